This design comes from an exercise in tuning for small area on the open sky130 flow, not from production work.
Where RTL was checked, it was by simulation tests only, not by an equivalence proof against the original.
Order is by start time. A run may have started before the one above it ended, and the first run may already hold edits.
Some runs may be left out. An edit can pass the tests and still lose a function that they never use.
Function not checked in runs 2 to 6, 12 and 13: the RTL went through the layout flow alone.
Power and IR drop assume default switching activity.

### flow/run.sh
#!/bin/bash
# synth_recipe.tcl (not shown) runs the flow's synth.tcl, then flattens the netlist and writes it again
# the make line also repeats each setting of config.mk as NAME=value (left out here)
make -C /OpenROAD-flow-scripts/flow DESIGN_CONFIG=/design/flow/config.mk WORK_HOME=/design/flow/orfs CLKGATE_MAP_FILE= SYNTH_SCRIPT=/design/flow/synth_recipe.tcl finish
### flow/design.v
module npu_ctrl #(
    parameter int unsigned N     = 4,
    parameter int unsigned KTAPS = 3
) (
    input  logic        clk,
    input  logic        rst_n,
    input  logic        npu_start_matrix_mul,
    input  logic        npu_start_conv,
    output logic        npu_done,
    output logic        busy,
    input  logic [63:0] a_base,
    input  logic [63:0] b_base,
    input  logic [63:0] c_base,
    output logic        mem_req,
    output logic        mem_we,
    output logic [63:0] mem_addr,
    output logic [63:0] mem_wdata,
    input  logic        mem_ready,
    input  logic        mem_rvalid,
    input  logic [63:0] mem_rdata
);
    localparam int unsigned DW   = 64;
    localparam int unsigned MAXD = (N > KTAPS) ? N : KTAPS;
    localparam int unsigned IW   = $clog2(MAXD + 1);
    typedef enum logic [2:0] {
        S_IDLE, S_RD_A, S_WT_A, S_RD_B, S_WT_B, S_WR, S_DONE
    } state_e;
    typedef enum logic {OP_MM, OP_CONV} op_e;
    state_e          state_q, state_d;
    op_e             op_q, op_d;
    logic [IW-1:0]   i_q, i_d, j_q, j_d, k_q, k_d;
    logic [DW-1:0]   acc_q, acc_d, a_reg_q, a_reg_d;
    logic [DW-1:0]   a_base_q, a_base_d, b_base_q, b_base_d, c_base_q, c_base_d;
    logic            req_q, req_d, we_q, we_d, done_q, done_d;
    logic [DW-1:0]   addr_q, addr_d, wdata_q, wdata_d;
    logic [IW-1:0]   k_last, i_adv, j_adv;
    logic [DW-1:0]   a_off, b_off, c_off;
    always_comb begin
        state_d  = state_q;
        op_d     = op_q;
        i_d      = i_q;
        j_d      = j_q;
        k_d      = k_q;
        acc_d    = acc_q;
        a_reg_d  = a_reg_q;
        a_base_d = a_base_q;
        b_base_d = b_base_q;
        c_base_d = c_base_q;
        addr_d   = addr_q;
        wdata_d  = wdata_q;
        i_adv    = i_q;
        j_adv    = j_q;
        k_last   = (op_q == OP_CONV) ? IW'(KTAPS - 1) : IW'(N - 1);
        unique case (state_q)
            S_IDLE: begin
                if (npu_start_matrix_mul || npu_start_conv) begin
                    a_base_d = a_base;
                    b_base_d = b_base;
                    c_base_d = c_base;
                    i_d      = '0;
                    j_d      = '0;
                    k_d      = '0;
                    acc_d    = '0;
                    state_d  = S_RD_A;
                    op_d     = npu_start_matrix_mul ? OP_MM : OP_CONV;
                end
            end
            S_RD_A: if (mem_ready) state_d = S_WT_A;
            S_WT_A: begin
                if (mem_rvalid) begin
                    a_reg_d = mem_rdata;
                    state_d = S_RD_B;
                end
            end
            S_RD_B: if (mem_ready) state_d = S_WT_B;
            S_WT_B: begin
                if (mem_rvalid) begin
                    acc_d = acc_q + DW'(a_reg_q * mem_rdata);
                    if (k_q == k_last) begin
                        state_d = S_WR;
                    end else begin
                        k_d     = k_q + IW'(1);
                        state_d = S_RD_A;
                    end
                end
            end
            S_WR: begin
                if (mem_ready) begin
                    if (op_q == OP_CONV) begin
                        i_adv = i_q + IW'(1);
                    end else if (j_q == IW'(N - 1)) begin
                        j_adv = '0;
                        i_adv = i_q + IW'(1);
                    end else begin
                        j_adv = j_q + IW'(1);
                    end
                    i_d     = i_adv;
                    j_d     = j_adv;
                    k_d     = '0;
                    acc_d   = '0;
                    state_d = (i_adv == IW'(N)) ? S_DONE : S_RD_A;
                end
            end
            S_DONE:  state_d = S_IDLE;
            default: state_d = S_IDLE;
        endcase
        a_off = DW'(i_d) * DW'(N) + DW'(k_d);
        b_off = DW'(k_d) * DW'(N) + DW'(j_d);
        c_off = DW'(i_d) * DW'(N) + DW'(j_d);
        if (op_d == OP_CONV) begin
            a_off = DW'(i_d) + DW'(k_d);
            b_off = DW'(k_d);
            c_off = DW'(i_d);
        end
        req_d  = (state_d == S_RD_A) || (state_d == S_RD_B) || (state_d == S_WR);
        we_d   = (state_d == S_WR);
        done_d = (state_d == S_DONE);
        unique case (state_d)
            S_RD_A:  addr_d = a_base_d + (a_off << 3);
            S_RD_B:  addr_d = b_base_d + (b_off << 3);
            S_WR:    addr_d = c_base_d + (c_off << 3);
            default: addr_d = addr_q;
        endcase
        if (state_d == S_WR) wdata_d = acc_d;
    end
    always_ff @(posedge clk or negedge rst_n) begin
        if (!rst_n) begin
            state_q  <= S_IDLE;
            op_q     <= OP_MM;
            i_q      <= '0;
            j_q      <= '0;
            k_q      <= '0;
            acc_q    <= '0;
            a_reg_q  <= '0;
            a_base_q <= '0;
            b_base_q <= '0;
            c_base_q <= '0;
            req_q    <= 1'b0;
            we_q     <= 1'b0;
            done_q   <= 1'b0;
            addr_q   <= '0;
            wdata_q  <= '0;
        end else begin
            state_q  <= state_d;
            op_q     <= op_d;
            i_q      <= i_d;
            j_q      <= j_d;
            k_q      <= k_d;
            acc_q    <= acc_d;
            a_reg_q  <= a_reg_d;
            a_base_q <= a_base_d;
            b_base_q <= b_base_d;
            c_base_q <= c_base_d;
            req_q    <= req_d;
            we_q     <= we_d;
            done_q   <= done_d;
            addr_q   <= addr_d;
            wdata_q  <= wdata_d;
        end
    end
    assign npu_done  = done_q;
    assign busy      = (state_q != S_IDLE);
    assign mem_req   = req_q;
    assign mem_we    = we_q;
    assign mem_addr  = addr_q;
    assign mem_wdata = wdata_q;
endmodule
### flow/config.mk
export PLATFORM = sky130hd
export DESIGN_NAME = npu_ctrl
export DESIGN_NICKNAME = npu_ctrl
export VERILOG_FILES = /design/flow/design.v
export SDC_FILE = /design/flow/constraint.sdc
export NUM_CORES = 4
export LEC_CHECK = 0
export CAP_MARGIN = 20
export CORE_MARGIN = 2
export CORE_UTILIZATION = 40
export SLEW_MARGIN = 20
### flow/constraint.sdc
create_clock -name core_clock -period 20.0 [get_ports {clk}]
set_input_delay 4.0000 -clock core_clock [delete_from_list [all_inputs] [get_ports {clk}]]
set_output_delay 4.0000 -clock core_clock [all_outputs]
set_load 0.01 [all_outputs]
==> impl_metrics.toml, run 1 <==
[logic_synthesis]
seq_area_frac_synth = 0.1330
syn-num-nets = 12066
synth_cell_types = 78
ys.flop_type = "dfrtp_1"
synth-seq-cells = 464
yosysWarningCount = 1
synth_area_per_cell_um2 = 9.137
synth_edf_count = 0
synth_area_leader_cell = "fa_1"
synth_top_area_frac = 0.4350
synthCells = 9556
netlist_area_um2 = 87310
async_flop_share = 1.000
synthTopCellsByArea = "fa_1 43%, dfrtp_1 13%, inv_1 7.9%, nand2_1 7.7%, and2_1 7.4%"

[grt]
globalRouteOverflowTotal = 0
antenna_found_initial = 48
grt_usage = 0.2777
grt_max_degree = 109
grt_pass1_vias = 72112
grt_pass1_wl_um = 461800

[clocking]
cts_setup_buffers = 0
clockRootBuffer = "clkbuf_16"
cts_buffers = 66
cts_tree = "built"
holdBufCountCts = 0
post_cts_resized = 0
ctsHtreeMaxLevel = 3
cts_buffer_depth = 3
cts.sinks = 464
clk_pin_slew_worst_paths_ns = 0.06
clock_latency_ns = 0.69

[placement]
hpwl_um = 236300
portBuffers = 393
gp_congestion = 0.9428
place_inst = 12361

[routing]
drt_iter0_markers = 5860
vias_per_cell = 5.314
firstDrtPassIters = 8
wl_per_cell_um = 24.23
antenna_left = 0
drc = 0
vias = 66413
wl_um = 302800

[layout]
finish.utilization = 0.4420
nets = 12085
area_delta_synth_final_pct = 9.950
regArea_um2 = 11640
fill_cells = 20974
final_cells = 12498
multiInputGateArea_um2 = 66680
drive_above_1_share = 0.04301

[worst_setup_path]
path_class = "in2reg"
crit_arrival_ns = 14.00
worst-r2r-setup-slack_ns = 9.58
worst-path-max-fanout = 63
end_kind = "register"
crit_path_top_delay_cell = "o31ai_1"
critPathMaxStageDelay_ns = 0.74
critPathLaunchType = "input port"
cp_data_required_time_ns = 20.51
cp_common_cell = "fa_1"

[timing]
hold_violations = 0
finalSetupViolCount = 0
fin_skew_ns = 0.02349
fmax_mhz = 74.16
relSlewSlack = 0.2151
min_period_ns = 13.48
rsz0062_at_grt = "false"
final.setup.tns_ns = 0
tightest_slew_ns = 1.174
period_share = 0.6742
maxSlewViolCount = 0

[status]
outcome = "timing/DRC/antenna clean"

[worst_hold_path]
hp-class = "reg2reg"

[die]
die-area_um2 = 222000
start_util = 0.4020
die_h_um = 471.2
core-area_um2 = 217200
rows = 171
io_pins = 394
die_w_um = 471.2

[run]
max_cap_violations = 0
-- critical path, delay by kind of cell --
kind                       cells  cell delay, ns
AOI/OAI and AO/OA              6            2.24
xor gates and xnor gates       1            0.17
adders and majority gates     11            5.47
buffers and inverters          7            1.13
and+or+nand+nor                5            0.93
-- layer usage --
metal | wire length, µm | GRT usage | vias to the layer above
li1 | - | - | 28208
met1 | 124300 | 0.3741 | 34510
met2 | 134000 | 0.4301 | 3126
met3 | 32700 | 0.07780 | 527
met4 | 11580 | 0.09488 | 42
met5 | 277 | 0 | -
-- registers in the layout (all words and copies together) (netlist names) --
signal,cells
a_base_q,64
a_reg_q,64
acc_q,64
addr_q,64
b_base_q,64
c_base_q,64
wdata_q,64
i_q,3
j_q,3
k_q,3
state_q,3
done_q,1
op_q,1
req_q,1
we_q,1
-- synth_stat cells (96+ instances only) --
library cell  number
inv_1           1827
nand2_1         1785
clkbuf_1         544
ha_1             351
nor2_1           213
a21oi_1          178
nand3_1          104
xnor2_1          260
dfrtp_1          464
and2_1          1034
fa_1            1897
xor2_1            96
o21ai_0          136
-- per-stage QoR --
step                cell area, µm²  setup WS, ns  hold slack [ns]
CTS                          95950         6.592           0.4756
finish                       96000         6.516           0.4738
detailed placement           93620         5.908           0.4619
floorplan                    87310         7.479           0.4409
global route                 95950         6.083           0.4853
global placement             93610         5.876           0.4561
-- cells by family after synthesis --
kind of cell,count (synthesis),share of synthesized area
AOI/OAI and AO/OA,583,0.04180
xor gates and xnor gates,356,0.03571
adders and majority gates,2248,0.4853
buffers and inverters,2409,0.1040
DFF,464,0.1330
muxes,153,0.01896
and+or+nand+nor,3343,0.1813
-- final timing paths --
check | start | endpoint | cells after the start
setup / recovery | mem_rdata[2] | wdata_q[62] | 30
max in group asynchronous | rst_n | a_reg_q[1] | 4
setup reg to reg | a_reg_q[5] | wdata_q[62] | 31
min in group asynchronous | rst_n | c_base_q[57] | 1
hold / removal | wdata_q[33] | wdata_q[33] | 2
hold reg to reg | wdata_q[33] | wdata_q[33] | 2
-- final cells by class --
cell class / count / share of cell area
clock inverters: 24 / 0.003962
clock buffers: 95 / 0.02033
well taps: 2854 / 0.03720
diodes: 18 / 0.0004692
inverters: 1831 / 0.07162
multi-input cells: 6683 / 0.6946
flip-flops and latches: 464 / 0.1212
repair buffers: 529 / 0.05058
-- cell usage in the layout (no fill, tap or decap), types with 135 or more instances in the layout --
| master | instances |
|---|---|
| a21oi_1 | 177 |
| and2_1 | 1033 |
| clkdlybuf4s50_1 | 368 |
| dfrtp_1 | 447 |
| fa_1 | 1897 |
| ha_1 | 351 |
| inv_1 | 1827 |
| nand2_1 | 1782 |
| nor2_1 | 211 |
| o21ai_0 | 135 |
| xnor2_1 | 260 |
Power of run 1 is left out: the tool's default activity adds up to more than one toggle a clock period on the data nets, which glitch-free logic cannot reach.
==> inputs of run 2 (changes only) <==
==> flow/design.v (replaced) <==
module npu_ctrl #(
    parameter int unsigned N     = 4,
    parameter int unsigned KTAPS = 3
) (
    input  logic        clk,
    input  logic        rst_n,
    input  logic        npu_start_matrix_mul,
    input  logic        npu_start_conv,
    output logic        npu_done,
    output logic        busy,
    input  logic [63:0] a_base,
    input  logic [63:0] b_base,
    input  logic [63:0] c_base,
    output logic        mem_req,
    output logic        mem_we,
    output logic [63:0] mem_addr,
    output logic [63:0] mem_wdata,
    input  logic        mem_ready,
    input  logic        mem_rvalid,
    input  logic [63:0] mem_rdata
);
    localparam logic [1:0] S_IDLE = 2'd0, S_RUN = 2'd1, S_WR = 2'd2;
    logic [1:0]  st_q;
    logic        conv_q;         
    logic [3:0]  e_q;            
    logic [5:0]  t_q;            
    logic [1:0]  k_q;            
    logic        ty_q;           
    logic [1:0]  out_q;          
    logic        bit_q;          
    logic [63:0] acc_q;
    logic [63:0] ab_q, bb_q, cb_q;
    wire run  = (st_q == S_RUN);
    wire wr   = (st_q == S_WR);
    wire idle = (st_q == S_IDLE);
    wire       k_last   = conv_q ? (k_q == 2'd2) : (k_q == 2'd3);
    wire [1:0] k_next   = k_last ? 2'd0 : k_q + 2'd1;
    wire       resp_end = ty_q & k_last & (t_q == 6'd63);
    wire       o        = out_q[0];
    wire       ty_i     = ty_q ^ o;
    wire [1:0] k_i      = (o & ty_q) ? k_next : k_q;
    wire       rd_req   = run & ~out_q[1] & ~(o & resp_end);
    wire [1:0] ei = e_q[3:2];
    wire [1:0] ej = e_q[1:0];
    logic [3:0]  off;
    logic [63:0] base;
    always_comb begin
        if (wr) begin
            base = cb_q;
            off  = conv_q ? {2'b00, ei} : e_q;
        end else if (ty_i) begin
            base = ab_q;
            off  = conv_q ? {2'b00, ei} + {2'b00, k_i} : {ei, k_i};
        end else begin
            base = bb_q;
            off  = conv_q ? {2'b00, k_i} : {k_i, ej};
        end
    end
    assign mem_req   = rd_req | wr;
    assign mem_we    = wr;
    assign mem_addr  = base + {56'd0, off, 3'b000};
    assign mem_wdata = acc_q;
    assign busy      = ~idle;
    wire e_last = (ei == 2'd3) & (conv_q | (ej == 2'd3));
    assign npu_done = wr & mem_ready & e_last;
    wire rsp = run & mem_rvalid;
    wire dbl = rsp & ~ty_q & (k_q == 2'd0);
    wire add = rsp & ty_q & bit_q;
    wire [63:0] addend = ({64{dbl}} & acc_q) | ({64{add}} & mem_rdata);
    always_ff @(posedge clk) begin
        acc_q <= acc_q + addend;
        if (rsp & ~ty_q) bit_q <= mem_rdata[6'd63 - t_q];
        if (idle) begin
            ab_q   <= a_base;
            bb_q   <= b_base;
            cb_q   <= c_base;
            conv_q <= ~npu_start_matrix_mul;
        end
    end
    always_ff @(posedge clk or negedge rst_n) begin
        if (!rst_n) begin
            st_q  <= S_IDLE;
            e_q   <= 4'd0;
            t_q   <= 6'd0;
            k_q   <= 2'd0;
            ty_q  <= 1'b0;
            out_q <= 2'd0;
        end else begin
            out_q <= out_q + {1'b0, rd_req & mem_ready} - {1'b0, rsp};
            if (rsp) begin
                ty_q <= ~ty_q;
                if (ty_q) begin
                    k_q <= k_next;
                    if (k_last) t_q <= t_q + 6'd1;
                end
            end
            unique case (st_q)
                S_IDLE: if (npu_start_matrix_mul || npu_start_conv) st_q <= S_RUN;
                S_RUN:  if (rsp && resp_end) st_q <= S_WR;
                S_WR: begin
                    if (mem_ready) begin
                        e_q  <= e_q + (conv_q ? 4'd4 : 4'd1);
                        st_q <= e_last ? S_IDLE : S_RUN;
                    end
                end
                default: st_q <= S_IDLE;
            endcase
        end
    end
endmodule
==> run 2 against run 1 <==
Still clean. Maximum frequency increased by 33%. Clock skew decreased by 0.0011 ns. First-iteration DRC count decreased by 88%. Via count decreased by 81%. Critical endpoint is now mem_addr[59]. Largest cell class unchanged.
==> impl_metrics.toml, run 2 <==
[status]
outcome = "timing/DRC/antenna clean"

[timing]
relSlewSlack = 0.3315
hold_violations = 0
min_period_ns = 10.11
tightest_slew_ns = 1.003
layout_setup_ws_ns = 9.888
rsz0062_at_grt = "false"
maxSlewViolCount = 0
final.setup.tns_ns = 0
fmax_mhz = 98.89
period_share = 0.5056
finalSetupViolCount = 0
fin_skew_ns = 0.02237

[grt]
grt_usage = 0.2390
grt_pass1_wl_um = 75320
globalRouteOverflowTotal = 0
grt_pass1_vias = 13134
antenna_found_initial = 5
grt_max_degree = 71

[clocking]
holdBufCountCts = 0
cts_buffers = 34
ctsHtreeMaxLevel = 2
clockRootBuffer = "clkbuf_16"
clk_pin_slew_worst_paths_ns = 0.06
cts_buffer_depth = 3
cts.sinks = 275
post_cts_resized = 0
clock_latency_ns = 0.55
cts_setup_buffers = 0
cts_tree = "built"

[power_and_ir_drop]
p_per_area_nw_per_um2 = 148.5
pwr-share-seq = 0.251
switching_share = 0.3969
peakVddDrop_v = 0.00008732
combinationalPowerShare = 0.543
p_int_w = 0.001909
clockPowerShare = 0.206
p_sw_w = 0.001256
p_leak_nw = 8.127

[logic_synthesis]
synthTopCellsByArea = "edfxtp_1 37%, dfxtp_1 8.1%, ha_1 6.1%, mux2i_1 5.2%, xnor2_1 4.6%"
synthCells = 1454
netlist_area_um2 = 15760
synth_area_per_cell_um2 = 10.84
async_flop_share = 0.06182
synth_area_leader_cell = "edfxtp_1"
synth-seq-cells = 275
yosysWarningCount = 1
netlist_top_cells_count = "194 x edfxtp_1, 116 x a21oi_1, 114 x nand2_1"
synth_edf_count = 194
synth_top_area_frac = 0.3698
ys.flop_type = "edfxtp_1"
seq_area_frac_synth = 0.4781
syn-num-nets = 1796
synth_cell_types = 74
yosysMostFrequentCell = "edfxtp_1"

[worst_hold_path]
hp-start = "out_q[1]"
hold_path_depth = 1
hp-class = "reg2reg"
worstHoldEndpoint = "out_q[1]"

[routing]
wl_met1_um = 20900
antenna_left = 0
wl_per_cell_um = 21.13
firstDrtPassIters = 5
drt_iter0_markers = 709
wl_um = 50170
vias = 12888
vias_per_cell = 5.427
drc = 0
dr_wl_met3_um = 4012
routed.top_layer = "met5"
wl_met2_um = 23590

[layout]
drive_above_1_share = 0.06371
final_common_cell = "clkdlybuf4s50_1"
final_cells = 2375
fill_cells = 3365
area_delta_synth_final_pct = 35.25
nets = 2168
final_cell_mix = "393 x clkdlybuf4s50_1, 194 x edfxtp_1, 116 x a21oi_1, 114 x nand2_1, 110 x nor2_1"

[run]
max_cap_violations = 0

[worst_setup_path]
path_class = "reg2out"
end_kind = "primary output"
worst-r2r-setup-slack_ns = 14.83
cp_data_required_time_ns = 16.00
critPathLaunchType = "register"
crit_arrival_ns = 6.11
rr_startpoint = "st_q[1]"
r2r_cells = 17
r2r_end = "acc_q[56]"
worst-path-max-fanout = 42

[die]
die_h_um = 202.5
die_w_um = 202.5
rows = 72
io_pins = 394
die-area_um2 = 40990
start_util = 0.4067
core-area_um2 = 38740

[placement]
portBuffers = 393
gp_congestion = 0.8852
hpwl_um = 38500
place_inst = 2308
pre_cts_slack_ns = 10.39
[run 2: changes by cell type after synthesis, moves of 447 or more]
cell / previous run / this run
fa_1: 1897 / 3
nand2_1: 1785 / 114
clkbuf_1: 544 / 44
inv_1: 1827 / 35
dfrtp_1: 464 / 17
and2_1: 1034 / 4
[run 2: stage by stage]
stage	hold slack, ns	cell area [µm²]	power (W)	utilization
after global placement	0.4695	20120	0.002506	0.5194
after global routing	0.4969	21300	0.003360	0.5500
final	0.4747	21310	0.003165	0.5501
after CTS	0.4770	21300	0.003181	0.5498
after floorplan	0.4413	15760	0.001858	-
after detailed placement	0.4615	20120	0.002516	0.5194
[run 2: how the worst max path moves through the flow]
stage | start | depth (start not counted) | endpoint | slack, ns
CTS | ty_q | 17 | mem_addr[59] | 9.76
floorplan | ty_q | 21 | mem_addr[59] | 10.65
detailed placement | ty_q | 17 | mem_addr[59] | 10.39
global route | ty_q | 17 | mem_addr[59] | 9.40
global placement | ty_q | 17 | mem_addr[59] | 10.44
finish | ty_q | 17 | mem_addr[59] | 9.89
[run 2: power groups by stage]
stage,clock [W],sequential (W),combinational (W)
floorplan,0,0.000790,0.00107
global placement,0,0.000804,0.00170
detailed placement,0,0.000806,0.00171
CTS,0.000666,0.000795,0.00172
global route,0.000689,0.000804,0.00187
finish,0.000651,0.000794,0.00172
[run 2: critical path, stage by stage, from the launching register on]
cell and delay [ns]:
dfrtp_1 0.45, ha_4 0.67, buf_4 0.63, nor2_1 0.14
a21oi_1 0.14, a21oi_1 0.08, a21oi_1 0.19, ha_1 0.21
fa_1 0.21, a21o_1 0.13, a21oi_1 0.08, or3_1 0.47
nor4_2 0.30, buf_4 0.20, nor2b_1 0.59, nor3b_1 0.31
xnor2_1 0.15, clkdlybuf4s50_1 0.59
[run 2: kinds of logic (layout without fill, tap and decap cells)]
family / count (synthesis) / after routing / share of synthesized area
AND/OR/NAND/NOR: 372 / 372 / 0.1133
buffers and inverters: 101 / 499 / 0.02811
flip-flops: 275 / 275 / 0.4781
XOR/XNOR: 127 / 127 / 0.07060
other: 0 / 5 / 0
multiplexers: 120 / 120 / 0.08497
adder cells (fa/ha/maj): 80 / 80 / 0.06496
AO/OA/AOI/OAI: 379 / 379 / 0.1599
[run 2: routing by layer]
metal | GRT usage | up-vias
met1 | 0.2998 | 6100
met3 | 0.06148 | 93
met2 | 0.3940 | 486
met5 | 0 | -
li1 | - | 6205
met4 | 0.09645 | 4
[run 2: final cells by class]
type,count,area (µm²),share of cell area
Multi-Input combinational cell,1078,7804,0.3662
Clock buffer,47,960.9,0.04509
Tap cell,518,648.1,0.03042
Inverter,36,140.1,0.006576
Timing Repair Buffer,401,3994,0.1874
Clock inverter,15,216.5,0.01016
Sequential cell,275,7533,0.3535
Antenna cell,5,12.51,0.0005872
==> inputs of run 3 (changes only) <==
==> flow/flow/run.sh (new file) <==
#!/bin/bash
set -euo pipefail
bash standard.sh \
  "BUFFER_PORTS_ARGS=-buffer_cell sky130_fd_sc_hd__buf_1" \
  "CTS_ARGS=-sink_clustering_enable -repair_clock_nets -dont_use_dummy_load -buf_list sky130_fd_sc_hd__clkbuf_4 sky130_fd_sc_hd__clkbuf_8" \
  finish > standard_flow.log 2>&1
==> flow/standard.sh (new file) <==
#!/bin/bash
# synth_recipe.tcl (not shown) runs the flow's synth.tcl, then flattens the netlist and writes it again
# the make line also repeats each setting of config.mk as NAME=value (left out here)
make -C /OpenROAD-flow-scripts/flow DESIGN_CONFIG=/design/flow/config.mk WORK_HOME=/design/flow/orfs CLKGATE_MAP_FILE= SYNTH_SCRIPT=/design/flow/synth_recipe.tcl "${@:-finish}"
--- a/flow/config.mk
+++ b/flow/config.mk
@@ -6,4 +6,5 @@
 export NUM_CORES = 4
 export LEC_CHECK = 0
+export ABC_AREA = 1
 export CAP_MARGIN = 20
 export CORE_MARGIN = 2
removed: flow/run.sh
==> run 3 against run 2 <==
The run now fails in clock tree synthesis (4_1_cts). Synthesized area grew 22%. Synthesized cell count grew 91%.
==> impl_metrics.toml, run 3 <==
[logic_synthesis]
synth_area_per_cell_um2 = 6.944
netlist_area_um2 = 19300
seq_area_frac_synth = 0.3903
synthCells = 2779
yosysWarningCount = 1
async_flop_share = 0.06182
synth_area_leader_cell = "edfxtp_1"
syn-num-nets = 3121
synth_cell_types = 46
yosysMostFrequentCell = "nand2_1"
synth_top_area_frac = 0.3019
netlist_top_cells_count = "1068 x nand2_1, 425 x inv_1, 263 x nor2_1"
synth-seq-cells = 275
synth_edf_count = 194
synthTopCellsByArea = "edfxtp_1 30%, nand2_1 21%, inv_1 8.3%, dfxtp_1 6.6%, nor2_1 5.1%"
ys.flop_type = "edfxtp_1"

[die]
rows = 80
start_util = 0.4050
die_w_um = 223.6
die_h_um = 223.6
io_pins = 394

[status]
tool.error = "[ERROR STA-0564] clock_tree_synthesis positional arguments not supported."
failed_stage = "clock tree synthesis (4_1_cts)"
outcome = "stopped before the end"

[placement]
portBuffers = 393
gp_congestion = 1.002
hpwl_um = 58510
==> run 3: cell types whose count changed after synthesis, sizes merged, moves of 17 or more <==
cell and change:
nand3 +131, clkbuf -24, xnor2 -71, inv +400, a21o -27, nor2 +185
nand2 +970, a22o -17, mux2 -30, a21oi -17, mux2i -82
==> run 3: how the worst min path moves through the flow <==
stage / end / slack [ns]
after floorplan: e_q[0] / 0.47
after global placement: acc_q[0] / 0.50
after detailed placement: acc_q[0] / 0.51
==> run 3: cells by family after synthesis <==
family | synth area share
buf+inv | 0.1035
compound gates | 0.08675
flops | 0.3903
xor+xnor | 0.03268
fa+ha+maj | 0.05304
simple gates | 0.3337
==> run 3: per-stage QoR <==
step           hold slack, ns  utilization  cells  worst slack [ns]  area [µm²]
2_1_floorplan          0.4670            -   2779             6.516       19300
3_3_place_gp           0.4999       0.4464   3741             11.38       21270
3_5_place_dp           0.5063       0.4464   3741             11.37       21270
==> inputs of run 4 (changes only) <==
--- a/flow/design.v
+++ b/flow/design.v
@@ -68,6 +68,13 @@
     wire add = rsp & ty_q & bit_q;
     wire [63:0] addend = ({64{dbl}} & acc_q) | ({64{add}} & mem_rdata);
+    logic [64:0] cy;
+    logic [63:0] sum;
+    assign cy[0] = 1'b0;
+    for (genvar b = 0; b < 64; b++) begin : g_fa
+        assign sum[b]  = acc_q[b] ^ addend[b] ^ cy[b];
+        assign cy[b+1] = (acc_q[b] & addend[b]) | (cy[b] & (acc_q[b] ^ addend[b]));
+    end
     always_ff @(posedge clk) begin
-        acc_q <= acc_q + addend;
+        acc_q <= sum;
         if (rsp & ~ty_q) bit_q <= mem_rdata[6'd63 - t_q];
         if (idle) begin
==> run 4 against run 3 <==
The run again fails in clock tree synthesis (4_1_cts). Synthesized area shrank 19%. Synthesized cell count shrank 33%.
==> impl_metrics.toml, run 4 <==
[status]
outcome = "stopped before the end"
failed_stage = "clock tree synthesis (4_1_cts)"
tool.error = "[ERROR STA-0564] clock_tree_synthesis positional arguments not supported."

[die]
io_pins = 394
die_h_um = 201.8
start_util = 0.4048
rows = 72
die_w_um = 201.8

[logic_synthesis]
ys.flop_type = "edfxtp_1"
synth-seq-cells = 275
async_flop_share = 0.06182
synth_cell_types = 45
seq_area_frac_synth = 0.4814
netlist_top_cells_count = "522 x nand2_1, 383 x inv_1, 194 x edfxtp_1"
yosysMostFrequentCell = "nand2_1"
syn-num-nets = 2200
synth_edf_count = 194
synth_area_leader_cell = "edfxtp_1"
synth_area_per_cell_um2 = 8.416
synthCells = 1859
synthTopCellsByArea = "edfxtp_1 37%, nand2_1 13%, inv_1 9.2%, dfxtp_1 8.2%, fa_1 8.2%"
netlist_area_um2 = 15650
synth_top_area_frac = 0.3724
yosysWarningCount = 1

[placement]
portBuffers = 393
hpwl_um = 37510
place_inst = 2765
gp_congestion = 0.9127
placed_cell_area_um2 = 17980
==> run 4: through the flow <==
stage | setup slack [ns] | utilization
global placement | -6.651 | 0.4653
detailed placement | -7.035 | 0.4653
floorplan | -6.180 | -
==> run 4: logic make-up after synthesis <==
family,count (synthesis),share of synthesized area
muxes,1,0.0006398
and+or+nand+nor,855,0.2286
AOI/OAI and AO/OA,167,0.05910
xor gates and xnor gates,40,0.02239
buffers and inverters,442,0.1139
adders and majority gates,79,0.09389
DFF,275,0.4814
==> run 4: worst min-delay path by stage <==
stage	to	depth (start not counted)
after floorplan	t_q[5]	1
after global placement	t_q[3]	1
after detailed placement	t_q[3]	1
==> inputs of run 5 (changes only) <==
==> flow/flow/run.sh (replaced) <==
#!/bin/bash
set -euo pipefail
bash standard.sh \
  "BUFFER_PORTS_ARGS=-buffer_cell sky130_fd_sc_hd__buf_1" \
  "CTS_ARGS=-sink_clustering_enable -repair_clock_nets -dont_use_dummy_load -buf_list {sky130_fd_sc_hd__clkbuf_4 sky130_fd_sc_hd__clkbuf_8}" \
  finish > standard_flow.log 2>&1
==> run 5 against run 4 <==
Synthesized cell count unchanged. Synthesized area unchanged. The layout now fails its checks (setup timing).
==> impl_metrics.toml, run 5 <==
[status]
outcome = "failed layout checks"
so_faults = "setup timing"

[worst_setup_path]
worst-r2r-setup-slack_ns = -3.33
path_depth = 71
r2r_cells = 71
critPathLaunchType = "input port"
worst-path-max-fanout = 3
crit_arrival_ns = 26.77
startpoint = "mem_rvalid"
path_class = "in2reg"
cp-endpoint = "acc_q[62]"
cp_num_buf_inv = 5
end_kind = "register"
r2r_end = "acc_q[62]"
critPathTopFamily = "adder cells"
crit_path_top_delay_cell = "fa_2"
cp_data_required_time_ns = 20.52
critPathMaxStageDelay_ns = 0.53
cp_common_cell = "fa_2"
rr_startpoint = "st_q[1]"

[power_and_ir_drop]
peakVddDrop_v = 0.0001003
p_per_area_nw_per_um2 = 161.5
p_leak_nw = 7.836
totalPowerFinal_w = 0.003022

[clocking]
clk_pin_slew_worst_paths_ns = 0.05
cts.sinks = 275
cts_buffers = 49
holdBufCountCts = 0
ctsHtreeMaxLevel = 2
cts_buffer_depth = 3
clock_latency_ns = 0.62
clockRootBuffer = "clkbuf_8"
cts_tree = "built"

[die]
die_w_um = 201.8
core-area_um2 = 38650
rows = 72
die_h_um = 201.8
die-area_um2 = 40710
start_util = 0.4048
io_pins = 394

[timing]
rsz0062_at_grt = "true"
tightest_slew_ns = 1.020
fin_skew_ns = 0.02729
min_period_ns = 26.25
layout_setup_ws_ns = -6.249
period_share = 1.312
fmax_mhz = 38.10
relSlewSlack = 0.3202
maxSlewViolCount = 0
hold_violations = 0
finalSetupViolCount = 19

[grt]
grt_usage = 0.2410
globalRouteOverflowTotal = 0
grt_max_degree = 85
grt_pass1_wl_um = 75380
grt_pass1_vias = 13354
antenna_found_initial = 7

[logic_synthesis]
seq_area_frac_synth = 0.4814
synth_area_per_cell_um2 = 8.416
netlist_top_cells_count = "522 x nand2_1, 383 x inv_1, 194 x edfxtp_1"
synthTopCellsByArea = "edfxtp_1 37%, nand2_1 13%, inv_1 9.2%, dfxtp_1 8.2%, fa_1 8.2%"
synth_area_leader_cell = "edfxtp_1"
synthCells = 1859
yosysWarningCount = 1
synth_edf_count = 194
synth_top_area_frac = 0.3724
ys.flop_type = "edfxtp_1"
synth-seq-cells = 275
netlist_area_um2 = 15650
synth_cell_types = 45
async_flop_share = 0.06182
syn-num-nets = 2200
yosysMostFrequentCell = "nand2_1"

[placement]
hpwl_um = 37510
gp_congestion = 0.9127
pre_cts_slack_ns = -7.035
portBuffers = 393

[layout]
final_common_cell = "nand2_1"
final_cell_mix = "520 x nand2_1, 391 x buf_1, 370 x inv_1, 194 x edfxtp_1, 145 x nor2_1"
finish.utilization = 0.4842
area_delta_synth_final_pct = 19.62
drive_above_1_share = 0.1053
nets = 2642

[worst_hold_path]
hp-start = "t_q[3]"
hp-class = "reg2reg"

[routing]
vias = 13369
wl_per_cell_um = 17.20
antenna_left = 0
vias_per_cell = 4.736
firstDrtPassIters = 5
drt_iter0_markers = 777
drc = 0
wl_um = 48560

[run]
max_cap_violations = 0
## run 5: report_power, final
part | internal, W | switching, W | leakage, nW
Clock | 0.000214 | 0.000210 | 0.352
Combinational | 0.000563 | 0.00121 | 4.97
Sequential | 0.000757 | 0.0000667 | 2.52
Total | 0.00153 | 0.00149 | 7.84
## run 5: final cells by class
class / instances / area [µm²]
multi-input cells: 1142 / 6521
repair buffers: 438 / 1826
fillers: 3905 / 19930
clock buffers: 49 / 674.4
flip-flops and latches: 275 / 7532
inverters: 395 / 1498
diodes: 6 / 15.01
well taps: 518 / 648.1
## run 5: worst min path at each step
stage	endpoint	slack [ns]	depth (start not counted)
floorplan	t_q[5]	0.48	1
global placement	t_q[3]	0.50	1
detailed placement	t_q[3]	0.51	1
CTS	t_q[3]	0.52	1
global route	t_q[3]	0.54	1
finish	t_q[3]	0.52	1
## run 5: repair_timing
action | 4_1_cts | 5_1_grt
endpoints found under the setup margin | 20 | 20
pin swaps | 1 | 0
gates resized for setup | 8 | 9
setup buffers | 2 | 1
## run 5: logic make-up after synthesis
group,synth area share
compound gates,0.05910
buf+inv,0.1139
xor+xnor,0.02239
mux,0.0006398
flops,0.4814
simple gates,0.2286
fa+ha+maj,0.09389
## run 5: metrics by stage
step | instances | TNS [ns] | area, µm² | hold WS, ns
finish | 2823 | -65.05 | 18710 | 0.5225
global route | 2821 | -73.17 | 18710 | 0.5432
CTS | 2816 | -64.07 | 18690 | 0.5209
detailed placement | 2765 | -81.21 | 17980 | 0.5120
global placement | 2765 | -73.63 | 17980 | 0.5024
floorplan | 1859 | -65.48 | 15840 | 0.4816
## run 5: metal layers
layer  global-route usage  vias up  wire [µm]
li1                     -     6622          -
met1               0.3069     6250      20320
met2               0.4107      430      23820
met3              0.05676       65       3310
met4              0.06749        2       1103
met5                    0        -         13
==> inputs of run 6 (changes only) <==
--- a/flow/design.v
+++ b/flow/design.v
@@ -68,13 +68,6 @@
     wire add = rsp & ty_q & bit_q;
     wire [63:0] addend = ({64{dbl}} & acc_q) | ({64{add}} & mem_rdata);
-    logic [64:0] cy;
-    logic [63:0] sum;
-    assign cy[0] = 1'b0;
-    for (genvar b = 0; b < 64; b++) begin : g_fa
-        assign sum[b]  = acc_q[b] ^ addend[b] ^ cy[b];
-        assign cy[b+1] = (acc_q[b] & addend[b]) | (cy[b] & (acc_q[b] ^ addend[b]));
-    end
     always_ff @(posedge clk) begin
-        acc_q <= sum;
+        acc_q <= acc_q + addend;
         if (rsp & ~ty_q) bit_q <= mem_rdata[6'd63 - t_q];
         if (idle) begin
==> run 6 against run 5 <==
The run now finishes clean. Synthesized area up 23%. Flip-flop and latch count unchanged. First-iteration DRC count up 110%. Largest cell class is now multi-input combinational cells. Largest power group unchanged.
==> impl_metrics.toml, run 6 <==
[logic_synthesis]
synth_edf_count = 194
syn-num-nets = 3121
synth_area_per_cell_um2 = 6.944
synthCells = 2779
yosysWarningCount = 1
synth_cell_types = 46
seq_area_frac_synth = 0.3903
synth-seq-cells = 275
yosysMostFrequentCell = "nand2_1"
netlist_area_um2 = 19300
ys.flop_type = "edfxtp_1"
netlist_top_cells_count = "1068 x nand2_1, 425 x inv_1, 263 x nor2_1"
async_flop_share = 0.06182
synth_area_leader_cell = "edfxtp_1"
synth_top_area_frac = 0.3019
synthTopCellsByArea = "edfxtp_1 30%, nand2_1 21%, inv_1 8.3%, dfxtp_1 6.6%, nor2_1 5.1%"

[routing]
antenna_left = 0
vias_per_cell = 5.136
drc = 0
vias = 19502
wl_per_cell_um = 19.22
wl_um = 72970
firstDrtPassIters = 5
drt_iter0_markers = 1600

[grt]
grt_pass1_wl_um = 109200
grt_usage = 0.2879
grt_max_degree = 182
globalRouteOverflowTotal = 0
grt_pass1_vias = 19085
antenna_found_initial = 4

[timing]
finalSetupViolCount = 0
maxSlewViolCount = 0
rsz0062_at_grt = "false"
fmax_mhz = 108.8
fin_skew_ns = 0.03178
period_share = 0.4597
min_period_ns = 9.193
relSlewSlack = 0.2140
layout_setup_ws_ns = 10.81
tightest_slew_ns = 1.179
final.setup.tns_ns = 0
hold_violations = 0

[clocking]
holdBufCountCts = 0
cts_buffers = 52
cts_buffer_depth = 3
clockRootBuffer = "clkbuf_8"
post_cts_resized = 0
clk_pin_slew_worst_paths_ns = 0.06
clock_latency_ns = 0.62
cts.sinks = 275
cts_setup_buffers = 0
cts_tree = "built"
ctsHtreeMaxLevel = 2

[power_and_ir_drop]
p_int_w = 0.001771
pwr-share-seq = 0.256
combinationalPowerShare = 0.628
peakVddDrop_v = 0.0001353
p_sw_w = 0.002113
p_per_area_nw_per_um2 = 176.6
switching_share = 0.5440
p_leak_nw = 10.50
clockPowerShare = 0.117

[placement]
placed_cell_area_um2 = 21270
gp_congestion = 1.002
hpwl_um = 58510
pre_cts_slack_ns = 11.37
portBuffers = 393

[worst_setup_path]
cp_data_required_time_ns = 16.00
worst-path-max-fanout = 71
critPathLaunchType = "register"
end_kind = "primary output"
crit_arrival_ns = 5.19
path_class = "reg2out"
worst-r2r-setup-slack_ns = 15.09

[die]
rows = 80
start_util = 0.4050
die-area_um2 = 50020
core-area_um2 = 47650
die_w_um = 223.6
io_pins = 394
die_h_um = 223.6

[layout]
design_area_um2 = 22000
final_common_cell = "nand2_1"
finish.utilization = 0.4617
final_cell_mix = "1068 x nand2_1, 425 x inv_1, 392 x buf_1, 262 x nor2_1, 194 x edfxtp_1"
nets = 3522
drive_above_1_share = 0.04122
area_delta_synth_final_pct = 13.99

[status]
outcome = "timing/DRC/antenna clean"

[worst_hold_path]
hp-class = "reg2reg"

[run]
max_cap_violations = 0
## run 6: cell types whose count changed after synthesis, sizes merged, moves of 13 or more
cell    before   now
a21oi       42    99
a22o         0    48
fa          64     3
ha          15    77
inv        394   436
nand2      533  1084
nand3      109   146
nor2       178   296
nor3         8    22
o21bai       4    17
o22ai       34    13
xor2        20    61
## run 6: worst paths after layout
path | startpoint | endpoint | cells after the start
worst max-delay path | st_q[1] | mem_addr[47] | 17
worst min-delay path | acc_q[0] | acc_q[0] | 1
worst max register to register | st_q[1] | acc_q[56] | 23
worst min register to register | acc_q[0] | acc_q[0] | 1
max in group asynchronous | rst_n | t_q[5] | 1
min in group asynchronous | rst_n | e_q[2] | 1
## run 6: through the flow
| stage | hold WS, ns | cells | power, W |
|---|---|---|---|
| after floorplan | 0.4670 | 2779 | 0.002621 |
| after global placement | 0.4999 | 3741 | 0.003395 |
| after detailed placement | 0.5063 | 3741 | 0.003412 |
| after CTS | 0.5219 | 3793 | 0.003881 |
| after global routing | 0.5448 | 3794 | 0.004200 |
| final | 0.5183 | 3797 | 0.003884 |
## run 6: cell type report
cell class / count / area (µm²)
fill: 4976 / 25650
multi-input combinational: 2013 / 9777
sequential: 275 / 7532
inverter: 438 / 1652
timing repair buffer: 400 / 1541
tap: 615 / 769.5
clock buffer: 52 / 715.7
antenna: 4 / 10.01
## run 6: logic make-up (layout without fill, tap and decap cells)
family / after synthesis / after routing / synth area share
simple gates: 1587 / 1587 / 0.3337
buf+inv: 491 / 890 / 0.1035
compound gates: 274 / 274 / 0.08675
flops: 275 / 275 / 0.3903
fa+ha+maj: 80 / 80 / 0.05304
other cells: 0 / 4 / 0
xor+xnor: 72 / 72 / 0.03268
## run 6: power groups by stage
stage / registers, W / logic (W) / clock network (W)
after floorplan: 0.00102 / 0.00160 / 0
after global placement: 0.000994 / 0.00240 / 0
after detailed placement: 0.00100 / 0.00241 / 0
after CTS: 0.000989 / 0.00243 / 0.000465
after global routing: 0.00101 / 0.00270 / 0.000488
final: 0.000993 / 0.00244 / 0.000453
## run 6: critical path, cell delays in order, from the launching register on
cell and delay [ns]:
dfrtp_1 0.45, nand2_4 0.34, inv_4 0.71, nor2_1 0.33
inv_1 0.23, a21oi_1 0.06, a221oi_1 0.31, ha_1 0.26
fa_1 0.22, nand3_1 0.08, nand2_1 0.25, nand3_2 0.21
nor2_4 0.27, nand2_1 0.14, nor2_2 0.32, nand3b_1 0.11
nand2_1 0.08, buf_1 0.15
## run 6: layer usage
metal / vias to the layer above / routed length [µm] / part of all wire / global-route usage
met5: - / 0 / 0 / 0
met4: 0 / 2921 / 0.040 / 0.1088
met3: 147 / 5308 / 0.073 / 0.05247
met2: 762 / 34370 / 0.47 / 0.4929
met1: 9021 / 30370 / 0.42 / 0.3616
li1: 9572 / - / - / -
==> inputs of run 7 (changes only) <==
--- a/flow/design.v
+++ b/flow/design.v
@@ -20,5 +20,5 @@
     input  logic [63:0] mem_rdata
 );
-    localparam logic [1:0] S_IDLE = 2'd0, S_RUN = 2'd1, S_WR = 2'd2;
+    localparam logic [1:0] S_IDLE = 2'd0, S_RUN = 2'd1, S_WR = 2'd2, S_FIX = 2'd3;
     logic [1:0]  st_q;
     logic        conv_q;         
@@ -30,4 +30,5 @@
     logic        bit_q;          
     logic [63:0] acc_q;
+    logic        cy_q;           
     logic [63:0] ab_q, bb_q, cb_q;
     wire run  = (st_q == S_RUN);
@@ -67,7 +68,16 @@
     wire dbl = rsp & ~ty_q & (k_q == 2'd0);
     wire add = rsp & ty_q & bit_q;
-    wire [63:0] addend = ({64{dbl}} & acc_q) | ({64{add}} & mem_rdata);
+    wire [63:0] addend = {64{add}} & mem_rdata;
+    logic [64:0] cy;
+    logic [63:0] sum;
+    for (genvar b = 0; b < 64; b++) begin : g_fa
+        wire cin = (b == 0) ? 1'b0 : (b == 32) ? cy_q : cy[b];
+        assign sum[b]  = acc_q[b] ^ addend[b] ^ cin;
+        assign cy[b+1] = (acc_q[b] & addend[b]) | (cin & (acc_q[b] ^ addend[b]));
+    end
+    assign cy[0] = 1'b0;
     always_ff @(posedge clk) begin
-        acc_q <= acc_q + addend;
+        acc_q <= dbl ? {sum[62:0], 1'b0} : sum;
+        cy_q  <= cy[32];
         if (rsp & ~ty_q) bit_q <= mem_rdata[6'd63 - t_q];
         if (idle) begin
@@ -97,5 +107,6 @@
             unique case (st_q)
                 S_IDLE: if (npu_start_matrix_mul || npu_start_conv) st_q <= S_RUN;
-                S_RUN:  if (rsp && resp_end) st_q <= S_WR;
+                S_RUN:  if (rsp && resp_end) st_q <= S_FIX;
+                S_FIX:  st_q <= S_WR;
                 S_WR: begin
                     if (mem_ready) begin
==> flow/flow/run.sh (replaced) <==
#!/bin/bash
set -euo pipefail
bash standard.sh \
  "BUFFER_PORTS_ARGS=-buffer_cell sky130_fd_sc_hd__buf_1" \
  "CTS_ARGS=-sink_clustering_enable -repair_clock_nets -dont_use_dummy_load -sink_clustering_size 18 -sink_clustering_max_diameter 80 -buf_list {sky130_fd_sc_hd__clkbuf_4 sky130_fd_sc_hd__clkbuf_8}" \
  finish > standard_flow.log 2>&1
--- a/flow/config.mk
+++ b/flow/config.mk
@@ -6,5 +6,4 @@
 export NUM_CORES = 4
 export LEC_CHECK = 0
-export ABC_AREA = 1
 export CAP_MARGIN = 20
 export CORE_MARGIN = 2
==> run 7 against run 6 <==
Synthesized area decreased by 27%. Flip-flop and latch count increased by 1. Utilization increased by 0.81 points. Largest power group unchanged. Worst hold slack got worse by 0.037 ns. Cell count decreased by 51%. Largest cell class is now sequential cells. Clock skew increased by 0.035 ns. Synthesized cell count decreased by 64%. Setup slack got worse by 7.7 ns. Sequential share of layout area increased by 12 points. Global-route usage decreased by 9.7 points. Sequential power decreased by 2%. Highest routed layer is now met5.
==> impl_metrics.toml, run 7 <==
[die]
die-area_um2 = 36890
core-area_um2 = 34710
die_h_um = 192.1
start_util = 0.4076
rows = 68
io_pins = 394
die_w_um = 192.1

[logic_synthesis]
synthTopCellsByArea = "edfxtp_1 41%, dfxtp_1 9.2%, fa_1 9.1%, mux2_2 6.7%, mux2i_1 4.7%"
synth-seq-cells = 276
yosysMostFrequentCell = "edfxtp_1"
netlist_top_cells_count = "194 x edfxtp_1, 84 x mux2_2, 68 x nand2_1"
syn-num-nets = 1356
synth_edf_count = 194
synthCells = 1010
netlist_area_um2 = 14150
async_flop_share = 0.06159
yosysWarningCount = 1
synth_area_per_cell_um2 = 14.01
seq_area_frac_synth = 0.5338
ys.flop_type = "edfxtp_1"
synth_area_leader_cell = "edfxtp_1"
synth_top_area_frac = 0.4117
synth_cell_types = 61

[grt]
grt_max_degree = 80
grt_usage = 0.1914
grt_pass1_vias = 9508
antenna_found_initial = 7
globalRouteOverflowTotal = 0
grt_pass1_wl_um = 53880

[clocking]
post_cts_resized = 0
cts.sinks = 276
clock_latency_ns = 0.57
ctsHtreeMaxLevel = 1
clk_pin_slew_worst_paths_ns = 0.12
cts_tree = "built"
holdBufCountCts = 0
cts_buffer_depth = 3
cts_buffers = 20
clockRootBuffer = "clkbuf_8"
cts_setup_buffers = 0

[timing]
layout_setup_ws_ns = 3.100
tightest_slew_ns = 1.032
fmax_mhz = 59.17
period_share = 0.8450
relSlewSlack = 0.3122
min_period_ns = 16.90
maxSlewViolCount = 0
finalSetupViolCount = 0
fin_skew_ns = 0.06638
hold_violations = 0
rsz0062_at_grt = "false"
final.setup.tns_ns = 0

[status]
outcome = "timing/DRC/antenna clean"

[routing]
wl_per_cell_um = 19.64
vias_per_cell = 4.999
firstDrtPassIters = 5
drt_iter0_markers = 459
antenna_left = 0
vias = 9243
wl_um = 36320
drc = 0

[worst_setup_path]
worst-path-max-fanout = 64
path_class = "in2reg"
critPathMaxStageDelay_ns = 0.42
end_kind = "register"
crit_path_top_delay_cell = "fa_1"
cp_common_cell = "fa_1"
crit_arrival_ns = 17.37
cp_data_required_time_ns = 20.47
critPathLaunchType = "input port"

[layout]
final_cell_mix = "392 x buf_1, 194 x edfxtp_1, 84 x mux2_2, 67 x mux2i_1, 67 x nand2_1"
finish.utilization = 0.4698
nets = 1738
fill_cells = 3261
final_common_cell = "buf_1"
drive_above_1_share = 0.1151
area_delta_synth_final_pct = 15.25

[placement]
hpwl_um = 27550
pre_cts_slack_ns = 2.707
portBuffers = 393
gp_congestion = 0.8408

[power_and_ir_drop]
p_leak_nw = 5.967
peakVddDrop_v = 0.00009193
p_per_area_nw_per_um2 = 166.1
totalPowerFinal_w = 0.002709

[worst_hold_path]
hp-class = "reg2reg"

[run]
max_cap_violations = 0
[run 7: critical path: cells and delay by family]
kind	cells	cell delay [ns]
buffers and inverters	8	0.74
adders and majority gates	32	11.91
AOI/OAI and AO/OA	1	0.13
and+or+nand+nor	3	0.51
[run 7: metrics by stage]
step,hold slack (ns),instance area (µm²),std cells
floorplan,0.4461,14150,1010
finish,0.4815,16310,1849
global route,0.5156,16300,1848
detailed placement,0.4695,16020,1825
CTS,0.4866,16300,1845
global placement,0.4662,16020,1825
[run 7: kinds of logic (layout without fill, tap and decap cells)]
family / Yosys count / after routing / share of synthesized area
compound gates: 66 / 66 / 0.02662
xor+xnor: 72 / 72 / 0.04457
fa+ha+maj: 84 / 84 / 0.1082
buf+inv: 76 / 456 / 0.02812
flops: 276 / 276 / 0.5338
mux: 184 / 184 / 0.1568
other cells: 0 / 4 / 0
simple gates: 252 / 252 / 0.1019
[run 7: path summary, 6_finish.rpt]
check | endpoint | cells past startpoint | slack (ns) | from
setup reg to reg | acc_q[31] | 45 | 5.79 | st_q[1]
hold / removal | out_q[1] | 1 | 0.48 | out_q[1]
min in group asynchronous | t_q[4] | 1 | 3.36 | rst_n
max in group asynchronous | k_q[0] | 1 | 16.24 | rst_n
hold reg to reg | out_q[1] | 1 | 0.48 | out_q[1]
setup / recovery | acc_q[31] | 44 | 3.10 | mem_rvalid
[run 7: power by group]
part           switching, W  internal (W)  total, W  leakage (nW)
combinational      0.000885      0.000581   0.00147          3.23
sequential         0.000112      0.000863  0.000975          2.59
clock              0.000178     0.0000903  0.000268         0.144
[run 7: routing by layer]
metal	track usage	wire length, µm	vias to the layer above
met5	0	36	-
met4	0.05109	789	6
met3	0.04933	3120	51
met2	0.3242	17390	307
met1	0.2435	14990	4498
li1	-	-	4381
[run 7: final cells by class]
class | instances | area, µm² | area share
well taps | 455 | 569.3 | 0.03491
repair buffers | 402 | 1544 | 0.09468
multi-input cells | 658 | 6228 | 0.3820
inverters | 34 | 127.6 | 0.007826
clock buffers | 20 | 275.3 | 0.01688
flip-flops and latches | 276 | 7552 | 0.4631
diodes | 4 | 10.01 | 0.0006138
==> inputs of run 8 (changes only) <==
==> flow/flow/run.sh (replaced) <==
#!/bin/bash
set -euo pipefail
bash standard.sh \
  "BUFFER_PORTS_ARGS=-buffer_cell sky130_fd_sc_hd__buf_1" \
  "CTS_ARGS=-sink_clustering_enable -repair_clock_nets -dont_use_dummy_load -sink_clustering_size 28 -sink_clustering_max_diameter 120 -buf_list {sky130_fd_sc_hd__clkbuf_16}" \
  finish > standard_flow.log 2>&1
==> run 8 against run 7 <==
Clock power rose by about 10%. Cell count down 0.38%. Non-clock buffer count did not move. Register-to-register slack is essentially flat. Synthesized cell count unchanged. Synthesized area did not move. Total power grew 0.98%. Global-route usage fell by 0.11 points. Critical path type unchanged. Largest power group unchanged.
==> impl_metrics.toml, run 8 <==
[worst_setup_path]
cp_common_cell = "fa_1"
crit_path_top_delay_cell = "fa_1"
worst-r2r-setup-slack_ns = 5.80
end_kind = "register"
critPathMaxStageDelay_ns = 0.43
startpoint = "mem_rvalid"
crit_arrival_ns = 17.37
worst-path-max-fanout = 64
path_class = "in2reg"
r2r_cells = 45
cp_data_required_time_ns = 20.43
r2r_end = "acc_q[31]"
rr_startpoint = "st_q[1]"
critPathLaunchType = "input port"

[routing]
drc = 0
wl_um = 36100
drt_iter0_markers = 447
wl_per_cell_um = 19.60
vias = 9202
vias_per_cell = 4.996
firstDrtPassIters = 4
antenna_left = 0

[clocking]
clk_pin_slew_worst_paths_ns = 0.11
cts.sinks = 276
cts_buffers = 13
cts_buffer_depth = 3
post_cts_resized = 0
clock_latency_ns = 0.51
clockRootBuffer = "clkbuf_16"
ctsHtreeMaxLevel = 1
cts_setup_buffers = 0
holdBufCountCts = 0
cts_tree = "built"

[layout]
final_cell_mix = "392 x buf_1, 194 x edfxtp_1, 84 x mux2_2, 67 x mux2i_1, 67 x nand2_1"
design_area_um2 = 16360
final_common_cell = "buf_1"
fill_cells = 3246
nets = 1731
area_delta_synth_final_pct = 15.61
drive_above_1_share = 0.1106

[placement]
hpwl_um = 27550
placed_cell_area_um2 = 16020
portBuffers = 393
gp_congestion = 0.8408

[logic_synthesis]
synth_cell_types = 61
netlist_area_um2 = 14150
synth_area_per_cell_um2 = 14.01
seq_area_frac_synth = 0.5338
async_flop_share = 0.06159
syn-num-nets = 1356
synth_area_leader_cell = "edfxtp_1"
synth_edf_count = 194
yosysWarningCount = 1
synth-seq-cells = 276
netlist_top_cells_count = "194 x edfxtp_1, 84 x mux2_2, 68 x nand2_1"
synth_top_area_frac = 0.4117
yosysMostFrequentCell = "edfxtp_1"
ys.flop_type = "edfxtp_1"
synthCells = 1010
synthTopCellsByArea = "edfxtp_1 41%, dfxtp_1 9.2%, fa_1 9.1%, mux2_2 6.7%, mux2i_1 4.7%"

[timing]
maxSlewViolCount = 0
finalSetupViolCount = 0
relSlewSlack = 0.3143
hold_violations = 0
hold_slack_ns = 0.4810
fin_skew_ns = 0.01243
tightest_slew_ns = 1.029
fmax_mhz = 59.03
rsz0062_at_grt = "false"
final.setup.tns_ns = 0
period_share = 0.8470
min_period_ns = 16.94

[power_and_ir_drop]
switching_share = 0.4290
p_leak_nw = 5.983
p_per_area_nw_per_um2 = 167.3
pwr-share-seq = 0.356
peakVddDrop_v = 0.00009234
clockPowerShare = 0.108
p_int_w = 0.001562
p_sw_w = 0.001174
combinationalPowerShare = 0.536

[die]
rows = 68
die-area_um2 = 36890
start_util = 0.4076
die_w_um = 192.1
die_h_um = 192.1
core-area_um2 = 34710
io_pins = 394

[grt]
grt_usage = 0.1903
grt_pass1_vias = 9438
antenna_found_initial = 7
grt_pass1_wl_um = 53620
globalRouteOverflowTotal = 0
grt_max_degree = 80

[worst_hold_path]
hp-start = "out_q[1]"
hp-class = "reg2reg"
hold_path_depth = 1
worstHoldEndpoint = "out_q[1]"

[run]
max_cap_violations = 0

[status]
outcome = "timing/DRC/antenna clean"
[run 8: kinds of logic after synthesis]
group | Yosys count | share of synthesized area
flops | 276 | 0.5338
simple gates | 252 | 0.1019
xor+xnor | 72 | 0.04457
mux | 184 | 0.1568
buf+inv | 76 | 0.02812
compound gates | 66 | 0.02662
fa+ha+maj | 84 | 0.1082
[run 8: worst max-delay path by stage]
stage | to | slack [ns] | cells past startpoint
floorplan | acc_q[32] | 3.30 | 44
CTS | acc_q[31] | 3.13 | 44
global route | acc_q[31] | 2.52 | 44
detailed placement | acc_q[31] | 2.71 | 44
finish | acc_q[31] | 3.06 | 44
global placement | acc_q[32] | 2.79 | 44
[run 8: layout make-up]
| cell class | instances | area, µm² | share of cell area |
|---|---|---|---|
| Multi-Input combinational cell | 658 | 6228 | 0.3808 |
| Tap cell | 455 | 569.3 | 0.03480 |
| Clock buffer | 13 | 325.3 | 0.01989 |
| Inverter | 34 | 127.6 | 0.007802 |
| Sequential cell | 276 | 7552 | 0.4617 |
| Antenna cell | 4 | 10.01 | 0.0006119 |
| Timing Repair Buffer | 402 | 1544 | 0.09439 |
[run 8: per-layer routing]
metal,vias to the layer above,part of all wire,track usage
li1,4369,-,-
met1,4464,0.41,0.2438
met2,317,0.48,0.3228
met3,46,0.088,0.04824
met4,6,0.018,0.04698
met5,-,0.0011,0
[run 8: power by group through the flow]
stage / clock network (W) / logic (W) / registers (W)
detailed placement: 0 / 0.00149 / 0.000990
CTS: 0.000306 / 0.00149 / 0.000980
global placement: 0 / 0.00147 / 0.000989
floorplan: 0 / 0.00102 / 0.00102
global route: 0.000323 / 0.00162 / 0.00100
finish: 0.000295 / 0.00147 / 0.000975
[run 8: worst max-delay path: cells and delay by family]
kind / cells / cell delay (ns)
buffers and inverters: 8 / 0.74
and+or+nand+nor: 3 / 0.51
AOI/OAI and AO/OA: 1 / 0.13
adders and majority gates: 32 / 11.92
[run 8: through the flow]
stage | setup WS, ns | total power [W] | util | cells
6_report | 3.059 | 0.002736 | 0.4712 | 1842
2_1_floorplan | 3.305 | 0.002046 | - | 1010
5_1_grt | 2.516 | 0.002946 | 0.4711 | 1841
4_1_cts | 3.133 | 0.002778 | 0.4709 | 1838
3_5_place_dp | 2.707 | 0.002478 | 0.4615 | 1825
3_3_place_gp | 2.791 | 0.002460 | 0.4615 | 1825
==> inputs of run 9 (changes only) <==
==> flow/design.v (replaced) <==
module npu_ctrl #(
    parameter int unsigned N     = 4,
    parameter int unsigned KTAPS = 3
) (
    input  logic        clk,
    input  logic        rst_n,
    input  logic        npu_start_matrix_mul,
    input  logic        npu_start_conv,
    output logic        npu_done,
    output logic        busy,
    input  logic [63:0] a_base,
    input  logic [63:0] b_base,
    input  logic [63:0] c_base,
    output logic        mem_req,
    output logic        mem_we,
    output logic [63:0] mem_addr,
    output logic [63:0] mem_wdata,
    input  logic        mem_ready,
    input  logic        mem_rvalid,
    input  logic [63:0] mem_rdata
);
    localparam logic [1:0] S_IDLE = 2'd0, S_RUN = 2'd1, S_WR = 2'd2, S_FIX = 2'd3;
    logic [1:0]  st_q;
    logic        conv_q;         
    logic [3:0]  e_q;            
    logic [5:0]  t_q;            
    logic [2:0]  p_q;            
    logic [1:0]  out_q;          
    logic        bit0_q, bit1_q;  
    logic [63:0] acc_q;
    logic        cy_q;           
    logic [63:0] ab_q, bb_q, cb_q;
    wire run  = (st_q == S_RUN);
    wire wr   = (st_q == S_WR);
    wire idle = (st_q == S_IDLE);
    wire       ty_r     = p_q[2] ? p_q[0] : p_q[1];
    wire       p_last   = conv_q ? (p_q == 3'd5) : (p_q == 3'd7);
    wire [2:0] p_next   = p_last ? 3'd0 : p_q + 3'd1;
    wire       resp_end = p_last & (t_q == 6'd63);
    wire       o        = out_q[0];
    wire [2:0] p_i      = o ? p_next : p_q;
    wire       ty_i     = p_i[2] ? p_i[0] : p_i[1];
    wire [1:0] k_i      = p_i[2] ? {1'b1, p_i[1]} : {1'b0, p_i[0]};
    wire       rd_req   = run & ~out_q[1] & ~(o & resp_end);
    wire [1:0] ei = e_q[3:2];
    wire [1:0] ej = e_q[1:0];
    logic [3:0] off;
    always_comb begin
        if (wr)        off = conv_q ? {2'b00, ei} : e_q;
        else if (ty_i) off = conv_q ? {2'b00, ei} + {2'b00, k_i} : {ei, k_i};
        else           off = conv_q ? {2'b00, k_i} : {k_i, ej};
    end
    wire sel_c = wr;
    wire sel_a = ~wr & ty_i;
    wire sel_b = ~wr & ~ty_i;
    logic [64:3] acy;
    assign acy[3] = 1'b0;
    for (genvar b = 0; b < 64; b++) begin : g_addr
        if (b < 3) begin : g_lo
            assign mem_addr[b] = (sel_a & ab_q[b]) | (sel_b & bb_q[b]) | (sel_c & cb_q[b]);
        end else if (b < 7) begin : g_off
            wire m = (sel_a & ab_q[b]) | (sel_b & bb_q[b]) | (sel_c & cb_q[b]);
            assign mem_addr[b] = m ^ off[b-3] ^ acy[b];
            assign acy[b+1]    = (m & off[b-3]) | (acy[b] & (m ^ off[b-3]));
        end else begin : g_inc
            npu_ctrl_abit u_abit (
                .a  (ab_q[b]), .b (bb_q[b]), .c (cb_q[b]),
                .sa (sel_a), .sb (sel_b), .sc (sel_c),
                .ci (acy[b]),
                .s  (mem_addr[b]),
                .co (acy[b+1])
            );
        end
    end
    assign mem_req   = rd_req | wr;
    assign mem_we    = wr;
    assign mem_wdata = acc_q;
    assign busy      = ~idle;
    wire e_last = (ei == 2'd3) & (conv_q | (ej == 2'd3));
    assign npu_done = wr & mem_ready & e_last;
    wire rsp = run & mem_rvalid;
    wire dbl = rsp & (p_q == 3'd1);
    wire add = rsp & ty_r & ((p_q == 3'd3) ? bit1_q : bit0_q);
    wire [63:0] addend = ({64{dbl}} & acc_q) | ({64{add}} & mem_rdata);
    logic [64:0] cy;
    logic [63:0] sum;
    for (genvar b = 0; b < 64; b++) begin : g_fa
        npu_ctrl_fa u_fa (
            .a  (acc_q[b]),
            .b  (addend[b]),
            .ci ((b == 0) ? 1'b0 : (b == 32) ? cy_q : cy[b]),
            .s  (sum[b]),
            .co (cy[b+1])
        );
    end
    assign cy[0] = 1'b0;
    wire bsel = mem_rdata[6'd63 - t_q];
    always_ff @(posedge clk) begin
        acc_q <= sum;
        cy_q  <= cy[32];
        if (rsp & ~ty_r) begin
            if (p_q == 3'd1) bit1_q <= bsel;
            else             bit0_q <= bsel;
        end
        if (idle) begin
            ab_q   <= a_base;
            bb_q   <= b_base;
            cb_q   <= c_base;
            conv_q <= ~npu_start_matrix_mul;
        end
    end
    always_ff @(posedge clk or negedge rst_n) begin
        if (!rst_n) begin
            st_q  <= S_IDLE;
            e_q   <= 4'd0;
            t_q   <= 6'd0;
            p_q   <= 3'd0;
            out_q <= 2'd0;
        end else begin
            out_q <= out_q + {1'b0, rd_req & mem_ready} - {1'b0, rsp};
            if (rsp) begin
                p_q <= p_next;
                if (p_last) t_q <= t_q + 6'd1;
            end
            unique case (st_q)
                S_IDLE: if (npu_start_matrix_mul || npu_start_conv) st_q <= S_RUN;
                S_RUN:  if (rsp && resp_end) st_q <= S_FIX;
                S_FIX:  st_q <= S_WR;
                S_WR: begin
                    if (mem_ready) begin
                        e_q  <= e_q + (conv_q ? 4'd4 : 4'd1);
                        st_q <= e_last ? S_IDLE : S_RUN;
                    end
                end
                default: st_q <= S_IDLE;
            endcase
        end
    end
endmodule
module npu_ctrl_fa (
    input  logic a,
    input  logic b,
    input  logic ci,
    output logic s,
    output logic co
);
    assign s  = a ^ b ^ ci;
    assign co = (a & b) | (ci & (a ^ b));
endmodule
module npu_ctrl_abit (
    input  logic a,
    input  logic b,
    input  logic c,
    input  logic sa,
    input  logic sb,
    input  logic sc,
    input  logic ci,
    output logic s,
    output logic co
);
    wire m = (sa & a) | (sb & b) | (sc & c);
    assign s  = m ^ ci;
    assign co = m & ci;
endmodule
--- a/flow/config.mk
+++ b/flow/config.mk
@@ -10,2 +10,4 @@
 export CORE_UTILIZATION = 40
 export SLEW_MARGIN = 20
+export SYNTH_HIERARCHICAL = 1
+export SYNTH_MINIMUM_KEEP_SIZE = 0
==> run 9 against run 8 <==
Still clean on timing, DRC and antenna. Synthesized area fell by 11%. Setup slack got worse by 2.4 ns. Maximum frequency fell by 12%. First-iteration DRC count rose by 55%. Combinational power fell by 23%. Sequential share of layout area rose by 4.4 points. Critical path depth rose by 29. Utilization rose by 0.81 points. Flip-flop and latch count rose by 1. Die area fell by 11%. Design area fell by 8.3%. Global-route usage rose by 0.94 points. Critical endpoint is now mem_addr[63]. Largest cell class unchanged.
==> impl_metrics.toml, run 9 <==
[grt]
globalRouteOverflowTotal = 0
grt_pass1_wl_um = 50540
grt_usage = 0.1997
grt_pass1_vias = 8622
antenna_found_initial = 5
grt_max_degree = 111

[routing]
firstDrtPassIters = 8
wl_per_cell_um = 21.02
drt_iter0_markers = 692
vias = 8502
vias_per_cell = 5.307
wl_um = 33680
antenna_left = 0
drc = 0

[timing]
fmax_mhz = 51.69
finalSetupViolCount = 0
final.setup.tns_ns = 0
layout_setup_ws_ns = 0.6524
min_period_ns = 19.35
maxSlewViolCount = 0
tightest_slew_ns = 1.057
hold_violations = 0
fin_skew_ns = 0.01602
relSlewSlack = 0.2955
rsz0062_at_grt = "false"
period_share = 0.9674

[clocking]
clk_pin_slew_worst_paths_ns = 0.11
cts_buffers = 13
cts_buffer_depth = 3
holdBufCountCts = 0
cts.sinks = 277
ctsHtreeMaxLevel = 1
clock_latency_ns = 0.50
cts_tree = "built"
clockRootBuffer = "clkbuf_16"

[logic_synthesis]
async_flop_share = 0.06137
synth_edf_count = 195
yosysWarningCount = 7
synth_cell_types = 54
synth_top_area_frac = 0.4638
synth-seq-cells = 277
syn-num-nets = 1196
synth_area_per_cell_um2 = 15.84
netlist_top_cells_count = "195 x edfxtp_1, 72 x inv_1, 69 x ha_1"
netlist_area_um2 = 12620
synth_area_leader_cell = "edfxtp_1"
yosysMostFrequentCell = "edfxtp_1"
ys.flop_type = "edfxtp_1"
seq_area_frac_synth = 0.6006
synthTopCellsByArea = "edfxtp_1 46%, fa_1 11%, dfxtp_1 10%, ha_1 6.8%, a222oi_1 4.5%"
synthCells = 797

[power_and_ir_drop]
p_leak_nw = 5.745
peakVddDrop_v = 0.00007565
p_per_area_nw_per_um2 = 148.5

[layout]
final_cell_mix = "392 x buf_1, 195 x edfxtp_1, 71 x inv_1, 67 x fa_1, 66 x ha_1"
final_common_cell = "buf_1"
nets = 1598
drive_above_1_share = 0.06683
area_delta_synth_final_pct = 18.87
fill_cells = 2883

[die]
die_h_um = 181.7
io_pins = 394
rows = 65
start_util = 0.4032
core-area_um2 = 31310
die-area_um2 = 33000
die_w_um = 181.7

[worst_setup_path]
crit_path_top_delay_cell = "fa_1"
cp_common_cell = "ha_1"
end_kind = "primary output"
cp_data_required_time_ns = 16.00
crit_arrival_ns = 15.35
path_class = "reg2out"
critPathLaunchType = "register"
worst-path-max-fanout = 5
critPathMaxStageDelay_ns = 0.48

[placement]
portBuffers = 393
gp_congestion = 0.8187
hpwl_um = 25330
pre_cts_slack_ns = 0.6580

[run]
max_cap_violations = 0

[status]
outcome = "timing/DRC/antenna clean"

[worst_hold_path]
hp-class = "reg2reg"
[run 9: report_power, final]
part	switching, W	leakage [nW]	internal [W]	total [W]
logic	0.000686	3.07	0.000443	0.00113
registers	0.000103	2.51	0.000706	0.000809
clock network	0.000173	0.160	0.000118	0.000291
total	0.000962	5.75	0.00127	0.00223
[run 9: modules after synthesis (local to each module, per instance)]
module,cell area [µm²],cells inside,copies in the design,flops+latches
npu_ctrl_abit,26.28,3,57,0
npu_ctrl_fa,20.02,1,64,0
npu_ctrl,9846,562,1,277
[run 9: final timing paths]
check,start,endpoint,slack [ns],cells past startpoint
worst max register to register,p_q[0],acc_q[63],5.31,38
min in group asynchronous,rst_n,t_q[5],3.64,1
worst min register to register,out_q[1],out_q[1],0.49,1
worst min-delay path,out_q[1],out_q[1],0.49,1
worst max-delay path,p_q[0],mem_addr[63],0.65,73
max in group asynchronous,rst_n,p_q[2],15.69,1
[run 9: area by class of cell]
| cell class | instances | area (µm²) | area share |
|---|---|---|---|
| Sequential cell | 277 | 7586 | 0.5055 |
| Multi-Input combinational cell | 420 | 4672 | 0.3113 |
| Timing Repair Buffer | 414 | 1634 | 0.1089 |
| Tap cell | 402 | 503.0 | 0.03352 |
| Clock buffer | 13 | 325.3 | 0.02168 |
| Inverter | 73 | 279.0 | 0.01859 |
| Antenna cell | 3 | 7.507 | 0.0005002 |
[run 9: timing repair]
action                     4_1_cts  5_1_grt
setup buffers                    0       10
resized for setup                0       11
setup endpoints to repair        0        3
[run 9: cells by family (layout without fill, tap and decap cells)]
family,count (synthesis),after routing,synth area share
fa+ha+maj,137,137,0.1762
other cells,1,4,0.0002970
mux,24,24,0.03588
xor+xnor,12,12,0.008921
flops,277,277,0.6006
simple gates,82,82,0.03043
compound gates,164,164,0.1134
buf+inv,100,500,0.03429
[run 9: worst max-delay path, delay by kind of cell (launching register included)]
family	cells	cell delay, ns
fa+ha+maj	64	13.35
mux	3	0.54
flops	1	0.46
buf+inv	4	0.30
compound gates	1	0.13
simple gates	1	0.06
[run 9: routing by layer]
metal	track usage	routed length, µm
met5	0	23
met1	0.2359	12540
met4	0.05724	977
met3	0.06819	3657
met2	0.3465	16490
[run 9: metrics by stage]
stage / power (W) / instances / area [µm²] / util / hold slack, ns
2_1_floorplan: 0.001538 / 797 / 12620 / - / 0.4466
3_3_place_gp: 0.001918 / 1576 / 14550 / 0.4648 / 0.4743
3_5_place_dp: 0.001941 / 1576 / 14550 / 0.4648 / 0.4738
4_1_cts: 0.002236 / 1589 / 14880 / 0.4752 / 0.4924
5_1_grt: 0.002422 / 1600 / 15000 / 0.4791 / 0.5207
6_report: 0.002228 / 1602 / 15010 / 0.4793 / 0.4895
==> inputs of run 10 (changes only) <==
==> flow/flow/run.sh (replaced) <==
#!/bin/bash
set -euo pipefail
bash standard.sh \
  "BUFFER_PORTS_ARGS=-buffer_cell sky130_fd_sc_hd__buf_1" \
  "CTS_ARGS=-sink_clustering_enable -repair_clock_nets -dont_use_dummy_load -sink_clustering_size 20 -sink_clustering_max_diameter 60 -buf_list {sky130_fd_sc_hd__clkbuf_8}" \
  finish > standard_flow.log 2>&1
==> run 10 against run 9 <==
Setup slack improved by 0.017 ns. Clock-buffer cell count grew 16. Total power increased by 1.1%. Utilization rose by 0.27 points. Combinational power hardly changed. Synthesized cell count did not move. Flip-flop and latch count is the same. Critical path depth up 1. Worst hold slack got worse by 0.0046 ns. Sequential power barely moved. Largest cell class unchanged.
==> impl_metrics.toml, run 10 <==
[timing]
maxSlewViolCount = 0
rsz0062_at_grt = "false"
period_share = 0.9665
final.setup.tns_ns = 0
fin_skew_ns = 0.06348
tightest_slew_ns = 1.068
min_period_ns = 19.33
finalSetupViolCount = 0
relSlewSlack = 0.2879
fmax_mhz = 51.73
hold_violations = 0

[grt]
globalRouteOverflowTotal = 0
antenna_found_initial = 6
grt_pass1_vias = 8764
grt_max_degree = 111
grt_usage = 0.2022
grt_pass1_wl_um = 51020

[clocking]
clock_latency_ns = 0.59
cts_buffers = 29
cts_tree = "built"
cts.sinks = 277
ctsHtreeMaxLevel = 1
clockRootBuffer = "clkbuf_8"
clk_pin_slew_worst_paths_ns = 0.07
holdBufCountCts = 0
cts_buffer_depth = 3

[routing]
wl_per_cell_um = 20.99
drt_iter0_markers = 627
wl_um = 33980
firstDrtPassIters = 5
vias_per_cell = 5.306
vias = 8591
antenna_left = 0
drc = 0

[logic_synthesis]
netlist_top_cells_count = "195 x edfxtp_1, 72 x inv_1, 69 x ha_1"
synthTopCellsByArea = "edfxtp_1 46%, fa_1 11%, dfxtp_1 10%, ha_1 6.8%, a222oi_1 4.5%"
synth_cell_types = 54
yosysWarningCount = 7
synth_top_area_frac = 0.4638
synth-seq-cells = 277
synth_area_leader_cell = "edfxtp_1"
ys.flop_type = "edfxtp_1"
synth_area_per_cell_um2 = 15.84
yosysMostFrequentCell = "edfxtp_1"
async_flop_share = 0.06137
syn-num-nets = 1196
seq_area_frac_synth = 0.6006
synthCells = 797
synth_edf_count = 195
netlist_area_um2 = 12620

[worst_setup_path]
end_kind = "primary output"
critPathTopFamily = "adder cells"
cp_data_required_time_ns = 16.00
critPathLaunchType = "register"
crit_arrival_ns = 15.33
worst-path-max-fanout = 6
cp_common_cell = "ha_1"
crit_path_top_delay_cell = "fa_1"
cp_num_buf_inv = 5
path_class = "reg2out"
critPathMaxStageDelay_ns = 0.48

[layout]
fill_cells = 2883
final_cell_mix = "392 x buf_1, 195 x edfxtp_1, 71 x inv_1, 66 x fa_1, 65 x dfxtp_1"
area_delta_synth_final_pct = 19.53
final_common_cell = "buf_1"
finish.utilization = 0.4820
nets = 1614
drive_above_1_share = 0.08162

[placement]
portBuffers = 393
gp_congestion = 0.8187
hpwl_um = 25330

[worst_hold_path]
hp-class = "reg2reg"

[die]
io_pins = 394
die_w_um = 181.7
die_h_um = 181.7
core-area_um2 = 31310
start_util = 0.4032
die-area_um2 = 33000
rows = 65

[status]
outcome = "timing/DRC/antenna clean"

[power_and_ir_drop]
p_leak_nw = 5.788
p_per_area_nw_per_um2 = 149.2
peakVddDrop_v = 0.00007677

[run]
max_cap_violations = 0
[run 10: worst paths after layout]
path / from / depth (start not counted) / slack (ns) / endpoint
setup / recovery: p_q[1] / 74 / 0.67 / mem_addr[63]
hold reg to reg: out_q[1] / 1 / 0.48 / out_q[1]
hold / removal: out_q[1] / 1 / 0.48 / out_q[1]
min in group asynchronous: rst_n / 1 / 3.54 / t_q[0]
max in group asynchronous: rst_n / 1 / 15.75 / p_q[2]
setup reg to reg: p_q[0] / 38 / 5.28 / acc_q[63]
[run 10: cell type report]
type,instances,area (µm²),share of cell area
inverter,73,279.0,0.01849
tap,402,503.0,0.03333
sequential,277,7586,0.5027
timing repair buffer,414,1634,0.1083
clock buffer,29,399.1,0.02645
antenna,4,10.01,0.0006633
multi-input combinational,420,4679,0.3101
[run 10: repair_timing]
| item | 4_1_cts | 5_1_grt |
|---|---|---|
| endpoints found under the hold margin | 0 | 0 |
| gates resized for setup | 0 | 14 |
| setup endpoints to repair | 0 | 3 |
| setup buffers | 0 | 10 |
[run 10: metal layers]
metal | GRT usage | up-vias | part of all wire
met1 | 0.2360 | 4208 | 0.36
met4 | 0.07447 | 4 | 0.035
met5 | 0 | - | 0.00068
met3 | 0.06959 | 70 | 0.11
met2 | 0.3459 | 398 | 0.49
li1 | - | 3911 | -
[run 10: cells by family after synthesis]
| logic type | synth area share |
|---|---|
| buf+inv | 0.03429 |
| mux | 0.03588 |
| flops | 0.6006 |
| compound gates | 0.1134 |
| fa+ha+maj | 0.1762 |
| other cells | 0.0002970 |
| simple gates | 0.03043 |
| xor+xnor | 0.008921 |
[run 10: stage by stage]
step | hold WS, ns | setup WS, ns | instances | area, µm² | power [W]
finish | 0.4848 | 0.6696 | 1619 | 15090 | 0.002252
global route | 0.5161 | 0.007711 | 1617 | 15090 | 0.002450
CTS | 0.4877 | 0.01321 | 1605 | 14950 | 0.002257
detailed placement | 0.4738 | 0.6580 | 1576 | 14550 | 0.001941
global placement | 0.4743 | 0.8871 | 1576 | 14550 | 0.001918
floorplan | 0.4466 | 0.5794 | 797 | 12620 | 0.001538
[run 10: modules after synthesis (local to each module, per instance)]
module,cells,area (µm²)
npu_ctrl_fa,1,20.02
npu_ctrl_abit,3,26.28
npu_ctrl,562,9846
[run 10: power breakdown]
group	leakage [nW]	internal, W	switching [W]	total, W
Sequential	2.51	0.000706	0.000104	0.000810
Clock	0.209	0.000128	0.000182	0.000310
Combinational	3.07	0.000444	0.000688	0.00113
Total	5.79	0.00128	0.000974	0.00225
==> inputs of run 11 (changes only) <==
==> flow/flow/run.sh (replaced) <==
#!/bin/bash
set -euo pipefail
bash standard.sh \
  "BUFFER_PORTS_ARGS=-buffer_cell sky130_fd_sc_hd__buf_1" \
  "CTS_ARGS=-sink_clustering_enable -repair_clock_nets -dont_use_dummy_load -sink_clustering_size 28 -sink_clustering_max_diameter 120 -buf_list {sky130_fd_sc_hd__clkbuf_16}" \
  finish > standard_flow.log 2>&1
--- a/flow/config.mk
+++ b/flow/config.mk
@@ -8,5 +8,5 @@
 export CAP_MARGIN = 20
 export CORE_MARGIN = 2
-export CORE_UTILIZATION = 40
+export CORE_UTILIZATION = 65
 export SLEW_MARGIN = 20
 export SYNTH_HIERARCHICAL = 1
==> run 11 against run 10 <==
Setup slack worse by 0.080 ns. Wire length is 6.4% lower. Die area is 38% lower. Critical path type unchanged. Critical endpoint unchanged. Largest power group unchanged. Highest routed layer is now met4.
==> impl_metrics.toml, run 11 <==
[die]
io_pins = 394
die_w_um = 143.4
start_util = 0.6682
die_h_um = 143.4
die-area_um2 = 20550
core-area_um2 = 18890
rows = 50

[clocking]
clock_latency_ns = 0.48
clockRootBuffer = "clkbuf_16"
cts_buffer_depth = 3
cts_tree = "built"
cts.sinks = 277
ctsHtreeMaxLevel = 1
clk_pin_slew_worst_paths_ns = 0.11
holdBufCountCts = 0
cts_buffers = 13

[power_and_ir_drop]
peakVddDrop_v = 0.00009696
totalPowerFinal_w = 0.002202
p_leak_nw = 5.735
p_per_area_nw_per_um2 = 148.3

[layout]
final_cell_mix = "392 x buf_1, 195 x edfxtp_1, 71 x inv_1, 66 x fa_1, 65 x dfxtp_1"
drive_above_1_share = 0.07023
multiInputGateArea_um2 = 4687
final_common_cell = "buf_1"
regArea_um2 = 7586
finish.utilization = 0.7860
area_delta_synth_final_pct = 17.62
nets = 1597
final_cells = 1464
fill_cells = 1223

[grt]
grt_pass1_vias = 8626
grt_usage = 0.2996
grt_pass1_wl_um = 46240
antenna_found_initial = 6
globalRouteOverflowTotal = 0
grt_max_degree = 71

[routing]
drc = 0
wl_um = 31810
antenna_left = 0
vias_per_cell = 5.872
drt_iter0_markers = 706
firstDrtPassIters = 8
wl_per_cell_um = 21.73
vias = 8596

[worst_setup_path]
path_class = "reg2out"
critPathLaunchType = "register"
end_kind = "primary output"
critPathMaxStageDelay_ns = 0.48
cp_common_cell = "ha_1"
worst-path-max-fanout = 6
crit_arrival_ns = 15.41
crit_path_top_delay_cell = "dfrtp_2"
cp_data_required_time_ns = 16.00

[timing]
fmax_mhz = 51.52
maxSlewViolCount = 0
tightest_slew_ns = 0.9983
finalSetupViolCount = 0
hold_violations = 0
relSlewSlack = 0.3345
min_period_ns = 19.41
fin_skew_ns = 0.01462
layout_setup_ws_ns = 0.5893
period_share = 0.9705
final.setup.tns_ns = 0

[run]
max_cap_violations = 0

[logic_synthesis]
ys.flop_type = "edfxtp_1"
synthCells = 797
yosysWarningCount = 7
synth_top_area_frac = 0.4638
synth_simple_gate_area_frac = 0.03043
synth-compound-area-share = 0.1134
synth_comb_area_leader = "adder cells"
synth_adder_area_share = 0.1762
synth_edf_count = 195
yosysMostFrequentCell = "edfxtp_1"
yosys-mux-area-fraction = 0.03588
syn-num-nets = 1196
synth_area_leader_cell = "edfxtp_1"
async_flop_share = 0.06137
synthTopCellsByArea = "edfxtp_1 46%, fa_1 11%, dfxtp_1 10%, ha_1 6.8%, a222oi_1 4.5%"
netlist_area_um2 = 12620
synth_area_per_cell_um2 = 15.84
synth_cell_types = 54
netlist_top_cells_count = "195 x edfxtp_1, 72 x inv_1, 69 x ha_1"
seq_area_frac_synth = 0.6006
synth-xor-area-share = 0.008920
synth-seq-cells = 277

[placement]
gp_congestion = 0.9106
place_inst = 1433
portBuffers = 393
hpwl_um = 23590
pre_cts_slack_ns = 0.6153

[status]
outcome = "timing/DRC/antenna clean"

[worst_hold_path]
hp-class = "reg2reg"
[run 11: worst max-delay path, delay by kind of cell (launching register included)]
kind            cells  cell delay [ns]
mux                 3             0.56
flops               1             0.48
fa+ha+maj          62            12.88
xor+xnor            1             0.14
compound gates      1             0.12
buf+inv             5             0.47
simple gates        2             0.26
[run 11: layout make-up]
class,count,share of cell area
tap,260,0.02191
antenna,8,0.001348
inverter,73,0.01879
timing repair buffer,413,0.1095
clock buffer,13,0.02191
multi-input combinational,420,0.3156
sequential,277,0.5109
[run 11: kinds of logic after synthesis]
family                   Yosys count
flip-flops                       277
AO/OA/AOI/OAI                    164
other                              1
AND/OR/NAND/NOR                   82
adder cells (fa/ha/maj)          137
XOR/XNOR                          12
buffers and inverters            100
multiplexers                      24
[run 11: per-stage QoR]
step           hold slack [ns]  instance area, µm²
5_1_grt                 0.5164               14840
4_1_cts                 0.5001               14690
6_report                0.5016               14850
3_3_place_gp            0.4784               14370
3_5_place_dp            0.4874               14370
2_1_floorplan           0.4466               12620
[run 11: modules after synthesis, one instance, submodules excluded]
module,cells,flops+latches
npu_ctrl_fa,1,0
npu_ctrl_abit,3,0
npu_ctrl,562,277
[run 11: layer usage]
metal | GRT usage | share of wire | vias up
li1 | - | - | 3885
met1 | 0.3695 | 0.35 | 4216
met2 | 0.5038 | 0.50 | 434
met3 | 0.08897 | 0.11 | 61
met4 | 0.1146 | 0.037 | 0
met5 | 0 | 0 | -
[run 11: where the power goes]
| part | internal [W] | total (W) | switching [W] |
|---|---|---|---|
| combinational | 0.000442 | 0.00111 | 0.000670 |
| clock | 0.000118 | 0.000282 | 0.000164 |
| sequential | 0.000706 | 0.000808 | 0.000102 |
[run 11: path summary, 6_finish.rpt]
kind / from / end / slack [ns] / cells after the start
max in group asynchronous: rst_n / p_q[0] / 15.69 / 1
max reg2reg: p_q[2] / acc_q[31] / 5.45 / 38
min in group asynchronous: rst_n / st_q[1] / 3.65 / 1
min: cy_q / acc_q[32] / 0.50 / 1
max: p_q[1] / mem_addr[63] / 0.59 / 74
min reg2reg: cy_q / acc_q[32] / 0.50 / 1
[run 11: what timing repair did]
item                       CTS  global route
setup buffers                0            10
resized for setup            0            16
setup endpoints to repair    0             3
==> inputs of run 12 (changes only) <==
--- a/flow/design.v
+++ b/flow/design.v
@@ -54,23 +54,29 @@
     wire sel_a = ~wr & ty_i;
     wire sel_b = ~wr & ~ty_i;
-    logic [64:3] acy;
+    logic [7:3] acy;
     assign acy[3] = 1'b0;
-    for (genvar b = 0; b < 64; b++) begin : g_addr
+    for (genvar b = 0; b < 7; b++) begin : g_addr
+        wire m = (sel_a & ab_q[b]) | (sel_b & bb_q[b]) | (sel_c & cb_q[b]);
         if (b < 3) begin : g_lo
-            assign mem_addr[b] = (sel_a & ab_q[b]) | (sel_b & bb_q[b]) | (sel_c & cb_q[b]);
-        end else if (b < 7) begin : g_off
-            wire m = (sel_a & ab_q[b]) | (sel_b & bb_q[b]) | (sel_c & cb_q[b]);
+            assign mem_addr[b] = m;
+        end else begin : g_off
             assign mem_addr[b] = m ^ off[b-3] ^ acy[b];
             assign acy[b+1]    = (m & off[b-3]) | (acy[b] & (m ^ off[b-3]));
-        end else begin : g_inc
-            npu_ctrl_abit u_abit (
-                .a  (ab_q[b]), .b (bb_q[b]), .c (cb_q[b]),
-                .sa (sel_a), .sb (sel_b), .sc (sel_c),
-                .ci (acy[b]),
-                .s  (mem_addr[b]),
-                .co (acy[b+1])
-            );
         end
     end
+    logic [7:0] gcy;
+    assign gcy[0] = acy[7];
+    for (genvar g = 0; g < 7; g++) begin : g_inc
+        wire all1;
+        npu_ctrl_agrp u_agrp (
+            .a  (ab_q[8*g+14:8*g+7]), .b (bb_q[8*g+14:8*g+7]), .c (cb_q[8*g+14:8*g+7]),
+            .sa (sel_a), .sb (sel_b), .sc (sel_c),
+            .ci (gcy[g]),
+            .s  (mem_addr[8*g+14:8*g+7]),
+            .p  (all1)
+        );
+        assign gcy[g+1] = gcy[g] & all1;
+    end
+    assign mem_addr[63] = ((sel_a & ab_q[63]) | (sel_b & bb_q[63]) | (sel_c & cb_q[63])) ^ gcy[7];
     assign mem_req   = rd_req | wr;
     assign mem_we    = wr;
@@ -148,17 +154,22 @@
     assign co = (a & b) | (ci & (a ^ b));
 endmodule
-module npu_ctrl_abit (
-    input  logic a,
-    input  logic b,
-    input  logic c,
-    input  logic sa,
-    input  logic sb,
-    input  logic sc,
-    input  logic ci,
-    output logic s,
-    output logic co
+module npu_ctrl_agrp (
+    input  logic [7:0] a,
+    input  logic [7:0] b,
+    input  logic [7:0] c,
+    input  logic       sa,
+    input  logic       sb,
+    input  logic       sc,
+    input  logic       ci,
+    output logic [7:0] s,
+    output logic       p
 );
-    wire m = (sa & a) | (sb & b) | (sc & c);
-    assign s  = m ^ ci;
-    assign co = m & ci;
+    wire  [7:0] m = ({8{sa}} & a) | ({8{sb}} & b) | ({8{sc}} & c);
+    logic [8:0] cy;
+    assign cy[0] = ci;
+    for (genvar i = 0; i < 8; i++) begin : g_bit
+        assign s[i]    = m[i] ^ cy[i];
+        assign cy[i+1] = m[i] & cy[i];
+    end
+    assign p = &m;
 endmodule
--- a/flow/config.mk
+++ b/flow/config.mk
@@ -8,5 +8,5 @@
 export CAP_MARGIN = 20
 export CORE_MARGIN = 2
-export CORE_UTILIZATION = 65
+export CORE_UTILIZATION = 40
 export SLEW_MARGIN = 20
 export SYNTH_HIERARCHICAL = 1
==> run 12 against run 11 <==
Sequential power rose by 1%. Highest routed layer unchanged. Largest cell class unchanged. Register-to-register slack got worse by 0.05 ns. Design area rose by 1.5%. Wire length rose by 7.3%.
==> impl_metrics.toml, run 12 <==
[status]
outcome = "timing/DRC/antenna clean"

[logic_synthesis]
synth_area_per_cell_um2 = 15.17
synth-compound-area-share = 0.1199
synth_simple_gate_area_frac = 0.04216
synth-seq-cells = 277
yosysWarningCount = 7
synth-xor-area-share = 0.01357
synth_cell_types = 55
synthCells = 851
ys.flop_type = "edfxtp_1"
synth_top_area_frac = 0.4536
synth_edf_count = 195
yosysMostFrequentCell = "edfxtp_1"
async_flop_share = 0.06137
yosys-mux-area-fraction = 0.03373
synthTopCellsByArea = "edfxtp_1 45%, fa_1 11%, dfxtp_1 10%, ha_1 5.9%, a22o_1 4.4%"
netlist_area_um2 = 12910
synth_adder_area_share = 0.1646
seq_area_frac_synth = 0.5873
synth_area_leader_cell = "edfxtp_1"
synth_comb_area_leader = "adder cells"
netlist_top_cells_count = "195 x edfxtp_1, 71 x inv_1, 68 x fa_1"
syn-num-nets = 1242

[die]
io_pins = 394
core-area_um2 = 31640
die_w_um = 183.7
die_h_um = 183.7
die-area_um2 = 33730
rows = 65
start_util = 0.4081

[routing]
drt_iter0_markers = 791
wl_um = 34120
vias = 8792
vias_per_cell = 5.410
antenna_left = 0
firstDrtPassIters = 8
wl_per_cell_um = 21.00
drc = 0

[grt]
grt_pass1_wl_um = 50800
grt_usage = 0.1966
antenna_found_initial = 3
grt_max_degree = 72
globalRouteOverflowTotal = 0
grt_pass1_vias = 8910

[worst_setup_path]
crit_path_top_delay_cell = "fa_1"
crit_arrival_ns = 17.88
worst-path-max-fanout = 35
cp_common_cell = "fa_1"
end_kind = "register"
critPathMaxStageDelay_ns = 0.46
cp_data_required_time_ns = 20.35
critPathLaunchType = "input port"
path_class = "in2reg"

[clocking]
clockRootBuffer = "clkbuf_16"
cts_buffer_depth = 3
cts_setup_buffers = 0
clock_latency_ns = 0.51
holdBufCountCts = 0
cts_buffers = 13
ctsHtreeMaxLevel = 1
clk_pin_slew_worst_paths_ns = 0.11
cts_tree = "built"
post_cts_resized = 0
cts.sinks = 277

[placement]
gp_congestion = 0.8588
portBuffers = 393
hpwl_um = 25610

[power_and_ir_drop]
p_leak_nw = 5.568
peakVddDrop_v = 0.0001382
totalPowerFinal_w = 0.002321
p_per_area_nw_per_um2 = 154.0

[timing]
period_share = 0.8766
min_period_ns = 17.53
fin_skew_ns = 0.04055
maxSlewViolCount = 0
fmax_mhz = 57.04
relSlewSlack = 0.3692
final.setup.tns_ns = 0
hold_violations = 0
tightest_slew_ns = 0.9462
rsz0062_at_grt = "false"
finalSetupViolCount = 0

[worst_hold_path]
hp-class = "reg2reg"

[layout]
multiInputGateArea_um2 = 4840
nets = 1613
area_delta_synth_final_pct = 16.73
fill_cells = 2914
final_cell_mix = "392 x buf_1, 195 x edfxtp_1, 68 x fa_1, 67 x inv_1"
final_common_cell = "buf_1"
regArea_um2 = 7582
drive_above_1_share = 0.04590

[run]
max_cap_violations = 0
[run 12: cell types whose count changed in the layout (fill, tap and decap cells not counted), sizes merged, moves of 4 or more]
cell | before | now
or4 | 0 | 14
ha | 69 | 61
nand2b | 1 | 6
and2 | 1 | 7
buf | 412 | 400
nand2 | 32 | 19
xnor2 | 9 | 16
o21ai | 6 | 11
diode | 8 | 3
a21oi | 11 | 15
a211oi | 2 | 7
[run 12: power breakdown]
group	leakage (nW)	total, W	switching [W]	internal (W)
clock network	0.160	0.000290	0.000172	0.000118
registers	2.51	0.000816	0.000111	0.000705
logic	2.89	0.00122	0.000759	0.000456
[run 12: cell families (layout without fill, tap and decap cells)]
logic type      Yosys count  after routing
fa+ha+maj               129            129
simple gates            102            102
compound gates          182            182
buf+inv                 117            486
xor+xnor                 20             20
flops                   277            277
other cells               1              4
mux                      23             23
[run 12: critical path: cells and delay by family]
family          cells  cell delay, ns
simple gates        2            0.66
compound gates      1            0.29
fa+ha+maj          32           12.74
buf+inv             2            0.19
[run 12: path summary, 6_finish.rpt]
kind                            startpoint   endpoint  slack (ns)  depth (start not counted)
worst max-delay path            mem_rvalid  acc_q[31]        2.47                         37
worst min-delay path              out_q[1]   out_q[1]        0.50                          1
worst max register to register      p_q[1]  acc_q[31]        5.40                         37
worst min register to register    out_q[1]   out_q[1]        0.50                          1
max in group asynchronous            rst_n     t_q[0]       16.23                          1
min in group asynchronous            rst_n     t_q[2]        3.42                          1
[run 12: area by class of cell]
type                            instances  share of cell area
Sequential cell                       277              0.5032
Multi-Input combinational cell        457              0.3212
Timing Repair Buffer                  401              0.1020
Tap cell                              402             0.03338
Clock buffer                           13             0.02159
Inverter                               72             0.01827
Antenna cell                            3           0.0004982
[run 12: metrics by stage]
| stage | util | hold WS (ns) | setup slack, ns | instances | cell area [µm²] |
|---|---|---|---|---|---|
| floorplan | - | 0.4463 | 2.699 | 851 | 12910 |
| global placement | 0.4658 | 0.4778 | 2.258 | 1609 | 14740 |
| detailed placement | 0.4658 | 0.4843 | 1.995 | 1609 | 14740 |
| CTS | 0.4761 | 0.5038 | 2.499 | 1622 | 15060 |
| global route | 0.4763 | 0.5501 | 2.068 | 1624 | 15070 |
| finish | 0.4763 | 0.5001 | 2.467 | 1625 | 15070 |
[run 12: routing by layer]
layer | wire length (µm) | part of all wire | vias to the layer above | track usage
met1 | 13830 | 0.41 | 4348 | 0.2550
met4 | 728 | 0.021 | 0 | 0.04992
li1 | - | - | 4027 | -
met3 | 3288 | 0.096 | 39 | 0.05111
met2 | 16280 | 0.48 | 378 | 0.3294
met5 | 0 | 0 | - | 0
[run 12: modules after synthesis (local to each module, per instance)]
module	flip-flops and latches	copies in the design	cells inside	cell area [µm²]
npu_ctrl	277	1	591	10010
npu_ctrl_agrp	0	7	28	231.5
npu_ctrl_fa	0	64	1	20.02
==> inputs of run 13 (changes only) <==
--- a/flow/design.v
+++ b/flow/design.v
@@ -47,6 +47,6 @@
     logic [3:0] off;
     always_comb begin
-        if (wr)        off = conv_q ? {2'b00, ei} : e_q;
-        else if (ty_i) off = conv_q ? {2'b00, ei} + {2'b00, k_i} : {ei, k_i};
+        if (wr)        off = e_q;
+        else if (ty_i) off = conv_q ? {2'b00, ej} + {2'b00, k_i} : {ei, k_i};
         else           off = conv_q ? {2'b00, k_i} : {k_i, ej};
     end
@@ -54,34 +54,28 @@
     wire sel_a = ~wr & ty_i;
     wire sel_b = ~wr & ~ty_i;
-    logic [7:3] acy;
+    logic [64:3] acy;
     assign acy[3] = 1'b0;
-    for (genvar b = 0; b < 7; b++) begin : g_addr
-        wire m = (sel_a & ab_q[b]) | (sel_b & bb_q[b]) | (sel_c & cb_q[b]);
+    for (genvar b = 0; b < 64; b++) begin : g_addr
         if (b < 3) begin : g_lo
-            assign mem_addr[b] = m;
-        end else begin : g_off
+            assign mem_addr[b] = (sel_a & ab_q[b]) | (sel_b & bb_q[b]) | (sel_c & cb_q[b]);
+        end else if (b < 7) begin : g_off
+            wire m = (sel_a & ab_q[b]) | (sel_b & bb_q[b]) | (sel_c & cb_q[b]);
             assign mem_addr[b] = m ^ off[b-3] ^ acy[b];
             assign acy[b+1]    = (m & off[b-3]) | (acy[b] & (m ^ off[b-3]));
+        end else begin : g_inc
+            npu_ctrl_abit u_abit (
+                .a  (ab_q[b]), .b (bb_q[b]), .c (cb_q[b]),
+                .sa (sel_a), .sb (sel_b), .sc (sel_c),
+                .ci (acy[b]),
+                .s  (mem_addr[b]),
+                .co (acy[b+1])
+            );
         end
     end
-    logic [7:0] gcy;
-    assign gcy[0] = acy[7];
-    for (genvar g = 0; g < 7; g++) begin : g_inc
-        wire all1;
-        npu_ctrl_agrp u_agrp (
-            .a  (ab_q[8*g+14:8*g+7]), .b (bb_q[8*g+14:8*g+7]), .c (cb_q[8*g+14:8*g+7]),
-            .sa (sel_a), .sb (sel_b), .sc (sel_c),
-            .ci (gcy[g]),
-            .s  (mem_addr[8*g+14:8*g+7]),
-            .p  (all1)
-        );
-        assign gcy[g+1] = gcy[g] & all1;
-    end
-    assign mem_addr[63] = ((sel_a & ab_q[63]) | (sel_b & bb_q[63]) | (sel_c & cb_q[63])) ^ gcy[7];
     assign mem_req   = rd_req | wr;
     assign mem_we    = wr;
     assign mem_wdata = acc_q;
     assign busy      = ~idle;
-    wire e_last = (ei == 2'd3) & (conv_q | (ej == 2'd3));
+    wire e_last = (ej == 2'd3) & (conv_q | (ei == 2'd3));
     assign npu_done = wr & mem_ready & e_last;
     wire rsp = run & mem_rvalid;
@@ -125,8 +119,7 @@
         end else begin
             out_q <= out_q + {1'b0, rd_req & mem_ready} - {1'b0, rsp};
-            if (rsp) begin
-                p_q <= p_next;
-                if (p_last) t_q <= t_q + 6'd1;
-            end
+            p_q   <= (rsp & p_last) ? 3'd0 : p_q + {2'b00, rsp};
+            t_q   <= t_q + {5'd0, rsp & p_last};
+            e_q   <= idle ? 4'd0 : e_q + {3'd0, wr & mem_ready};
             unique case (st_q)
                 S_IDLE: if (npu_start_matrix_mul || npu_start_conv) st_q <= S_RUN;
@@ -134,8 +127,5 @@
                 S_FIX:  st_q <= S_WR;
                 S_WR: begin
-                    if (mem_ready) begin
-                        e_q  <= e_q + (conv_q ? 4'd4 : 4'd1);
-                        st_q <= e_last ? S_IDLE : S_RUN;
-                    end
+                    if (mem_ready) st_q <= e_last ? S_IDLE : S_RUN;
                 end
                 default: st_q <= S_IDLE;
@@ -154,22 +144,17 @@
     assign co = (a & b) | (ci & (a ^ b));
 endmodule
-module npu_ctrl_agrp (
-    input  logic [7:0] a,
-    input  logic [7:0] b,
-    input  logic [7:0] c,
-    input  logic       sa,
-    input  logic       sb,
-    input  logic       sc,
-    input  logic       ci,
-    output logic [7:0] s,
-    output logic       p
+module npu_ctrl_abit (
+    input  logic a,
+    input  logic b,
+    input  logic c,
+    input  logic sa,
+    input  logic sb,
+    input  logic sc,
+    input  logic ci,
+    output logic s,
+    output logic co
 );
-    wire  [7:0] m = ({8{sa}} & a) | ({8{sb}} & b) | ({8{sc}} & c);
-    logic [8:0] cy;
-    assign cy[0] = ci;
-    for (genvar i = 0; i < 8; i++) begin : g_bit
-        assign s[i]    = m[i] ^ cy[i];
-        assign cy[i+1] = m[i] & cy[i];
-    end
-    assign p = &m;
+    wire m = (sa & a) | (sb & b) | (sc & c);
+    assign s  = m ^ ci;
+    assign co = m & ci;
 endmodule
==> run 13 against run 12 <==
Clock skew down 0.026 ns. Total power up 2.7%. First-iteration DRC count down 17%. Sequential power down 0.5%. Clock power about the same. Still clean. Critical endpoint is now mem_addr[63]. Synthesized area down 2.8%. Worst hold slack worse by 0.021 ns. Maximum frequency down 9.2%. Synthesized cell count down 7.2%. Critical path type is now reg2out. Critical path depth up 36.
==> impl_metrics.toml, run 13 <==
[die]
core-area_um2 = 30750
rows = 64
die-area_um2 = 32800
start_util = 0.4081
die_w_um = 181.1
io_pins = 394
die_h_um = 181.1

[worst_setup_path]
cp_common_cell = "ha_1"
crit_arrival_ns = 15.32
critPathMaxStageDelay_ns = 0.47
path_class = "reg2out"
crit_path_top_delay_cell = "dfrtp_2"
r2r_cells = 37
worst-path-max-fanout = 7
r2r_end = "acc_q[31]"
worst-r2r-setup-slack_ns = 5.27
cp_data_required_time_ns = 16.00
critPathLaunchType = "register"
rr_startpoint = "st_q[0]"
end_kind = "primary output"

[timing]
final.setup.tns_ns = 0
tightest_slew_ns = 1.010
finalSetupViolCount = 0
fin_skew_ns = 0.01500
hold_violations = 0
fmax_mhz = 51.76
relSlewSlack = 0.3266
maxSlewViolCount = 0
period_share = 0.9660
hold_slack_ns = 0.4787
min_period_ns = 19.32

[logic_synthesis]
synth_simple_gate_area_frac = 0.02762
synth_top_area_frac = 0.4666
syn-num-nets = 1190
synth_area_leader_cell = "edfxtp_1"
synthTopCellsByArea = "edfxtp_1 47%, fa_1 11%, dfxtp_1 10%, ha_1 7.0%, a222oi_1 4.5%"
yosysMostFrequentCell = "edfxtp_1"
yosysWarningCount = 7
synth_cell_types = 54
netlist_area_um2 = 12550
synth-xor-area-share = 0.007678
yosys-mux-area-fraction = 0.03709
ys.flop_type = "edfxtp_1"
synth_area_per_cell_um2 = 15.88
synth_comb_area_leader = "adder cells"
seq_area_frac_synth = 0.6042
async_flop_share = 0.06137
synth-seq-cells = 277
synthCells = 790
synth_edf_count = 195
synth_adder_area_share = 0.1783
synth-compound-area-share = 0.1131
netlist_top_cells_count = "195 x edfxtp_1, 73 x inv_1, 70 x ha_1"

[placement]
portBuffers = 393
place_inst = 1565
hpwl_um = 25090
placed_cell_area_um2 = 14540
gp_congestion = 0.8342

[clocking]
cts_buffers = 13
cts_tree = "built"
clk_pin_slew_worst_paths_ns = 0.10
cts_buffer_depth = 3
holdBufCountCts = 0
clock_latency_ns = 0.49
cts.sinks = 277
clockRootBuffer = "clkbuf_16"
ctsHtreeMaxLevel = 1

[routing]
antenna_left = 0
wl_per_cell_um = 21.35
wl_met1_um = 13200
firstDrtPassIters = 8
drt_iter0_markers = 655
routed.top_layer = "met5"
vias = 8530
wl_um = 33950
wl_met2_um = 16990
dr_wl_met3_um = 3257
drc = 0
vias_per_cell = 5.365

[layout]
final_common_cell = "buf_1"
final_cell_mix = "391 x buf_1, 195 x edfxtp_1, 71 x inv_1, 65 x fa_1, 65 x dfxtp_1"
regArea_um2 = 7586
fill_cells = 2813
nets = 1594
design_area_um2 = 15010
drive_above_1_share = 0.07802
area_delta_synth_final_pct = 19.65
multiInputGateArea_um2 = 4658
final_cells = 1590

[grt]
antenna_found_initial = 2
grt_pass1_wl_um = 51660
grt_max_degree = 190
grt_pass1_vias = 8842
globalRouteOverflowTotal = 0
grt_usage = 0.2026

[power_and_ir_drop]
p_sw_w = 0.001056
pwr-share-seq = 0.340
p_per_area_nw_per_um2 = 158.8
p_leak_nw = 5.707
switching_share = 0.4430
peakVddDrop_v = 0.00008048
clockPowerShare = 0.121
p_int_w = 0.001328
combinationalPowerShare = 0.538

[run]
max_cap_violations = 0

[worst_hold_path]
hp-class = "reg2reg"
worstHoldEndpoint = "out_q[1]"
hp-start = "out_q[1]"
hold_path_depth = 1

[status]
outcome = "timing/DRC/antenna clean"
[run 13: layout make-up]
type,instances,share of cell area
Sequential cell,277,0.5053
Timing Repair Buffer,417,0.1112
Clock buffer,13,0.02167
Antenna cell,2,0.0003333
Multi-Input combinational cell,412,0.3103
Tap cell,396,0.03300
Inverter,73,0.01825
[run 13: routing by layer]
layer  GRT usage  vias up
li1            -     3856
met3     0.05362       27
met5           0        -
met1      0.2559     4262
met2      0.3536      383
met4     0.03740        2
[run 13: per-module statistics from Yosys (local to each module, per instance)]
module,flip-flops and latches,cells inside
npu_ctrl,277,555
npu_ctrl_fa,0,1
npu_ctrl_abit,0,3
[run 13: worst max-delay path by stage]
stage	endpoint	startpoint	slack (ns)
2_1_floorplan	mem_addr[63]	p_q[1]	0.18
3_5_place_dp	mem_addr[63]	p_q[0]	0.39
4_1_cts	mem_addr[63]	p_q[0]	0.02
3_3_place_gp	mem_addr[63]	p_q[0]	0.65
6_report	mem_addr[63]	p_q[0]	0.68
5_1_grt	mem_addr[63]	p_q[0]	-0.06
[run 13: cells by family (layout without fill, tap and decap cells)]
| group | Yosys count | in the layout |
|---|---|---|
| flops | 277 | 277 |
| compound gates | 158 | 158 |
| fa+ha+maj | 138 | 138 |
| buf+inv | 101 | 503 |
| simple gates | 77 | 77 |
| mux | 27 | 27 |
| xor+xnor | 11 | 11 |
| other cells | 1 | 3 |
[run 13: timing repair]
action                                  CTS  global route
endpoints found under the setup margin    1             4
resized for setup                         2            26
setup buffers                             1             9
pin swaps                                 1             4
[run 13: stage by stage]
stage / power (W) / util / setup WS, ns
6_report: 0.002384 / 0.4883 / 0.6806
3_5_place_dp: 0.002089 / 0.4729 / 0.3943
5_1_grt: 0.002588 / 0.4882 / -0.06229
4_1_cts: 0.002389 / 0.4838 / 0.02282
3_3_place_gp: 0.002067 / 0.4729 / 0.6503
2_1_floorplan: 0.001632 / - / 0.1765
[run 13: power by group through the flow]
stage	clock network, W	registers, W	logic, W
6_report	0.000289	0.000812	0.00128
3_5_place_dp	0	0.000827	0.00126
5_1_grt	0.000318	0.000832	0.00144
4_1_cts	0.000302	0.000818	0.00127
3_3_place_gp	0	0.000826	0.00124
2_1_floorplan	0	0.000826	0.000806
[run 13: worst max-delay path, delay by kind of cell, from the launching register on]
kind	cells	cell delay, ns
adders and majority gates	64	13.10
AOI/OAI and AO/OA	4	0.77
DFF	1	0.47
buffers and inverters	4	0.30
muxes	1	0.22
==> inputs of run 14 (changes only) <==
--- a/flow/design.v
+++ b/flow/design.v
@@ -26,4 +26,5 @@
     logic [5:0]  t_q;            
     logic [2:0]  p_q;            
+    logic [2:0]  pi_q;           
     logic [1:0]  out_q;          
     logic        bit0_q, bit1_q;  
@@ -39,8 +40,9 @@
     wire       resp_end = p_last & (t_q == 6'd63);
     wire       o        = out_q[0];
-    wire [2:0] p_i      = o ? p_next : p_q;
-    wire       ty_i     = p_i[2] ? p_i[0] : p_i[1];
-    wire [1:0] k_i      = p_i[2] ? {1'b1, p_i[1]} : {1'b0, p_i[0]};
+    wire       ty_i     = pi_q[2] ? pi_q[0] : pi_q[1];
+    wire [1:0] k_i      = pi_q[2] ? {1'b1, pi_q[1]} : {1'b0, pi_q[0]};
+    wire       pi_last  = conv_q ? (pi_q == 3'd5) : (pi_q == 3'd7);
     wire       rd_req   = run & ~out_q[1] & ~(o & resp_end);
+    wire       rd_acc   = rd_req & mem_ready;
     wire [1:0] ei = e_q[3:2];
     wire [1:0] ej = e_q[1:0];
@@ -116,7 +118,9 @@
             t_q   <= 6'd0;
             p_q   <= 3'd0;
+            pi_q  <= 3'd0;
             out_q <= 2'd0;
         end else begin
-            out_q <= out_q + {1'b0, rd_req & mem_ready} - {1'b0, rsp};
+            out_q <= out_q + {1'b0, rd_acc} - {1'b0, rsp};
+            pi_q  <= (rd_acc & pi_last) ? 3'd0 : pi_q + {2'b00, rd_acc};
             p_q   <= (rsp & p_last) ? 3'd0 : p_q + {2'b00, rsp};
             t_q   <= t_q + {5'd0, rsp & p_last};
==> run 14 against run 13 <==
Worst hold slack improved by 0.021 ns. Wire length shrank 1.6%. Via count grew 0.48%. Critical endpoint unchanged. Still clean on timing, DRC and antenna. Die area rose by 0.54%. Sequential share of layout area up 0.80 points. Clock power hardly changed. Utilization fell by 1.2 points. Critical path type unchanged. Critical path depth down 4.
==> impl_metrics.toml, run 14 <==
[status]
outcome = "timing/DRC/antenna clean"

[power_and_ir_drop]
clockPowerShare = 0.153
p_int_w = 0.001145
p_per_area_nw_per_um2 = 127.5
peakVddDrop_v = 0.00008276
totalPowerFinal_w = 0.001903
p_sw_w = 0.0007578
p_leak_nw = 5.731
switching_share = 0.3982
pwr-share-seq = 0.429
combinationalPowerShare = 0.418

[worst_hold_path]
hp-start = "out_q[1]"
hp-class = "reg2reg"
hold_path_depth = 1
worstHoldEndpoint = "out_q[1]"

[logic_synthesis]
seq_area_frac_synth = 0.6069
netlist_area_um2 = 12620
synth_area_per_cell_um2 = 15.60
synth_cell_types = 45
synth-seq-cells = 280
ys.flop_type = "edfxtp_1"
synthTopCellsByArea = "edfxtp_1 46%, fa_1 11%, dfxtp_1 10%, ha_1 6.8%, a22o_1 4.6%"
async_flop_share = 0.07143
yosysWarningCount = 7
synthCells = 809
yosysMostFrequentCell = "edfxtp_1"
synth_top_area_frac = 0.4641
synth_edf_count = 195
syn-num-nets = 1208
synth_area_leader_cell = "edfxtp_1"
netlist_top_cells_count = "195 x edfxtp_1, 70 x inv_1, 69 x ha_1"

[placement]
place_inst = 1584
pre_cts_slack_ns = 1.295
gp_congestion = 0.8390
portBuffers = 393
hpwl_um = 25090

[routing]
antenna_left = 0
drt_iter0_markers = 796
wl_um = 33400
drc = 0
vias_per_cell = 5.350
vias = 8571
firstDrtPassIters = 8
wl_per_cell_um = 20.85

[timing]
fmax_mhz = 52.25
rsz0062_at_grt = "false"
relSlewSlack = 0.2840
finalSetupViolCount = 0
min_period_ns = 19.14
period_share = 0.9570
final.setup.tns_ns = 0
layout_setup_ws_ns = 0.8597
hold_violations = 0
tightest_slew_ns = 1.074
maxSlewViolCount = 0
fin_skew_ns = 0.02085

[worst_setup_path]
path_class = "reg2out"
cp_data_required_time_ns = 16.00
critPathMaxStageDelay_ns = 0.51
end_kind = "primary output"
rr_startpoint = "p_q[1]"
crit_arrival_ns = 15.14
cp_common_cell = "ha_1"
r2r_end = "acc_q[31]"
crit_path_top_delay_cell = "dfrtp_1"
critPathLaunchType = "register"
worst-path-max-fanout = 10
r2r_cells = 37
worst-r2r-setup-slack_ns = 5.71

[die]
core-area_um2 = 31310
die_h_um = 181.6
die-area_um2 = 32980
rows = 65
io_pins = 394
start_util = 0.4030
die_w_um = 181.6

[clocking]
holdBufCountCts = 0
cts_tree = "built"
cts.sinks = 280
clockRootBuffer = "clkbuf_16"
post_cts_resized = 0
cts_buffer_depth = 3
clk_pin_slew_worst_paths_ns = 0.11
clock_latency_ns = 0.49
cts_setup_buffers = 0
ctsHtreeMaxLevel = 1
cts_buffers = 13

[grt]
antenna_found_initial = 6
grt_pass1_vias = 8732
grt_usage = 0.1981
grt_max_degree = 85
globalRouteOverflowTotal = 0
grt_pass1_wl_um = 50550

[layout]
drive_above_1_share = 0.03515
final_common_cell = "buf_1"
nets = 1596
area_delta_synth_final_pct = 18.25
fill_cells = 2887
final_cell_mix = "392 x buf_1, 195 x edfxtp_1, 69 x inv_1, 69 x ha_1, 68 x fa_1"
final_cells = 1602

[run]
max_cap_violations = 0
-- run 14: cell count changes in the layout (fill, tap and decap cells not counted), sizes merged, moves of 4 or more --
cell / before / now
buf: 416 / 403
mux4: 15 / 10
nand2: 26 / 32
nand3b: 1 / 6
nor2: 25 / 19
nor2b: 6 / 10
nor3b: 0 / 5
o21ai: 3 / 9
-- run 14: worst max path at each step --
stage / from / slack, ns / cells after the start / endpoint
floorplan: st_q[0] / 1.87 / 63 / mem_addr[63]
finish: pi_q[2] / 0.86 / 69 / mem_addr[63]
global placement: pi_q[2] / 1.52 / 69 / mem_addr[63]
global route: pi_q[2] / 0.09 / 69 / mem_addr[63]
detailed placement: pi_q[2] / 1.30 / 69 / mem_addr[63]
CTS: pi_q[2] / 0.74 / 69 / mem_addr[63]
-- run 14: through the flow --
stage / area, µm² / util / hold WS (ns)
6_report: 14920 / 0.4765 / 0.4998
5_1_grt: 14910 / 0.4763 / 0.5256
4_1_cts: 14910 / 0.4760 / 0.5021
3_5_place_dp: 14580 / 0.4657 / 0.4818
3_3_place_gp: 14580 / 0.4657 / 0.4752
2_1_floorplan: 12620 / - / 0.4466
-- run 14: kinds of logic (layout without fill, tap and decap cells) --
logic type	after synthesis	in the layout	share of synthesized area
other	1	6	0.0002972
AND/OR/NAND/NOR	91	91	0.03590
buffers and inverters	101	487	0.03173
flip-flops	280	280	0.6069
XOR/XNOR	12	12	0.008330
AO/OA/AOI/OAI	164	164	0.1111
multiplexers	23	23	0.02945
adder cells (fa/ha/maj)	137	137	0.1763
-- run 14: area by class of cell --
class | count | area (µm²) | share of cell area
flip-flops and latches | 280 | 7657 | 0.5133
multi-input cells | 428 | 4599 | 0.3083
repair buffers | 404 | 1559 | 0.1045
well taps | 402 | 503.0 | 0.03371
clock buffers | 13 | 325.3 | 0.02180
inverters | 70 | 262.8 | 0.01761
diodes | 5 | 12.51 | 0.0008386
-- run 14: worst max-delay path: cells and delay by family (launching register included) --
family,cells,cell delay [ns]
compound gates,4,0.84
fa+ha+maj,62,13.01
buf+inv,3,0.27
flops,1,0.51
-- run 14: power groups by stage --
stage | sequential, W | clock, W | combinational (W)
4_1_cts | 0.000820 | 0.000303 | 0.000812
2_1_floorplan | 0.000838 | 0 | 0.000501
3_5_place_dp | 0.000831 | 0 | 0.000807
6_report | 0.000817 | 0.000291 | 0.000795
5_1_grt | 0.000837 | 0.000318 | 0.000902
3_3_place_gp | 0.000829 | 0 | 0.000782
-- run 14: per-module statistics from Yosys, one instance, submodules excluded --
module,flip-flops and latches,copies in the design,cells inside
npu_ctrl_fa,0,64,1
npu_ctrl,280,1,574
npu_ctrl_abit,0,57,3
-- run 14: per-layer routing --
| metal | global-route usage | wire length [µm] |
|---|---|---|
| met3 | 0.05776 | 3331 |
| met2 | 0.3310 | 16080 |
| met5 | 0 | 27 |
| met1 | 0.2522 | 13090 |
| met4 | 0.05496 | 861 |
==> inputs of run 15 (changes only) <==
--- a/flow/design.v
+++ b/flow/design.v
@@ -35,12 +35,12 @@
     wire wr   = (st_q == S_WR);
     wire idle = (st_q == S_IDLE);
-    wire       ty_r     = p_q[2] ? p_q[0] : p_q[1];
-    wire       p_last   = conv_q ? (p_q == 3'd5) : (p_q == 3'd7);
-    wire [2:0] p_next   = p_last ? 3'd0 : p_q + 3'd1;
+    wire       ty_r     = p_q[1];
+    wire       p_last   = p_q[2] & p_q[1] & (p_q[0] | conv_q);
+    wire [2:0] p_step   = (conv_q & p_q[2]) ? 3'd2 : 3'd1;
     wire       resp_end = p_last & (t_q == 6'd63);
     wire       o        = out_q[0];
-    wire       ty_i     = pi_q[2] ? pi_q[0] : pi_q[1];
-    wire [1:0] k_i      = pi_q[2] ? {1'b1, pi_q[1]} : {1'b0, pi_q[0]};
-    wire       pi_last  = conv_q ? (pi_q == 3'd5) : (pi_q == 3'd7);
+    wire       ty_i     = pi_q[1];
+    wire [1:0] k_i      = {pi_q[2], pi_q[0]};
+    wire [2:0] pi_step  = (conv_q & pi_q[2]) ? 3'd2 : 3'd1;
     wire       rd_req   = run & ~out_q[1] & ~(o & resp_end);
     wire       rd_acc   = rd_req & mem_ready;
@@ -83,5 +83,5 @@
     wire rsp = run & mem_rvalid;
     wire dbl = rsp & (p_q == 3'd1);
-    wire add = rsp & ty_r & ((p_q == 3'd3) ? bit1_q : bit0_q);
+    wire add = rsp & ty_r & (p_q[0] ? bit1_q : bit0_q);
     wire [63:0] addend = ({64{dbl}} & acc_q) | ({64{add}} & mem_rdata);
     logic [64:0] cy;
@@ -102,6 +102,6 @@
         cy_q  <= cy[32];
         if (rsp & ~ty_r) begin
-            if (p_q == 3'd1) bit1_q <= bsel;
-            else             bit0_q <= bsel;
+            if (p_q[0]) bit1_q <= bsel;
+            else        bit0_q <= bsel;
         end
         if (idle) begin
@@ -122,6 +122,6 @@
         end else begin
             out_q <= out_q + {1'b0, rd_acc} - {1'b0, rsp};
-            pi_q  <= (rd_acc & pi_last) ? 3'd0 : pi_q + {2'b00, rd_acc};
-            p_q   <= (rsp & p_last) ? 3'd0 : p_q + {2'b00, rsp};
+            if (rd_acc) pi_q <= pi_q + pi_step;
+            if (rsp) p_q <= p_q + p_step;
             t_q   <= t_q + {5'd0, rsp & p_last};
             e_q   <= idle ? 4'd0 : e_q + {3'd0, wr & mem_ready};
==> run 15 against run 14 <==
Clock-buffer cell count unchanged. Sequential power hardly changed. Non-clock buffer count up 3. Largest power group unchanged. Flip-flop and latch count is the same. Total power down 8.6%. Maximum frequency up 1.5%. Design area down 0.33%. Synthesized area down 0.60%. Via count is 3.9% lower.
==> impl_metrics.toml, run 15 <==
[logic_synthesis]
synth_area_per_cell_um2 = 16.20
yosysMostFrequentCell = "edfxtp_1"
async_flop_share = 0.07143
ys.flop_type = "edfxtp_1"
synth_top_area_frac = 0.4669
netlist_area_um2 = 12540
synthCells = 774
synthTopCellsByArea = "edfxtp_1 47%, fa_1 11%, dfxtp_1 10%, ha_1 6.7%, a222oi_1 4.5%"
seq_area_frac_synth = 0.6105
synth_edf_count = 195
synth-seq-cells = 280
synth_area_leader_cell = "edfxtp_1"
yosysWarningCount = 7
netlist_top_cells_count = "195 x edfxtp_1, 71 x inv_1, 70 x fa_1"
synth_cell_types = 42
syn-num-nets = 1173

[power_and_ir_drop]
peakVddDrop_v = 0.00006170
combinationalPowerShare = 0.361
switching_share = 0.3713
p_int_w = 0.001093
p_leak_nw = 5.730
p_sw_w = 0.0006457
clockPowerShare = 0.168
pwr-share-seq = 0.470
p_per_area_nw_per_um2 = 116.9

[routing]
drt_iter0_markers = 631
firstDrtPassIters = 5
wl_um = 33510
drc = 0
antenna_left = 0
wl_per_cell_um = 21.37
vias = 8237
vias_per_cell = 5.253

[clocking]
cts_tree = "built"
cts_setup_buffers = 0
clock_latency_ns = 0.49
cts.sinks = 280
cts_buffers = 13
holdBufCountCts = 0
post_cts_resized = 0
clk_pin_slew_worst_paths_ns = 0.11
clockRootBuffer = "clkbuf_16"
cts_buffer_depth = 3
ctsHtreeMaxLevel = 1

[worst_setup_path]
critPathMaxStageDelay_ns = 0.84
worst-r2r-setup-slack_ns = 5.55
path_class = "reg2out"
critPathLaunchType = "register"
worst-path-max-fanout = 15
cp_data_required_time_ns = 16.00
r2r_end = "acc_q[63]"
crit_path_top_delay_cell = "dfrtp_1"
rr_startpoint = "st_q[1]"
end_kind = "primary output"
r2r_cells = 37
cp_common_cell = "ha_1"
crit_arrival_ns = 14.86

[layout]
fill_cells = 2815
area_delta_synth_final_pct = 18.57
final_cell_mix = "393 x buf_1, 195 x edfxtp_1, 71 x inv_1, 70 x fa_1, 67 x ha_1"
final_cells = 1568
finish.utilization = 0.4836
drive_above_1_share = 0.04110
nets = 1569
final_common_cell = "buf_1"

[timing]
layout_setup_ws_ns = 1.139
rsz0062_at_grt = "false"
maxSlewViolCount = 0
tightest_slew_ns = 1.033
min_period_ns = 18.86
relSlewSlack = 0.3114
hold_violations = 0
period_share = 0.9431
fin_skew_ns = 0.02497
hold_slack_ns = 0.5122
final.setup.tns_ns = 0
fmax_mhz = 53.02
finalSetupViolCount = 0

[die]
die_h_um = 181.1
io_pins = 394
die-area_um2 = 32790
start_util = 0.4079
rows = 64
die_w_um = 181.1
core-area_um2 = 30750

[run]
max_cap_violations = 0

[grt]
globalRouteOverflowTotal = 0
grt_usage = 0.1991
grt_pass1_vias = 8387
grt_max_degree = 85
grt_pass1_wl_um = 50340
antenna_found_initial = 3

[worst_hold_path]
hold_path_depth = 1
hp-class = "reg2reg"
worstHoldEndpoint = "acc_q[32]"
hp-start = "cy_q"

[placement]
hpwl_um = 25030
pre_cts_slack_ns = 1.540
portBuffers = 393
place_inst = 1551
gp_congestion = 0.7968

[status]
outcome = "timing/DRC/antenna clean"
[run 15: how the worst max path moves through the flow]
stage              endpoint     from
3_5_place_dp   mem_addr[63]  pi_q[1]
4_1_cts        mem_addr[63]  pi_q[1]
6_report       mem_addr[63]  pi_q[1]
3_3_place_gp   mem_addr[63]  pi_q[1]
2_1_floorplan  mem_addr[63]  st_q[1]
5_1_grt        mem_addr[63]  pi_q[1]
[run 15: Yosys stat by module (local to each module, per instance)]
module | copies in the design | area, µm² | flip-flops and latches
npu_ctrl | 1 | 9763 | 280
npu_ctrl_abit | 57 | 26.28 | 0
npu_ctrl_fa | 64 | 20.02 | 0
[run 15: cell type report]
type / instances / area (µm²) / share of cell area
multi-input cells: 397 / 4536 / 0.3050
clock buffers: 13 / 325.3 / 0.02188
repair buffers: 407 / 1580 / 0.1063
flip-flops and latches: 280 / 7657 / 0.5149
well taps: 396 / 495.5 / 0.03332
diodes: 4 / 10.01 / 0.0006731
inverters: 71 / 266.5 / 0.01792
[run 15: worst max-delay path, delay by kind of cell, from the launching register on]
| kind | cells | cell delay, ns |
|---|---|---|
| fa+ha+maj | 61 | 12.49 |
| compound gates | 2 | 0.27 |
| simple gates | 1 | 0.20 |
| buf+inv | 4 | 0.56 |
| flops | 1 | 0.84 |
[run 15: through the flow]
| stage | area [µm²] | total power, W |
|---|---|---|
| 6_report | 14870 | 0.001739 |
| 3_3_place_gp | 14540 | 0.001456 |
| 2_1_floorplan | 12540 | 0.001227 |
| 5_1_grt | 14870 | 0.001873 |
| 4_1_cts | 14860 | 0.001768 |
| 3_5_place_dp | 14540 | 0.001473 |
[run 15: routing by layer]
metal	track usage	vias to the layer above	part of all wire
met5	0	-	0.00039
met4	0.04488	2	0.019
met3	0.05120	33	0.087
met2	0.3454	328	0.50
met1	0.2515	4092	0.40
li1	-	3782	-
[run 15: kinds of logic (layout without fill, tap and decap cells)]
family | count (synthesis) | count (layout) | share of synthesized area
mux | 33 | 33 | 0.04330
flops | 280 | 280 | 0.6105
simple gates | 66 | 66 | 0.02484
fa+ha+maj | 137 | 137 | 0.1786
buf+inv | 97 | 491 | 0.03093
other cells | 1 | 5 | 0.0002990
compound gates | 150 | 150 | 0.1046
xor+xnor | 10 | 10 | 0.006984
[run 15: power groups by stage]
stage          Sequential, W  Clock [W]  Combinational, W
2_1_floorplan       0.000838          0          0.000389
3_3_place_gp        0.000832          0          0.000624
3_5_place_dp        0.000832          0          0.000642
4_1_cts             0.000822   0.000304          0.000642
5_1_grt             0.000838   0.000321          0.000714
6_report            0.000818   0.000293          0.000628
==> inputs of run 16 (changes only) <==
--- a/flow/config.mk
+++ b/flow/config.mk
@@ -6,8 +6,8 @@
 export NUM_CORES = 4
 export LEC_CHECK = 0
-export CAP_MARGIN = 20
+export CAP_MARGIN = 5
 export CORE_MARGIN = 2
 export CORE_UTILIZATION = 40
-export SLEW_MARGIN = 20
+export SLEW_MARGIN = 5
 export SYNTH_HIERARCHICAL = 1
 export SYNTH_MINIMUM_KEEP_SIZE = 0
==> run 16 against run 15 <==
Worst hold slack is the same. Sequential power about the same. Via count did not move. Critical path type unchanged. Synthesized cell count is the same.
==> impl_metrics.toml, run 16 <==
[logic_synthesis]
synth_simple_gate_area_frac = 0.02484
yosys-mux-area-fraction = 0.04330
synth_area_per_cell_um2 = 16.20
synth-seq-cells = 280
synth_adder_area_share = 0.1786
ys.flop_type = "edfxtp_1"
netlist_top_cells_count = "195 x edfxtp_1, 71 x inv_1, 70 x fa_1"
synthCells = 774
netlist_area_um2 = 12540
synth_cell_types = 42
synthTopCellsByArea = "edfxtp_1 47%, fa_1 11%, dfxtp_1 10%, ha_1 6.7%, a222oi_1 4.5%"
yosysMostFrequentCell = "edfxtp_1"
seq_area_frac_synth = 0.6105
synth_edf_count = 195
syn-num-nets = 1173
yosysWarningCount = 7
synth-xor-area-share = 0.006983
async_flop_share = 0.07143
synth-compound-area-share = 0.1045
synth_top_area_frac = 0.4669
synth_area_leader_cell = "edfxtp_1"
synth_comb_area_leader = "adder cells"

[timing]
final.setup.tns_ns = 0
fin_skew_ns = 0.02497
fmax_mhz = 53.02
hold_violations = 0
finalSetupViolCount = 0
period_share = 0.9431
tightest_slew_ns = 1.033
rsz0062_at_grt = "false"
relSlewSlack = 0.3114
min_period_ns = 18.86
maxSlewViolCount = 0

[die]
rows = 64
die_w_um = 181.1
die-area_um2 = 32790
die_h_um = 181.1
io_pins = 394
core-area_um2 = 30750
start_util = 0.4079

[clocking]
holdBufCountCts = 0
clk_pin_slew_worst_paths_ns = 0.11
ctsHtreeMaxLevel = 1
cts.sinks = 280
clockRootBuffer = "clkbuf_16"
cts_tree = "built"
cts_buffer_depth = 3
clock_latency_ns = 0.49
post_cts_resized = 0
cts_buffers = 13
cts_setup_buffers = 0

[worst_setup_path]
critPathLaunchType = "register"
crit_arrival_ns = 14.86
end_kind = "primary output"
path_class = "reg2out"
r2r_cells = 37
crit_path_top_delay_cell = "dfrtp_1"
cp_data_required_time_ns = 16.00
critPathMaxStageDelay_ns = 0.84
cp_common_cell = "ha_1"
worst-path-max-fanout = 15

[layout]
drive_above_1_share = 0.04110
finish.utilization = 0.4836
nets = 1569
area_delta_synth_final_pct = 18.57
final_common_cell = "buf_1"
final_cell_mix = "393 x buf_1, 195 x edfxtp_1, 71 x inv_1, 70 x fa_1, 67 x ha_1"
final_cells = 1568

[worst_hold_path]
hp-class = "reg2reg"
hold_path_depth = 1

[routing]
drt_iter0_markers = 631
antenna_left = 0
wl_per_cell_um = 21.37
vias = 8237
wl_um = 33510
drc = 0
vias_per_cell = 5.253
firstDrtPassIters = 5

[placement]
gp_congestion = 0.7968
place_inst = 1551
hpwl_um = 25030
portBuffers = 393

[power_and_ir_drop]
p_leak_nw = 5.730
peakVddDrop_v = 0.00006170
p_per_area_nw_per_um2 = 116.9

[grt]
grt_usage = 0.1991
antenna_found_initial = 3
grt_pass1_vias = 8387
grt_pass1_wl_um = 50340
globalRouteOverflowTotal = 0
grt_max_degree = 85

[run]
max_cap_violations = 0

[status]
outcome = "timing/DRC/antenna clean"
==> run 16: cell counts in the layout (fill, tap and decap cells not counted) <==
Identical to the previous run, type by type.
==> run 16: modules after synthesis, one instance, submodules excluded <==
module	cells	copies in the design
npu_ctrl	539	1
npu_ctrl_fa	1	64
npu_ctrl_abit	3	57
==> run 16: critical path, delay by kind of cell (launching register included) <==
| kind | cells | cell delay [ns] |
|---|---|---|
| simple gates | 1 | 0.20 |
| fa+ha+maj | 61 | 12.49 |
| flops | 1 | 0.84 |
| buf+inv | 4 | 0.56 |
| compound gates | 2 | 0.27 |
==> run 16: through the flow <==
stage	worst slack (ns)	area, µm²	hold WS [ns]	power (W)
floorplan	2.288	12540	0.4720	0.001227
global placement	1.718	14540	0.4945	0.001456
detailed placement	1.540	14540	0.4895	0.001473
CTS	0.9881	14860	0.5143	0.001768
global route	0.4054	14870	0.5436	0.001873
finish	1.139	14870	0.5122	0.001739
==> run 16: metal layers <==
metal	GRT usage	wire [µm]	part of all wire
met1	0.2515	13350	0.40
met5	0	13	0.00039
met2	0.3454	16600	0.50
met3	0.05120	2924	0.087
met4	0.04488	622	0.019
==> run 16: final cells by class <==
type / instances / area (µm²)
fill: 2815 / 15880
sequential: 280 / 7657
multi-input combinational: 397 / 4536
timing repair buffer: 407 / 1580
tap: 396 / 495.5
clock buffer: 13 / 325.3
inverter: 71 / 266.5
antenna: 4 / 10.01
==> run 16: worst paths after layout <==
path                       startpoint  slack [ns]      endpoint
max                           pi_q[1]        1.14  mem_addr[63]
min                              cy_q        0.51     acc_q[32]
max reg2reg                   st_q[1]        5.55     acc_q[63]
min reg2reg                      cy_q        0.51     acc_q[32]
max in group asynchronous       rst_n       16.33        p_q[1]
min in group asynchronous       rst_n        3.45        t_q[1]
==> run 16: cells by family after synthesis <==
logic type               after synthesis
AO/OA/AOI/OAI                        150
XOR/XNOR                              10
adder cells (fa/ha/maj)              137
buffers and inverters                 97
flip-flops                           280
multiplexers                          33
other                                  1
AND/OR/NAND/NOR                       66
==> run 16: power by group <==
part	internal [W]	switching (W)	total, W	leakage [nW]
registers	0.000713	0.000105	0.000818	2.55
clock network	0.000118	0.000174	0.000293	0.160
logic	0.000262	0.000366	0.000628	3.02
==> inputs of run 17 (changes only) <==
==> flow/flow/run.sh (replaced) <==
#!/bin/bash
set -euo pipefail
bash standard.sh \
  "BUFFER_PORTS_ARGS=-buffer_cell sky130_fd_sc_hd__buf_1" \
  "CTS_ARGS=-sink_clustering_enable -repair_clock_nets -dont_use_dummy_load -sink_clustering_size 28 -sink_clustering_max_diameter 120 -buf_list {sky130_fd_sc_hd__clkbuf_8 sky130_fd_sc_hd__clkbuf_16} -root_buf sky130_fd_sc_hd__clkbuf_8 -tree_buf sky130_fd_sc_hd__clkbuf_8 -sink_clustering_buffer sky130_fd_sc_hd__clkbuf_16" \
  finish > standard_flow.log 2>&1
--- a/flow/config.mk
+++ b/flow/config.mk
@@ -6,8 +6,8 @@
 export NUM_CORES = 4
 export LEC_CHECK = 0
-export CAP_MARGIN = 5
+export CAP_MARGIN = 20
 export CORE_MARGIN = 2
 export CORE_UTILIZATION = 40
-export SLEW_MARGIN = 5
+export SLEW_MARGIN = 20
 export SYNTH_HIERARCHICAL = 1
 export SYNTH_MINIMUM_KEEP_SIZE = 0
==> run 17 against run 16 <==
Combinational power about the same. Largest cell class unchanged. Sequential power about the same. Worst hold slack about the same. First-iteration DRC count down 0.79%. Design area down 0.21%. Wire length about the same. Clock-buffer cell count unchanged. Non-clock buffer count unchanged. Sequential share of layout area up 0.11 points. Synthesized area unchanged. Die area unchanged.
==> impl_metrics.toml, run 17 <==
[worst_setup_path]
cp_common_cell = "ha_1"
crit_arrival_ns = 14.90
path_class = "reg2out"
critPathLaunchType = "register"
critPathMaxStageDelay_ns = 0.84
end_kind = "primary output"
cp_data_required_time_ns = 16.00
crit_path_top_delay_cell = "dfrtp_1"
worst-path-max-fanout = 15

[clocking]
cts_tree = "built"
clockRootBuffer = "clkbuf_8"
ctsHtreeMaxLevel = 1
cts_buffer_depth = 3
cts_setup_buffers = 0
cts_buffers = 13
clk_pin_slew_worst_paths_ns = 0.11
post_cts_resized = 0
cts.sinks = 280
holdBufCountCts = 0
clock_latency_ns = 0.55

[timing]
layout_setup_ws_ns = 1.098
maxSlewViolCount = 0
rsz0062_at_grt = "false"
relSlewSlack = 0.3059
min_period_ns = 18.90
fmax_mhz = 52.91
fin_skew_ns = 0.03071
hold_violations = 0
final.setup.tns_ns = 0
finalSetupViolCount = 0
period_share = 0.9451
tightest_slew_ns = 1.041

[grt]
antenna_found_initial = 3
grt_max_degree = 85
grt_pass1_vias = 8391
globalRouteOverflowTotal = 0
grt_pass1_wl_um = 50340
grt_usage = 0.1992

[routing]
wl_um = 33530
wl_met2_um = 16600
wl_met1_um = 13190
dr_wl_met3_um = 3155
drt_iter0_markers = 626
vias_per_cell = 5.245
wl_per_cell_um = 21.37
routed.top_layer = "met5"
vias = 8229
antenna_left = 0
drc = 0
firstDrtPassIters = 5

[logic_synthesis]
ys.flop_type = "edfxtp_1"
yosysMostFrequentCell = "edfxtp_1"
synthCells = 774
synth-seq-cells = 280
async_flop_share = 0.07143
synth_area_per_cell_um2 = 16.20
synthTopCellsByArea = "edfxtp_1 47%, fa_1 11%, dfxtp_1 10%, ha_1 6.7%, a222oi_1 4.5%"
netlist_area_um2 = 12540
netlist_top_cells_count = "195 x edfxtp_1, 71 x inv_1, 70 x fa_1"
syn-num-nets = 1173
synth_area_leader_cell = "edfxtp_1"
yosysWarningCount = 7
seq_area_frac_synth = 0.6105
synth_edf_count = 195
synth_cell_types = 42
synth_top_area_frac = 0.4669

[layout]
area_delta_synth_final_pct = 18.32
multiInputGateArea_um2 = 4536
fill_cells = 2817
nets = 1569
drive_above_1_share = 0.04110
regArea_um2 = 7657
final_cell_mix = "393 x buf_1, 195 x edfxtp_1, 71 x inv_1, 70 x fa_1, 67 x ha_1"
final_common_cell = "buf_1"

[die]
rows = 64
die-area_um2 = 32790
core-area_um2 = 30750
start_util = 0.4079
die_h_um = 181.1
die_w_um = 181.1
io_pins = 394

[power_and_ir_drop]
p_per_area_nw_per_um2 = 116.2
peakVddDrop_v = 0.00006165
p_leak_nw = 5.715

[status]
outcome = "timing/DRC/antenna clean"

[run]
max_cap_violations = 0

[worst_hold_path]
hp-class = "reg2reg"

[placement]
pre_cts_slack_ns = 1.540
portBuffers = 393
gp_congestion = 0.7968
hpwl_um = 25030
[run 17: cell types whose count changed in the layout (fill, tap and decap cells not counted)]
| cell | before | now |
|---|---|---|
| clkbuf_16 | 13 | 10 |
| clkbuf_8 | 0 | 3 |
| diode_2 | 4 | 5 |
[run 17: worst paths after layout]
path / start / end / slack, ns / cells past startpoint
worst max-delay path: pi_q[1] / mem_addr[63] / 1.10 / 68
min in group asynchronous: rst_n / t_q[1] / 3.40 / 2
worst max register to register: st_q[1] / acc_q[63] / 5.55 / 37
worst min-delay path: cy_q / acc_q[32] / 0.51 / 1
worst min register to register: cy_q / acc_q[32] / 0.51 / 1
max in group asynchronous: rst_n / p_q[1] / 16.38 / 2
[run 17: metal layers]
| metal | GRT usage | up-vias |
|---|---|---|
| li1 | - | 3781 |
| met1 | 0.2515 | 4072 |
| met2 | 0.3454 | 342 |
| met3 | 0.05080 | 32 |
| met4 | 0.04585 | 2 |
| met5 | 0 | - |
[run 17: critical path: cells and delay by family, from the launching register on]
kind                     cells  cell delay, ns
AO/OA/AOI/OAI                2            0.27
flip-flops                   1            0.84
buffers and inverters        4            0.56
AND/OR/NAND/NOR              1            0.20
adder cells (fa/ha/maj)     61           12.48
[run 17: modules after synthesis (local to each module, per instance)]
module | area, µm² | cells inside
npu_ctrl | 9763 | 539
npu_ctrl_abit | 26.28 | 3
npu_ctrl_fa | 20.02 | 1
[run 17: area by class of cell]
cell class                 instances  share of cell area
antenna                            5           0.0008432
clock buffer                      13             0.01965
inverter                          71             0.01796
multi-input combinational        397              0.3056
sequential                       280              0.5160
tap                              396             0.03339
timing repair buffer             407              0.1065
[run 17: report_power, final]
part	total (W)	switching (W)	internal [W]	leakage [nW]
clock	0.000278	0.000173	0.000105	0.145
sequential	0.000818	0.000105	0.000713	2.55
combinational	0.000628	0.000366	0.000262	3.02
[run 17: kinds of logic (layout without fill, tap and decap cells)]
| group | Yosys count | after routing | share of synthesized area |
|---|---|---|---|
| DFF | 280 | 280 | 0.6105 |
| AOI/OAI and AO/OA | 150 | 150 | 0.1046 |
| and+or+nand+nor | 66 | 66 | 0.02484 |
| adders and majority gates | 137 | 137 | 0.1786 |
| muxes | 33 | 33 | 0.04330 |
| buffers and inverters | 97 | 491 | 0.03093 |
| xor gates and xnor gates | 10 | 10 | 0.006984 |
| other | 1 | 6 | 0.0002990 |
[run 17: per-stage QoR]
stage / total power, W / utilization / area, µm² / std cells / hold WS, ns
after floorplan: 0.001227 / - / 12540 / 774 / 0.4720
after global placement: 0.001456 / 0.4727 / 14540 / 1551 / 0.4945
after detailed placement: 0.001473 / 0.4727 / 14540 / 1551 / 0.4895
after CTS: 0.001753 / 0.4822 / 14830 / 1564 / 0.5145
after global routing: 0.001858 / 0.4823 / 14830 / 1566 / 0.5436
final: 0.001724 / 0.4826 / 14840 / 1569 / 0.5123
==> inputs of run 18 (changes only) <==
--- a/flow/design.v
+++ b/flow/design.v
@@ -27,5 +27,4 @@
     logic [2:0]  p_q;            
     logic [2:0]  pi_q;           
-    logic [1:0]  out_q;          
     logic        bit0_q, bit1_q;  
     logic [63:0] acc_q;
@@ -36,12 +35,9 @@
     wire idle = (st_q == S_IDLE);
     wire       ty_r     = p_q[1];
-    wire       p_last   = p_q[2] & p_q[1] & (p_q[0] | conv_q);
-    wire [2:0] p_step   = (conv_q & p_q[2]) ? 3'd2 : 3'd1;
-    wire       resp_end = p_last & (t_q == 6'd63);
-    wire       o        = out_q[0];
+    wire       resp_end = (p_q == 3'd7) & (t_q == 6'd63);
+    wire [2:0] inflight = pi_q - p_q;
     wire       ty_i     = pi_q[1];
-    wire [1:0] k_i      = {pi_q[2], pi_q[0]};
-    wire [2:0] pi_step  = (conv_q & pi_q[2]) ? 3'd2 : 3'd1;
-    wire       rd_req   = run & ~out_q[1] & ~(o & resp_end);
+    wire [1:0] k_i      = {pi_q[2], pi_q[0] & ~(conv_q & pi_q[2])};
+    wire       rd_req   = run & ~inflight[1] & ~(inflight[0] & resp_end);
     wire       rd_acc   = rd_req & mem_ready;
     wire [1:0] ei = e_q[3:2];
@@ -83,5 +79,5 @@
     wire rsp = run & mem_rvalid;
     wire dbl = rsp & (p_q == 3'd1);
-    wire add = rsp & ty_r & (p_q[0] ? bit1_q : bit0_q);
+    wire add = rsp & ty_r & (p_q[0] ? bit1_q & ~(conv_q & p_q[2]) : bit0_q);
     wire [63:0] addend = ({64{dbl}} & acc_q) | ({64{add}} & mem_rdata);
     logic [64:0] cy;
@@ -119,10 +115,8 @@
             p_q   <= 3'd0;
             pi_q  <= 3'd0;
-            out_q <= 2'd0;
         end else begin
-            out_q <= out_q + {1'b0, rd_acc} - {1'b0, rsp};
-            if (rd_acc) pi_q <= pi_q + pi_step;
-            if (rsp) p_q <= p_q + p_step;
-            t_q   <= t_q + {5'd0, rsp & p_last};
+            pi_q  <= pi_q + {2'd0, rd_acc};
+            p_q   <= p_q + {2'd0, rsp};
+            t_q   <= t_q + {5'd0, rsp & (p_q == 3'd7)};
             e_q   <= idle ? 4'd0 : e_q + {3'd0, wr & mem_ready};
             unique case (st_q)
==> run 18 against run 17 <==
Synthesized area decreased by 0.99%. Clock-buffer cell count unchanged. Sequential share of layout area increased by 0.18 points. Wire length decreased by 2.2%. Register-to-register slack about the same. Critical path depth increased by 1. Cell count decreased by 1.5%. Clock skew decreased by 0.016 ns. Maximum frequency decreased by 1.1%. Worst hold slack improved by 0.0026 ns. Synthesized cell count decreased by 2.6%. Clock power decreased by 2%.
==> impl_metrics.toml, run 18 <==
[status]
outcome = "timing/DRC/antenna clean"

[clocking]
clk_pin_slew_worst_paths_ns = 0.11
cts_buffers = 13
clockRootBuffer = "clkbuf_8"
ctsHtreeMaxLevel = 1
cts.sinks = 278
clock_latency_ns = 0.52
cts_buffer_depth = 3
holdBufCountCts = 0
cts_tree = "built"

[die]
start_util = 0.4060
rows = 64
die_h_um = 180.2
die_w_um = 180.2
io_pins = 394
die-area_um2 = 32470
core-area_um2 = 30590

[logic_synthesis]
netlist_area_um2 = 12420
synth_top_area_frac = 0.4715
yosysWarningCount = 7
synth_edf_count = 195
yosysMostFrequentCell = "edfxtp_1"
ys.flop_type = "edfxtp_1"
synth-seq-cells = 278
synthTopCellsByArea = "edfxtp_1 47%, fa_1 11%, dfxtp_1 10%, ha_1 6.9%, a222oi_1 4.6%"
synth_area_per_cell_um2 = 16.47
synthCells = 754
seq_area_frac_synth = 0.6126
synth_cell_types = 44
netlist_top_cells_count = "195 x edfxtp_1, 69 x inv_1, 68 x fa_1, 68 x ha_1, 65 x dfxtp_1"
async_flop_share = 0.06475
synth_area_leader_cell = "edfxtp_1"
syn-num-nets = 1152

[grt]
antenna_found_initial = 4
grt_pass1_vias = 8463
grt_usage = 0.1981
grt_pass1_wl_um = 49980
globalRouteOverflowTotal = 0
grt_max_degree = 84

[timing]
finalSetupViolCount = 0
fin_skew_ns = 0.01463
min_period_ns = 19.11
hold_violations = 0
hold_slack_ns = 0.5149
final.setup.tns_ns = 0
relSlewSlack = 0.2639
maxSlewViolCount = 0
tightest_slew_ns = 1.104
rsz0062_at_grt = "false"
period_share = 0.9553
fmax_mhz = 52.34

[worst_setup_path]
critPathTopFamily = "adder cells"
path_class = "reg2out"
crit_path_top_delay_cell = "dfrtp_1"
end_kind = "primary output"
critPathMaxStageDelay_ns = 0.47
cp_data_required_time_ns = 16.00
critPathLaunchType = "register"
startpoint = "pi_q[2]"
cp_num_buf_inv = 3
worst-path-max-fanout = 5
crit_arrival_ns = 15.11
cp_common_cell = "ha_1"
rr_startpoint = "conv_q"

[layout]
final_cells = 1546
nets = 1546
fill_cells = 2766
drive_above_1_share = 0.03403
area_delta_synth_final_pct = 18.30
final_cell_mix = "392 x buf_1, 195 x edfxtp_1, 69 x inv_1, 68 x fa_1, 68 x ha_1"
finish.utilization = 0.4802
final_common_cell = "buf_1"
multiInputGateArea_um2 = 4468
regArea_um2 = 7607

[routing]
firstDrtPassIters = 6
antenna_left = 0
drc = 0
wl_um = 32800
drt_iter0_markers = 801
vias = 8181
wl_per_cell_um = 21.22
vias_per_cell = 5.292

[placement]
gp_congestion = 0.8272
hpwl_um = 24540
place_inst = 1528
portBuffers = 393

[power_and_ir_drop]
peakVddDrop_v = 0.00006463
p_per_area_nw_per_um2 = 144.3
p_leak_nw = 5.718

[run]
max_cap_violations = 0

[worst_hold_path]
hp-start = "cy_q"
hp-class = "reg2reg"
## run 18: cell count changes after synthesis, sizes merged, moves of 3 or more
cell and change:
nand2b +3, clkbuf +10, buf -11, mux2i -6, a22oi +8, nand2 -11
mux2 -5
## run 18: cells by family (layout without fill, tap and decap cells)
group           Yosys count  count (layout)  share of synthesized area
flops                   278             278                     0.6126
compound gates          157             157                     0.1100
fa+ha+maj               136             136                     0.1781
buf+inv                  94             486                    0.03103
simple gates             54              54                    0.02217
mux                      23              23                    0.03799
xor+xnor                 11              11                   0.007758
other cells               1               5                  0.0003020
## run 18: modules after synthesis (local to each module, per instance)
| module | cells inside | cell area, µm² |
|---|---|---|
| npu_ctrl_fa | 1 | 20.02 |
| npu_ctrl | 519 | 9639 |
| npu_ctrl_abit | 3 | 26.28 |
## run 18: power breakdown
group,switching (W),internal [W]
Combinational,0.000538,0.000301
Clock,0.000168,0.000104
Sequential,0.000147,0.000860
## run 18: stage by stage
| step | cell area [µm²] | setup WS (ns) | total power (W) |
|---|---|---|---|
| 6_report | 14690 | 0.8932 | 0.002119 |
| 5_1_grt | 14690 | 0.1391 | 0.002290 |
| 4_1_cts | 14670 | 0.6283 | 0.002151 |
| 3_5_place_dp | 14380 | 1.219 | 0.001876 |
| 3_3_place_gp | 14380 | 1.470 | 0.001857 |
| 2_1_floorplan | 12420 | 2.162 | 0.001579 |
## run 18: layer usage
layer | global-route usage | wire, µm
met2 | 0.3444 | 16270
met1 | 0.2466 | 12640
met4 | 0.04419 | 585
met3 | 0.05497 | 3302
met5 | 0 | 0
## run 18: cell type report
type	count	share of cell area
antenna	4	0.0006814
multi-input combinational	382	0.3041
sequential	278	0.5178
timing repair buffer	404	0.1061
clock buffer	13	0.01985
tap	396	0.03373
inverter	69	0.01763
## run 18: path summary, 6_finish.rpt
path,to,slack (ns),depth (start not counted)
setup / recovery,mem_addr[63],0.89,69
max in group asynchronous,e_q[1],16.27,1
min in group asynchronous,st_q[0],3.41,1
hold reg to reg,acc_q[32],0.51,1
hold / removal,acc_q[32],0.51,1
setup reg to reg,acc_q[63],5.54,38
## run 18: repair_timing
| item | CTS | global route |
|---|---|---|
| setup endpoints to repair | 0 | 1 |
| resized for setup | 0 | 0 |
| setup buffers | 0 | 1 |
==> inputs of run 19 (changes only) <==
==> flow/flow/run.sh (replaced) <==
#!/bin/bash
set -euo pipefail
bash standard.sh \
  "BUFFER_PORTS_ARGS=-buffer_cell sky130_fd_sc_hd__buf_1" \
  "CTS_ARGS=-sink_clustering_enable -repair_clock_nets -dont_use_dummy_load -sink_clustering_size 28 -sink_clustering_max_diameter 120 -buf_list {sky130_fd_sc_hd__clkbuf_4 sky130_fd_sc_hd__clkbuf_16} -root_buf sky130_fd_sc_hd__clkbuf_4 -tree_buf sky130_fd_sc_hd__clkbuf_4 -sink_clustering_buffer sky130_fd_sc_hd__clkbuf_16" \
  finish > standard_flow.log 2>&1
==> run 19 against run 18 <==
Design area fell by 0.11%. Synthesized cell count did not move. Clock-buffer cell count did not move. Cell count barely moved. Clock skew shrank 0.0035 ns. Critical path type unchanged. Highest routed layer unchanged.
==> impl_metrics.toml, run 19 <==
[logic_synthesis]
synth-seq-cells = 278
synthTopCellsByArea = "edfxtp_1 47%, fa_1 11%, dfxtp_1 10%, ha_1 6.9%, a222oi_1 4.6%"
async_flop_share = 0.06475
yosysMostFrequentCell = "edfxtp_1"
netlist_top_cells_count = "195 x edfxtp_1, 69 x inv_1, 68 x fa_1, 68 x ha_1, 65 x dfxtp_1"
synth_area_per_cell_um2 = 16.47
yosysWarningCount = 7
netlist_area_um2 = 12420
synth_top_area_frac = 0.4715
synthCells = 754
ys.flop_type = "edfxtp_1"
synth_cell_types = 44
synth_area_leader_cell = "edfxtp_1"
seq_area_frac_synth = 0.6126
syn-num-nets = 1152
synth_edf_count = 195

[placement]
placed_cell_area_um2 = 14380
pre_cts_slack_ns = 1.219
gp_congestion = 0.8272
place_inst = 1528
hpwl_um = 24540
portBuffers = 393

[die]
die_w_um = 180.2
die-area_um2 = 32470
io_pins = 394
die_h_um = 180.2
core-area_um2 = 30590
start_util = 0.4060
rows = 64

[run]
max_cap_violations = 0

[worst_setup_path]
crit_path_top_delay_cell = "dfrtp_1"
cp_data_required_time_ns = 16.00
critPathTopFamily = "adder cells"
critPathLaunchType = "register"
r2r_cells = 38
crit_arrival_ns = 15.21
worst-path-max-fanout = 5
rr_startpoint = "conv_q"
critPathMaxStageDelay_ns = 0.46
worst-r2r-setup-slack_ns = 5.53
cp_common_cell = "ha_1"
end_kind = "primary output"
cp_num_buf_inv = 3
r2r_end = "acc_q[63]"
path_class = "reg2out"

[clocking]
cts_tree = "built"
clk_pin_slew_worst_paths_ns = 0.11
cts_buffer_depth = 3
cts.sinks = 278
cts_buffers = 13
clockRootBuffer = "clkbuf_4"
ctsHtreeMaxLevel = 1
post_cts_resized = 0
clock_latency_ns = 0.63
holdBufCountCts = 0

[timing]
fmax_mhz = 52.05
fin_skew_ns = 0.01114
relSlewSlack = 0.2557
period_share = 0.9606
final.setup.tns_ns = 0
tightest_slew_ns = 1.117
layout_setup_ws_ns = 0.7879
hold_violations = 0
maxSlewViolCount = 0
min_period_ns = 19.21
finalSetupViolCount = 0
rsz0062_at_grt = "false"

[layout]
area_delta_synth_final_pct = 18.17
drive_above_1_share = 0.03403
finish.utilization = 0.4797
multiInputGateArea_um2 = 4468
design_area_um2 = 14670
final_cells = 1547
nets = 1546
final_cell_mix = "392 x buf_1, 195 x edfxtp_1, 69 x inv_1, 68 x fa_1, 68 x ha_1"
final_common_cell = "buf_1"
fill_cells = 2767
regArea_um2 = 7607

[power_and_ir_drop]
p_per_area_nw_per_um2 = 144.0
p_leak_nw = 5.710
peakVddDrop_v = 0.00006454

[worst_hold_path]
hp-class = "reg2reg"
hp-start = "cy_q"
hold_path_depth = 1
worstHoldEndpoint = "acc_q[32]"

[routing]
wl_um = 32860
antenna_left = 0
firstDrtPassIters = 8
drc = 0
wl_per_cell_um = 21.24
vias_per_cell = 5.295
vias = 8191
drt_iter0_markers = 799

[grt]
grt_pass1_vias = 8469
globalRouteOverflowTotal = 0
grt_usage = 0.1982
antenna_found_initial = 5
grt_pass1_wl_um = 49980
grt_max_degree = 84

[status]
outcome = "timing/DRC/antenna clean"
[run 19: cell types whose count changed in the layout (fill, tap and decap cells not counted)]
cell | previous run | this run
clkbuf_4 | 0 | 3
clkbuf_8 | 3 | 0
diode_2 | 4 | 5
[run 19: layout make-up]
class / instances / share of cell area
inverter: 69 / 0.01765
timing repair buffer: 404 / 0.1062
multi-input combinational: 382 / 0.3045
tap: 396 / 0.03377
sequential: 278 / 0.5184
antenna: 5 / 0.0008527
clock buffer: 13 / 0.01859
[run 19: metrics by stage]
step	power, W	hold WS [ns]
6_report	0.002113	0.5153
5_1_grt	0.002282	0.5367
4_1_cts	0.002142	0.5141
3_5_place_dp	0.001876	0.4855
3_3_place_gp	0.001857	0.4766
2_1_floorplan	0.001579	0.4720
[run 19: per-layer routing]
layer  part of all wire  global-route usage  up-vias
met5                  0                   0        -
met1               0.39              0.2466     4070
met3              0.095             0.05477       31
met4              0.018             0.04516        0
met2               0.49              0.3444      363
li1                   -                   -     3727
[run 19: what timing repair did]
| action | in CTS | in global routing |
|---|---|---|
| setup endpoints to repair | 0 | 1 |
| hold endpoints to repair | 0 | 0 |
| setup buffers | 0 | 1 |
[run 19: report_power, final]
part           total [W]  leakage (nW)  switching [W]  internal (W)
registers        0.00101          2.61       0.000147      0.000860
logic           0.000842          2.96       0.000541      0.000302
clock network   0.000263         0.137       0.000167     0.0000966
total            0.00211          5.71       0.000854       0.00126
[run 19: logic make-up (layout without fill, tap and decap cells)]
family,Yosys count,in the layout,share of synthesized area
buf+inv,94,486,0.03103
other cells,1,6,0.0003020
xor+xnor,11,11,0.007758
simple gates,54,54,0.02217
mux,23,23,0.03799
fa+ha+maj,136,136,0.1781
flops,278,278,0.6126
compound gates,157,157,0.1100
[run 19: worst max path at each step]
stage	start	to	slack, ns	cells past startpoint
final	pi_q[2]	mem_addr[63]	0.79	69
after CTS	conv_q	mem_addr[63]	0.48	69
after detailed placement	conv_q	mem_addr[63]	1.22	69
after global routing	pi_q[2]	mem_addr[63]	0.008	69
after global placement	conv_q	mem_addr[63]	1.47	69
after floorplan	st_q[1]	mem_addr[63]	2.16	68
[run 19: modules after synthesis, one instance, submodules excluded]
module,flip-flops and latches,cell area [µm²],copies in the design,cells inside
npu_ctrl,278,9639,1,519
npu_ctrl_abit,0,26.28,57,3
npu_ctrl_fa,0,20.02,64,1

==> separate check: timing with driven ports <==
How much do the figures lean on ideal ports? The routed layouts below were timed once more, with nothing changed but the port constraints. Step 1 assumes that a clkbuf_16 drives the clock port and a buf_2 every other input. Step 2, shift: input delay + t, output delay - t, t = (earliest + latest rising clock arrival at the registers) / 2. This alone moves slack from input paths to output paths. Three values: no drivers, after step 1, after step 2; two values: the first two.
run	t (ns)	setup slack, ns	worst register clock-pin slew, ns
run 1	0.764	6.516 / 6.567 / 5.804	0.07 / 0.07
run 2	0.592	9.888 / 9.834 / 10.421	0.06 / 0.06
run 5	0.647	-6.249 / -6.249 / -6.895	0.06 / 0.06
run 6	0.665	10.807 / 10.749 / 11.333	0.06 / 0.06
run 7	0.585	3.100 / 3.106 / 2.521	0.12 / 0.12
run 8	0.546	3.059 / 3.071 / 2.525	0.12 / 0.12
run 9	0.532	0.652 / 0.606 / 1.138	0.12 / 0.12
run 10	0.609	0.670 / 0.626 / 1.234	0.12 / 0.12
run 11	0.520	0.589 / 0.543 / 1.063	0.11 / 0.11
run 12	0.534	2.467 / 2.472 / 1.938	0.11 / 0.11
run 13	0.528	0.681 / 0.632 / 1.161	0.11 / 0.11
run 14	0.528	0.860 / 0.812 / 1.340	0.12 / 0.12
run 15	0.534	1.139 / 1.088 / 1.622	0.11 / 0.11
run 16	0.534	1.139 / 1.088 / 1.622	0.11 / 0.11
run 17	0.581	1.098 / 1.049 / 1.630	0.11 / 0.11
run 18	0.561	0.893 / 0.851 / 1.412	0.11 / 0.11
run 19	0.669	0.788 / 0.746 / 1.415	0.11 / 0.11
For run 1, which loses most, drivers alone change the setup slack by +0.051 ns; drivers and shift together by -0.712 ns.
